Background: an optimization exercise with open tools, aiming at small area, a short achievable clock period and few clock cycles per item. Do not read the settings as production practice.
The RTL was checked by simulation tests, not by an equivalence proof against the original design.
The runs stand in the order in which they began. Some may have run side by side, so a run need not build on the results above it, and the first need not be the original design.
Some runs may be left out. An edit can pass the tests and still lose a function that they never use.
Power and IR drop assume default switching activity.

**flow/design.v**
```verilog
package psw_pkg;
    localparam int NUM_SENSORS_DEF = 16;
    localparam int WINDOW_LEN_DEF  = 6;
    localparam int SAMPLE_W = 16;
    localparam int SENSOR_W = 4;
    localparam int APB_ADDR_W = 3;
    localparam int APB_DATA_W = 32;
    localparam int REG_IDX_W  = APB_ADDR_W - 2;
    localparam logic [REG_IDX_W-1:0] REG_LEVEL_THRESHOLD = '0;
    localparam logic [SAMPLE_W-1:0]  THRESHOLD_RESET     = 16'd3840;
    localparam logic KIND_AVG    = 1'b0;
    localparam logic KIND_SAMPLE = 1'b1;
    typedef enum logic [2:0] {
        ST_IDLE,
        ST_WRITE,
        ST_SUM,
        ST_DIV,
        ST_AVG,
        ST_RD,
        ST_OUT
    } psw_state_t;
    typedef struct packed {
        logic s_ready;
        logic mem_we;
        logic sum_run;
        logic div_start;
        logic load_avg;
        logic load_win;
    } psw_ctrl_t;
endpackage
module psw_div #(
    parameter int DIVIDEND_W = 19,
    parameter int DIVISOR_W  = 3
) (
    input  logic                  aclk,
    input  logic                  aresetn,
    input  logic                  start,
    input  logic [DIVIDEND_W-1:0] dividend,
    input  logic [DIVISOR_W-1:0]  divisor,
    output logic                  done,
    output logic [DIVIDEND_W-1:0] quotient
);
    localparam int STEP_W = $clog2(DIVIDEND_W + 1);
    logic                  busy_reg;
    logic                  done_reg;
    logic [STEP_W-1:0]     step_reg;
    logic [DIVISOR_W-1:0]  rem_reg;
    logic [DIVIDEND_W-1:0] quo_reg;
    logic [DIVISOR_W:0]    trial;
    logic [DIVISOR_W:0]    diff;
    logic                  ge;
    logic [DIVISOR_W-1:0]  rem_next;
    assign trial    = {rem_reg, quo_reg[DIVIDEND_W-1]};
    assign ge       = (trial >= {1'b0, divisor});
    assign diff     = trial - {1'b0, divisor};
    assign rem_next = ge ? diff[DIVISOR_W-1:0] : trial[DIVISOR_W-1:0];
    always_ff @(posedge aclk) begin
        if (!aresetn) begin
            busy_reg <= 1'b0;
            done_reg <= 1'b0;
            step_reg <= '0;
        end else begin
            done_reg <= 1'b0;
            if (start) begin
                busy_reg <= 1'b1;
                step_reg <= STEP_W'(DIVIDEND_W);
            end else if (busy_reg) begin
                step_reg <= step_reg - 1'b1;
                if (step_reg == STEP_W'(1)) begin
                    busy_reg <= 1'b0;
                    done_reg <= 1'b1;
                end
            end
        end
    end
    always_ff @(posedge aclk) begin
        if (start) begin
            rem_reg <= '0;
            quo_reg <= dividend;
        end else if (busy_reg) begin
            rem_reg <= rem_next;
            quo_reg <= {quo_reg[DIVIDEND_W-2:0], ge};
        end
    end
    assign done     = done_reg;
    assign quotient = quo_reg;
endmodule
module per_sensor_window_average_threshold_top #(
    parameter int NUM_SENSORS = psw_pkg::NUM_SENSORS_DEF,
    parameter int WINDOW_LEN  = psw_pkg::WINDOW_LEN_DEF
) (
    input  logic                            aclk,
    input  logic                            aresetn,
    input  logic                            s_valid,
    output logic                            s_ready,
    input  logic [psw_pkg::SENSOR_W-1:0]    s_sensor_id,
    input  logic [psw_pkg::SAMPLE_W-1:0]    s_sample,
    output logic                            m_valid,
    input  logic                            m_ready,
    output logic [psw_pkg::SENSOR_W-1:0]    m_report_sensor,
    output logic                            m_report_kind,
    output logic [psw_pkg::SAMPLE_W-1:0]    m_value,
    output logic                            m_last,
    input  logic                            psel,
    input  logic                            penable,
    input  logic                            pwrite,
    input  logic [psw_pkg::APB_ADDR_W-1:0]  paddr,
    input  logic [psw_pkg::APB_DATA_W-1:0]  pwdata,
    output logic [psw_pkg::APB_DATA_W-1:0]  prdata,
    output logic                            pready
);
    localparam int SAMPLE_W = psw_pkg::SAMPLE_W;
    localparam int SENSOR_W = psw_pkg::SENSOR_W;
    localparam int SID_W    = (NUM_SENSORS > 1) ? $clog2(NUM_SENSORS) : 1;
    localparam int SLOT_W   = $clog2(WINDOW_LEN);
    localparam int CNT_W    = $clog2(WINDOW_LEN + 1);
    localparam int DEPTH    = NUM_SENSORS * WINDOW_LEN;
    localparam int ADDR_W   = $clog2(DEPTH);
    localparam int SUM_W    = SAMPLE_W + $clog2(WINDOW_LEN);
    logic [SAMPLE_W-1:0] thr_reg;
    logic                cfg_sel;
    logic                cfg_wr;
    assign pready  = 1'b1;
    assign cfg_sel = (paddr[psw_pkg::APB_ADDR_W-1:2] == psw_pkg::REG_LEVEL_THRESHOLD);
    assign cfg_wr  = psel && penable && pwrite && pready && cfg_sel;
    assign prdata  = cfg_sel ? psw_pkg::APB_DATA_W'(thr_reg) : '0;
    always_ff @(posedge aclk) begin
        if (!aresetn) begin
            thr_reg <= psw_pkg::THRESHOLD_RESET;
        end else if (cfg_wr) begin
            thr_reg <= pwdata[SAMPLE_W-1:0];
        end
    end
    logic [CNT_W-1:0]  fill_reg [NUM_SENSORS];
    logic [SLOT_W-1:0] head_reg [NUM_SENSORS];
    psw_pkg::psw_state_t state_reg, state_next;
    psw_pkg::psw_ctrl_t  ctrl;
    logic [SID_W-1:0]    in_sid;
    logic                id_ok;
    logic                take;
    logic [CNT_W-1:0]    old_cnt;
    logic [SLOT_W-1:0]   old_head;
    logic                not_full;
    logic [SLOT_W-1:0]   head_inc;
    logic [CNT_W-1:0]    new_cnt;
    logic [SLOT_W-1:0]   new_head;
    logic [SLOT_W-1:0]   in_wr_slot;
    logic [ADDR_W-1:0]   in_base;
    assign in_sid     = SID_W'(s_sensor_id);
    assign id_ok      = (32'(s_sensor_id) < NUM_SENSORS);
    assign take       = s_valid && ctrl.s_ready && id_ok;
    assign old_cnt    = fill_reg[in_sid];
    assign old_head   = head_reg[in_sid];
    assign not_full   = (old_cnt < CNT_W'(WINDOW_LEN));
    assign head_inc   = (old_head == SLOT_W'(WINDOW_LEN - 1)) ? '0 : old_head + 1'b1;
    assign new_cnt    = not_full ? old_cnt + 1'b1 : old_cnt;
    assign new_head   = not_full ? '0 : head_inc;
    assign in_wr_slot = not_full ? SLOT_W'(old_cnt) : old_head;
    assign in_base    = ADDR_W'(in_sid) * ADDR_W'(WINDOW_LEN);
    always_ff @(posedge aclk) begin
        if (!aresetn) begin
            for (int i = 0; i < NUM_SENSORS; i++) begin
                fill_reg[i] <= '0;
                head_reg[i] <= '0;
            end
        end else if (take) begin
            fill_reg[in_sid] <= new_cnt;
            head_reg[in_sid] <= new_head;
        end
    end
    logic [SENSOR_W-1:0] sensor_reg;
    logic [SAMPLE_W-1:0] sample_reg;
    logic [ADDR_W-1:0]   base_reg;
    logic [SLOT_W-1:0]   wr_slot_reg;
    logic [SLOT_W-1:0]   oldest_reg;
    logic [CNT_W-1:0]    cnt_reg;
    logic [CNT_W-1:0]    idx_reg;
    logic                rd_pend_reg;
    logic [SUM_W-1:0]    sum_reg;
    logic [SAMPLE_W-1:0] rdata_reg;
    logic [SAMPLE_W-1:0] window_mem [DEPTH];
    logic [SLOT_W:0]     rd_sum;
    logic [SLOT_W-1:0]   rd_slot;
    logic [ADDR_W-1:0]   rd_addr;
    logic [ADDR_W-1:0]   wr_addr;
    logic                issue;
    logic                out_free;
    logic                win_last;
    assign rd_sum  = {1'b0, oldest_reg} + (SLOT_W + 1)'(idx_reg);
    assign rd_slot = (rd_sum >= (SLOT_W + 1)'(WINDOW_LEN)) ?
                     SLOT_W'(rd_sum - (SLOT_W + 1)'(WINDOW_LEN)) : SLOT_W'(rd_sum);
    assign rd_addr = base_reg + ADDR_W'(rd_slot);
    assign wr_addr = base_reg + ADDR_W'(wr_slot_reg);
    assign issue    = (idx_reg < cnt_reg);
    assign out_free = !m_valid || m_ready;
    assign win_last = ((idx_reg + 1'b1) == cnt_reg);
    always_ff @(posedge aclk) begin
        if (ctrl.mem_we) begin
            window_mem[wr_addr] <= sample_reg;
        end
        rdata_reg <= window_mem[rd_addr];
    end
    always_ff @(posedge aclk) begin
        if (take) begin
            sensor_reg  <= s_sensor_id;
            sample_reg  <= s_sample;
            base_reg    <= in_base;
            wr_slot_reg <= in_wr_slot;
            oldest_reg  <= new_head;
            cnt_reg     <= new_cnt;
        end
    end
    always_ff @(posedge aclk) begin
        if (!aresetn) begin
            idx_reg     <= '0;
            rd_pend_reg <= 1'b0;
        end else begin
            if (take || ctrl.div_start) begin
                idx_reg <= '0;
            end else if ((ctrl.sum_run && issue) || ctrl.load_win) begin
                idx_reg <= idx_reg + 1'b1;
            end
            rd_pend_reg <= ctrl.sum_run && issue;
        end
    end
    always_ff @(posedge aclk) begin
        if (take) begin
            sum_reg <= '0;
        end else if (ctrl.sum_run && rd_pend_reg) begin
            sum_reg <= sum_reg + SUM_W'(rdata_reg);
        end
    end
    logic             div_done;
    logic [SUM_W-1:0] div_quo;
    logic             below;
    psw_div #(
        .DIVIDEND_W (SUM_W),
        .DIVISOR_W  (CNT_W)
    ) u_div (
        .aclk     (aclk),
        .aresetn  (aresetn),
        .start    (ctrl.div_start),
        .dividend (sum_reg),
        .divisor  (cnt_reg),
        .done     (div_done),
        .quotient (div_quo)
    );
    assign below = (div_quo < SUM_W'(thr_reg));
    always_ff @(posedge aclk) begin
        if (!aresetn) begin
            state_reg <= psw_pkg::ST_IDLE;
        end else begin
            state_reg <= state_next;
        end
    end
    always_comb begin
        state_next = state_reg;
        case (state_reg)
            psw_pkg::ST_IDLE: begin
                if (take) begin
                    state_next = psw_pkg::ST_WRITE;
                end
            end
            psw_pkg::ST_WRITE: begin
                state_next = psw_pkg::ST_SUM;
            end
            psw_pkg::ST_SUM: begin
                if (!issue && !rd_pend_reg) begin
                    state_next = psw_pkg::ST_DIV;
                end
            end
            psw_pkg::ST_DIV: begin
                if (div_done) begin
                    state_next = below ? psw_pkg::ST_AVG : psw_pkg::ST_RD;
                end
            end
            psw_pkg::ST_AVG: begin
                if (out_free) begin
                    state_next = psw_pkg::ST_IDLE;
                end
            end
            psw_pkg::ST_RD: begin
                state_next = psw_pkg::ST_OUT;
            end
            psw_pkg::ST_OUT: begin
                if (out_free) begin
                    state_next = win_last ? psw_pkg::ST_IDLE : psw_pkg::ST_RD;
                end
            end
            default: begin
                state_next = psw_pkg::ST_IDLE;
            end
        endcase
    end
    always_comb begin
        ctrl = '0;
        case (state_reg)
            psw_pkg::ST_IDLE: begin
                ctrl.s_ready = 1'b1;
            end
            psw_pkg::ST_WRITE: begin
                ctrl.mem_we = 1'b1;
            end
            psw_pkg::ST_SUM: begin
                ctrl.sum_run   = 1'b1;
                ctrl.div_start = !issue && !rd_pend_reg;
            end
            psw_pkg::ST_AVG: begin
                ctrl.load_avg = out_free;
            end
            psw_pkg::ST_OUT: begin
                ctrl.load_win = out_free;
            end
            default: begin
                ctrl = '0;
            end
        endcase
    end
    assign s_ready = ctrl.s_ready;
    logic                m_valid_reg;
    logic [SENSOR_W-1:0] m_sensor_reg;
    logic                m_kind_reg;
    logic [SAMPLE_W-1:0] m_value_reg;
    logic                m_last_reg;
    always_ff @(posedge aclk) begin
        if (!aresetn) begin
            m_valid_reg <= 1'b0;
        end else if (ctrl.load_avg || ctrl.load_win) begin
            m_valid_reg <= 1'b1;
        end else if (m_ready) begin
            m_valid_reg <= 1'b0;
        end
    end
    always_ff @(posedge aclk) begin
        if (ctrl.load_avg) begin
            m_sensor_reg <= sensor_reg;
            m_kind_reg   <= psw_pkg::KIND_AVG;
            m_value_reg  <= SAMPLE_W'(div_quo);
            m_last_reg   <= 1'b1;
        end else if (ctrl.load_win) begin
            m_sensor_reg <= sensor_reg;
            m_kind_reg   <= psw_pkg::KIND_SAMPLE;
            m_value_reg  <= rdata_reg;
            m_last_reg   <= win_last;
        end
    end
    assign m_valid         = m_valid_reg;
    assign m_report_sensor = m_sensor_reg;
    assign m_report_kind   = m_kind_reg;
    assign m_value         = m_value_reg;
    assign m_last          = m_last_reg;
endmodule
```
**flow/run.sh**
```bash
#!/bin/bash
# synth_recipe.tcl (not shown) runs the flow's synth.tcl, then flattens the netlist and writes it again
# the make line also repeats each setting of config.mk as NAME=value (left out here)
make -C /OpenROAD-flow-scripts/flow DESIGN_CONFIG=/design/flow/config.mk WORK_HOME=/design/flow/orfs CLKGATE_MAP_FILE= SYNTH_SCRIPT=/design/flow/synth_recipe.tcl finish
```
**flow/config.mk**
```make
export PLATFORM = sky130hd
export DESIGN_NAME = per_sensor_window_average_threshold_top
export DESIGN_NICKNAME = per_sensor_window_average_threshold_top
export VERILOG_FILES = /design/flow/design.v
export SDC_FILE = /design/flow/constraint.sdc
export NUM_CORES = 4
export LEC_CHECK = 0
export CAP_MARGIN = 20
export CORE_MARGIN = 2
export CORE_UTILIZATION = 40
export SLEW_MARGIN = 20
```
**flow/constraint.sdc**
```tcl
create_clock -name core_clock -period 7.0 [get_ports {aclk}]
set_input_delay 1.4000 -clock core_clock [delete_from_list [all_inputs] [get_ports {aclk}]]
set_output_delay 1.4000 -clock core_clock [all_outputs]
set_load 0.01 [all_outputs]
```
==> out/metrics.cfg, run 1 <==
[yosys]
async_reset_ff_share_pct = 0
synthTopCellsByArea = edfxtp_1, mux4_2, dfxtp_1, nand2_1, nor2_1
synth_top_flop_cell = edfxtp_1
synth-seq-area-share_pct = 74.66
synth_area_um2 = 70480
synth_commonest_cells = edfxtp_1, mux4_2, nand2_1, nor2_1, clkbuf_1
synthCells = 3496
synth_most_common_cell = edfxtp_1
yosys_warnings = 2
ys_ff_latch = 1776
synth_edf_count = 1705
avgSynthCellArea_um2 = 20.16
yosys.area.top_type = edfxtp_1
yosysUniqueCellTypes = 71
synth_top_cell_area_share_pct = 72.64

[timing]
finClkSkew_ps = 40.03
setup_viol = 0
drv_slew = 0
fin_setup_tns_ps = 0
max-slew-margin-rel_pct = 23.17
finalCritPeriodShare_pct = 77.04
tightest_slew_ps = 1152
rsz0062_at_grt = no
fmax_mhz = 185.4
min_period_ps = 5393
hold_viol_final = 0

[setup_path]
critPathMaxFanout = 13
endpoint = rdata_reg[9]$_DFF_P_
cp_num_cells = 13
critical_path.top_delay_family = adder cells
crit_path_max_incr_delay_ps = 930
reg2reg_from = idx_reg[0]$_SDFFE_PP0P_
crit_top_cell = ha_4
r2r_slack_ps = 1610
startpoint_type = flip-flop
critPathLaunch = idx_reg[0]$_SDFFE_PP0P_
r2r_cells = 13
end_kind = flip-flop
critPathBufInv = 2
r2r-end = rdata_reg[9]$_DFF_P_
worstPathCellList = ha_4 -> inv_1 -> fa_1 -> xnor2_1 -> nor2_1 -> mux2_2 -> ha_4 -> fa_4 -> xor2_4 -> buf_4 -> mux4_2 -> a211oi_1 -> nor3_1
required_ps = 7630
crit_type = reg2reg
crit_arrival_ps = 6020
crit_path_top_delay_cell = a211oi_1

[floorplan]
die_h_um = 423.8
ios = 119
start_util_pct = 40.15
coreArea_um2 = 175500
die_area_um2 = 179600
rows = 154
die_x_um = 423.8

[grt]
grt_max_degree = 97
grt_usage_pct = 18.31
grt_pass1_wl_um = 241100
grt_overflow = 0
first_global_vias = 34890
antenna_found_initial = 3

[detailed_routing]
first_pass_iters = 5
vias = 34180
ant_nets = 0
drtIter0Drc = 3558
wire_per_inst_um = 26.41
drc = 0
viasPerCell = 5.481
routed_wl_um = 164700

[finish]
drive_above_1_share_pct = 24.42
final_cells = 6236
largest_reg_flops = 1536
syn_to_final_growth_pct = 14.19
nets = 3870

[power_and_ir_drop]
power_frac_seq_pct = 39.8
comb_power_share_pct = 31.7
switchingPower_w = 0.01013
power.density_nw_per_um2 = 398.5
clkPwrFrac_pct = 28.5
intPower_w = 0.02195
peakVddDrop_mv = 0.3109
p_sw_share_pct = 31.58
p_total_w = 0.03207
p_leak_nw = 25.70

[clock_tree]
htreeDepth = 4
root_buffer = clkbuf_16
clk_path_buf_depth = 3
clkSlewWorstSetupHoldPaths_ps = 60
clk_latency_ps = 810
clock_sinks = 1776
cts_hold_buf = 0
ctsResizeCount = 0
cts_tree = done
cts_setup_buffers = 0
cts_inserted_buffers = 180

[flow_run]
maxCapViolCount = 0

[placement]
gp_congestion = 0.8802
placedCellCount = 5898
dp_hpwl_um = 96310
port_buffers = 83

[hold_path]
worstHoldStart = sensor_reg[1]$_DFFE_PP_
hp-class = reg2reg

[run_status]
status = complete, no violations

[metrics by stage]
step	utilization (%)	instance area [µm²]	setup WS [ps]	hold slack, ps
after floorplan	-	70540	2868	400.3
after global placement	42.60	74770	1703	405.1
after detailed placement	42.60	74780	1731	404.5
after CTS	45.79	80380	1706	419.1
after global routing	45.85	80480	1401	430.4
final	45.85	80480	1607	417.9
[final cells by class]
class | count | area [µm²]
multi-input combinational | 1490 | 16910
inverter | 48 | 181.4
tap | 2340 | 2928
timing repair buffer | 248 | 2243
clock buffer | 225 | 4735
fill | 14700 | 95050
sequential | 1776 | 52620
clock inverter | 107 | 860.8
antenna | 2 | 5.005
[cell families after synthesis]
| logic type | Yosys count | synth area share [%] |
|---|---|---|
| compound gates | 227 | 2.120 |
| xor+xnor | 28 | 0.3693 |
| fa+ha+maj | 64 | 1.200 |
| buf+inv | 245 | 1.608 |
| flops | 1776 | 74.66 |
| mux | 546 | 16.22 |
| other cells | 2 | 0.01066 |
| simple gates | 608 | 3.811 |
[worst min-delay path by stage]
stage                                end  slack (ps)  cells after the start
6_report       m_sensor_reg[1]$_DFFE_PP_         420                      0
5_1_grt        m_sensor_reg[1]$_DFFE_PP_         430                      0
4_1_cts        m_sensor_reg[1]$_DFFE_PP_         420                      0
3_5_place_dp   m_sensor_reg[1]$_DFFE_PP_         400                      0
3_3_place_gp   m_sensor_reg[2]$_DFFE_PP_         410                      0
2_1_floorplan  m_sensor_reg[1]$_DFFE_PP_         400                      0
[power by group through the flow]
stage                     registers [W]  clock network [W]  logic (W)
final                            0.0128            0.00913     0.0102
after global placement           0.0130                  0     0.0102
after global routing             0.0128            0.00974     0.0108
after floorplan                  0.0131                  0    0.00664
after detailed placement         0.0130                  0     0.0103
after CTS                        0.0128            0.00932     0.0103
[placed cells by master (no fill, tap or decap), drive strengths merged, types with 19 or more instances in the layout]
cell	n
clkinv	89
clkdlybuf4s50	81
a21o	19
dfxtp	71
o211ai	21
buf	167
a21oi	65
mux2	19
nand3	26
nor2b	23
mux2i	54
inv	52
a211oi	20
nor3	24
ha	58
o21ai	36
clkbuf	225
nand2	228
nor2	240
mux4	473
edfxtp	1705
[per-layer routing]
layer,track usage [%],wire [µm],vias up
met4,5.558,4195,0
met5,0,0,-
met2,28.88,78470,1143
li1,-,-,14760
met3,2.971,10510,215
met1,26.27,71490,18060
Testbench counts, summed over its fixed seeds: cycles 106,972, items 3,200.
==> inputs of run 2 (changes only) <==
==> flow/design.v (replaced) <==
package psw_pkg;
    localparam int NUM_SENSORS_DEF = 16;
    localparam int WINDOW_LEN_DEF  = 6;
    localparam int SAMPLE_W = 16;
    localparam int SENSOR_W = 4;
    localparam int APB_ADDR_W = 3;
    localparam int APB_DATA_W = 32;
    localparam int REG_IDX_W  = APB_ADDR_W - 2;
    localparam logic [REG_IDX_W-1:0] REG_LEVEL_THRESHOLD = '0;
    localparam logic [SAMPLE_W-1:0]  THRESHOLD_RESET     = 16'd3840;
    localparam logic KIND_AVG    = 1'b0;
    localparam logic KIND_SAMPLE = 1'b1;
    typedef enum logic [2:0] {
        ST_IDLE,
        ST_WRITE,
        ST_SUM,
        ST_DIV,
        ST_AVG,
        ST_RD,
        ST_OUT
    } psw_state_t;
    typedef struct packed {
        logic s_ready;
        logic mem_we;
        logic sum_run;
        logic div_start;
        logic load_avg;
        logic load_win;
    } psw_ctrl_t;
endpackage
module psw_div (
    input  logic [18:0] sum,
    input  logic [2:0]  n,
    output logic [15:0] quotient
);
    function automatic logic [2:0] add_mod3(input logic [2:0] a, input logic [2:0] b);
        logic [2:0] r;
        for (int k = 0; k < 3; k++) begin
            r[k] = 1'b0;
            for (int i = 0; i < 3; i++) begin
                r[k] = r[k] | (a[i] & b[(k - i + 3) % 3]);
            end
        end
        add_mod3 = r;
    endfunction
    function automatic logic [4:0] add_mod5(input logic [4:0] a, input logic [4:0] b);
        logic [4:0] r;
        for (int k = 0; k < 5; k++) begin
            r[k] = 1'b0;
            for (int i = 0; i < 5; i++) begin
                r[k] = r[k] | (a[i] & b[(k - i + 5) % 5]);
            end
        end
        add_mod5 = r;
    endfunction
    function automatic logic [17:0] div3(input logic [17:0] x);
        logic [29:0] rs;
        logic [29:0] nx;
        logic [2:0]  r;
        logic [1:0]  d;
        logic [17:0] q;
        for (int i = 0; i < 10; i++) begin
            if (i < 9) begin
                d = x[2*i +: 2];
                rs[3*i +: 3] = {d == 2'd2, d == 2'd1, (d == 2'd0) || (d == 2'd3)};
            end else begin
                rs[3*i +: 3] = 3'b001;
            end
        end
        for (int s = 1; s < 16; s = s * 2) begin
            for (int i = 0; i < 10; i++) begin
                if (i + s < 10) begin
                    nx[3*i +: 3] = add_mod3(rs[3*i +: 3], rs[3*(i+s) +: 3]);
                end else begin
                    nx[3*i +: 3] = rs[3*i +: 3];
                end
            end
            rs = nx;
        end
        for (int i = 0; i < 9; i++) begin
            r = rs[3*(i+1) +: 3];
            d = x[2*i +: 2];
            q[2*i+1] = r[2] | (r[1] & d[1]);
            q[2*i]   = (r[0] & d[1] & d[0]) | (r[1] & !d[1]) | (r[2] & (d[1] | d[0]));
        end
        div3 = q;
    endfunction
    function automatic logic [15:0] div5(input logic [18:0] x);
        logic [19:0] xe;
        logic [29:0] rs;
        logic [29:0] nx;
        logic [4:0]  r;
        logic [3:0]  d;
        logic [3:0]  qd;
        logic [19:0] q;
        xe = {1'b0, x};
        for (int i = 0; i < 6; i++) begin
            rs[5*i +: 5] = 5'b00001;
            if (i < 5) begin
                d = xe[4*i +: 4];
                for (int v = 0; v < 16; v++) begin
                    if (d == 4'(v)) begin
                        rs[5*i +: 5] = 5'(1 << (v % 5));
                    end
                end
            end
        end
        for (int s = 1; s < 8; s = s * 2) begin
            for (int i = 0; i < 6; i++) begin
                if (i + s < 6) begin
                    nx[5*i +: 5] = add_mod5(rs[5*i +: 5], rs[5*(i+s) +: 5]);
                end else begin
                    nx[5*i +: 5] = rs[5*i +: 5];
                end
            end
            rs = nx;
        end
        for (int i = 0; i < 5; i++) begin
            r = rs[5*(i+1) +: 5];
            d = xe[4*i +: 4];
            qd = 4'd0;
            for (int k = 0; k < 5; k++) begin
                for (int v = 0; v < 16; v++) begin
                    if (r[k] && (d == 4'(v))) begin
                        qd = qd | 4'((16 * k + v) / 5);
                    end
                end
            end
            q[4*i +: 4] = qd;
        end
        div5 = q[15:0];
    endfunction
    logic [17:0] x3;
    logic [17:0] q3;
    logic [15:0] q5;
    assign x3 = (n == 3'd6) ? sum[18:1] : sum[17:0];
    assign q3 = div3(x3);
    assign q5 = div5(sum);
    always_comb begin
        case (n)
            3'd1:    quotient = sum[15:0];
            3'd2:    quotient = sum[16:1];
            3'd4:    quotient = sum[17:2];
            3'd5:    quotient = q5;
            default: quotient = q3[15:0];
        endcase
    end
endmodule
module per_sensor_window_average_threshold_top #(
    parameter int NUM_SENSORS = psw_pkg::NUM_SENSORS_DEF,
    parameter int WINDOW_LEN  = psw_pkg::WINDOW_LEN_DEF
) (
    input  logic                            aclk,
    input  logic                            aresetn,
    input  logic                            s_valid,
    output logic                            s_ready,
    input  logic [psw_pkg::SENSOR_W-1:0]    s_sensor_id,
    input  logic [psw_pkg::SAMPLE_W-1:0]    s_sample,
    output logic                            m_valid,
    input  logic                            m_ready,
    output logic [psw_pkg::SENSOR_W-1:0]    m_report_sensor,
    output logic                            m_report_kind,
    output logic [psw_pkg::SAMPLE_W-1:0]    m_value,
    output logic                            m_last,
    input  logic                            psel,
    input  logic                            penable,
    input  logic                            pwrite,
    input  logic [psw_pkg::APB_ADDR_W-1:0]  paddr,
    input  logic [psw_pkg::APB_DATA_W-1:0]  pwdata,
    output logic [psw_pkg::APB_DATA_W-1:0]  prdata,
    output logic                            pready
);
    localparam int SAMPLE_W = psw_pkg::SAMPLE_W;
    localparam int SENSOR_W = psw_pkg::SENSOR_W;
    localparam int CNT_W    = 3;
    localparam int SUM_W    = 19;
    logic [SAMPLE_W-1:0] thr_reg;
    logic                cfg_sel;
    logic                cfg_wr;
    assign pready  = 1'b1;
    assign cfg_sel = (paddr[psw_pkg::APB_ADDR_W-1:2] == psw_pkg::REG_LEVEL_THRESHOLD);
    assign cfg_wr  = psel && penable && pwrite && cfg_sel;
    assign prdata  = cfg_sel ? psw_pkg::APB_DATA_W'(thr_reg) : '0;
    always_ff @(posedge aclk) begin
        if (!aresetn) begin
            thr_reg <= psw_pkg::THRESHOLD_RESET;
        end else if (cfg_wr) begin
            thr_reg <= pwdata[SAMPLE_W-1:0];
        end
    end
    logic r_valid, s_valid_reg, k_valid;
    logic s_below;
    logic [CNT_W-1:0] s_e;
    logic push, s_done, s_free, r_free, take;
    assign push   = s_valid_reg && !k_valid;
    assign s_done = push && (s_below || (s_e == '0));
    assign s_free = !s_valid_reg || s_done;
    assign r_free = !r_valid || s_free;
    assign s_ready = r_free;
    assign take   = s_valid && r_free;
    localparam int WIN_W = WINDOW_LEN * SAMPLE_W;
    logic [WIN_W-1:0]    win_mem  [NUM_SENSORS];
    logic [CNT_W-1:0]    fill_reg [NUM_SENSORS];
    logic [WIN_W-1:0]    in_row;
    logic [CNT_W-1:0]    in_fill;
    logic [CNT_W-1:0]    in_n;
    assign in_row  = win_mem[s_sensor_id];
    assign in_fill = fill_reg[s_sensor_id];
    assign in_n    = (in_fill == CNT_W'(WINDOW_LEN)) ? in_fill : in_fill + 1'b1;
    for (genvar i = 0; i < NUM_SENSORS; i++) begin : g_row
        always_ff @(posedge aclk) begin
            if (take && (s_sensor_id == SENSOR_W'(i))) begin
                win_mem[i] <= {win_mem[i][WIN_W-SAMPLE_W-1:0], s_sample};
            end
        end
    end
    always_ff @(posedge aclk) begin
        if (!aresetn) begin
            for (int i = 0; i < NUM_SENSORS; i++) begin
                fill_reg[i] <= '0;
            end
        end else if (take) begin
            fill_reg[s_sensor_id] <= in_n;
        end
    end
    logic [WIN_W-1:0]    r_win;
    logic [CNT_W-1:0]    r_n;
    logic [SENSOR_W-1:0] r_sid;
    always_ff @(posedge aclk) begin
        if (!aresetn) begin
            r_valid <= 1'b0;
        end else if (r_free) begin
            r_valid <= s_valid;
        end
    end
    always_ff @(posedge aclk) begin
        if (take) begin
            r_win <= {in_row[WIN_W-SAMPLE_W-1:0], s_sample};
            r_n   <= in_n;
            r_sid <= s_sensor_id;
        end
    end
    logic [SAMPLE_W-1:0] r_m [WINDOW_LEN];
    logic [SUM_W-1:0]    cs1_s, cs1_c, cs2_s, cs2_c, cs3_s, cs3_c, cs4_s, cs4_c;
    logic [SUM_W-1:0]    r_sum;
    logic [SUM_W-1:0]    thr_x3, thr_x5, r_thr_n;
    logic [SUM_W:0]      cmp_s, cmp_c, cmp_t;
    logic                r_below;
    function automatic logic [2*SUM_W-1:0] csa(input logic [SUM_W-1:0] a,
                                                input logic [SUM_W-1:0] b,
                                                input logic [SUM_W-1:0] c);
        logic [SUM_W-1:0] sv, cv;
        sv = a ^ b ^ c;
        cv = {(a[SUM_W-2:0] & b[SUM_W-2:0]) | (a[SUM_W-2:0] & c[SUM_W-2:0]) |
              (b[SUM_W-2:0] & c[SUM_W-2:0]), 1'b0};
        csa = {sv, cv};
    endfunction
    always_comb begin
        for (int k = 0; k < WINDOW_LEN; k++) begin
            r_m[k] = (CNT_W'(k) < r_n) ? r_win[k*SAMPLE_W +: SAMPLE_W] : '0;
        end
    end
    assign {cs1_s, cs1_c} = csa(SUM_W'(r_m[0]), SUM_W'(r_m[1]), SUM_W'(r_m[2]));
    assign {cs2_s, cs2_c} = csa(SUM_W'(r_m[3]), SUM_W'(r_m[4]), SUM_W'(r_m[5]));
    assign {cs3_s, cs3_c} = csa(cs1_s, cs1_c, cs2_s);
    assign {cs4_s, cs4_c} = csa(cs3_s, cs3_c, cs2_c);
    assign r_sum = cs4_s + cs4_c;
    assign thr_x3 = SUM_W'(thr_reg) + {2'b00, thr_reg, 1'b0};
    assign thr_x5 = SUM_W'(thr_reg) + {1'b0, thr_reg, 2'b00};
    always_comb begin
        case (r_n)
            3'd1:    r_thr_n = SUM_W'(thr_reg);
            3'd2:    r_thr_n = {2'b00, thr_reg, 1'b0};
            3'd3:    r_thr_n = thr_x3;
            3'd4:    r_thr_n = {1'b0, thr_reg, 2'b00};
            3'd5:    r_thr_n = thr_x5;
            default: r_thr_n = {thr_x3[SUM_W-2:0], 1'b0};
        endcase
    end
    always_comb begin
        cmp_s = {1'b0, cs4_s} ^ {1'b0, cs4_c} ^ {1'b0, ~r_thr_n};
        cmp_c = {({1'b0, cs4_s} & {1'b0, cs4_c}) | ({1'b0, cs4_s} & {1'b0, ~r_thr_n}) |
                 ({1'b0, cs4_c} & {1'b0, ~r_thr_n})} << 1;
        cmp_t = cmp_s + cmp_c + 1'b1;
    end
    assign r_below = !cmp_t[SUM_W];
    logic [WIN_W-1:0]    s_win;
    logic [SUM_W-1:0]    s_sum;
    logic [CNT_W-1:0]    s_n;
    logic [SENSOR_W-1:0] s_sid;
    always_ff @(posedge aclk) begin
        if (!aresetn) begin
            s_valid_reg <= 1'b0;
        end else if (s_free) begin
            s_valid_reg <= r_valid;
        end
    end
    always_ff @(posedge aclk) begin
        if (s_free && r_valid) begin
            s_win   <= r_win;
            s_sum   <= r_sum;
            s_n     <= r_n;
            s_sid   <= r_sid;
            s_below <= r_below;
            s_e     <= r_n - 1'b1;
        end else if (push) begin
            s_e     <= s_e - 1'b1;
        end
    end
    logic [SAMPLE_W-1:0] avg;
    logic [SAMPLE_W-1:0] p_value;
    logic                p_kind;
    logic                p_last;
    psw_div u_div (
        .sum      (s_sum),
        .n        (s_n),
        .quotient (avg)
    );
    assign p_kind  = s_below ? psw_pkg::KIND_AVG : psw_pkg::KIND_SAMPLE;
    assign p_value = s_below ? avg : s_win[s_e*SAMPLE_W +: SAMPLE_W];
    assign p_last  = s_below || (s_e == '0);
    logic                m_valid_reg;
    logic [SENSOR_W-1:0] m_sensor_reg;
    logic                m_kind_reg;
    logic [SAMPLE_W-1:0] m_value_reg;
    logic                m_last_reg;
    logic [SENSOR_W-1:0] k_sensor;
    logic                k_kind;
    logic [SAMPLE_W-1:0] k_value;
    logic                k_last;
    logic                head_free;
    assign head_free = !m_valid_reg || m_ready;
    always_ff @(posedge aclk) begin
        if (!aresetn) begin
            m_valid_reg <= 1'b0;
            k_valid     <= 1'b0;
        end else if (head_free) begin
            m_valid_reg <= k_valid || push;
            k_valid     <= 1'b0;
        end else if (push) begin
            k_valid     <= 1'b1;
        end
    end
    always_ff @(posedge aclk) begin
        if (head_free) begin
            if (k_valid) begin
                m_sensor_reg <= k_sensor;
                m_kind_reg   <= k_kind;
                m_value_reg  <= k_value;
                m_last_reg   <= k_last;
            end else if (push) begin
                m_sensor_reg <= s_sid;
                m_kind_reg   <= p_kind;
                m_value_reg  <= p_value;
                m_last_reg   <= p_last;
            end
        end
    end
    always_ff @(posedge aclk) begin
        if (push && !(head_free && !k_valid)) begin
            k_sensor <= s_sid;
            k_kind   <= p_kind;
            k_value  <= p_value;
            k_last   <= p_last;
        end
    end
    assign m_valid         = m_valid_reg;
    assign m_report_sensor = m_sensor_reg;
    assign m_report_kind   = m_kind_reg;
    assign m_value         = m_value_reg;
    assign m_last          = m_last_reg;
endmodule
==> out/metrics.cfg, run 2 <==
[detailed_routing]
wire_per_inst_um = 26.78  ; was 26.41 µm
wl_met2_um = 89230  ; was 78470 µm
drc = 0  ; unchanged
drtIter0Drc = 5745  ; was 3558
first_pass_iters = 10  ; was 5
viasPerCell = 6.001  ; was 5.481
dr_wl_met3_um = 15180  ; was 10510 µm
routed.top_layer = met5  ; was met4
drt-met1-wl_um = 82340  ; was 71490 µm
ant_nets = 0  ; unchanged
routed_wl_um = 191700  ; was 164700 µm
vias = 42960  ; was 34.18k

[placement]
port_buffers = 83  ; unchanged
dp_hpwl_um = 121700  ; was 96310 µm
placedCellCount = 6861  ; was 5898
gp_congestion = 0.9103  ; was 0.8802

[grt]
first_global_vias = 42370  ; was 34.89k
grt_usage_pct = 21.47  ; was 18.31%
grt_max_degree = 81  ; was 97
grt_overflow = 0  ; unchanged
grt_pass1_wl_um = 281900  ; was 241100 µm
antenna_found_initial = 10  ; was 3

[finish]
final_cells = 7159  ; was 6236
final_util_pct = 45.79  ; was 45.85%
multi_input_area_um2 = 19270  ; was 16910 µm²
nets = 4964  ; was 3870
drive_above_1_share_pct = 10.13  ; was 24.42%
fillers = 14830  ; was 14.70k
largest_reg_flops = 1280  ; was 1536
regArea_um2 = 48480  ; was 52620 µm²
top_register = win_mem
syn_to_final_growth_pct = 13.53  ; was 14.19%
final_common_cell = edfxtp_1  ; unchanged
most-common-layout-cells = edfxtp_1, a22oi_1, a21oi_1, nand2_1, clkbuf_16  ; was edfxtp_1, mux4_2, nand2_1, nor2_1, clkbuf_16

[power_and_ir_drop]
p_total_w = 0.02805  ; was 0.03207 W
peakVddDrop_mv = 0.2730  ; was 0.3109 mV
p_leak_nw = 25.54  ; was 25.70 nW
power.density_nw_per_um2 = 356.3  ; was 398.5 nW/µm²

[clock_tree]
cts_hold_buf = 0  ; unchanged
clk_path_buf_depth = 3  ; unchanged
clkSlewWorstSetupHoldPaths_ps = 60  ; about the same
cts_tree = done  ; unchanged
clock_sinks = 1621  ; was 1776
cts_setup_buffers = 0  ; unchanged
ctsResizeCount = 0  ; unchanged
htreeDepth = 4  ; unchanged
clk_latency_ps = 820  ; was 810 ps
cts_inserted_buffers = 164  ; was 180
root_buffer = clkbuf_16  ; unchanged

[hold_path]
hold_path_depth = 0  ; unchanged
min_to = s_sid[0]$_DFFE_PP_  ; was m_sensor_reg[1]$_DFFE_PP_
worstHoldStart = r_sid[0]$_DFFE_PP_  ; was sensor_reg[1]$_DFFE_PP_
hp-class = reg2reg  ; unchanged

[timing]
tightest_slew_ps = 1159  ; was 1152 ps
max-slew-margin-rel_pct = 22.72  ; was 23.17%
fmax_mhz = 160.2  ; was 185.4 MHz
finClkSkew_ps = 49.70  ; was 40.03 ps
setup_viol = 0  ; unchanged
fin_hold_ws_ps = 418.4  ; was 417.9 ps
finalCritPeriodShare_pct = 89.17  ; was 77.04%
rsz0062_at_grt = no  ; unchanged
min_period_ps = 6242  ; was 5393 ps
hold_viol_final = 0  ; unchanged
drv_slew = 0  ; unchanged
fin_setup_tns_ps = 0  ; unchanged

[yosys]
async_reset_ff_share_pct = 0  ; unchanged
synthCells = 4623  ; was 3496
synth_most_common_cell = edfxtp_1  ; unchanged
synth-seq-area-share_pct = 69.91  ; was 74.66%
synth_edf_count = 1601  ; was 1705
yosys.area.top_type = edfxtp_1  ; unchanged
synth_area_um2 = 69350  ; was 70480 µm²
yosysUniqueCellTypes = 99  ; was 71
avgSynthCellArea_um2 = 15.00  ; was 20.16 µm²
synth_commonest_cells = edfxtp_1, a22oi_1, clkbuf_1, a21oi_1, nor2_1  ; was edfxtp_1, mux4_2, nand2_1, nor2_1, clkbuf_1
ys_ff_latch = 1621  ; was 1776
yosys_warnings = 4  ; was 2
synth_top_cell_area_share_pct = 69.33  ; was 72.64%
synthTopCellsByArea = edfxtp_1, a22oi_1, fa_1, ha_1, a21oi_1  ; was edfxtp_1, mux4_2, dfxtp_1, nand2_1, nor2_1
synth_top_flop_cell = edfxtp_1  ; unchanged

[setup_path]
critPathMaxFanout = 15  ; was 13
r2r_slack_ps = 760  ; was 1610 ps
r2r-end = s_sum[17]$_DFFE_PP_  ; was rdata_reg[9]$_DFF_P_
crit_type = reg2reg  ; unchanged
crit_arrival_ps = 6790  ; was 6020 ps
startpoint_type = flip-flop  ; unchanged
required_ps = 7540  ; was 7630 ps
end_kind = flip-flop  ; unchanged
reg2reg_from = r_n[1]$_DFFE_PP_  ; was idx_reg[0]$_SDFFE_PP0P_
r2r_cells = 23  ; was 13

[floorplan]
coreArea_um2 = 171900  ; was 175500 µm²
die_area_um2 = 176700  ; was 179600 µm²
ios = 119  ; unchanged
die_h_um = 420.4  ; was 423.8 µm
start_util_pct = 40.33  ; was 40.15%
rows = 152  ; was 154
die_x_um = 420.4  ; was 423.8 µm

[run_status]
status = complete, no violations  ; unchanged

[flow_run]
maxCapViolCount = 0  ; unchanged

-- run 2: cell count changes after synthesis, moves of 89 or more --
cell	delta
mux4_2	-434
o22a_1	+91
nand3_1	+89
edfxtp_1	-104
clkbuf_1	+121
a21oi_1	+139
nand4_1	+105
a22oi_1	+458
o21ai_0	+130
inv_1	+117
-- run 2: layer usage --
metal	track usage (%)	vias to the layer above
met3	3.798	286
li1	-	18660
met1	30.24	21870
met5	0	-
met4	6.032	6
met2	34.22	2138
-- run 2: area by class of cell --
cell class                      count  area share [%]
Antenna cell                        3        0.009536
Clock buffer                      220           5.533
Clock inverter                     73           1.059
Inverter                          162          0.7788
Multi-Input combinational cell   2553           24.47
Sequential cell                  1621           61.58
Tap cell                         2310           3.671
Timing Repair Buffer              217           2.899
-- run 2: logic make-up after synthesis --
kind of cell	count (synthesis)	synth area share (%)
adder cells (fa/ha/maj)	184	4.193
multiplexers	88	1.913
AND/OR/NAND/NOR	847	6.366
buffers and inverters	464	2.755
flip-flops	1621	69.91
XOR/XNOR	52	0.6676
AO/OA/AOI/OAI	1365	14.19
other	2	0.01083
-- run 2: through the flow --
stage | instance area (µm²) | worst slack, ps
after floorplan | 69400 | 45.94
after global placement | 73490 | 927.5
after detailed placement | 73500 | 839.3
after CTS | 78690 | 791.5
after global routing | 78720 | 471.5
final | 78720 | 758.3
-- run 2: how the worst max path moves through the flow --
stage | from | endpoint | slack [ps] | cells past startpoint
after floorplan | s_sensor_id[0] | win_mem[13][0]$_DFFE_PP_ | 50 | 6
after global placement | r_n[1]$_DFFE_PP_ | s_sum[17]$_DFFE_PP_ | 930 | 23
after detailed placement | r_n[1]$_DFFE_PP_ | s_sum[17]$_DFFE_PP_ | 840 | 23
after CTS | r_n[1]$_DFFE_PP_ | s_sum[17]$_DFFE_PP_ | 790 | 23
after global routing | r_n[1]$_DFFE_PP_ | s_sum[17]$_DFFE_PP_ | 470 | 23
final | r_n[1]$_DFFE_PP_ | s_sum[17]$_DFFE_PP_ | 760 | 23
-- run 2: critical path, cell delays in order, from the launching register on --
cell and delay, ps:
edfxtp_1 480, inv_1 210, ha_1 380, nand2_1 170, buf_4 230, and2_1 190
fa_1 530, inv_1 50, fa_1 520, inv_1 50, fa_1 490, ha_1 330
a21oi_1 260, o21bai_1 100, a21oi_1 240, o21bai_1 100, a21oi_1 270, nor2b_1 80
nor2_1 110, nor2_1 60, o41ai_1 610, o2111ai_1 220, a21oi_1 210, xnor2_1 80
-- run 2: power by group --
group	total [W]	internal, W	switching [W]	leakage [nW]
Combinational	0.00807	0.00304	0.00503	8.21
Clock	0.00844	0.00469	0.00375	2.50
Sequential	0.0115	0.0111	0.000456	14.8
Testbench counts for the RTL of run 2, summed over its fixed seeds: cycles 7,570, items 3,200.
==> inputs of run 3 (changes only) <==
--- a/flow/design.v
+++ b/flow/design.v
@@ -192,11 +192,29 @@
     logic s_below;
     logic [CNT_W-1:0] s_e;
-    logic push, s_done, s_free, r_free, take;
-    assign push   = s_valid_reg && !k_valid;
-    assign s_done = push && (s_below || (s_e == '0));
-    assign s_free = !s_valid_reg || s_done;
-    assign r_free = !r_valid || s_free;
-    assign s_ready = r_free;
-    assign take   = s_valid && r_free;
+    logic i_valid;
+    logic [SENSOR_W-1:0] i_sid;
+    logic [SAMPLE_W-1:0] i_sample;
+    logic push, s_done, s_free, r_free, i_free, take, adv;
+    assign push    = s_valid_reg && !k_valid;
+    assign s_done  = push && (s_below || (s_e == '0));
+    assign s_free  = !s_valid_reg || s_done;
+    assign r_free  = !r_valid || s_free;
+    assign adv     = i_valid && r_free;
+    assign i_free  = !i_valid || r_free;
+    assign s_ready = i_free;
+    assign take    = s_valid && i_free;
+    always_ff @(posedge aclk) begin
+        if (!aresetn) begin
+            i_valid <= 1'b0;
+        end else if (i_free) begin
+            i_valid <= s_valid;
+        end
+    end
+    always_ff @(posedge aclk) begin
+        if (take) begin
+            i_sid    <= s_sensor_id;
+            i_sample <= s_sample;
+        end
+    end
     localparam int WIN_W = WINDOW_LEN * SAMPLE_W;
     logic [WIN_W-1:0]    win_mem  [NUM_SENSORS];
@@ -205,11 +223,11 @@
     logic [CNT_W-1:0]    in_fill;
     logic [CNT_W-1:0]    in_n;
-    assign in_row  = win_mem[s_sensor_id];
-    assign in_fill = fill_reg[s_sensor_id];
+    assign in_row  = win_mem[i_sid];
+    assign in_fill = fill_reg[i_sid];
     assign in_n    = (in_fill == CNT_W'(WINDOW_LEN)) ? in_fill : in_fill + 1'b1;
     for (genvar i = 0; i < NUM_SENSORS; i++) begin : g_row
         always_ff @(posedge aclk) begin
-            if (take && (s_sensor_id == SENSOR_W'(i))) begin
-                win_mem[i] <= {win_mem[i][WIN_W-SAMPLE_W-1:0], s_sample};
+            if (adv && (i_sid == SENSOR_W'(i))) begin
+                win_mem[i] <= {win_mem[i][WIN_W-SAMPLE_W-1:0], i_sample};
             end
         end
@@ -220,6 +238,6 @@
                 fill_reg[i] <= '0;
             end
-        end else if (take) begin
-            fill_reg[s_sensor_id] <= in_n;
+        end else if (adv) begin
+            fill_reg[i_sid] <= in_n;
         end
     end
@@ -231,12 +249,12 @@
             r_valid <= 1'b0;
         end else if (r_free) begin
-            r_valid <= s_valid;
+            r_valid <= i_valid;
         end
     end
     always_ff @(posedge aclk) begin
-        if (take) begin
-            r_win <= {in_row[WIN_W-SAMPLE_W-1:0], s_sample};
+        if (adv) begin
+            r_win <= {in_row[WIN_W-SAMPLE_W-1:0], i_sample};
             r_n   <= in_n;
-            r_sid <= s_sensor_id;
+            r_sid <= i_sid;
         end
     end
--- a/flow/config.mk
+++ b/flow/config.mk
@@ -6,6 +6,8 @@
 export NUM_CORES = 4
 export LEC_CHECK = 0
+export ABC_CLOCK_PERIOD_IN_PS = 2500
 export CAP_MARGIN = 20
 export CORE_MARGIN = 2
 export CORE_UTILIZATION = 40
+export SETUP_SLACK_MARGIN = 4.0
 export SLEW_MARGIN = 20
==> out/metrics.cfg, run 3 <==
[timing]
setup_viol = 0  ; unchanged
hold_viol_final = 0  ; unchanged
fin_ws_ps = 1436  ; was 758.3 ps
finClkSkew_ps = 62.77  ; was 49.70 ps
fmax_mhz = 179.7  ; was 160.2 MHz
min_period_ps = 5564  ; was 6242 ps
rsz0062_at_grt = yes  ; was no
drv_slew = 0  ; unchanged
tightest_slew_ps = 1172  ; was 1159 ps
fin_setup_tns_ps = 0  ; unchanged
max-slew-margin-rel_pct = 21.31  ; was 22.72%
finalCritPeriodShare_pct = 79.48  ; was 89.17%

[floorplan]
die_area_um2 = 177100  ; was 176700 µm²
die_x_um = 420.9  ; was 420.4 µm
coreArea_um2 = 172100  ; was 171900 µm²
rows = 152  ; unchanged
ios = 119  ; unchanged
die_h_um = 420.9  ; was 420.4 µm
start_util_pct = 40.38  ; was 40.33%

[setup_path]
r2r_cells = 21  ; was 23
critPathMaxFanout = 5  ; was 15
crit_top_cell = fa_1  ; was a21oi_1
critical_path.top_delay_family = adder cells  ; unchanged
startpoint_type = flip-flop  ; unchanged
crit_type = reg2reg  ; unchanged
critPathBufInv = 3  ; was 4
cp_num_cells = 21  ; was 23
crit_path_max_incr_delay_ps = 560  ; was 610 ps
end_kind = flip-flop  ; unchanged
crit_path_top_delay_cell = fa_1  ; was o41ai_1
crit_arrival_ps = 6190  ; was 6790 ps
worstPathCellList = buf_6 -> ha_4 -> a21oi_4 -> and2_4 -> fa_1 -> inv_1 -> fa_1 -> fa_1 -> inv_1 -> fa_1 -> ha_4 -> a21oi_4 -> nor2b_4 -> o21ai_1 -> nand2b_1 -> a2111oi_4 -> o21ai_2 -> a31o_2 -> a21o_1 -> a211o_1 -> a21oi_2  ; was inv_1 -> ha_1 -> nand2_1 -> buf_4 -> and2_1 -> fa_1 -> inv_1 -> fa_1 -> inv_1 -> fa_1 -> ha_1 -> a21oi_1 -> o21bai_1 -> a21oi_1 -> o21bai_1 -> a21oi_1 -> nor2b_1 -> nor2_1 -> nor2_1 -> o41ai_1 -> o2111ai_1 -> a21oi_1 -> xnor2_1
required_ps = 7630  ; was 7540 ps
r2r_slack_ps = 1440  ; was 760 ps

[yosys]
synthCells = 4575  ; was 4623
synth_top_flop_cell = edfxtp_1  ; unchanged
yosysUniqueCellTypes = 92  ; was 99
synth-xor-area-share_pct = 0.6661  ; was 0.6676%
yosys.area.top_type = edfxtp_1  ; unchanged
synth_commonest_cells = edfxtp_1, a22oi_1, clkbuf_1, a21oi_1, nor2_1  ; unchanged
synth_top_cell_area_share_pct = 70.03  ; was 69.33%
avgSynthCellArea_um2 = 15.19  ; was 15.00 µm²
synth_comb_area_leader = compound AO/OA/AOI/OAI gates  ; unchanged
ys_ff_latch = 1646  ; was 1621
synth_area_um2 = 69510  ; was 69350 µm²
async_reset_ff_share_pct = 0  ; unchanged
synthTopCellsByArea = edfxtp_1, a22oi_1, fa_1, ha_1, a21oi_1  ; unchanged
synth_edf_count = 1621  ; was 1601
synthMuxAreaShare_pct = 1.782  ; was 1.913%
synth_most_common_cell = edfxtp_1  ; unchanged
synthSimpleGateAreaFrac_pct = 5.964  ; was 6.366%
synth-seq-area-share_pct = 70.75  ; was 69.91%
synthAdderAreaFrac_pct = 4.169  ; was 4.193%
synth_compound_area_share_pct = 14.13  ; was 14.19%
yosys_warnings = 4  ; unchanged

[finish]
syn_to_final_growth_pct = 20.49  ; was 13.53%
final_common_cell = edfxtp_1  ; unchanged
most-common-layout-cells = edfxtp_1, a22oi_1, buf_4, clkbuf_16, a21oi_1  ; was edfxtp_1, a22oi_1, a21oi_1, nand2_1, clkbuf_16
drive_above_1_share_pct = 19.87  ; was 10.13%
top_register = win_mem  ; unchanged
final_util_pct = 48.66  ; was 45.79%
largest_reg_flops = 1280  ; unchanged
nets = 5188  ; was 4964
fillers = 14330  ; was 14.83k

[power_and_ir_drop]
power.density_nw_per_um2 = 321.4  ; was 356.3 nW/µm²
p_leak_nw = 27.63  ; was 25.54 nW
peakVddDrop_mv = 0.2218  ; was 0.2730 mV

[detailed_routing]
drtIter0Drc = 5959  ; was 5745
ant_nets = 0  ; unchanged
routed_wl_um = 205200  ; was 191700 µm
wire_per_inst_um = 27.77  ; was 26.78 µm
drc = 0  ; unchanged
viasPerCell = 6.048  ; was 6.001
vias = 44700  ; was 42.96k
first_pass_iters = 8  ; was 10

[grt]
grt_overflow = 0  ; unchanged
grt_pass1_wl_um = 291500  ; was 281900 µm
antenna_found_initial = 8  ; was 10
grt_max_degree = 81  ; unchanged
first_global_vias = 43710  ; was 42.37k
grt_usage_pct = 22.18  ; was 21.47%

[clock_tree]
htreeDepth = 4  ; unchanged
root_buffer = clkbuf_16  ; unchanged
clk_latency_ps = 820  ; about the same
cts_tree = done  ; unchanged
clock_sinks = 1646  ; was 1621
clkSlewWorstSetupHoldPaths_ps = 70  ; was 60 ps
clk_path_buf_depth = 3  ; unchanged
cts_inserted_buffers = 168  ; was 164

[hold_path]
hp-class = reg2reg  ; unchanged
hold_path_depth = 0  ; unchanged

[flow_run]
maxCapViolCount = 0  ; unchanged

[placement]
gp_congestion = 0.8996  ; was 0.9103
dp_hpwl_um = 113900  ; was 121700 µm
pre_cts_ws_ps = 679.8  ; was 839.3 ps
port_buffers = 83  ; unchanged

[run_status]
status = complete, no violations  ; unchanged

-- run 3: changes by cell type after synthesis, sizes merged, moves of 14 or more --
cell,before,now
a21o,14,29
buf,85,61
edfxtp,1601,1621
nand2,171,145
nand4,109,94
nor2b,61,47
o21ai,157,130
-- run 3: cell families after synthesis --
| family | count (synthesis) |
|---|---|
| other cells | 2 |
| flops | 1646 |
| xor+xnor | 52 |
| simple gates | 817 |
| compound gates | 1351 |
| mux | 81 |
| fa+ha+maj | 183 |
| buf+inv | 443 |
-- run 3: per-stage QoR --
step | power (W) | area [µm²] | hold WS, ps | std cells
floorplan | 0.01509 | 70450 | 400.3 | 4590
global placement | 0.01639 | 73650 | 402.1 | 6795
detailed placement | 0.01648 | 73660 | 406.1 | 6796
CTS | 0.02626 | 82390 | 387.9 | 7321
global route | 0.02794 | 83740 | 404.6 | 7388
finish | 0.02692 | 83750 | 391.7 | 7391
-- run 3: final timing paths --
path | start | to
hold / removal | win_mem[0][42]$_DFFE_PP_ | win_mem[0][58]$_DFFE_PP_
setup / recovery | r_n[1]$_DFFE_PP_ | s_below$_DFFE_PP_
setup reg to reg | r_n[1]$_DFFE_PP_ | s_below$_DFFE_PP_
hold reg to reg | win_mem[0][42]$_DFFE_PP_ | win_mem[0][58]$_DFFE_PP_
-- run 3: routing by layer --
layer	vias to the layer above	share of wire, %	global-route usage, %
met4	2	3.2	6.913
met1	22720	42	31.46
met2	2498	46	35.16
li1	19080	-	-
met3	401	8.9	3.504
met5	-	0.0044	0
-- run 3: final cells by class --
| class | instances | area [µm²] | share of cell area [%] |
|---|---|---|---|
| repair inverters | 1 | 5.005 | 0.005976 |
| repair buffers | 458 | 5065 | 6.048 |
| multi-input cells | 2509 | 20660 | 24.67 |
| flip-flops and latches | 1646 | 49180 | 58.73 |
| clock buffers | 209 | 4389 | 5.241 |
| clock inverters | 96 | 902.1 | 1.077 |
| inverters | 159 | 643.1 | 0.7679 |
| diodes | 3 | 7.507 | 0.008964 |
| well taps | 2310 | 2890 | 3.451 |
-- run 3: what timing repair did --
action	in CTS	in global routing
pin swaps	106	97
hold buffers	0	0
setup endpoints to repair	1255	867
setup buffers	207	49
gates resized for setup	462	130
cloned	13	18
-- run 3: where the power goes --
part	total [W]	leakage, nW	internal [W]	switching (W)
Sequential	0.0112	15.0	0.0110	0.000159
Clock	0.00854	2.56	0.00473	0.00381
Combinational	0.00718	10.1	0.00318	0.00400
Testbench counts for the RTL of run 3, summed over its fixed seeds: cycles 7,578, items 3,200.
==> inputs of run 4 (changes only) <==
--- a/flow/design.v
+++ b/flow/design.v
@@ -226,4 +226,13 @@
     assign in_fill = fill_reg[i_sid];
     assign in_n    = (in_fill == CNT_W'(WINDOW_LEN)) ? in_fill : in_fill + 1'b1;
+    logic [WIN_W-1:0]    in_win;
+    always_comb begin
+        in_win = {in_row[WIN_W-SAMPLE_W-1:0], i_sample};
+        for (int k = 1; k < WINDOW_LEN; k++) begin
+            if (in_fill < CNT_W'(k)) begin
+                in_win[k*SAMPLE_W +: SAMPLE_W] = '0;
+            end
+        end
+    end
     for (genvar i = 0; i < NUM_SENSORS; i++) begin : g_row
         always_ff @(posedge aclk) begin
@@ -254,5 +263,5 @@
     always_ff @(posedge aclk) begin
         if (adv) begin
-            r_win <= {in_row[WIN_W-SAMPLE_W-1:0], i_sample};
+            r_win <= in_win;
             r_n   <= in_n;
             r_sid <= i_sid;
@@ -276,5 +285,5 @@
     always_comb begin
         for (int k = 0; k < WINDOW_LEN; k++) begin
-            r_m[k] = (CNT_W'(k) < r_n) ? r_win[k*SAMPLE_W +: SAMPLE_W] : '0;
+            r_m[k] = r_win[k*SAMPLE_W +: SAMPLE_W];
         end
     end
==> out/metrics.cfg, run 4 <==
[detailed_routing]
first_pass_iters = 6  ; was 8
routed_wl_um = 205200  ; about the same
viasPerCell = 6.086  ; was 6.048
ant_nets = 0  ; unchanged
wire_per_inst_um = 27.65  ; was 27.77 µm
drc = 0  ; unchanged
vias = 45170  ; was 44.70k
drtIter0Drc = 6016  ; was 5959

[floorplan]
die_x_um = 421.8  ; was 420.9 µm
die_area_um2 = 177900  ; was 177100 µm²
start_util_pct = 40.22  ; was 40.38%
rows = 153  ; was 152
coreArea_um2 = 173600  ; was 172100 µm²
ios = 119  ; unchanged
die_h_um = 421.8  ; was 420.9 µm

[clock_tree]
clkSlewWorstSetupHoldPaths_ps = 60  ; was 70 ps
clk_path_buf_depth = 3  ; unchanged
htreeDepth = 4  ; unchanged
cts_tree = done  ; unchanged
cts_inserted_buffers = 162  ; was 168
clk_latency_ps = 800  ; was 820 ps
root_buffer = clkbuf_16  ; unchanged
clock_sinks = 1646  ; unchanged

[finish]
regArea_um2 = 49190  ; was 49180 µm²
multi_input_area_um2 = 21220  ; was 20660 µm²
drive_above_1_share_pct = 21.20  ; was 19.87%
fin_area_um2 = 83800  ; was 83750 µm²
most-common-layout-cells = edfxtp_1, a22oi_1, nor2_1, buf_4, a21oi_1  ; was edfxtp_1, a22oi_1, buf_4, clkbuf_16, a21oi_1
final_common_cell = edfxtp_1  ; unchanged
nets = 5206  ; was 5188
largest_reg_flops = 1280  ; unchanged
syn_to_final_growth_pct = 20.01  ; was 20.49%
top_register = win_mem  ; unchanged
fillers = 14600  ; was 14.33k

[yosys]
synth-xor-area-share_pct = 0.7239  ; was 0.6661%
synthTopCellsByArea = edfxtp_1, a22oi_1, fa_1, ha_1, a21oi_1  ; unchanged
synth_commonest_cells = edfxtp_1, a22oi_1, nor2_1, clkbuf_1, a21oi_1  ; was edfxtp_1, a22oi_1, clkbuf_1, a21oi_1, nor2_1
synth_area_um2 = 69830  ; was 69510 µm²
yosys_warnings = 4  ; unchanged
synth_top_cell_area_share_pct = 69.71  ; was 70.03%
yosys.area.top_type = edfxtp_1  ; unchanged
synth-seq-area-share_pct = 70.42  ; was 70.75%
synth_top_flop_cell = edfxtp_1  ; unchanged
synthAdderAreaFrac_pct = 4.125  ; was 4.169%
synth_comb_area_leader = compound AO/OA/AOI/OAI gates  ; unchanged
synthSimpleGateAreaFrac_pct = 6.079  ; was 5.964%
avgSynthCellArea_um2 = 15.05  ; was 15.19 µm²
synth_edf_count = 1621  ; unchanged
synth_most_common_cell = edfxtp_1  ; unchanged
yosysUniqueCellTypes = 102  ; was 92
synthCells = 4640  ; was 4575
synth_compound_area_share_pct = 13.99  ; was 14.13%
ys_ff_latch = 1646  ; unchanged
synthMuxAreaShare_pct = 2.026  ; was 1.782%
async_reset_ff_share_pct = 0  ; unchanged

[timing]
fin_setup_tns_ps = 0  ; unchanged
drv_slew = 0  ; unchanged
finClkSkew_ps = 24.71  ; was 62.77 ps
max-slew-margin-rel_pct = 22.95  ; was 21.31%
hold_viol_final = 0  ; unchanged
finalCritPeriodShare_pct = 66.63  ; was 79.48%
tightest_slew_ps = 1156  ; was 1172 ps
rsz0062_at_grt = yes  ; unchanged
setup_viol = 0  ; unchanged
min_period_ps = 4664  ; was 5564 ps
fmax_mhz = 214.4  ; was 179.7 MHz

[setup_path]
critPathLaunch = r_win[50]$_SDFFCE_PN0P_  ; was r_n[1]$_DFFE_PP_
required_ps = 7530  ; was 7630 ps
critPathMaxFanout = 3  ; was 5
startpoint_type = flip-flop  ; unchanged
crit_arrival_ps = 5190  ; was 6190 ps
crit_top_cell = a21oi_2  ; was fa_1
end_kind = flip-flop  ; unchanged
crit_path_top_delay_cell = fa_2  ; was fa_1
reg2reg_from = r_win[50]$_SDFFCE_PN0P_  ; was r_n[1]$_DFFE_PP_
crit_path_max_incr_delay_ps = 640  ; was 560 ps
worstPathCellList = fa_1 -> fa_1 -> inv_2 -> fa_2 -> inv_2 -> ha_4 -> fa_2 -> a21o_1 -> a21oi_2 -> o21bai_1 -> a21oi_2 -> o21bai_1 -> a21oi_2 -> o21bai_1 -> a21oi_2 -> o21ai_2 -> a31oi_1 -> xnor2_1  ; was buf_6 -> ha_4 -> a21oi_4 -> and2_4 -> fa_1 -> inv_1 -> fa_1 -> fa_1 -> inv_1 -> fa_1 -> ha_4 -> a21oi_4 -> nor2b_4 -> o21ai_1 -> nand2b_1 -> a2111oi_4 -> o21ai_2 -> a31o_2 -> a21o_1 -> a211o_1 -> a21oi_2
crit_type = reg2reg  ; unchanged

[flow_run]
maxCapViolCount = 0  ; unchanged

[power_and_ir_drop]
p_leak_nw = 27.37  ; was 27.63 nW
peakVddDrop_mv = 0.2160  ; was 0.2218 mV
p_total_w = 0.02759  ; was 0.02692 W
power.density_nw_per_um2 = 329.3  ; was 321.4 nW/µm²

[grt]
first_global_vias = 44310  ; was 43.71k
antenna_found_initial = 3  ; was 8
grt_pass1_wl_um = 298800  ; was 291500 µm
grt_overflow = 0  ; unchanged
grt_max_degree = 82  ; was 81
grt_usage_pct = 22.47  ; was 22.18%

[hold_path]
worstHoldStart = r_sid[1]$_DFFE_PP_  ; was win_mem[0][42]$_DFFE_PP_
hp-class = reg2reg  ; unchanged

[placement]
gp_congestion = 0.8847  ; was 0.8996
port_buffers = 83  ; unchanged
place_area_um2 = 73950  ; was 73660 µm²
dp_hpwl_um = 113600  ; was 113900 µm

[run_status]
status = complete, no violations  ; unchanged

## run 4: cell count changes after synthesis, moves of 26 or more
| cell | change |
|---|---|
| and2_1 | -69 |
| inv_1 | -29 |
| nand2_1 | +26 |
| nand3_1 | -28 |
| nor2_1 | +74 |
| o22a_1 | -83 |
| o22ai_1 | +82 |
## run 4: metal layers
metal	GRT usage (%)	vias to the layer above	share of wire, %
met1	30.68	22840	41
met5	0	-	0.013
li1	-	19310	-
met3	3.957	489	8.6
met4	8.572	4	4.0
met2	35.91	2528	47
## run 4: cell type report
class                      count  area share (%)
timing repair inverter         2         0.01493
antenna                        2        0.005972
tap                         2325           3.471
clock buffer                 196           5.002
multi-input combinational   2579           25.32
inverter                     131          0.6465
timing repair buffer         442           5.774
clock inverter                99           1.065
sequential                  1646           58.70
## run 4: through the flow
step	hold slack, ps	setup WS (ps)	util, %	std cells
after floorplan	400.3	2753	-	4655
after global placement	404.2	1891	42.59	6850
after detailed placement	404.5	1793	42.59	6850
after CTS	419.7	2353	47.54	7366
after global routing	443.5	2100	48.26	7421
final	418.9	2336	48.26	7422
## run 4: logic make-up after synthesis
kind of cell	Yosys count
AO/OA/AOI/OAI	1371
XOR/XNOR	56
adder cells (fa/ha/maj)	182
buffers and inverters	435
flip-flops	1646
multiplexers	94
other	2
AND/OR/NAND/NOR	854
## run 4: path summary, 6_finish.rpt
| kind | depth (start not counted) | to | slack [ps] |
|---|---|---|---|
| max | 18 | s_sum[16]$_DFFE_PP_ | 2340 |
| min | 0 | s_sid[1]$_DFFE_PP_ | 420 |
| max reg2reg | 18 | s_sum[16]$_DFFE_PP_ | 2340 |
| min reg2reg | 0 | s_sid[1]$_DFFE_PP_ | 420 |
## run 4: power breakdown
part / switching [W] / internal [W]
clock network: 0.00373 / 0.00464
registers: 0.000154 / 0.0110
logic: 0.00447 / 0.00356
total: 0.00836 / 0.0192
## run 4: what timing repair did
action	in CTS	in global routing
resized for setup	455	165
pin swaps	117	130
gates cloned	18	2
endpoints found under the setup margin	1703	546
hold buffers	0	0
setup buffers	203	52
## run 4: worst max-delay path: cells and delay by family, from the launching register on
kind | cells | cell delay, ps
adder cells (fa/ha/maj) | 5 | 2290
AO/OA/AOI/OAI | 10 | 1430
flip-flops | 1 | 410
XOR/XNOR | 1 | 140
buffers and inverters | 2 | 120
Testbench counts for the RTL of run 4, summed over its fixed seeds: cycles 7,578, items 3,200.
==> inputs of run 5 (changes only) <==
--- a/flow/design.v
+++ b/flow/design.v
@@ -30,6 +30,7 @@
 endpackage
 module psw_div (
-    input  logic [18:0] sum,
-    input  logic [2:0]  n,
+    input  logic [18:0] v,
+    input  logic        d3,
+    input  logic        d5,
     output logic [15:0] quotient
 );
@@ -131,19 +132,9 @@
         div5 = q[15:0];
     endfunction
-    logic [17:0] x3;
     logic [17:0] q3;
     logic [15:0] q5;
-    assign x3 = (n == 3'd6) ? sum[18:1] : sum[17:0];
-    assign q3 = div3(x3);
-    assign q5 = div5(sum);
-    always_comb begin
-        case (n)
-            3'd1:    quotient = sum[15:0];
-            3'd2:    quotient = sum[16:1];
-            3'd4:    quotient = sum[17:2];
-            3'd5:    quotient = q5;
-            default: quotient = q3[15:0];
-        endcase
-    end
+    assign q3 = div3(v[17:0]);
+    assign q5 = div5(v);
+    assign quotient = d5 ? q5 : (d3 ? q3[15:0] : v[15:0]);
 endmodule
 module per_sensor_window_average_threshold_top #(
@@ -175,4 +166,6 @@
     localparam int CNT_W    = 3;
     localparam int SUM_W    = 19;
+    localparam int ROW_W    = (WINDOW_LEN - 1) * SAMPLE_W;
+    localparam int WIN_W    = WINDOW_LEN * SAMPLE_W;
     logic [SAMPLE_W-1:0] thr_reg;
     logic                cfg_sel;
@@ -189,13 +182,9 @@
         end
     end
-    logic r_valid, s_valid_reg, k_valid;
-    logic s_below;
-    logic [CNT_W-1:0] s_e;
-    logic i_valid;
-    logic [SENSOR_W-1:0] i_sid;
-    logic [SAMPLE_W-1:0] i_sample;
+    logic i_valid, r_valid, s_valid_reg, k_valid;
+    logic s_below, s_last;
     logic push, s_done, s_free, r_free, i_free, take, adv;
     assign push    = s_valid_reg && !k_valid;
-    assign s_done  = push && (s_below || (s_e == '0));
+    assign s_done  = push && (s_below || s_last);
     assign s_free  = !s_valid_reg || s_done;
     assign r_free  = !r_valid || s_free;
@@ -204,4 +193,6 @@
     assign s_ready = i_free;
     assign take    = s_valid && i_free;
+    logic [SENSOR_W-1:0] i_sid;
+    logic [SAMPLE_W-1:0] i_sample;
     always_ff @(posedge aclk) begin
         if (!aresetn) begin
@@ -217,26 +208,17 @@
         end
     end
-    localparam int WIN_W = WINDOW_LEN * SAMPLE_W;
-    logic [WIN_W-1:0]    win_mem  [NUM_SENSORS];
+    logic [ROW_W-1:0]    win_mem  [NUM_SENSORS];
     logic [CNT_W-1:0]    fill_reg [NUM_SENSORS];
-    logic [WIN_W-1:0]    in_row;
+    logic [ROW_W-1:0]    in_row;
     logic [CNT_W-1:0]    in_fill;
     logic [CNT_W-1:0]    in_n;
+    logic [WIN_W-1:0]    in_win;
     assign in_row  = win_mem[i_sid];
     assign in_fill = fill_reg[i_sid];
     assign in_n    = (in_fill == CNT_W'(WINDOW_LEN)) ? in_fill : in_fill + 1'b1;
-    logic [WIN_W-1:0]    in_win;
-    always_comb begin
-        in_win = {in_row[WIN_W-SAMPLE_W-1:0], i_sample};
-        for (int k = 1; k < WINDOW_LEN; k++) begin
-            if (in_fill < CNT_W'(k)) begin
-                in_win[k*SAMPLE_W +: SAMPLE_W] = '0;
-            end
-        end
-    end
     for (genvar i = 0; i < NUM_SENSORS; i++) begin : g_row
         always_ff @(posedge aclk) begin
             if (adv && (i_sid == SENSOR_W'(i))) begin
-                win_mem[i] <= {win_mem[i][WIN_W-SAMPLE_W-1:0], i_sample};
+                win_mem[i] <= {win_mem[i][ROW_W-SAMPLE_W-1:0], i_sample};
             end
         end
@@ -251,5 +233,47 @@
         end
     end
+    always_comb begin
+        in_win = {in_row, i_sample};
+        for (int k = 1; k < WINDOW_LEN; k++) begin
+            if (in_fill < CNT_W'(k)) begin
+                in_win[k*SAMPLE_W +: SAMPLE_W] = '0;
+            end
+        end
+    end
+    function automatic logic [2*SUM_W-1:0] csa(input logic [SUM_W-1:0] a,
+                                                input logic [SUM_W-1:0] b,
+                                                input logic [SUM_W-1:0] c);
+        logic [SUM_W-1:0] sv, cv;
+        sv = a ^ b ^ c;
+        cv = {(a[SUM_W-2:0] & b[SUM_W-2:0]) | (a[SUM_W-2:0] & c[SUM_W-2:0]) |
+              (b[SUM_W-2:0] & c[SUM_W-2:0]), 1'b0};
+        csa = {sv, cv};
+    endfunction
+    logic [SUM_W-1:0] w [WINDOW_LEN];
+    logic [SUM_W-1:0] a1_s, a1_c, a2_s, a2_c, a3_s, a3_c;
+    always_comb begin
+        for (int k = 0; k < WINDOW_LEN; k++) begin
+            w[k] = SUM_W'(in_win[k*SAMPLE_W +: SAMPLE_W]);
+        end
+    end
+    assign {a1_s, a1_c} = csa(w[1], w[2], w[3]);
+    assign {a2_s, a2_c} = csa(w[4], w[5], w[0]);
+    assign {a3_s, a3_c} = csa(a1_s, a1_c, a2_s);
+    logic [SUM_W-1:0] thr_x1, thr_x3, thr_x5, in_thr_n;
+    assign thr_x1 = SUM_W'(thr_reg);
+    assign thr_x3 = thr_x1 + (thr_x1 << 1);
+    assign thr_x5 = thr_x1 + (thr_x1 << 2);
+    always_comb begin
+        case (in_n)
+            3'd1:    in_thr_n = thr_x1;
+            3'd2:    in_thr_n = thr_x1 << 1;
+            3'd3:    in_thr_n = thr_x3;
+            3'd4:    in_thr_n = thr_x1 << 2;
+            3'd5:    in_thr_n = thr_x5;
+            default: in_thr_n = thr_x3 << 1;
+        endcase
+    end
     logic [WIN_W-1:0]    r_win;
+    logic [SUM_W-1:0]    r_p, r_q, r_r, r_t;
     logic [CNT_W-1:0]    r_n;
     logic [SENSOR_W-1:0] r_sid;
@@ -264,55 +288,34 @@
         if (adv) begin
             r_win <= in_win;
+            r_p   <= a3_s;
+            r_q   <= a3_c;
+            r_r   <= a2_c;
+            r_t   <= ~in_thr_n;
             r_n   <= in_n;
             r_sid <= i_sid;
         end
     end
-    logic [SAMPLE_W-1:0] r_m [WINDOW_LEN];
-    logic [SUM_W-1:0]    cs1_s, cs1_c, cs2_s, cs2_c, cs3_s, cs3_c, cs4_s, cs4_c;
-    logic [SUM_W-1:0]    r_sum;
-    logic [SUM_W-1:0]    thr_x3, thr_x5, r_thr_n;
-    logic [SUM_W:0]      cmp_s, cmp_c, cmp_t;
-    logic                r_below;
-    function automatic logic [2*SUM_W-1:0] csa(input logic [SUM_W-1:0] a,
-                                                input logic [SUM_W-1:0] b,
-                                                input logic [SUM_W-1:0] c);
-        logic [SUM_W-1:0] sv, cv;
-        sv = a ^ b ^ c;
-        cv = {(a[SUM_W-2:0] & b[SUM_W-2:0]) | (a[SUM_W-2:0] & c[SUM_W-2:0]) |
-              (b[SUM_W-2:0] & c[SUM_W-2:0]), 1'b0};
-        csa = {sv, cv};
-    endfunction
+    logic [SUM_W-1:0] x, y, r_sum, r_v;
+    logic [SUM_W:0]   u, v, cmp;
+    logic             r_below;
+    assign {x, y} = csa(r_p, r_q, r_r);
+    assign r_sum  = x + y;
     always_comb begin
-        for (int k = 0; k < WINDOW_LEN; k++) begin
-            r_m[k] = r_win[k*SAMPLE_W +: SAMPLE_W];
-        end
+        u   = {1'b0, x ^ y ^ r_t};
+        v   = {(x & y) | (x & r_t) | (y & r_t), 1'b0};
+        cmp = u + v + 1'b1;
     end
-    assign {cs1_s, cs1_c} = csa(SUM_W'(r_m[0]), SUM_W'(r_m[1]), SUM_W'(r_m[2]));
-    assign {cs2_s, cs2_c} = csa(SUM_W'(r_m[3]), SUM_W'(r_m[4]), SUM_W'(r_m[5]));
-    assign {cs3_s, cs3_c} = csa(cs1_s, cs1_c, cs2_s);
-    assign {cs4_s, cs4_c} = csa(cs3_s, cs3_c, cs2_c);
-    assign r_sum = cs4_s + cs4_c;
-    assign thr_x3 = SUM_W'(thr_reg) + {2'b00, thr_reg, 1'b0};
-    assign thr_x5 = SUM_W'(thr_reg) + {1'b0, thr_reg, 2'b00};
+    assign r_below = !cmp[SUM_W];
     always_comb begin
         case (r_n)
-            3'd1:    r_thr_n = SUM_W'(thr_reg);
-            3'd2:    r_thr_n = {2'b00, thr_reg, 1'b0};
-            3'd3:    r_thr_n = thr_x3;
-            3'd4:    r_thr_n = {1'b0, thr_reg, 2'b00};
-            3'd5:    r_thr_n = thr_x5;
-            default: r_thr_n = {thr_x3[SUM_W-2:0], 1'b0};
+            3'd2, 3'd6: r_v = r_sum >> 1;
+            3'd4:       r_v = r_sum >> 2;
+            default:    r_v = r_sum;
         endcase
     end
-    always_comb begin
-        cmp_s = {1'b0, cs4_s} ^ {1'b0, cs4_c} ^ {1'b0, ~r_thr_n};
-        cmp_c = {({1'b0, cs4_s} & {1'b0, cs4_c}) | ({1'b0, cs4_s} & {1'b0, ~r_thr_n}) |
-                 ({1'b0, cs4_c} & {1'b0, ~r_thr_n})} << 1;
-        cmp_t = cmp_s + cmp_c + 1'b1;
-    end
-    assign r_below = !cmp_t[SUM_W];
     logic [WIN_W-1:0]    s_win;
-    logic [SUM_W-1:0]    s_sum;
-    logic [CNT_W-1:0]    s_n;
+    logic [SUM_W-1:0]    s_v;
+    logic                s_d3, s_d5;
+    logic [CNT_W-1:0]    s_e;
     logic [SENSOR_W-1:0] s_sid;
     always_ff @(posedge aclk) begin
@@ -326,11 +329,14 @@
         if (s_free && r_valid) begin
             s_win   <= r_win;
-            s_sum   <= r_sum;
-            s_n     <= r_n;
+            s_v     <= r_v;
+            s_d3    <= (r_n == 3'd3) || (r_n == 3'd6);
+            s_d5    <= (r_n == 3'd5);
             s_sid   <= r_sid;
             s_below <= r_below;
             s_e     <= r_n - 1'b1;
+            s_last  <= (r_n == 3'd1);
         end else if (push) begin
             s_e     <= s_e - 1'b1;
+            s_last  <= (s_e == 3'd1);
         end
     end
@@ -340,11 +346,12 @@
     logic                p_last;
     psw_div u_div (
-        .sum      (s_sum),
-        .n        (s_n),
+        .v        (s_v),
+        .d3       (s_d3),
+        .d5       (s_d5),
         .quotient (avg)
     );
     assign p_kind  = s_below ? psw_pkg::KIND_AVG : psw_pkg::KIND_SAMPLE;
     assign p_value = s_below ? avg : s_win[s_e*SAMPLE_W +: SAMPLE_W];
-    assign p_last  = s_below || (s_e == '0);
+    assign p_last  = s_below || s_last;
     logic                m_valid_reg;
     logic [SENSOR_W-1:0] m_sensor_reg;
@@ -385,5 +392,5 @@
     end
     always_ff @(posedge aclk) begin
-        if (push && !(head_free && !k_valid)) begin
+        if (push && !head_free) begin
             k_sensor <= s_sid;
             k_kind   <= p_kind;
--- a/flow/config.mk
+++ b/flow/config.mk
@@ -6,8 +6,8 @@
 export NUM_CORES = 4
 export LEC_CHECK = 0
-export ABC_CLOCK_PERIOD_IN_PS = 2500
+export ABC_CLOCK_PERIOD_IN_PS = 3000
 export CAP_MARGIN = 20
 export CORE_MARGIN = 2
 export CORE_UTILIZATION = 40
-export SETUP_SLACK_MARGIN = 4.0
+export SETUP_SLACK_MARGIN = 3.5
 export SLEW_MARGIN = 20
==> out/metrics.cfg, run 5 <==
[yosys]
async_reset_ff_share_pct = 0  ; unchanged
synth_edf_count = 1689  ; was 1621
synth_top_cell_area_share_pct = 70.96  ; was 69.71%
yosys.area.top_type = edfxtp_1  ; unchanged
synthTopCellsByArea = edfxtp_1, a22oi_1, fa_1, ha_1, nor2_1  ; was edfxtp_1, a22oi_1, fa_1, ha_1, a21oi_1
ys_ff_latch = 1714  ; was 1646
yosysUniqueCellTypes = 105  ; was 102
synth_area_um2 = 71480  ; was 69830 µm²
yosys_warnings = 4  ; unchanged
avgSynthCellArea_um2 = 15.15  ; was 15.05 µm²
synth_top_flop_cell = edfxtp_1  ; unchanged
synth-seq-area-share_pct = 71.66  ; was 70.42%
synthCells = 4717  ; was 4640
synth_most_common_cell = edfxtp_1  ; unchanged
synth_commonest_cells = edfxtp_1, a22oi_1, nor2_1, inv_1, a21oi_1  ; was edfxtp_1, a22oi_1, nor2_1, clkbuf_1, a21oi_1

[clock_tree]
cts_inserted_buffers = 174  ; was 162
clkSlewWorstSetupHoldPaths_ps = 70  ; was 60 ps
root_buffer = clkbuf_16  ; unchanged
clock_sinks = 1714  ; was 1646
clk_path_buf_depth = 3  ; unchanged
clk_latency_ps = 830  ; was 800 ps
htreeDepth = 4  ; unchanged
cts_tree = done  ; unchanged

[floorplan]
die_h_um = 426.7  ; was 421.8 µm
rows = 155  ; was 153
die_area_um2 = 182100  ; was 177900 µm²
coreArea_um2 = 178000  ; was 173600 µm²
die_x_um = 426.7  ; was 421.8 µm
start_util_pct = 40.15  ; was 40.22%
ios = 119  ; unchanged

[finish]
syn_to_final_growth_pct = 24.49  ; was 20.01%
nets = 5526  ; was 5206
fin_area_um2 = 88980  ; was 83800 µm²
multi_input_area_um2 = 20480  ; was 21220 µm²
regArea_um2 = 51230  ; was 49190 µm²
largest_reg_flops = 1280  ; unchanged
final_common_cell = edfxtp_1  ; unchanged
drive_above_1_share_pct = 23.84  ; was 21.20%
fillers = 14530  ; was 14.60k
most-common-layout-cells = edfxtp_1, a22oi_1, buf_4, nor2_1, clkbuf_16  ; was edfxtp_1, a22oi_1, nor2_1, buf_4, a21oi_1
top_register = win_mem  ; unchanged

[placement]
gp_congestion = 0.8728  ; was 0.8847
dp_hpwl_um = 118200  ; was 113600 µm
place_area_um2 = 75610  ; was 73950 µm²
port_buffers = 83  ; unchanged

[setup_path]
critical_path.top_delay_family = simple AND/OR/NAND/NOR gates  ; was adder cells
crit_path_max_incr_delay_ps = 490  ; was 640 ps
startpoint_type = flip-flop  ; unchanged
end_kind = flip-flop  ; unchanged
required_ps = 7570  ; was 7530 ps
critPathBufInv = 5  ; was 2
reg2reg_from = s_v[9]$_DFFE_PP_  ; was r_win[50]$_SDFFCE_PN0P_
crit_arrival_ps = 4490  ; was 5190 ps
crit_type = reg2reg  ; unchanged
critPathMaxFanout = 7  ; was 3
crit_top_cell = buf_6  ; was a21oi_2
worstPathCellList = buf_6 -> ha_4 -> buf_6 -> a22o_1 -> a31oi_1 -> or3_4 -> buf_6 -> o22ai_1 -> nor3_4 -> buf_6 -> buf_4 -> o22ai_1 -> or3_4 -> o2bb2ai_2 -> nor4_2 -> o22ai_2 -> mux2_2  ; was fa_1 -> fa_1 -> inv_2 -> fa_2 -> inv_2 -> ha_4 -> fa_2 -> a21o_1 -> a21oi_2 -> o21bai_1 -> a21oi_2 -> o21bai_1 -> a21oi_2 -> o21bai_1 -> a21oi_2 -> o21ai_2 -> a31oi_1 -> xnor2_1
crit_path_top_delay_cell = edfxtp_1  ; was fa_2
critPathLaunch = s_v[9]$_DFFE_PP_  ; was r_win[50]$_SDFFCE_PN0P_

[hold_path]
hp-class = reg2reg  ; unchanged
worstHoldStart = r_win[44]$_DFFE_PP_  ; was r_sid[1]$_DFFE_PP_

[timing]
setup_viol = 0  ; unchanged
drv_slew = 0  ; unchanged
max-slew-margin-rel_pct = 25.41  ; was 22.95%
min_period_ps = 3921  ; was 4664 ps
fmax_mhz = 255.0  ; was 214.4 MHz
fin_hold_ws_ps = 413.6  ; was 418.9 ps
tightest_slew_ps = 1110  ; was 1156 ps
fin_setup_tns_ps = 0  ; unchanged
finalCritPeriodShare_pct = 56.02  ; was 66.63%
rsz0062_at_grt = yes  ; unchanged
hold_viol_final = 0  ; unchanged
finClkSkew_ps = 30.32  ; was 24.71 ps

[detailed_routing]
first_pass_iters = 10  ; was 6
drc = 0  ; unchanged
viasPerCell = 6.100  ; was 6.086
vias = 47410  ; was 45.17k
wire_per_inst_um = 30.22  ; was 27.65 µm
ant_nets = 0  ; unchanged
drtIter0Drc = 7279  ; was 6016
routed_wl_um = 234900  ; was 205200 µm

[power_and_ir_drop]
p_total_w = 0.02666  ; was 0.02759 W
p_leak_nw = 30.36  ; was 27.37 nW
peakVddDrop_mv = 0.1932  ; was 0.2160 mV
power.density_nw_per_um2 = 299.7  ; was 329.3 nW/µm²

[grt]
first_global_vias = 45170  ; was 44.31k
grt_usage_pct = 24.69  ; was 22.47%
grt_pass1_wl_um = 323700  ; was 298800 µm
antenna_found_initial = 11  ; was 3
grt_max_degree = 172  ; was 82
grt_overflow = 0  ; unchanged

[run_status]
status = complete, no violations  ; unchanged

[flow_run]
maxCapViolCount = 0  ; unchanged

run 5: cell types whose count changed after synthesis, sizes merged, moves of 11 or more:
cell    previous run  this run
or2                6        21
edfxtp          1621      1689
inv              125       228
o22ai            123        96
or3                8        69
nor2             269       312
nand2            170       192
o21ai            135       114
clkbuf           211       184
a21oi            212       195
o22a              12         1
ha                99       111
o221ai            10        22
run 5: worst paths after layout:
path / end / slack [ps] / depth (start not counted)
worst max-delay path: m_value_reg[0]$_DFFE_PP_ / 3080 / 17
worst max register to register: m_value_reg[0]$_DFFE_PP_ / 3080 / 17
worst min-delay path: s_win[44]$_DFFE_PP_ / 410 / 0
worst min register to register: s_win[44]$_DFFE_PP_ / 410 / 0
run 5: per-stage QoR:
| stage | setup WS (ps) | instances | util, % |
|---|---|---|---|
| after floorplan | 1949 | 4732 | - |
| after global placement | 2082 | 6994 | 42.42 |
| after detailed placement | 1996 | 6998 | 42.47 |
| after CTS | 3247 | 7656 | 48.80 |
| after global routing | 2986 | 7768 | 49.97 |
| final | 3079 | 7772 | 49.98 |
run 5: timing repair:
action	in CTS	in global routing
pin swaps	153	120
cloned	51	17
endpoints found under the setup margin	191	102
setup buffers	292	91
hold buffers	0	0
resized for setup	485	206
run 5: per-layer routing:
layer / wire, µm / share of wire, % / vias up / global-route usage, %
li1: - / - / 19810 / -
met5: 80 / 0.034 / - / 0
met1: 89170 / 38 / 23800 / 32.69
met4: 13200 / 5.6 / 8 / 10.91
met2: 108900 / 46 / 3152 / 39.98
met3: 23530 / 10 / 650 / 4.313
run 5: logic make-up after synthesis:
| logic type | Yosys count | synth area share (%) |
|---|---|---|
| DFF | 1714 | 71.66 |
| other | 2 | 0.01051 |
| xor gates and xnor gates | 44 | 0.5497 |
| muxes | 77 | 1.665 |
| AOI/OAI and AO/OA | 1242 | 12.46 |
| buffers and inverters | 507 | 2.948 |
| and+or+nand+nor | 939 | 6.493 |
| adders and majority gates | 192 | 4.212 |
run 5: layout make-up:
class / instances / area share [%]
Timing Repair inverter: 1 / 0.008437
Antenna cell: 6 / 0.01687
Timing Repair Buffer: 635 / 8.907
Inverter: 230 / 1.014
Multi-Input combinational cell: 2516 / 23.02
Sequential cell: 1714 / 57.57
Tap cell: 2355 / 3.311
Clock inverter: 97 / 1.008
Clock buffer: 218 / 5.138
run 5: where the power goes:
| group | internal [W] | switching [W] | total, W |
|---|---|---|---|
| combinational | 0.00265 | 0.00323 | 0.00588 |
| clock | 0.00509 | 0.00398 | 0.00907 |
| sequential | 0.0115 | 0.000162 | 0.0117 |
Testbench counts for the RTL of run 5, summed over its fixed seeds: cycles 7,578, items 3,200.
==> inputs of run 6 (changes only) <==
--- a/flow/config.mk
+++ b/flow/config.mk
@@ -9,5 +9,6 @@
 export CAP_MARGIN = 20
 export CORE_MARGIN = 2
-export CORE_UTILIZATION = 40
+export CORE_UTILIZATION = 55
+export CTS_BUF_LIST = sky130_fd_sc_hd__clkbuf_8
 export SETUP_SLACK_MARGIN = 3.5
 export SLEW_MARGIN = 20
==> out/metrics.cfg, run 6 <==
[detailed_routing]
wire_per_inst_um = 31.17  ; was 30.22 µm
vias = 46920  ; was 47.41k
routed_wl_um = 224600  ; was 234900 µm
drc = 0  ; unchanged
drtIter0Drc = 6412  ; was 7279
first_pass_iters = 9  ; was 10
ant_nets = 0  ; unchanged
viasPerCell = 6.514  ; was 6.100

[yosys]
yosys.area.top_type = edfxtp_1  ; unchanged
yosys_warnings = 4  ; unchanged
ys_ff_latch = 1714  ; unchanged
synthTopCellsByArea = edfxtp_1, a22oi_1, fa_1, ha_1, nor2_1  ; unchanged
synth_commonest_cells = edfxtp_1, a22oi_1, nor2_1, inv_1, a21oi_1  ; unchanged
synth_top_cell_area_share_pct = 70.96  ; unchanged
synth_most_common_cell = edfxtp_1  ; unchanged
synth-seq-area-share_pct = 71.66  ; unchanged
avgSynthCellArea_um2 = 15.15  ; unchanged
synth_top_flop_cell = edfxtp_1  ; unchanged
async_reset_ff_share_pct = 0  ; unchanged
synthCells = 4717  ; unchanged
synth_edf_count = 1689  ; unchanged
synth_area_um2 = 71480  ; unchanged
yosysUniqueCellTypes = 105  ; unchanged

[finish]
drive_above_1_share_pct = 23.78  ; was 23.84%
final_common_cell = edfxtp_1  ; unchanged
most-common-layout-cells = edfxtp_1, a22oi_1, clkbuf_8, inv_1, buf_4  ; was edfxtp_1, a22oi_1, buf_4, nor2_1, clkbuf_16
fillers = 9037  ; was 14.53k
final_util_pct = 66.58  ; was 49.98%
largest_reg_flops = 1280  ; unchanged
regArea_um2 = 51250  ; was 51230 µm²
multi_input_area_um2 = 20650  ; was 20480 µm²
syn_to_final_growth_pct = 20.47  ; was 24.49%
nets = 5532  ; was 5526
top_register = win_mem  ; unchanged

[timing]
min_period_ps = 4086  ; was 3921 ps
hold_viol_final = 0  ; unchanged
rsz0062_at_grt = yes  ; unchanged
fin_setup_tns_ps = 0  ; unchanged
setup_viol = 0  ; unchanged
finClkSkew_ps = 76.60  ; was 30.32 ps
drv_slew = 0  ; unchanged
finalCritPeriodShare_pct = 58.37  ; was 56.02%
max-slew-margin-rel_pct = 24.16  ; was 25.41%
tightest_slew_ps = 1129  ; was 1110 ps
fmax_mhz = 244.7  ; was 255.0 MHz

[placement]
port_buffers = 83  ; unchanged
dp_hpwl_um = 118700  ; was 118200 µm
gp_congestion = 0.8834  ; was 0.8728

[setup_path]
crit_arrival_ps = 4830  ; was 4490 ps
critPathMaxFanout = 11  ; was 7
reg2reg_from = s_v[8]$_DFFE_PP_  ; was s_v[9]$_DFFE_PP_
required_ps = 7740  ; was 7570 ps
end_kind = flip-flop  ; unchanged
critPathLaunch = s_v[8]$_DFFE_PP_  ; was s_v[9]$_DFFE_PP_
crit_type = reg2reg  ; unchanged
startpoint_type = flip-flop  ; unchanged

[power_and_ir_drop]
p_total_w = 0.02555  ; was 0.02666 W
peakVddDrop_mv = 0.2211  ; was 0.1932 mV
power.density_nw_per_um2 = 296.8  ; was 299.7 nW/µm²
p_leak_nw = 29.81  ; was 30.36 nW

[floorplan]
coreArea_um2 = 129300  ; was 178000 µm²
start_util_pct = 55.27  ; was 40.15%
die_x_um = 364.5  ; was 426.7 µm
die_area_um2 = 132900  ; was 182100 µm²
ios = 119  ; unchanged
rows = 132  ; was 155
die_h_um = 364.5  ; was 426.7 µm

[clock_tree]
clk_latency_ps = 1030  ; was 830 ps
root_buffer = clkbuf_8  ; was clkbuf_16
htreeDepth = 5  ; was 4
clk_path_buf_depth = 4  ; was 3
cts_hold_buf = 0  ; unchanged
clkSlewWorstSetupHoldPaths_ps = 60  ; was 70 ps
cts_tree = done  ; unchanged
cts_inserted_buffers = 291  ; was 174
clock_sinks = 1714  ; unchanged

[grt]
first_global_vias = 45530  ; was 45.17k
grt_overflow = 0  ; unchanged
grt_usage_pct = 32.48  ; was 24.69%
grt_pass1_wl_um = 309700  ; was 323700 µm
grt_max_degree = 151  ; was 172
antenna_found_initial = 11  ; unchanged

[run_status]
status = complete, no violations  ; unchanged

[hold_path]
worstHoldStart = r_win[13]$_DFFE_PP_  ; was r_win[44]$_DFFE_PP_
hp-class = reg2reg  ; unchanged

[flow_run]
maxCapViolCount = 0  ; unchanged

==> run 6: changes by cell type in the layout (fill, tap and decap cells not counted), moves of 25 or more <==
cell       delta
clkbuf_16   -172
inv_1       +101
buf_6        -25
buf_4        -26
clkbuf_1     -41
buf_12       -38
clkbuf_8    +296
==> run 6: area by class of cell <==
type,instances,area share [%]
Sequential cell,1714,59.52
Clock buffer,297,4.747
Multi-Input combinational cell,2516,23.99
Inverter,230,1.033
Tap cell,1742,2.531
Timing Repair Buffer,525,7.104
Clock inverter,176,1.062
Antenna cell,4,0.01162
==> run 6: final timing paths <==
kind	endpoint	slack (ps)	cells after the start
worst max-delay path	m_value_reg[4]$_DFFE_PP_	2910	13
worst min-delay path	s_win[13]$_DFFE_PP_	380	0
worst max register to register	m_value_reg[4]$_DFFE_PP_	2910	13
worst min register to register	s_win[13]$_DFFE_PP_	380	0
==> run 6: metrics by stage <==
step	cell area [µm²]	setup slack, ps	hold WS [ps]	cells
after floorplan	71610	1949	400.3	4732
after global routing	86100	2756	394.7	7202
after CTS	84240	3151	378.9	7094
after detailed placement	74650	1817	404.5	6388
final	86110	2914	382.6	7204
after global placement	74650	1842	400.5	6387
==> run 6: kinds of logic (layout without fill, tap and decap cells) <==
family                     count (synthesis)  after routing  share of synthesized area (%)
DFF                                     1714           1714                          71.66
AOI/OAI and AO/OA                       1242           1244                          12.46
and+or+nand+nor                          939            941                          6.493
buffers and inverters                    507           1228                          2.948
adders and majority gates                192            192                          4.212
muxes                                     77             78                          1.665
xor gates and xnor gates                  44             44                         0.5497
other                                      2             21                        0.01051
==> run 6: metal layers <==
metal / track usage [%] / vias up / part of all wire [%]
li1: - / 19800 / -
met1: 44.57 / 23570 / 39
met2: 50.91 / 3019 / 46
met3: 7.551 / 533 / 11
met4: 12.42 / 4 / 4.2
met5: 0 / - / 0.012
==> run 6: worst max-delay path, cell delays in order, from the launching register on <==
cell       delay [ps]
edfxtp_1          520
buf_4             210
ha_4              200
buf_4             200
a22oi_1           180
o21ai_0           280
a222oi_1          420
buf_4             190
nor2_1             50
nor3_1            220
o22ai_1           100
a2111oi_0         830
nor3_4            120
mux2_4            300
==> run 6: timing repair <==
item / CTS / global route
setup endpoints to repair: 722 / 249
cloned: 31 / 20
pin swaps: 147 / 97
setup buffers: 202 / 84
resized for setup: 531 / 165
==> run 6: where the power goes <==
part | switching (W) | internal (W) | leakage, nW
sequential | 0.000180 | 0.0116 | 15.6
combinational | 0.00325 | 0.00256 | 11.3
clock | 0.00383 | 0.00419 | 2.94
total | 0.00725 | 0.0183 | 29.8
==> inputs of run 7 (changes only) <==
--- a/flow/design.v
+++ b/flow/design.v
@@ -56,20 +56,26 @@
     endfunction
     function automatic logic [17:0] div3(input logic [17:0] x);
-        logic [29:0] rs;
-        logic [29:0] nx;
+        logic [19:0] xe;
+        logic [17:0] rs;
+        logic [17:0] nx;
         logic [2:0]  r;
-        logic [1:0]  d;
-        logic [17:0] q;
-        for (int i = 0; i < 10; i++) begin
-            if (i < 9) begin
-                d = x[2*i +: 2];
-                rs[3*i +: 3] = {d == 2'd2, d == 2'd1, (d == 2'd0) || (d == 2'd3)};
-            end else begin
-                rs[3*i +: 3] = 3'b001;
+        logic [3:0]  d;
+        logic [3:0]  qd;
+        logic [19:0] q;
+        xe = {2'b00, x};
+        for (int i = 0; i < 6; i++) begin
+            rs[3*i +: 3] = 3'b001;
+            if (i < 5) begin
+                d = xe[4*i +: 4];
+                for (int v = 0; v < 16; v++) begin
+                    if (d == 4'(v)) begin
+                        rs[3*i +: 3] = 3'(1 << (v % 3));
+                    end
+                end
             end
         end
-        for (int s = 1; s < 16; s = s * 2) begin
-            for (int i = 0; i < 10; i++) begin
-                if (i + s < 10) begin
+        for (int s = 1; s < 8; s = s * 2) begin
+            for (int i = 0; i < 6; i++) begin
+                if (i + s < 6) begin
                     nx[3*i +: 3] = add_mod3(rs[3*i +: 3], rs[3*(i+s) +: 3]);
                 end else begin
@@ -79,11 +85,18 @@
             rs = nx;
         end
-        for (int i = 0; i < 9; i++) begin
+        for (int i = 0; i < 5; i++) begin
             r = rs[3*(i+1) +: 3];
-            d = x[2*i +: 2];
-            q[2*i+1] = r[2] | (r[1] & d[1]);
-            q[2*i]   = (r[0] & d[1] & d[0]) | (r[1] & !d[1]) | (r[2] & (d[1] | d[0]));
+            d = xe[4*i +: 4];
+            qd = 4'd0;
+            for (int k = 0; k < 3; k++) begin
+                for (int v = 0; v < 16; v++) begin
+                    if (r[k] && (d == 4'(v))) begin
+                        qd = qd | 4'((16 * k + v) / 3);
+                    end
+                end
+            end
+            q[4*i +: 4] = qd;
         end
-        div3 = q;
+        div3 = q[17:0];
     endfunction
     function automatic logic [15:0] div5(input logic [18:0] x);
@@ -169,4 +182,5 @@
     localparam int WIN_W    = WINDOW_LEN * SAMPLE_W;
     logic [SAMPLE_W-1:0] thr_reg;
+    logic [SAMPLE_W-1:0] prdata_reg;
     logic                cfg_sel;
     logic                cfg_wr;
@@ -174,5 +188,5 @@
     assign cfg_sel = (paddr[psw_pkg::APB_ADDR_W-1:2] == psw_pkg::REG_LEVEL_THRESHOLD);
     assign cfg_wr  = psel && penable && pwrite && cfg_sel;
-    assign prdata  = cfg_sel ? psw_pkg::APB_DATA_W'(thr_reg) : '0;
+    assign prdata  = psw_pkg::APB_DATA_W'(prdata_reg);
     always_ff @(posedge aclk) begin
         if (!aresetn) begin
@@ -182,5 +196,16 @@
         end
     end
-    logic i_valid, r_valid, s_valid_reg, k_valid;
+    always_ff @(posedge aclk) begin
+        if (!cfg_sel) begin
+            prdata_reg <= '0;
+        end else if (!aresetn) begin
+            prdata_reg <= psw_pkg::THRESHOLD_RESET;
+        end else if (cfg_wr) begin
+            prdata_reg <= pwdata[SAMPLE_W-1:0];
+        end else begin
+            prdata_reg <= thr_reg;
+        end
+    end
+    logic i_valid, j_valid, r_valid, s_valid_reg, k_valid;
     logic s_below, s_last;
     logic push, s_done, s_free, r_free, i_free, take, adv;
@@ -191,19 +216,41 @@
     assign adv     = i_valid && r_free;
     assign i_free  = !i_valid || r_free;
-    assign s_ready = i_free;
-    assign take    = s_valid && i_free;
-    logic [SENSOR_W-1:0] i_sid;
-    logic [SAMPLE_W-1:0] i_sample;
+    assign s_ready = !j_valid;
+    assign take    = s_valid && !j_valid;
+    logic [SENSOR_W-1:0]    i_sid, j_sid;
+    logic [SAMPLE_W-1:0]    i_sample, j_sample;
+    logic [NUM_SENSORS-1:0] i_sel;
+    function automatic logic [NUM_SENSORS-1:0] onehot(input logic [SENSOR_W-1:0] id);
+        onehot = '0;
+        onehot[id] = 1'b1;
+    endfunction
     always_ff @(posedge aclk) begin
         if (!aresetn) begin
             i_valid <= 1'b0;
+            j_valid <= 1'b0;
         end else if (i_free) begin
-            i_valid <= s_valid;
+            i_valid <= j_valid || s_valid;
+            j_valid <= 1'b0;
+        end else if (take) begin
+            j_valid <= 1'b1;
         end
     end
     always_ff @(posedge aclk) begin
-        if (take) begin
-            i_sid    <= s_sensor_id;
-            i_sample <= s_sample;
+        if (i_free) begin
+            if (j_valid) begin
+                i_sid    <= j_sid;
+                i_sel    <= onehot(j_sid);
+                i_sample <= j_sample;
+            end else if (take) begin
+                i_sid    <= s_sensor_id;
+                i_sel    <= onehot(s_sensor_id);
+                i_sample <= s_sample;
+            end
+        end
+    end
+    always_ff @(posedge aclk) begin
+        if (take && !i_free) begin
+            j_sid    <= s_sensor_id;
+            j_sample <= s_sample;
         end
     end
@@ -214,21 +261,25 @@
     logic [CNT_W-1:0]    in_n;
     logic [WIN_W-1:0]    in_win;
-    assign in_row  = win_mem[i_sid];
-    assign in_fill = fill_reg[i_sid];
-    assign in_n    = (in_fill == CNT_W'(WINDOW_LEN)) ? in_fill : in_fill + 1'b1;
+    always_comb begin
+        in_row  = '0;
+        in_fill = '0;
+        for (int i = 0; i < NUM_SENSORS; i++) begin
+            in_row  = in_row  | (win_mem[i]  & {ROW_W{i_sel[i]}});
+            in_fill = in_fill | (fill_reg[i] & {CNT_W{i_sel[i]}});
+        end
+    end
+    assign in_n = (in_fill == CNT_W'(WINDOW_LEN)) ? in_fill : in_fill + 1'b1;
     for (genvar i = 0; i < NUM_SENSORS; i++) begin : g_row
         always_ff @(posedge aclk) begin
-            if (adv && (i_sid == SENSOR_W'(i))) begin
+            if (adv && i_sel[i]) begin
                 win_mem[i] <= {win_mem[i][ROW_W-SAMPLE_W-1:0], i_sample};
             end
         end
-    end
-    always_ff @(posedge aclk) begin
-        if (!aresetn) begin
-            for (int i = 0; i < NUM_SENSORS; i++) begin
+        always_ff @(posedge aclk) begin
+            if (!aresetn) begin
                 fill_reg[i] <= '0;
+            end else if (adv && i_sel[i]) begin
+                fill_reg[i] <= in_n;
             end
-        end else if (adv) begin
-            fill_reg[i_sid] <= in_n;
         end
     end
@@ -296,15 +347,43 @@
         end
     end
+    function automatic logic [SUM_W:0] ks_carry(input logic [SUM_W:0] g_in,
+                                                input logic [SUM_W:0] p_in);
+        logic [SUM_W:0] g, p, gn, pn;
+        g = g_in;
+        p = p_in;
+        for (int s = 1; s <= SUM_W; s = s * 2) begin
+            for (int i = 0; i <= SUM_W; i++) begin
+                if (i >= s) begin
+                    gn[i] = g[i] | (p[i] & g[i-s]);
+                    pn[i] = p[i] & p[i-s];
+                end else begin
+                    gn[i] = g[i];
+                    pn[i] = p[i];
+                end
+            end
+            g = gn;
+            p = pn;
+        end
+        ks_carry = g;
+    endfunction
     logic [SUM_W-1:0] x, y, r_sum, r_v;
-    logic [SUM_W:0]   u, v, cmp;
+    logic [SUM_W:0]   u, v, cg, cp, cc, sg, sp, sc;
     logic             r_below;
     assign {x, y} = csa(r_p, r_q, r_r);
-    assign r_sum  = x + y;
     always_comb begin
-        u   = {1'b0, x ^ y ^ r_t};
-        v   = {(x & y) | (x & r_t) | (y & r_t), 1'b0};
-        cmp = u + v + 1'b1;
+        sg = {1'b0, x & y};
+        sp = {1'b0, x ^ y};
+        sc = ks_carry(sg, sp);
+    end
+    assign r_sum = sp[SUM_W-1:0] ^ {sc[SUM_W-2:0], 1'b0};
+    always_comb begin
+        u  = {1'b0, x ^ y ^ r_t};
+        v  = {(x & y) | (x & r_t) | (y & r_t), 1'b0};
+        cg = u & v;
+        cp = u ^ v;
+        cg[0] = cg[0] | cp[0];
+        cc = ks_carry(cg, cp);
     end
-    assign r_below = !cmp[SUM_W];
+    assign r_below = !(cp[SUM_W] ^ cc[SUM_W-1]);
     always_comb begin
         case (r_n)
--- a/flow/config.mk
+++ b/flow/config.mk
@@ -9,6 +9,5 @@
 export CAP_MARGIN = 20
 export CORE_MARGIN = 2
-export CORE_UTILIZATION = 55
-export CTS_BUF_LIST = sky130_fd_sc_hd__clkbuf_8
+export CORE_UTILIZATION = 40
 export SETUP_SLACK_MARGIN = 3.5
 export SLEW_MARGIN = 20
==> out/metrics.cfg, run 7 <==
[yosys]
synth_area_um2 = 72440  ; was 71480 µm²
ys_ff_latch = 1763  ; was 1714
synth_top_cell_area_share_pct = 69.52  ; was 70.96%
synth_top_flop_cell = edfxtp_1  ; unchanged
synth_commonest_cells = edfxtp_1, a22oi_1, nand2_1, nor2_1, inv_1  ; was edfxtp_1, a22oi_1, nor2_1, inv_1, a21oi_1
synth_most_common_cell = edfxtp_1  ; unchanged
avgSynthCellArea_um2 = 15.31  ; was 15.15 µm²
synth-seq-area-share_pct = 71.89  ; was 71.66%
synthTopCellsByArea = edfxtp_1, a22oi_1, dfxtp_1, fa_1, a221oi_1  ; was edfxtp_1, a22oi_1, fa_1, ha_1, nor2_1
async_reset_ff_share_pct = 0  ; unchanged
yosysUniqueCellTypes = 100  ; was 105
synth_edf_count = 1677  ; was 1689
yosys.area.top_type = edfxtp_1  ; unchanged
synthCells = 4730  ; was 4717
yosys_warnings = 5  ; was 4

[grt]
first_global_vias = 44840  ; was 45.53k
grt_overflow = 0  ; unchanged
grt_max_degree = 74  ; was 151
grt_usage_pct = 23.78  ; was 32.48%
antenna_found_initial = 13  ; was 11
grtUsageMet2_pct = 37.62  ; was 50.91%
grt_pass1_wl_um = 318400  ; was 309700 µm
gr-usage-met3_pct = 5.128  ; was 7.551%
busiest_layer = met2  ; unchanged
globalRouteMet1Util_pct = 31.46  ; was 44.57%

[detailed_routing]
viasPerCell = 6.094  ; was 6.514
drtIter0Drc = 6504  ; was 6412
routed_wl_um = 229600  ; was 224600 µm
wire_per_inst_um = 30.15  ; was 31.17 µm
first_pass_iters = 9  ; unchanged
ant_nets = 0  ; unchanged
drc = 0  ; unchanged
vias = 46390  ; was 46.92k

[timing]
drv_slew = 0  ; unchanged
fmax_mhz = 263.2  ; was 244.7 MHz
finalCritPeriodShare_pct = 54.27  ; was 58.37%
rsz0062_at_grt = yes  ; unchanged
tightest_slew_ps = 1140  ; was 1129 ps
fin_setup_tns_ps = 0  ; unchanged
fin_ws_ps = 3201  ; was 2914 ps
setup_viol = 0  ; unchanged
finClkSkew_ps = 35.56  ; was 76.60 ps
max-slew-margin-rel_pct = 24.00  ; was 24.16%
min_period_ps = 3799  ; was 4086 ps
hold_viol_final = 0  ; unchanged

[clock_tree]
clk_latency_ps = 830  ; was 1030 ps
cts_inserted_buffers = 170  ; was 291
root_buffer = clkbuf_16  ; was clkbuf_8
htreeDepth = 4  ; was 5
clkSlewWorstSetupHoldPaths_ps = 60  ; about the same
cts_tree = done  ; unchanged
clock_sinks = 1763  ; was 1714
clk_path_buf_depth = 3  ; was 4

[power_and_ir_drop]
power.density_nw_per_um2 = 386.9  ; was 296.8 nW/µm²
p_leak_nw = 29.75  ; was 29.81 nW
peakVddDrop_mv = 0.2434  ; was 0.2211 mV

[setup_path]
crit_path_max_incr_delay_ps = 540  ; was 830 ps
critPathMaxFanout = 3  ; was 11
crit_top_cell = a21oi_2  ; was buf_4
end_kind = flip-flop  ; unchanged
worstPathCellList = fa_1 -> ha_2 -> fa_2 -> a21o_1 -> a21oi_2 -> o21bai_1 -> a21oi_2 -> o21bai_2 -> a21oi_2 -> o21ai_2 -> o41a_1 -> xor2_1 -> and2_1 -> a221o_1  ; was buf_4 -> ha_4 -> buf_4 -> a22oi_1 -> o21ai_0 -> a222oi_1 -> buf_4 -> nor2_1 -> nor3_1 -> o22ai_1 -> a2111oi_0 -> nor3_4 -> mux2_4
startpoint_type = flip-flop  ; unchanged
required_ps = 7560  ; was 7740 ps
crit_type = reg2reg  ; unchanged
crit_path_top_delay_cell = fa_1  ; was a2111oi_0
crit_arrival_ps = 4350  ; was 4830 ps

[placement]
dp_hpwl_um = 114800  ; was 118700 µm
placedCellCount = 6980  ; was 6388
pre_cts_ws_ps = 2009  ; was 1817 ps
port_buffers = 83  ; unchanged
gp_congestion = 0.8571  ; was 0.8834
place_area_um2 = 75810  ; was 74650 µm²

[hold_path]
hp-class = reg2reg  ; unchanged

[run_status]
status = complete, no violations  ; unchanged

[floorplan]
die_area_um2 = 184500  ; was 132900 µm²
rows = 156  ; was 132
coreArea_um2 = 180400  ; was 129300 µm²
die_h_um = 429.6  ; was 364.5 µm
ios = 119  ; unchanged
die_x_um = 429.6  ; was 364.5 µm
start_util_pct = 40.17  ; was 55.27%

[finish]
largest_reg_flops = 1280  ; unchanged
syn_to_final_growth_pct = 19.60  ; was 20.47%
final_cells = 7613  ; was 7204
top_register = win_mem  ; unchanged
final_common_cell = edfxtp_1  ; unchanged
nets = 5334  ; was 5532
most-common-layout-cells = edfxtp_1, a22oi_1, buf_4, nand2_1  ; was edfxtp_1, a22oi_1, clkbuf_8, inv_1, buf_4
fin_area_um2 = 86640  ; was 86110 µm²
drive_above_1_share_pct = 20.04  ; was 23.78%
fillers = 15060  ; was 9037

[flow_run]
maxCapViolCount = 0  ; unchanged

## run 7: cell types whose count changed in the layout (fill, tap and decap cells not counted), sizes merged, moves of 27 or more
cell    delta
o22ai     -61
nor2     -105
inv      -126
nand2     +47
a22o      +55
or3       -62
a221oi    +56
buf       -75
a21oi     -78
clkbuf    -87
mux2i     +41
and2      +49
ha        -27
dfxtp     +61
## run 7: final cells by class
cell class | instances | area, µm² | area share (%)
sequential | 1763 | 52090 | 60.12
multi-input combinational | 2510 | 20260 | 23.38
timing repair buffer | 459 | 5160 | 5.956
clock buffer | 221 | 4541 | 5.241
tap | 2370 | 2965 | 3.423
clock inverter | 84 | 829.5 | 0.9575
inverter | 203 | 785.8 | 0.9069
antenna | 3 | 7.507 | 0.008665
## run 7: cell families (layout without fill, tap and decap cells)
family	after synthesis	after routing	synth area share [%]
other	2	20	0.01037
multiplexers	115	115	1.945
adder cells (fa/ha/maj)	166	166	3.703
AND/OR/NAND/NOR	854	883	5.805
buffers and inverters	507	967	2.853
AO/OA/AOI/OAI	1263	1269	13.03
XOR/XNOR	60	60	0.7565
flip-flops	1763	1763	71.89
## run 7: stage by stage
step                      hold WS (ps)  power (W)  util (%)
after detailed placement         404.5    0.02152     42.04
after floorplan                  400.3    0.01882         -
after global routing             416.0    0.03491     48.03
after global placement           400.6    0.02128     42.04
final                            411.8    0.03352     48.04
after CTS                        405.4    0.03181     46.79
## run 7: per-layer routing
metal  vias to the layer above  routed length [µm]  share of wire (%)
met5                         -                  99              0.043
li1                      19520                   -                  -
met2                      2952              105000                 46
met1                     23320               87680                 38
met3                       590               24270                 11
met4                        14               12510                5.4
## run 7: critical path, delay by kind of cell, from the launching register on
| family | cells | cell delay, ps |
|---|---|---|
| and+or+nand+nor | 1 | 160 |
| adders and majority gates | 3 | 1090 |
| AOI/OAI and AO/OA | 9 | 1680 |
| DFF | 1 | 400 |
| xor gates and xnor gates | 1 | 200 |
## run 7: worst paths after layout
path | start | to | slack, ps | depth (start not counted)
hold / removal | r_win[62]$_DFFE_PP_ | s_win[62]$_DFFE_PP_ | 410 | 0
setup / recovery | r_p[2]$_DFFE_PP_ | s_v[16]$_DFFE_PP_ | 3200 | 14
setup reg to reg | r_p[2]$_DFFE_PP_ | s_v[16]$_DFFE_PP_ | 3200 | 14
hold reg to reg | r_win[62]$_DFFE_PP_ | s_win[62]$_DFFE_PP_ | 410 | 0
## run 7: power by group
group | leakage [nW] | switching, W | internal [W]
clock | 2.62 | 0.00394 | 0.00503
combinational | 11.0 | 0.00686 | 0.00488
sequential | 16.1 | 0.000332 | 0.0125
total | 29.7 | 0.0111 | 0.0224
## run 7: timing repair
item / 4_1_cts / 5_1_grt
pin swaps: 97 / 126
endpoints found under the setup margin: 823 / 870
endpoints found under the hold margin: 0 / 0
hold buffers: 0 / 0
gates cloned: 50 / 17
gates resized for setup: 240 / 288
setup buffers: 144 / 113
Testbench counts for the RTL of run 7, summed over its fixed seeds: cycles 7,578, items 3,200.
==> inputs of run 8 (changes only) <==
--- a/flow/design.v
+++ b/flow/design.v
@@ -33,4 +33,6 @@
     input  logic        d3,
     input  logic        d5,
+    output logic [15:0] q3,
+    output logic [15:0] q5,
     output logic [15:0] quotient
 );
@@ -145,9 +147,9 @@
         div5 = q[15:0];
     endfunction
-    logic [17:0] q3;
-    logic [15:0] q5;
-    assign q3 = div3(v[17:0]);
-    assign q5 = div5(v);
-    assign quotient = d5 ? q5 : (d3 ? q3[15:0] : v[15:0]);
+    logic [17:0] q3_full;
+    assign q3_full  = div3(v[17:0]);
+    assign q3       = q3_full[15:0];
+    assign q5       = div5(v);
+    assign quotient = d5 ? q5 : (d3 ? q3 : v[15:0]);
 endmodule
 module per_sensor_window_average_threshold_top #(
@@ -255,19 +257,19 @@
         end
     end
-    logic [ROW_W-1:0]    win_mem  [NUM_SENSORS];
-    logic [CNT_W-1:0]    fill_reg [NUM_SENSORS];
+    logic [ROW_W-1:0]    win_mem    [NUM_SENSORS];
+    logic [CNT_W-1:0]    next_n_reg [NUM_SENSORS];
     logic [ROW_W-1:0]    in_row;
-    logic [CNT_W-1:0]    in_fill;
     logic [CNT_W-1:0]    in_n;
+    logic [CNT_W-1:0]    in_n_after;
     logic [WIN_W-1:0]    in_win;
     always_comb begin
-        in_row  = '0;
-        in_fill = '0;
+        in_row = '0;
+        in_n   = '0;
         for (int i = 0; i < NUM_SENSORS; i++) begin
-            in_row  = in_row  | (win_mem[i]  & {ROW_W{i_sel[i]}});
-            in_fill = in_fill | (fill_reg[i] & {CNT_W{i_sel[i]}});
+            in_row = in_row | (win_mem[i]    & {ROW_W{i_sel[i]}});
+            in_n   = in_n   | (next_n_reg[i] & {CNT_W{i_sel[i]}});
         end
     end
-    assign in_n = (in_fill == CNT_W'(WINDOW_LEN)) ? in_fill : in_fill + 1'b1;
+    assign in_n_after = (in_n == CNT_W'(WINDOW_LEN)) ? in_n : in_n + 1'b1;
     for (genvar i = 0; i < NUM_SENSORS; i++) begin : g_row
         always_ff @(posedge aclk) begin
@@ -278,7 +280,7 @@
         always_ff @(posedge aclk) begin
             if (!aresetn) begin
-                fill_reg[i] <= '0;
+                next_n_reg[i] <= CNT_W'(1);
             end else if (adv && i_sel[i]) begin
-                fill_reg[i] <= in_n;
+                next_n_reg[i] <= in_n_after;
             end
         end
@@ -287,5 +289,5 @@
         in_win = {in_row, i_sample};
         for (int k = 1; k < WINDOW_LEN; k++) begin
-            if (in_fill < CNT_W'(k)) begin
+            if (in_n <= CNT_W'(k)) begin
                 in_win[k*SAMPLE_W +: SAMPLE_W] = '0;
             end
@@ -311,20 +313,6 @@
     assign {a2_s, a2_c} = csa(w[4], w[5], w[0]);
     assign {a3_s, a3_c} = csa(a1_s, a1_c, a2_s);
-    logic [SUM_W-1:0] thr_x1, thr_x3, thr_x5, in_thr_n;
-    assign thr_x1 = SUM_W'(thr_reg);
-    assign thr_x3 = thr_x1 + (thr_x1 << 1);
-    assign thr_x5 = thr_x1 + (thr_x1 << 2);
-    always_comb begin
-        case (in_n)
-            3'd1:    in_thr_n = thr_x1;
-            3'd2:    in_thr_n = thr_x1 << 1;
-            3'd3:    in_thr_n = thr_x3;
-            3'd4:    in_thr_n = thr_x1 << 2;
-            3'd5:    in_thr_n = thr_x5;
-            default: in_thr_n = thr_x3 << 1;
-        endcase
-    end
     logic [WIN_W-1:0]    r_win;
-    logic [SUM_W-1:0]    r_p, r_q, r_r, r_t;
+    logic [SUM_W-1:0]    r_p, r_q, r_r;
     logic [CNT_W-1:0]    r_n;
     logic [SENSOR_W-1:0] r_sid;
@@ -342,5 +330,4 @@
             r_q   <= a3_c;
             r_r   <= a2_c;
-            r_t   <= ~in_thr_n;
             r_n   <= in_n;
             r_sid <= i_sid;
@@ -367,4 +354,18 @@
         ks_carry = g;
     endfunction
+    logic [SUM_W-1:0] thr_x1, thr_x3, thr_x5, r_thr_n;
+    assign thr_x1 = SUM_W'(thr_reg);
+    assign thr_x3 = thr_x1 + (thr_x1 << 1);
+    assign thr_x5 = thr_x1 + (thr_x1 << 2);
+    always_comb begin
+        case (r_n)
+            3'd1:    r_thr_n = thr_x1;
+            3'd2:    r_thr_n = thr_x1 << 1;
+            3'd3:    r_thr_n = thr_x3;
+            3'd4:    r_thr_n = thr_x1 << 2;
+            3'd5:    r_thr_n = thr_x5;
+            default: r_thr_n = thr_x3 << 1;
+        endcase
+    end
     logic [SUM_W-1:0] x, y, r_sum, r_v;
     logic [SUM_W:0]   u, v, cg, cp, cc, sg, sp, sc;
@@ -378,6 +379,6 @@
     assign r_sum = sp[SUM_W-1:0] ^ {sc[SUM_W-2:0], 1'b0};
     always_comb begin
-        u  = {1'b0, x ^ y ^ r_t};
-        v  = {(x & y) | (x & r_t) | (y & r_t), 1'b0};
+        u  = {1'b0, x ^ y ^ ~r_thr_n};
+        v  = {(x & y) | (x & ~r_thr_n) | (y & ~r_thr_n), 1'b0};
         cg = u & v;
         cp = u ^ v;
@@ -428,4 +429,6 @@
         .d3       (s_d3),
         .d5       (s_d5),
+        .q3       (q3),
+        .q5       (q5),
         .quotient (avg)
     );
@@ -433,4 +436,16 @@
     assign p_value = s_below ? avg : s_win[s_e*SAMPLE_W +: SAMPLE_W];
     assign p_last  = s_below || s_last;
+    logic [SAMPLE_W-1:0] q3, q5, m_value_next;
+    logic                sel_k, sel_q3, sel_q5, sel_v, sel_w;
+    assign sel_k  = k_valid;
+    assign sel_q3 = !k_valid && s_below && s_d3;
+    assign sel_q5 = !k_valid && s_below && s_d5;
+    assign sel_v  = !k_valid && s_below && !s_d3 && !s_d5;
+    assign sel_w  = !k_valid && !s_below;
+    assign m_value_next = ({SAMPLE_W{sel_k}}  & k_value) |
+                          ({SAMPLE_W{sel_q3}} & q3) |
+                          ({SAMPLE_W{sel_q5}} & q5) |
+                          ({SAMPLE_W{sel_v}}  & s_v[SAMPLE_W-1:0]) |
+                          ({SAMPLE_W{sel_w}}  & s_win[s_e*SAMPLE_W +: SAMPLE_W]);
     logic                m_valid_reg;
     logic [SENSOR_W-1:0] m_sensor_reg;
@@ -460,10 +475,10 @@
                 m_sensor_reg <= k_sensor;
                 m_kind_reg   <= k_kind;
-                m_value_reg  <= k_value;
+                m_value_reg  <= m_value_next;
                 m_last_reg   <= k_last;
             end else if (push) begin
                 m_sensor_reg <= s_sid;
                 m_kind_reg   <= p_kind;
-                m_value_reg  <= p_value;
+                m_value_reg  <= m_value_next;
                 m_last_reg   <= p_last;
             end
--- a/flow/config.mk
+++ b/flow/config.mk
@@ -6,8 +6,8 @@
 export NUM_CORES = 4
 export LEC_CHECK = 0
-export ABC_CLOCK_PERIOD_IN_PS = 3000
+export ABC_CLOCK_PERIOD_IN_PS = 2000
 export CAP_MARGIN = 20
 export CORE_MARGIN = 2
-export CORE_UTILIZATION = 40
-export SETUP_SLACK_MARGIN = 3.5
+export CORE_UTILIZATION = 55
+export SETUP_SLACK_MARGIN = 3.7
 export SLEW_MARGIN = 20
==> out/metrics.cfg, run 8 <==
[yosys]
synth_top_cell_area_share_pct = 68.43  ; was 69.52%
synth_commonest_cells = edfxtp_1, a22oi_1, nand2_1, a221oi_1, a22o_1  ; was edfxtp_1, a22oi_1, nand2_1, nor2_1, inv_1
async_reset_ff_share_pct = 0  ; unchanged
yosys.area.top_type = edfxtp_1  ; unchanged
synth-seq-area-share_pct = 70.80  ; was 71.89%
synth_edf_count = 1658  ; was 1677
synthTopCellsByArea = edfxtp_1, a22oi_1, a221oi_1, a22o_1, dfxtp_1  ; was edfxtp_1, a22oi_1, dfxtp_1, fa_1, a221oi_1
ys_ff_latch = 1744  ; was 1763
yosysUniqueCellTypes = 98  ; was 100
synth_top_flop_cell = edfxtp_1  ; unchanged
synth_area_um2 = 72760  ; was 72440 µm²
yosys_warnings = 5  ; unchanged
synth_most_common_cell = edfxtp_1  ; unchanged
avgSynthCellArea_um2 = 14.99  ; was 15.31 µm²
synthCells = 4855  ; was 4730

[power_and_ir_drop]
p_leak_nw = 29.55  ; was 29.75 nW
peakVddDrop_mv = 0.3051  ; was 0.2434 mV
power.density_nw_per_um2 = 334.4  ; was 386.9 nW/µm²

[hold_path]
hp-class = reg2reg  ; unchanged

[setup_path]
required_ps = 7650  ; was 7560 ps
r2r_cells = 19  ; was 14
reg2reg_from = thr_reg[0]$_DFF_P_  ; was r_p[2]$_DFFE_PP_
end_kind = flip-flop  ; unchanged
crit_arrival_ps = 5020  ; was 4350 ps
endpoint = s_below$_DFFE_PP_  ; was s_v[16]$_DFFE_PP_
r2r_slack_ps = 2630  ; was 3200 ps
crit_type = reg2reg  ; unchanged
critPathMaxFanout = 4  ; was 3
startpoint_type = flip-flop  ; unchanged
critPathLaunch = thr_reg[0]$_DFF_P_  ; was r_p[2]$_DFFE_PP_
r2r-end = s_below$_DFFE_PP_  ; was s_v[16]$_DFFE_PP_

[clock_tree]
clk_latency_ps = 810  ; was 830 ps
clkSlewWorstSetupHoldPaths_ps = 60  ; about the same
cts_tree = done  ; unchanged
clk_path_buf_depth = 3  ; unchanged
cts_inserted_buffers = 175  ; was 170
root_buffer = clkbuf_16  ; unchanged
clock_sinks = 1744  ; was 1763
htreeDepth = 4  ; unchanged

[detailed_routing]
routed_wl_um = 222600  ; was 229600 µm
viasPerCell = 6.669  ; was 6.094
drtIter0Drc = 6396  ; was 6504
drc = 0  ; unchanged
first_pass_iters = 6  ; was 9
ant_nets = 0  ; unchanged
wire_per_inst_um = 31.38  ; was 30.15 µm
vias = 47310  ; was 46.39k

[timing]
finClkSkew_ps = 26.43  ; was 35.56 ps
finalCritPeriodShare_pct = 62.38  ; was 54.27%
fin_ws_ps = 2633  ; was 3201 ps
fin_setup_tns_ps = 0  ; unchanged
fmax_mhz = 229.0  ; was 263.2 MHz
setup_viol = 0  ; unchanged
hold_viol_final = 0  ; unchanged
drv_slew = 0  ; unchanged
rsz0062_at_grt = yes  ; unchanged
min_period_ps = 4367  ; was 3799 ps
tightest_slew_ps = 1134  ; was 1140 ps
max-slew-margin-rel_pct = 23.63  ; was 24.00%

[placement]
place_area_um2 = 75860  ; was 75810 µm²
port_buffers = 83  ; unchanged
gp_congestion = 0.9130  ; was 0.8571
dp_hpwl_um = 128300  ; was 114800 µm
pre_cts_ws_ps = 1725  ; was 2009 ps

[finish]
most-common-layout-cells = edfxtp_1, a22oi_1, nand2_1, buf_4, a221oi_1  ; was edfxtp_1, a22oi_1, buf_4, nand2_1
final_common_cell = edfxtp_1  ; unchanged
drive_above_1_share_pct = 19.97  ; was 20.04%
antenna_cells = 0  ; was 3
top_register = win_mem  ; unchanged
fin_area_um2 = 86460  ; was 86640 µm²
largest_reg_flops = 1280  ; unchanged
syn_to_final_growth_pct = 18.83  ; was 19.60%
final_util_pct = 65.77  ; was 48.04%
nets = 5429  ; was 5334

[floorplan]
die_x_um = 367.7  ; was 429.6 µm
rows = 133  ; was 156
die_area_um2 = 135200  ; was 184500 µm²
start_util_pct = 55.34  ; was 40.17%
coreArea_um2 = 131500  ; was 180400 µm²
die_h_um = 367.7  ; was 429.6 µm
ios = 119  ; unchanged

[grt]
grt_overflow = 0  ; unchanged
antenna_found_initial = 2  ; was 13
first_global_vias = 45560  ; was 44.84k
grt_pass1_wl_um = 317900  ; was 318400 µm
grt_max_degree = 83  ; was 74
grt_usage_pct = 32.51  ; was 23.78%

[flow_run]
maxCapViolCount = 0  ; unchanged

[run_status]
status = complete, no violations  ; unchanged

==> run 8: cell types whose count changed after synthesis, sizes merged, moves of 44 or more <==
cell    before  now
nand2      239  299
a22o       121  199
a22oi      468  328
a31oi       30   74
a221oi     136  211
a21boi       4   53
==> run 8: what timing repair did <==
action | 4_1_cts | 5_1_grt
cloned | 21 | 2
pin swaps | 150 | 83
hold buffers | 0 | 0
hold endpoints to repair | 0 | 0
setup endpoints to repair | 1336 | 775
setup buffers | 179 | 56
gates resized for setup | 513 | 165
==> run 8: critical path: stages (launching register included) <==
cell      delay [ps]
dfxtp_4          370
ha_2             200
fa_2             350
a21o_1           180
a21o_1           210
a21oi_2          150
o21ai_0          110
o211ai_1         180
a31oi_2          170
o21a_1           230
o21ai_1          160
nand2_1           80
a221o_1          330
o22ai_2          150
fa_1             440
ha_1             320
nand2_1           70
a21oi_1           40
a221o_1          310
a31oi_1          150
==> run 8: routing by layer <==
metal,global-route usage (%),share of wire [%]
met2,50.39,46
met5,0,0
met3,6.510,9.5
met1,46.08,41
met4,11.78,3.7
==> run 8: final cells by class <==
type / instances / area (µm²)
sequential: 1744 / 51530
fill: 9307 / 45000
multi-input combinational: 2617 / 21500
timing repair buffer: 460 / 5036
clock buffer: 233 / 4682
tap: 1755 / 2196
inverter: 197 / 859.6
clock inverter: 82 / 610.6
timing repair inverter: 6 / 42.54
==> run 8: cells by family after synthesis <==
kind of cell | synth area share (%)
DFF | 70.80
AOI/OAI and AO/OA | 14.54
and+or+nand+nor | 5.911
buffers and inverters | 2.848
adders and majority gates | 3.690
muxes | 1.496
xor gates and xnor gates | 0.7120
other | 0.01032
==> run 8: how the worst min path moves through the flow <==
stage                        startpoint             endpoint  slack (ps)  depth (start not counted)
detailed placement  r_win[18]$_DFFE_PP_  s_win[18]$_DFFE_PP_         400                          0
finish              r_win[74]$_DFFE_PP_  s_win[74]$_DFFE_PP_         400                          0
floorplan            i_sid[0]$_DFFE_PP_   r_sid[0]$_DFFE_PP_         400                          0
CTS                 r_win[74]$_DFFE_PP_  s_win[74]$_DFFE_PP_         410                          0
global placement    r_win[80]$_DFFE_PP_  s_win[80]$_DFFE_PP_         400                          0
global route        r_win[95]$_DFFE_PP_  s_win[95]$_DFFE_PP_         410                          0
==> run 8: power by group <==
part           leakage (nW)  switching, W  internal, W
sequential             15.9      0.000229       0.0119
clock                  2.59       0.00388      0.00495
combinational          11.0       0.00466      0.00328
total                  29.5       0.00877       0.0201
==> run 8: metrics by stage <==
stage | total power (W) | instances | hold WS [ps]
6_report | 0.02891 | 7094 | 403.6
5_1_grt | 0.02995 | 7094 | 409.5
4_1_cts | 0.02830 | 7036 | 406.7
3_5_place_dp | 0.01809 | 6521 | 404.5
3_3_place_gp | 0.01797 | 6521 | 400.4
2_1_floorplan | 0.01616 | 4870 | 400.3
Testbench counts for the RTL of run 8, summed over its fixed seeds: cycles 7,578, items 3,200.
==> inputs of run 9 (changes only) <==
--- a/flow/design.v
+++ b/flow/design.v
@@ -153,4 +153,62 @@
     assign quotient = d5 ? q5 : (d3 ? q3 : v[15:0]);
 endmodule
+module psw_prefix #(
+    parameter int W = 20
+) (
+    input  logic [W-1:0] g_in,
+    input  logic [W-1:0] p_in,
+    output logic [W-1:0] co
+);
+    logic [W-1:0] g, p, gn, pn;
+    always_comb begin
+        g = g_in;
+        p = p_in;
+        for (int s = 1; s < W; s = s * 2) begin
+            for (int i = 0; i < W; i++) begin
+                if (i >= s) begin
+                    gn[i] = g[i] | (p[i] & g[i-s]);
+                    pn[i] = p[i] & p[i-s];
+                end else begin
+                    gn[i] = g[i];
+                    pn[i] = p[i];
+                end
+            end
+            g = gn;
+            p = pn;
+        end
+        co = g;
+    end
+endmodule
+module psw_add (
+    input  logic [18:0] a,
+    input  logic [18:0] b,
+    output logic [18:0] sum
+);
+    logic [18:0] c;
+    psw_prefix #(.W(19)) u_pre (
+        .g_in (a & b),
+        .p_in (a ^ b),
+        .co   (c)
+    );
+    assign sum = (a ^ b) ^ {c[17:0], 1'b0};
+endmodule
+module psw_below (
+    input  logic [18:0] x,
+    input  logic [18:0] y,
+    input  logic [18:0] thr_n,
+    output logic        below
+);
+    logic [19:0] u, v, g, p, c;
+    assign u = {1'b0, x ^ y ^ ~thr_n};
+    assign v = {(x & y) | (x & ~thr_n) | (y & ~thr_n), 1'b0};
+    assign p = u ^ v;
+    assign g = (u & v) | {19'd0, p[0]};
+    psw_prefix #(.W(20)) u_pre (
+        .g_in (g),
+        .p_in (p),
+        .co   (c)
+    );
+    assign below = !(p[19] ^ c[18]);
+endmodule
 module per_sensor_window_average_threshold_top #(
     parameter int NUM_SENSORS = psw_pkg::NUM_SENSORS_DEF,
@@ -316,4 +374,5 @@
     logic [SUM_W-1:0]    r_p, r_q, r_r;
     logic [CNT_W-1:0]    r_n;
+    logic [5:0]          r_n_oh;
     logic [SENSOR_W-1:0] r_sid;
     always_ff @(posedge aclk) begin
@@ -331,60 +390,39 @@
             r_r   <= a2_c;
             r_n   <= in_n;
+            r_n_oh <= 6'(1 << (in_n - 1'b1));
             r_sid <= i_sid;
         end
     end
-    function automatic logic [SUM_W:0] ks_carry(input logic [SUM_W:0] g_in,
-                                                input logic [SUM_W:0] p_in);
-        logic [SUM_W:0] g, p, gn, pn;
-        g = g_in;
-        p = p_in;
-        for (int s = 1; s <= SUM_W; s = s * 2) begin
-            for (int i = 0; i <= SUM_W; i++) begin
-                if (i >= s) begin
-                    gn[i] = g[i] | (p[i] & g[i-s]);
-                    pn[i] = p[i] & p[i-s];
-                end else begin
-                    gn[i] = g[i];
-                    pn[i] = p[i];
-                end
-            end
-            g = gn;
-            p = pn;
-        end
-        ks_carry = g;
-    endfunction
     logic [SUM_W-1:0] thr_x1, thr_x3, thr_x5, r_thr_n;
     assign thr_x1 = SUM_W'(thr_reg);
-    assign thr_x3 = thr_x1 + (thr_x1 << 1);
-    assign thr_x5 = thr_x1 + (thr_x1 << 2);
-    always_comb begin
-        case (r_n)
-            3'd1:    r_thr_n = thr_x1;
-            3'd2:    r_thr_n = thr_x1 << 1;
-            3'd3:    r_thr_n = thr_x3;
-            3'd4:    r_thr_n = thr_x1 << 2;
-            3'd5:    r_thr_n = thr_x5;
-            default: r_thr_n = thr_x3 << 1;
-        endcase
+    always_ff @(posedge aclk) begin
+        if (!aresetn) begin
+            thr_x3 <= SUM_W'(psw_pkg::THRESHOLD_RESET) * 3;
+            thr_x5 <= SUM_W'(psw_pkg::THRESHOLD_RESET) * 5;
+        end else begin
+            thr_x3 <= thr_x1 + (thr_x1 << 1);
+            thr_x5 <= thr_x1 + (thr_x1 << 2);
+        end
     end
+    assign r_thr_n = ({SUM_W{r_n_oh[0]}} & thr_x1) |
+                     ({SUM_W{r_n_oh[1]}} & (thr_x1 << 1)) |
+                     ({SUM_W{r_n_oh[2]}} & thr_x3) |
+                     ({SUM_W{r_n_oh[3]}} & (thr_x1 << 2)) |
+                     ({SUM_W{r_n_oh[4]}} & thr_x5) |
+                     ({SUM_W{r_n_oh[5]}} & (thr_x3 << 1));
     logic [SUM_W-1:0] x, y, r_sum, r_v;
-    logic [SUM_W:0]   u, v, cg, cp, cc, sg, sp, sc;
     logic             r_below;
     assign {x, y} = csa(r_p, r_q, r_r);
-    always_comb begin
-        sg = {1'b0, x & y};
-        sp = {1'b0, x ^ y};
-        sc = ks_carry(sg, sp);
-    end
-    assign r_sum = sp[SUM_W-1:0] ^ {sc[SUM_W-2:0], 1'b0};
-    always_comb begin
-        u  = {1'b0, x ^ y ^ ~r_thr_n};
-        v  = {(x & y) | (x & ~r_thr_n) | (y & ~r_thr_n), 1'b0};
-        cg = u & v;
-        cp = u ^ v;
-        cg[0] = cg[0] | cp[0];
-        cc = ks_carry(cg, cp);
-    end
-    assign r_below = !(cp[SUM_W] ^ cc[SUM_W-1]);
+    psw_add u_add (
+        .a   (x),
+        .b   (y),
+        .sum (r_sum)
+    );
+    psw_below u_below (
+        .x     (x),
+        .y     (y),
+        .thr_n (r_thr_n),
+        .below (r_below)
+    );
     always_comb begin
         case (r_n)
--- a/flow/config.mk
+++ b/flow/config.mk
@@ -12,2 +12,4 @@
 export SETUP_SLACK_MARGIN = 3.7
 export SLEW_MARGIN = 20
+export SYNTH_HIERARCHICAL = 1
+export SYNTH_MINIMUM_KEEP_SIZE = 0
==> out/metrics.cfg, run 9 <==
[detailed_routing]
drc = 0  ; unchanged
routed_wl_um = 228400  ; was 222600 µm
vias = 47220  ; was 47.31k
viasPerCell = 6.711  ; was 6.669
ant_nets = 0  ; unchanged
first_pass_iters = 8  ; was 6
wire_per_inst_um = 32.46  ; was 31.38 µm
drtIter0Drc = 6894  ; was 6396

[finish]
fin_area_um2 = 87570  ; was 86460 µm²
fillers = 9300  ; was 9307
multi_input_area_um2 = 21520  ; was 21500 µm²
drive_above_1_share_pct = 19.98  ; was 19.97%
final_cells = 7036  ; was 7094
nets = 5350  ; was 5429
regArea_um2 = 52410  ; was 51530 µm²
syn_to_final_growth_pct = 19.06  ; was 18.83%
final_common_cell = edfxtp_1  ; unchanged
largest_reg_flops = 1280  ; unchanged
top_register = win_mem  ; unchanged
most-common-layout-cells = edfxtp_1, a22oi_1, buf_4, a22o_1, a221oi_1  ; was edfxtp_1, a22oi_1, nand2_1, buf_4, a221oi_1

[timing]
setup_viol = 0  ; unchanged
finalCritPeriodShare_pct = 56.65  ; was 62.38%
drv_slew = 0  ; unchanged
max-slew-margin-rel_pct = 25.99  ; was 23.63%
fmax_mhz = 252.2  ; was 229.0 MHz
fin_setup_tns_ps = 0  ; unchanged
min_period_ps = 3966  ; was 4367 ps
hold_viol_final = 0  ; unchanged
fin_hold_ws_ps = 416.0  ; was 403.6 ps
tightest_slew_ps = 1110  ; was 1134 ps
rsz0062_at_grt = yes  ; unchanged
finClkSkew_ps = 46.89  ; was 26.43 ps

[setup_path]
critPathMaxFanout = 6  ; was 4
startpoint_type = flip-flop  ; unchanged
end_kind = flip-flop  ; unchanged
crit_arrival_ps = 4530  ; was 5020 ps
crit_type = reg2reg  ; unchanged
required_ps = 7560  ; was 7650 ps

[clock_tree]
cts_inserted_buffers = 178  ; was 175
clkSlewWorstSetupHoldPaths_ps = 60  ; about the same
clk_latency_ps = 830  ; was 810 ps
root_buffer = clkbuf_16  ; unchanged
htreeDepth = 4  ; unchanged
clk_path_buf_depth = 3  ; unchanged
clock_sinks = 1786  ; was 1744
cts_tree = done  ; unchanged

[grt]
grt_pass1_wl_um = 323200  ; was 317900 µm
grt_overflow = 0  ; unchanged
grt_usage_pct = 33.17  ; was 32.51%
antenna_found_initial = 6  ; was 2
first_global_vias = 45330  ; was 45.56k
grt_max_degree = 68  ; was 83

[floorplan]
coreArea_um2 = 133100  ; was 131500 µm²
rows = 134  ; was 133
die_area_um2 = 136700  ; was 135200 µm²
ios = 119  ; unchanged
die_h_um = 369.7  ; was 367.7 µm
die_x_um = 369.7  ; was 367.7 µm
start_util_pct = 55.25  ; was 55.34%

[hold_path]
hp-class = reg2reg  ; unchanged

[yosys]
synthCells = 4740  ; was 4855
synth_area_um2 = 73550  ; was 72760 µm²
avgSynthCellArea_um2 = 15.52  ; was 14.99 µm²
yosys_warnings = 13  ; was 5

[power_and_ir_drop]
peakVddDrop_mv = 0.2608  ; was 0.3051 mV
power.density_nw_per_um2 = 357.4  ; was 334.4 nW/µm²
p_total_w = 0.03130  ; was 0.02891 W
p_leak_nw = 30.06  ; was 29.55 nW

[placement]
port_buffers = 83  ; unchanged
dp_hpwl_um = 119400  ; was 128300 µm
gp_congestion = 0.8806  ; was 0.9130
place_area_um2 = 76400  ; was 75860 µm²
placedCellCount = 6405  ; was 6521

[run_status]
status = complete, no violations  ; unchanged

[flow_run]
maxCapViolCount = 0  ; unchanged

## run 9: changes by cell type in the layout (fill, tap and decap cells not counted), sizes merged, moves of 19 or more
cell and delta:
o21ai -33, nor2 -32, dfxtp +36, nand3 -32, a221oi +45, nand2 -57
mux2i +22, a21boi -49, nand4 -19, a22oi -60, a22o +50, and3 +30
inv -71
## run 9: critical path, cell delays in order, from the launching register on
cell	delay, ps
edfxtp_1	420
buf_12	170
buf_6	120
nor4bb_1	120
buf_4	140
buf_4	130
buf_4	150
a211o_4	310
a22oi_2	290
a21oi_2	110
o41ai_4	370
o311ai_4	210
a21oi_1	180
o32ai_1	100
o21bai_1	180
or2_2	280
a22o_1	190
mux2_2	260
## run 9: cell type report
cell class / instances / area share (%)
Timing Repair inverter: 3 / 0.02572
Sequential cell: 1786 / 59.85
Tap cell: 1768 / 2.526
Clock buffer: 231 / 5.420
Antenna cell: 4 / 0.01143
Multi-Input combinational cell: 2549 / 24.57
Clock inverter: 95 / 0.8044
Inverter: 122 / 0.6773
Timing Repair Buffer: 478 / 6.108
## run 9: per-stage QoR
step           util (%)  worst slack (ps)
2_1_floorplan         -              3257
4_1_cts           64.79              3017
3_3_place_gp      57.35              2237
3_5_place_dp      57.39              2231
6_report          65.78              3034
5_1_grt           65.77              2921
## run 9: repair_timing
| item | CTS | global route |
|---|---|---|
| gates cloned | 31 | 2 |
| pin swaps | 111 | 109 |
| setup endpoints to repair | 1316 | 623 |
| resized for setup | 393 | 176 |
| setup buffers | 211 | 57 |
| hold buffers | 0 | 0 |
## run 9: path summary, 6_finish.rpt
path / to / slack (ps) / startpoint / cells past startpoint
worst min-delay path: s_win[12]$_DFFE_PP_ / 420 / r_win[12]$_DFFE_PP_ / 0
worst min register to register: s_win[12]$_DFFE_PP_ / 420 / r_win[12]$_DFFE_PP_ / 0
worst max register to register: k_value[5]$_DFFE_PP_ / 3030 / s_v[9]$_DFFE_PP_ / 17
worst max-delay path: k_value[5]$_DFFE_PP_ / 3030 / s_v[9]$_DFFE_PP_ / 17
## run 9: report_power, final
part           switching (W)  internal (W)
logic                0.00567       0.00406
registers           0.000279        0.0123
clock network        0.00404       0.00495
total                0.00999        0.0213
## run 9: metal layers
| layer | track usage, % | part of all wire (%) | vias up | wire length, µm |
|---|---|---|---|---|
| li1 | - | - | 19940 | - |
| met1 | 46.82 | 40 | 23920 | 91280 |
| met2 | 51.22 | 46 | 2866 | 104900 |
| met3 | 6.312 | 9.8 | 485 | 22490 |
| met4 | 13.22 | 4.3 | 8 | 9731 |
| met5 | 0 | 0.024 | - | 55 |
Testbench counts for the RTL of run 9, summed over its fixed seeds: cycles 7,578, items 3,200.
==> inputs of run 10 (changes only) <==
--- a/flow/design.v
+++ b/flow/design.v
@@ -29,6 +29,24 @@
     } psw_ctrl_t;
 endpackage
+module psw_digres (
+    input  logic [18:0] v,
+    output logic [24:0] res5
+);
+    logic [19:0] x5;
+    assign x5 = {1'b0, v};
+    always_comb begin
+        for (int i = 0; i < 5; i++) begin
+            res5[5*i +: 5] = 5'b00001;
+            for (int val = 0; val < 16; val++) begin
+                if (x5[4*i +: 4] == 4'(val)) begin
+                    res5[5*i +: 5] = 5'(1 << (val % 5));
+                end
+            end
+        end
+    end
+endmodule
 module psw_div (
     input  logic [18:0] v,
+    input  logic [24:0] res5,
     input  logic        d3,
     input  logic        d5,
@@ -57,98 +75,78 @@
         add_mod5 = r;
     endfunction
-    function automatic logic [17:0] div3(input logic [17:0] x);
-        logic [19:0] xe;
-        logic [17:0] rs;
-        logic [17:0] nx;
-        logic [2:0]  r;
-        logic [3:0]  d;
-        logic [3:0]  qd;
-        logic [19:0] q;
-        xe = {2'b00, x};
-        for (int i = 0; i < 6; i++) begin
-            rs[3*i +: 3] = 3'b001;
-            if (i < 5) begin
-                d = xe[4*i +: 4];
-                for (int v = 0; v < 16; v++) begin
-                    if (d == 4'(v)) begin
-                        rs[3*i +: 3] = 3'(1 << (v % 3));
-                    end
+    logic [19:0] x3, x5;
+    logic [17:0] rs3, nx3;
+    logic [29:0] rs5, nx5;
+    logic [19:0] qq3, qq5;
+    logic [14:0] res3;
+    logic [2:0]  r3;
+    logic [4:0]  r5;
+    logic [3:0]  d, qd;
+    assign x3 = {2'b00, v[17:0]};
+    assign x5 = {1'b0, v};
+    always_comb begin
+        for (int i = 0; i < 5; i++) begin
+            res3[3*i +: 3] = 3'b001;
+            for (int val = 0; val < 16; val++) begin
+                if (x3[4*i +: 4] == 4'(val)) begin
+                    res3[3*i +: 3] = 3'(1 << (val % 3));
                 end
             end
         end
+    end
+    always_comb begin
+        rs3 = {3'b001, res3};
         for (int s = 1; s < 8; s = s * 2) begin
             for (int i = 0; i < 6; i++) begin
                 if (i + s < 6) begin
-                    nx[3*i +: 3] = add_mod3(rs[3*i +: 3], rs[3*(i+s) +: 3]);
+                    nx3[3*i +: 3] = add_mod3(rs3[3*i +: 3], rs3[3*(i+s) +: 3]);
                 end else begin
-                    nx[3*i +: 3] = rs[3*i +: 3];
-                end
-            end
-            rs = nx;
-        end
-        for (int i = 0; i < 5; i++) begin
-            r = rs[3*(i+1) +: 3];
-            d = xe[4*i +: 4];
-            qd = 4'd0;
-            for (int k = 0; k < 3; k++) begin
-                for (int v = 0; v < 16; v++) begin
-                    if (r[k] && (d == 4'(v))) begin
-                        qd = qd | 4'((16 * k + v) / 3);
-                    end
-                end
-            end
-            q[4*i +: 4] = qd;
-        end
-        div3 = q[17:0];
-    endfunction
-    function automatic logic [15:0] div5(input logic [18:0] x);
-        logic [19:0] xe;
-        logic [29:0] rs;
-        logic [29:0] nx;
-        logic [4:0]  r;
-        logic [3:0]  d;
-        logic [3:0]  qd;
-        logic [19:0] q;
-        xe = {1'b0, x};
-        for (int i = 0; i < 6; i++) begin
-            rs[5*i +: 5] = 5'b00001;
-            if (i < 5) begin
-                d = xe[4*i +: 4];
-                for (int v = 0; v < 16; v++) begin
-                    if (d == 4'(v)) begin
-                        rs[5*i +: 5] = 5'(1 << (v % 5));
-                    end
+                    nx3[3*i +: 3] = rs3[3*i +: 3];
                 end
             end
+            rs3 = nx3;
         end
+    end
+    always_comb begin
+        rs5 = {5'b00001, res5};
         for (int s = 1; s < 8; s = s * 2) begin
             for (int i = 0; i < 6; i++) begin
                 if (i + s < 6) begin
-                    nx[5*i +: 5] = add_mod5(rs[5*i +: 5], rs[5*(i+s) +: 5]);
+                    nx5[5*i +: 5] = add_mod5(rs5[5*i +: 5], rs5[5*(i+s) +: 5]);
                 end else begin
-                    nx[5*i +: 5] = rs[5*i +: 5];
+                    nx5[5*i +: 5] = rs5[5*i +: 5];
                 end
             end
-            rs = nx;
+            rs5 = nx5;
         end
+    end
+    always_comb begin
         for (int i = 0; i < 5; i++) begin
-            r = rs[5*(i+1) +: 5];
-            d = xe[4*i +: 4];
+            r3 = rs3[3*(i+1) +: 3];
+            d  = x3[4*i +: 4];
+            qd = 4'd0;
+            for (int k = 0; k < 3; k++) begin
+                for (int val = 0; val < 16; val++) begin
+                    if (r3[k] && (d == 4'(val))) begin
+                        qd = qd | 4'((16 * k + val) / 3);
+                    end
+                end
+            end
+            qq3[4*i +: 4] = qd;
+            r5 = rs5[5*(i+1) +: 5];
+            d  = x5[4*i +: 4];
             qd = 4'd0;
             for (int k = 0; k < 5; k++) begin
-                for (int v = 0; v < 16; v++) begin
-                    if (r[k] && (d == 4'(v))) begin
-                        qd = qd | 4'((16 * k + v) / 5);
+                for (int val = 0; val < 16; val++) begin
+                    if (r5[k] && (d == 4'(val))) begin
+                        qd = qd | 4'((16 * k + val) / 5);
                     end
                 end
             end
-            q[4*i +: 4] = qd;
+            qq5[4*i +: 4] = qd;
         end
-        div5 = q[15:0];
-    endfunction
-    logic [17:0] q3_full;
-    assign q3_full  = div3(v[17:0]);
-    assign q3       = q3_full[15:0];
-    assign q5       = div5(v);
+    end
+    assign q3       = qq3[15:0];
+    assign q5       = qq5[15:0];
     assign quotient = d5 ? q5 : (d3 ? q3 : v[15:0]);
 endmodule
@@ -280,5 +278,5 @@
     logic [SENSOR_W-1:0]    i_sid, j_sid;
     logic [SAMPLE_W-1:0]    i_sample, j_sample;
-    logic [NUM_SENSORS-1:0] i_sel;
+    logic [NUM_SENSORS-1:0] i_sel, i_sel2;
     function automatic logic [NUM_SENSORS-1:0] onehot(input logic [SENSOR_W-1:0] id);
         onehot = '0;
@@ -301,8 +299,10 @@
                 i_sid    <= j_sid;
                 i_sel    <= onehot(j_sid);
+                i_sel2   <= onehot(j_sid);
                 i_sample <= j_sample;
             end else if (take) begin
                 i_sid    <= s_sensor_id;
                 i_sel    <= onehot(s_sensor_id);
+                i_sel2   <= onehot(s_sensor_id);
                 i_sample <= s_sample;
             end
@@ -325,6 +325,6 @@
         in_n   = '0;
         for (int i = 0; i < NUM_SENSORS; i++) begin
-            in_row = in_row | (win_mem[i]    & {ROW_W{i_sel[i]}});
-            in_n   = in_n   | (next_n_reg[i] & {CNT_W{i_sel[i]}});
+            in_row = in_row | (win_mem[i] & {{(ROW_W / 2){i_sel2[i]}}, {(ROW_W / 2){i_sel[i]}}});
+            in_n   = in_n   | (next_n_reg[i] & {CNT_W{i_sel2[i]}});
         end
     end
@@ -432,6 +432,12 @@
         endcase
     end
+    logic [24:0]         r_res5;
+    psw_digres u_digres (
+        .v    (r_sum),
+        .res5 (r_res5)
+    );
     logic [WIN_W-1:0]    s_win;
     logic [SUM_W-1:0]    s_v;
+    logic [24:0]         s_res5;
     logic                s_d3, s_d5;
     logic [CNT_W-1:0]    s_e;
@@ -448,4 +454,5 @@
             s_win   <= r_win;
             s_v     <= r_v;
+            s_res5  <= r_res5;
             s_d3    <= (r_n == 3'd3) || (r_n == 3'd6);
             s_d5    <= (r_n == 3'd5);
@@ -465,4 +472,5 @@
     psw_div u_div (
         .v        (s_v),
+        .res5     (s_res5),
         .d3       (s_d3),
         .d5       (s_d5),
==> out/metrics.cfg, run 10 <==
[yosys]
synthCells = 4625  ; was 4740
avgSynthCellArea_um2 = 15.85  ; was 15.52 µm²
yosys_warnings = 14  ; was 13
synth_area_um2 = 73310  ; was 73550 µm²

[setup_path]
crit_arrival_ps = 4220  ; was 4530 ps
end_kind = flip-flop  ; unchanged
required_ps = 7620  ; was 7560 ps
crit_type = reg2reg  ; unchanged
crit_path_max_incr_delay_ps = 790  ; was 420 ps
r2r_cells = 10  ; was 17
r2r_slack_ps = 3400  ; was 3030 ps
reg2reg_from = r_p[3]$_DFFE_PP_  ; was s_v[9]$_DFFE_PP_
critPathMaxFanout = 4  ; was 6
r2r-end = s_res5[18]$_DFFE_PP_  ; was k_value[5]$_DFFE_PP_
crit_path_top_delay_cell = fa_2  ; was edfxtp_1
worstPathCellList = fa_2 -> ha_4 -> a21oi_4 -> o211ai_2 -> a41o_1 -> a21o_1 -> a211o_4 -> xor2_4 -> or4b_4 -> o211ai_1  ; was buf_12 -> buf_6 -> nor4bb_1 -> buf_4 -> buf_4 -> buf_4 -> a211o_4 -> a22oi_2 -> a21oi_2 -> o41ai_4 -> o311ai_4 -> a21oi_1 -> o32ai_1 -> o21bai_1 -> or2_2 -> a22o_1 -> mux2_2
startpoint_type = flip-flop  ; unchanged

[clock_tree]
clkSlewWorstSetupHoldPaths_ps = 60  ; about the same
htreeDepth = 4  ; unchanged
clk_path_buf_depth = 3  ; unchanged
cts_inserted_buffers = 180  ; was 178
root_buffer = clkbuf_16  ; unchanged
clock_sinks = 1805  ; was 1786
clk_latency_ps = 820  ; was 830 ps
cts_tree = done  ; unchanged

[detailed_routing]
vias = 46430  ; was 47.22k
viasPerCell = 6.694  ; was 6.711
wire_per_inst_um = 31.87  ; was 32.46 µm
drtIter0Drc = 6642  ; was 6894
routed_wl_um = 221000  ; was 228400 µm
drc = 0  ; unchanged
ant_nets = 0  ; unchanged
first_pass_iters = 8  ; unchanged

[grt]
grt_usage_pct = 31.76  ; was 33.17%
grt_overflow = 0  ; unchanged
grt_pass1_wl_um = 310100  ; was 323200 µm
grt_max_degree = 92  ; was 68
first_global_vias = 44450  ; was 45.33k
antenna_found_initial = 3  ; was 6

[run_status]
status = complete, no violations  ; unchanged

[hold_path]
min_to = s_win[67]$_DFFE_PP_  ; was s_win[12]$_DFFE_PP_
worstHoldStart = r_win[67]$_DFFE_PP_  ; was r_win[12]$_DFFE_PP_
hold_path_depth = 0  ; unchanged
hp-class = reg2reg  ; unchanged

[floorplan]
die_area_um2 = 136200  ; was 136700 µm²
die_h_um = 369.1  ; was 369.7 µm
ios = 119  ; unchanged
rows = 133  ; was 134
die_x_um = 369.1  ; was 369.7 µm
start_util_pct = 55.55  ; was 55.25%
coreArea_um2 = 132000  ; was 133100 µm²

[timing]
min_period_ps = 3597  ; was 3966 ps
hold_viol_final = 0  ; unchanged
fin_setup_tns_ps = 0  ; unchanged
fmax_mhz = 278.0  ; was 252.2 MHz
rsz0062_at_grt = yes  ; unchanged
tightest_slew_ps = 1127  ; was 1110 ps
drv_slew = 0  ; unchanged
max-slew-margin-rel_pct = 24.05  ; was 25.99%
finalCritPeriodShare_pct = 51.39  ; was 56.65%
setup_viol = 0  ; unchanged
finClkSkew_ps = 52.59  ; was 46.89 ps

[finish]
final_common_cell = edfxtp_1  ; unchanged
syn_to_final_growth_pct = 19.09  ; was 19.06%
nets = 5259  ; was 5350
fin_area_um2 = 87300  ; was 87570 µm²
drive_above_1_share_pct = 20.18  ; was 19.98%
most-common-layout-cells = edfxtp_1, a22oi_1, buf_4, nand2_1, a22o_1  ; was edfxtp_1, a22oi_1, buf_4, a22o_1, a221oi_1
top_register = win_mem  ; unchanged
largest_reg_flops = 1280  ; unchanged
final_cells = 6936  ; was 7036

[placement]
gp_congestion = 0.8708  ; was 0.8806
dp_hpwl_um = 120900  ; was 119400 µm
placedCellCount = 6279  ; was 6405
port_buffers = 83  ; unchanged
place_area_um2 = 76120  ; was 76400 µm²

[power_and_ir_drop]
peakVddDrop_mv = 0.4161  ; was 0.2608 mV
power.density_nw_per_um2 = 390.1  ; was 357.4 nW/µm²
p_leak_nw = 29.97  ; was 30.06 nW

[flow_run]
maxCapViolCount = 0  ; unchanged

==> run 10: what timing repair did <==
action	in CTS	in global routing
hold buffers	0	0
pin swaps	78	140
setup buffers	188	102
resized for setup	285	234
endpoints found under the setup margin	1162	441
gates cloned	27	8
==> run 10: per-stage QoR <==
| stage | worst slack, ps | power, W | utilization [%] | hold slack [ps] |
|---|---|---|---|---|
| 6_report | 3403 | 0.03406 | 66.15 | 394.0 |
| 5_1_grt | 3367 | 0.03542 | 66.15 | 409.0 |
| 4_1_cts | 3425 | 0.03247 | 64.59 | 396.9 |
| 3_5_place_dp | 2087 | 0.02117 | 57.69 | 404.5 |
| 3_3_place_gp | 2124 | 0.02095 | 57.65 | 400.7 |
| 2_1_floorplan | 3340 | 0.01861 | - | 400.3 |
==> run 10: layer usage <==
layer  global-route usage [%]  up-vias  wire length (µm)
met5                        0        -                13
met4                    11.33        2              8696
met3                    6.658      511             21700
met2                    49.34     2789            101300
met1                    44.79    23560             89280
li1                         -    19570                 -
==> run 10: worst max-delay path by stage <==
| stage | start | end |
|---|---|---|
| 2_1_floorplan | k_valid$_SDFFE_PP0P_ | s_e[2]$_DFFE_PP_ |
| 3_3_place_gp | i_sel[7]$_SDFFCE_PP0P_ | r_p[6]$_DFFE_PP_ |
| 6_report | r_p[3]$_DFFE_PP_ | s_res5[18]$_DFFE_PP_ |
| 3_5_place_dp | i_sel[7]$_SDFFCE_PP0P_ | r_p[6]$_DFFE_PP_ |
| 4_1_cts | r_r[7]$_DFFE_PP_ | s_res5[18]$_DFFE_PP_ |
| 5_1_grt | r_r[7]$_DFFE_PP_ | s_res5[18]$_DFFE_PP_ |
==> run 10: power by group <==
group	switching (W)	internal, W	total (W)
Combinational	0.00647	0.00502	0.0115
Sequential	0.000451	0.0127	0.0131
Clock	0.00411	0.00532	0.00943
Total	0.0110	0.0230	0.0341
==> run 10: critical path, delay by kind of cell, from the launching register on <==
kind / cells / cell delay (ps)
flops: 1 / 400
fa+ha+maj: 2 / 1060
compound gates: 6 / 1180
simple gates: 1 / 480
xor+xnor: 1 / 230
==> run 10: cell type report <==
type / count / area (µm²)
Inverter: 120 / 575.6
Tap cell: 1755 / 2196
Multi-Input combinational cell: 2428 / 20520
Antenna cell: 2 / 5.005
Clock buffer: 231 / 4811
Clock inverter: 99 / 928.4
Timing Repair Buffer: 484 / 5179
Timing Repair inverter: 12 / 93.84
Fill cell: 9045 / 44660
Sequential cell: 1805 / 52990
Testbench counts for the RTL of run 10, summed over its fixed seeds: cycles 7,578, items 3,200.
==> inputs of run 11 (changes only) <==
--- a/flow/design.v
+++ b/flow/design.v
@@ -49,9 +49,6 @@
     input  logic [18:0] v,
     input  logic [24:0] res5,
-    input  logic        d3,
-    input  logic        d5,
     output logic [15:0] q3,
-    output logic [15:0] q5,
-    output logic [15:0] quotient
+    output logic [15:0] q5
 );
     function automatic logic [2:0] add_mod3(input logic [2:0] a, input logic [2:0] b);
@@ -149,5 +146,4 @@
     assign q3       = qq3[15:0];
     assign q5       = qq5[15:0];
-    assign quotient = d5 ? q5 : (d3 ? q3 : v[15:0]);
 endmodule
 module psw_prefix #(
@@ -265,8 +261,8 @@
         end
     end
-    logic i_valid, j_valid, r_valid, s_valid_reg, k_valid;
+    logic i_valid, j_valid, r_valid, s_valid_reg, head_free;
     logic s_below, s_last;
     logic push, s_done, s_free, r_free, i_free, take, adv;
-    assign push    = s_valid_reg && !k_valid;
+    assign push    = s_valid_reg && head_free;
     assign s_done  = push && (s_below || s_last);
     assign s_free  = !s_valid_reg || s_done;
@@ -466,29 +462,22 @@
         end
     end
-    logic [SAMPLE_W-1:0] avg;
-    logic [SAMPLE_W-1:0] p_value;
     logic                p_kind;
     logic                p_last;
+    logic [SAMPLE_W-1:0] q3, q5;
     psw_div u_div (
         .v        (s_v),
         .res5     (s_res5),
-        .d3       (s_d3),
-        .d5       (s_d5),
         .q3       (q3),
-        .q5       (q5),
-        .quotient (avg)
+        .q5       (q5)
     );
     assign p_kind  = s_below ? psw_pkg::KIND_AVG : psw_pkg::KIND_SAMPLE;
-    assign p_value = s_below ? avg : s_win[s_e*SAMPLE_W +: SAMPLE_W];
     assign p_last  = s_below || s_last;
-    logic [SAMPLE_W-1:0] q3, q5, m_value_next;
-    logic                sel_k, sel_q3, sel_q5, sel_v, sel_w;
-    assign sel_k  = k_valid;
-    assign sel_q3 = !k_valid && s_below && s_d3;
-    assign sel_q5 = !k_valid && s_below && s_d5;
-    assign sel_v  = !k_valid && s_below && !s_d3 && !s_d5;
-    assign sel_w  = !k_valid && !s_below;
-    assign m_value_next = ({SAMPLE_W{sel_k}}  & k_value) |
-                          ({SAMPLE_W{sel_q3}} & q3) |
+    logic [SAMPLE_W-1:0] m_value_next;
+    logic                sel_q3, sel_q5, sel_v, sel_w;
+    assign sel_q3 = s_below && s_d3;
+    assign sel_q5 = s_below && s_d5;
+    assign sel_v  = s_below && !s_d3 && !s_d5;
+    assign sel_w  = !s_below;
+    assign m_value_next = ({SAMPLE_W{sel_q3}} & q3) |
                           ({SAMPLE_W{sel_q5}} & q5) |
                           ({SAMPLE_W{sel_v}}  & s_v[SAMPLE_W-1:0]) |
@@ -499,42 +488,18 @@
     logic [SAMPLE_W-1:0] m_value_reg;
     logic                m_last_reg;
-    logic [SENSOR_W-1:0] k_sensor;
-    logic                k_kind;
-    logic [SAMPLE_W-1:0] k_value;
-    logic                k_last;
-    logic                head_free;
     assign head_free = !m_valid_reg || m_ready;
     always_ff @(posedge aclk) begin
         if (!aresetn) begin
             m_valid_reg <= 1'b0;
-            k_valid     <= 1'b0;
         end else if (head_free) begin
-            m_valid_reg <= k_valid || push;
-            k_valid     <= 1'b0;
-        end else if (push) begin
-            k_valid     <= 1'b1;
-        end
-    end
-    always_ff @(posedge aclk) begin
-        if (head_free) begin
-            if (k_valid) begin
-                m_sensor_reg <= k_sensor;
-                m_kind_reg   <= k_kind;
-                m_value_reg  <= m_value_next;
-                m_last_reg   <= k_last;
-            end else if (push) begin
-                m_sensor_reg <= s_sid;
-                m_kind_reg   <= p_kind;
-                m_value_reg  <= m_value_next;
-                m_last_reg   <= p_last;
-            end
+            m_valid_reg <= push;
         end
     end
     always_ff @(posedge aclk) begin
-        if (push && !head_free) begin
-            k_sensor <= s_sid;
-            k_kind   <= p_kind;
-            k_value  <= p_value;
-            k_last   <= p_last;
+        if (push) begin
+            m_sensor_reg <= s_sid;
+            m_kind_reg   <= p_kind;
+            m_value_reg  <= m_value_next;
+            m_last_reg   <= p_last;
         end
     end
==> out/metrics.cfg, run 11 <==
[finish]
final_common_cell = edfxtp_1  ; unchanged
fin_area_um2 = 85930  ; was 87300 µm²
final_util_pct = 66.28  ; was 66.15%
top_register = win_mem  ; unchanged
most-common-layout-cells = edfxtp_1, a22oi_1, nand2_1, a221oi_1, a22o_1  ; was edfxtp_1, a22oi_1, buf_4, nand2_1, a22o_1
largest_reg_flops = 1280  ; unchanged
nets = 5136  ; was 5259
drive_above_1_share_pct = 19.35  ; was 20.18%
syn_to_final_growth_pct = 19.60  ; was 19.09%

[placement]
pre_cts_ws_ps = 2192  ; was 2087 ps
place_area_um2 = 74920  ; was 76120 µm²
gp_congestion = 0.8724  ; was 0.8708
dp_hpwl_um = 113600  ; was 120900 µm
port_buffers = 83  ; unchanged

[grt]
grt_pass1_wl_um = 317300  ; was 310100 µm
grt_max_degree = 81  ; was 92
first_global_vias = 43580  ; was 44.45k
grt_usage_pct = 33.96  ; was 31.76%
grt_overflow = 0  ; unchanged
antenna_found_initial = 5  ; was 3

[power_and_ir_drop]
comb_power_share_pct = 32.2  ; was 33.7%
p_sw_share_pct = 32.16  ; was 32.40%
intPower_w = 0.02233  ; was 0.02303 W
power.density_nw_per_um2 = 383.1  ; was 390.1 nW/µm²
clkPwrFrac_pct = 28.4  ; was 27.7%
switchingPower_w = 0.01059  ; was 0.01103 W
peakVddDrop_mv = 0.3366  ; was 0.4161 mV
power_frac_seq_pct = 39.4  ; was 38.6%
p_leak_nw = 29.47  ; was 29.97 nW

[timing]
rsz0062_at_grt = yes  ; unchanged
max-slew-margin-rel_pct = 12.73  ; was 24.05%
setup_viol = 0  ; unchanged
tightest_slew_ps = 1309  ; was 1127 ps
drv_slew = 0  ; unchanged
finClkSkew_ps = 30.68  ; was 52.59 ps
finalCritPeriodShare_pct = 50.62  ; was 51.39%
fmax_mhz = 282.2  ; was 278.0 MHz
fin_ws_ps = 3457  ; was 3403 ps
fin_hold_ws_ps = 413.8  ; was 394.0 ps
hold_viol_final = 0  ; unchanged
fin_setup_tns_ps = 0  ; unchanged
min_period_ps = 3543  ; was 3597 ps

[setup_path]
critPathLaunch = i_sel[1]$_SDFFCE_PP0P_  ; was r_p[3]$_DFFE_PP_
crit_arrival_ps = 4100  ; was 4220 ps
reg2reg_from = i_sel[1]$_SDFFCE_PP0P_  ; was r_p[3]$_DFFE_PP_
crit_top_cell = buf_12
critPathMaxFanout = 6  ; was 4
critical_path.top_delay_family = adder cells  ; was compound AO/OA/AOI/OAI gates
required_ps = 7550  ; was 7620 ps
worstPathCellList = clkbuf_16 -> a22oi_1 -> nand2_1 -> or4_4 -> a21oi_4 -> buf_12 -> buf_12 -> buf_16 -> buf_12 -> a31oi_4 -> fa_2 -> fa_1  ; was fa_2 -> ha_4 -> a21oi_4 -> o211ai_2 -> a41o_1 -> a21o_1 -> a211o_4 -> xor2_4 -> or4b_4 -> o211ai_1
r2r_slack_ps = 3460  ; was 3400 ps
startpoint_type = flip-flop  ; unchanged
end_kind = flip-flop  ; unchanged
critPathBufInv = 5  ; was 0
crit_path_top_delay_cell = or4_4  ; was fa_2
crit_path_max_incr_delay_ps = 620  ; was 790 ps
crit_type = reg2reg  ; unchanged

[clock_tree]
clkSlewWorstSetupHoldPaths_ps = 60  ; about the same
cts_hold_buf = 0  ; unchanged
clock_sinks = 1782  ; was 1805
cts_tree = done  ; unchanged
htreeDepth = 4  ; unchanged
clk_latency_ps = 810  ; was 820 ps
cts_inserted_buffers = 180  ; unchanged
clk_path_buf_depth = 3  ; unchanged
root_buffer = clkbuf_16  ; unchanged

[detailed_routing]
drtIter0Drc = 6424  ; was 6642
routed_wl_um = 232300  ; was 221000 µm
ant_nets = 0  ; unchanged
viasPerCell = 6.759  ; was 6.694
wire_per_inst_um = 34.15  ; was 31.87 µm
vias = 45980  ; was 46.43k
first_pass_iters = 10  ; was 8
drc = 0  ; unchanged

[yosys]
yosys_warnings = 14  ; unchanged
synth_area_um2 = 71840  ; was 73310 µm²
synthCells = 4534  ; was 4625
avgSynthCellArea_um2 = 15.85  ; about the same

[flow_run]
maxCapViolCount = 0  ; unchanged

[run_status]
status = complete, no violations  ; unchanged

[floorplan]
rows = 132  ; was 133
die_x_um = 365.4  ; was 369.1 µm
die_area_um2 = 133500  ; was 136200 µm²
start_util_pct = 55.41  ; was 55.55%
die_h_um = 365.4  ; was 369.1 µm
ios = 119  ; unchanged
coreArea_um2 = 129600  ; was 132000 µm²

[hold_path]
hp-class = reg2reg  ; unchanged
worstHoldStart = r_win[26]$_DFFE_PP_  ; was r_win[67]$_DFFE_PP_

-- run 11: area by class of cell --
| type | count | area, µm² |
|---|---|---|
| flip-flops and latches | 1782 | 52300 |
| inverters | 100 | 459.2 |
| fillers | 8880 | 43720 |
| clock inverters | 104 | 883.3 |
| repair buffers | 461 | 5563 |
| multi-input cells | 2376 | 19700 |
| clock buffers | 229 | 4783 |
| well taps | 1742 | 2180 |
| repair inverters | 7 | 50.05 |
| diodes | 2 | 5.005 |
-- run 11: power by group through the flow --
stage / sequential, W / combinational (W) / clock [W]
2_1_floorplan: 0.0129 / 0.00518 / 0
3_3_place_gp: 0.0132 / 0.00712 / 0
3_5_place_dp: 0.0133 / 0.00726 / 0
4_1_cts: 0.0130 / 0.00919 / 0.00941
5_1_grt: 0.0130 / 0.0113 / 0.00982
6_report: 0.0130 / 0.0106 / 0.00935
-- run 11: through the flow --
stage               total power (W)  instances
global route                0.03411       6801
detailed placement          0.02052       6171
CTS                         0.03156       6701
finish                      0.03292       6803
floorplan                   0.01806       4559
global placement            0.02035       6171
-- run 11: worst reg2reg max path: cells and delay by family, from the launching register on --
| family | cells | cell delay (ps) |
|---|---|---|
| buffers and inverters | 5 | 720 |
| DFF | 1 | 420 |
| and+or+nand+nor | 2 | 720 |
| AOI/OAI and AO/OA | 3 | 470 |
| adders and majority gates | 2 | 960 |
-- run 11: final timing paths --
kind                            depth (start not counted)                  end
worst min-delay path                                    0  s_win[26]$_DFFE_PP_
worst max register to register                         12    r_p[13]$_DFFE_PP_
worst min register to register                          0  s_win[26]$_DFFE_PP_
worst max-delay path                                   12    r_p[13]$_DFFE_PP_
-- run 11: metal layers --
layer	vias to the layer above	wire length [µm]	GRT usage (%)
met5	-	52	0
met4	8	13510	16.31
met3	531	24440	6.786
met2	2870	105200	52.51
met1	23430	89180	46.58
li1	19150	-	-
-- run 11: timing repair --
action | CTS | global route
setup endpoints to repair | 1055 | 354
gates cloned | 42 | 9
gates resized for setup | 274 | 133
endpoints found under the hold margin | 0 | 0
setup buffers | 155 | 89
pin swaps | 86 | 89
Testbench counts for the RTL of run 11, summed over its fixed seeds: cycles 7,578, items 3,200.
==> inputs of run 12 (changes only) <==
--- a/flow/design.v
+++ b/flow/design.v
@@ -317,8 +317,13 @@
     logic [CNT_W-1:0]    in_n_after;
     logic [WIN_W-1:0]    in_win;
+    logic [WINDOW_LEN-1:1] in_keep;
     always_comb begin
-        in_row = '0;
-        in_n   = '0;
+        in_row  = '0;
+        in_n    = '0;
+        in_keep = '0;
         for (int i = 0; i < NUM_SENSORS; i++) begin
+            for (int k = 1; k < WINDOW_LEN; k++) begin
+                in_keep[k] = in_keep[k] | (i_sel2[i] && (next_n_reg[i] > CNT_W'(k)));
+            end
             in_row = in_row | (win_mem[i] & {{(ROW_W / 2){i_sel2[i]}}, {(ROW_W / 2){i_sel[i]}}});
             in_n   = in_n   | (next_n_reg[i] & {CNT_W{i_sel2[i]}});
@@ -343,5 +348,5 @@
         in_win = {in_row, i_sample};
         for (int k = 1; k < WINDOW_LEN; k++) begin
-            if (in_n <= CNT_W'(k)) begin
+            if (!in_keep[k]) begin
                 in_win[k*SAMPLE_W +: SAMPLE_W] = '0;
             end
==> out/metrics.cfg, run 12 <==
[grt]
grt_usage_pct = 34.32  ; was 33.96%
grt_pass1_wl_um = 327400  ; was 317300 µm
grt_max_degree = 142  ; was 81
grt_overflow = 0  ; unchanged
first_global_vias = 44440  ; was 43.58k
antenna_found_initial = 8  ; was 5

[clock_tree]
htreeDepth = 4  ; unchanged
clock_sinks = 1782  ; unchanged
cts_inserted_buffers = 179  ; was 180
cts_tree = done  ; unchanged
clkSlewWorstSetupHoldPaths_ps = 60  ; about the same
root_buffer = clkbuf_16  ; unchanged
clk_path_buf_depth = 3  ; unchanged
clk_latency_ps = 820  ; was 810 ps
cts_hold_buf = 0  ; unchanged

[power_and_ir_drop]
switchingPower_w = 0.01028  ; was 0.01059 W
peakVddDrop_mv = 0.4444  ; was 0.3366 mV
clkPwrFrac_pct = 29.7  ; was 28.4%
p_sw_share_pct = 31.61  ; was 32.16%
power_frac_seq_pct = 39.5  ; was 39.4%
comb_power_share_pct = 30.8  ; was 32.2%
intPower_w = 0.02223  ; was 0.02233 W
p_total_w = 0.03251  ; was 0.03292 W
p_leak_nw = 30.01  ; was 29.47 nW
power.density_nw_per_um2 = 374.5  ; was 383.1 nW/µm²

[placement]
gp_congestion = 0.8771  ; was 0.8724
pre_cts_ws_ps = 2167  ; was 2192 ps
dp_hpwl_um = 110700  ; was 113600 µm
port_buffers = 83  ; unchanged

[timing]
fin_setup_tns_ps = 0  ; unchanged
max-slew-margin-rel_pct = 29.95  ; was 12.73%
setup_viol = 0  ; unchanged
rsz0062_at_grt = yes  ; unchanged
tightest_slew_ps = 1051  ; was 1309 ps
fmax_mhz = 283.0  ; was 282.2 MHz
hold_viol_final = 0  ; unchanged
drv_slew = 0  ; unchanged
min_period_ps = 3533  ; was 3543 ps
fin_ws_ps = 3467  ; was 3457 ps
finalCritPeriodShare_pct = 50.47  ; was 50.62%
finClkSkew_ps = 45.66  ; was 30.68 ps

[setup_path]
endpoint = s_res5[15]$_DFFE_PP_  ; was r_p[13]$_DFFE_PP_
required_ps = 7530  ; was 7550 ps
r2r-end = s_res5[15]$_DFFE_PP_  ; was r_p[13]$_DFFE_PP_
critPathBufInv = 1  ; was 5
end_kind = flip-flop  ; unchanged
critical_path.top_delay_family = adder cells  ; unchanged
crit_arrival_ps = 4070  ; was 4100 ps
startpoint_type = flip-flop  ; unchanged
critPathMaxFanout = 5  ; was 6
critPathLaunch = r_r[7]$_DFFE_PP_  ; was i_sel[1]$_SDFFCE_PP0P_
crit_path_top_delay_cell = fa_2  ; was or4_4
cp_num_cells = 11  ; was 12
crit_type = reg2reg  ; unchanged
reg2reg_from = r_r[7]$_DFFE_PP_  ; was i_sel[1]$_SDFFCE_PP0P_
crit_top_cell = xor2_4  ; was buf_12
worstPathCellList = fa_2 -> ha_4 -> a21oi_4 -> o21ai_2 -> a41o_1 -> a21o_4 -> a211o_1 -> xor2_4 -> buf_12 -> xor2_4 -> and3b_1  ; was clkbuf_16 -> a22oi_1 -> nand2_1 -> or4_4 -> a21oi_4 -> buf_12 -> buf_12 -> buf_16 -> buf_12 -> a31oi_4 -> fa_2 -> fa_1
r2r_cells = 11  ; was 12
crit_path_max_incr_delay_ps = 740  ; was 620 ps
r2r_slack_ps = 3470  ; was 3460 ps

[detailed_routing]
viasPerCell = 6.723  ; was 6.759
first_pass_iters = 9  ; was 10
ant_nets = 0  ; unchanged
drc = 0  ; unchanged
routed_wl_um = 234900  ; was 232300 µm
drtIter0Drc = 7336  ; was 6424
wire_per_inst_um = 33.53  ; was 34.15 µm
vias = 47100  ; was 45.98k

[floorplan]
ios = 119  ; unchanged
die_area_um2 = 135100  ; was 133500 µm²
rows = 133  ; was 132
die_h_um = 367.5  ; was 365.4 µm
coreArea_um2 = 131300  ; was 129600 µm²
die_x_um = 367.5  ; was 365.4 µm
start_util_pct = 55.36  ; was 55.41%

[finish]
syn_to_final_growth_pct = 19.46  ; was 19.60%
nets = 5332  ; was 5136
largest_reg_flops = 1280  ; unchanged
final_util_pct = 66.13  ; was 66.28%
top_register = win_mem  ; unchanged
drive_above_1_share_pct = 18.79  ; was 19.35%
final_common_cell = edfxtp_1  ; unchanged
most-common-layout-cells = edfxtp_1, a22oi_1, nand2_1, buf_4, clkbuf_16  ; was edfxtp_1, a22oi_1, nand2_1, a221oi_1, a22o_1

[yosys]
synth_area_um2 = 72680  ; was 71840 µm²
avgSynthCellArea_um2 = 15.27  ; was 15.85 µm²
synthCells = 4759  ; was 4534
yosys_warnings = 14  ; unchanged

[hold_path]
hold_path_depth = 0  ; unchanged
hp-class = reg2reg  ; unchanged

[run_status]
status = complete, no violations  ; unchanged

[flow_run]
maxCapViolCount = 0  ; unchanged

==> run 12: worst min path at each step <==
stage,start,endpoint,slack [ps]
final,r_win[67]$_DFFE_PP_,s_win[67]$_DFFE_PP_,410
after detailed placement,r_sid[3]$_DFFE_PP_,s_sid[3]$_DFFE_PP_,400
after global placement,r_win[61]$_DFFE_PP_,s_win[61]$_DFFE_PP_,400
after CTS,r_win[68]$_DFFE_PP_,s_win[68]$_DFFE_PP_,410
after global routing,r_win[44]$_DFFE_PP_,s_win[44]$_DFFE_PP_,420
after floorplan,s_sid[0]$_DFFE_PP_,m_sensor_reg[0]$_DFFE_PP_,400
==> run 12: cell type report <==
| class | count | area, µm² |
|---|---|---|
| flip-flops and latches | 1782 | 52300 |
| repair inverters | 5 | 35.03 |
| multi-input cells | 2507 | 20240 |
| repair buffers | 443 | 5364 |
| diodes | 2 | 5.005 |
| clock inverters | 104 | 1106 |
| well taps | 1755 | 2196 |
| inverters | 184 | 764.5 |
| clock buffers | 223 | 4810 |
| fillers | 9050 | 44470 |
==> run 12: routing by layer <==
metal  share of wire, %  global-route usage, %  vias up  routed length (µm)
li1                   -                      -    19710                   -
met1                 39                  47.11    23750               90470
met2                 46                  52.82     3072              107300
met3                 10                  6.703      561               23980
met4                5.6                  16.98        4               13090
met5             0.0098                      0        -                  23
==> run 12: worst register-to-register path, stage by stage (launching register included) <==
cell and delay, ps:
edfxtp_1 470, fa_2 740, ha_4 280, a21oi_4 160, o21ai_2 80, a41o_1 230
a21o_4 220, a211o_1 320, xor2_4 230, buf_12 140, xor2_4 190, and3b_1 210
==> run 12: metrics by stage <==
step | cell area (µm²) | hold slack (ps) | std cells
after global placement | 75680 | 400.8 | 6385
after CTS | 85230 | 409.0 | 6917
final | 86820 | 413.2 | 7005
after floorplan | 73040 | 400.3 | 4784
after global routing | 86820 | 416.2 | 7003
after detailed placement | 75680 | 404.5 | 6385
==> run 12: what timing repair did <==
item                                   in CTS  in global routing
setup endpoints to repair                1398                305
resized for setup                         213                175
endpoints found under the hold margin       0                  0
cloned                                     45                  4
pin swaps                                  64                 96
setup buffers                             160                 80
==> run 12: power groups by stage <==
| stage | combinational, W | clock (W) | sequential [W] |
|---|---|---|---|
| after floorplan | 0.00489 | 0 | 0.0128 |
| after global placement | 0.00669 | 0 | 0.0131 |
| after detailed placement | 0.00684 | 0 | 0.0132 |
| after CTS | 0.00845 | 0.00971 | 0.0128 |
| after global routing | 0.0107 | 0.0101 | 0.0129 |
| final | 0.0100 | 0.00966 | 0.0128 |
Testbench counts for the RTL of run 12, summed over its fixed seeds: cycles 7,578, items 3,200.
==> inputs of run 13 (changes only) <==
--- a/flow/design.v
+++ b/flow/design.v
@@ -236,5 +236,4 @@
     localparam int WIN_W    = WINDOW_LEN * SAMPLE_W;
     logic [SAMPLE_W-1:0] thr_reg;
-    logic [SAMPLE_W-1:0] prdata_reg;
     logic                cfg_sel;
     logic                cfg_wr;
@@ -242,5 +241,5 @@
     assign cfg_sel = (paddr[psw_pkg::APB_ADDR_W-1:2] == psw_pkg::REG_LEVEL_THRESHOLD);
     assign cfg_wr  = psel && penable && pwrite && cfg_sel;
-    assign prdata  = psw_pkg::APB_DATA_W'(prdata_reg);
+    assign prdata  = cfg_sel ? psw_pkg::APB_DATA_W'(thr_reg) : '0;
     always_ff @(posedge aclk) begin
         if (!aresetn) begin
@@ -250,15 +249,4 @@
         end
     end
-    always_ff @(posedge aclk) begin
-        if (!cfg_sel) begin
-            prdata_reg <= '0;
-        end else if (!aresetn) begin
-            prdata_reg <= psw_pkg::THRESHOLD_RESET;
-        end else if (cfg_wr) begin
-            prdata_reg <= pwdata[SAMPLE_W-1:0];
-        end else begin
-            prdata_reg <= thr_reg;
-        end
-    end
     logic i_valid, j_valid, r_valid, s_valid_reg, head_free;
     logic s_below, s_last;
--- a/flow/config.mk
+++ b/flow/config.mk
@@ -10,4 +10,6 @@
 export CORE_MARGIN = 2
 export CORE_UTILIZATION = 55
+export CTS_CLUSTER_DIAMETER = 100
+export CTS_CLUSTER_SIZE = 30
 export SETUP_SLACK_MARGIN = 3.7
 export SLEW_MARGIN = 20
==> out/metrics.cfg, run 13 <==
[timing]
hold_viol_final = 0  ; unchanged
setup_viol = 0  ; unchanged
rsz0062_at_grt = yes  ; unchanged
tightest_slew_ps = 1187  ; was 1051 ps
finClkSkew_ps = 53.51  ; was 45.66 ps
fin_setup_tns_ps = 0  ; unchanged
drv_slew = 0  ; unchanged
fmax_mhz = 284.3  ; was 283.0 MHz
fin_ws_ps = 3482  ; was 3467 ps
finalCritPeriodShare_pct = 50.26  ; was 50.47%
max-slew-margin-rel_pct = 20.83  ; was 29.95%
min_period_ps = 3518  ; was 3533 ps

[detailed_routing]
routed_wl_um = 216200  ; was 234900 µm
wire_per_inst_um = 32.27  ; was 33.53 µm
viasPerCell = 6.726  ; was 6.723
drtIter0Drc = 6983  ; was 7336
ant_nets = 0  ; unchanged
first_pass_iters = 9  ; unchanged
drc = 0  ; unchanged
vias = 45050  ; was 47.10k

[setup_path]
end_kind = flip-flop  ; unchanged
required_ps = 7460  ; was 7530 ps
worstPathCellList = buf_4 -> buf_6 -> buf_12 -> nand3_2 -> nand4_1 -> or4_4 -> nor2_4 -> buf_12 -> buf_6 -> buf_8 -> a31oi_4 -> fa_2 -> fa_2  ; was fa_2 -> ha_4 -> a21oi_4 -> o21ai_2 -> a41o_1 -> a21o_4 -> a211o_1 -> xor2_4 -> buf_12 -> xor2_4 -> and3b_1
crit_path_top_delay_cell = fa_2  ; unchanged
crit_path_max_incr_delay_ps = 580  ; was 740 ps
crit_type = reg2reg  ; unchanged
crit_arrival_ps = 3980  ; was 4070 ps
critPathBufInv = 6  ; was 1
critical_path.top_delay_family = adder cells  ; unchanged
r2r_slack_ps = 3480  ; was 3470 ps
reg2reg_from = i_sel[5]$_SDFFCE_PP0P_  ; was r_r[7]$_DFFE_PP_
r2r_cells = 13  ; was 11
critPathMaxFanout = 6  ; was 5
r2r-end = r_p[12]$_DFFE_PP_  ; was s_res5[15]$_DFFE_PP_
startpoint_type = flip-flop  ; unchanged

[power_and_ir_drop]
switchingPower_w = 0.009000  ; was 0.01028 W
intPower_w = 0.01820  ; was 0.02223 W
p_leak_nw = 27.77  ; was 30.01 nW
p_sw_share_pct = 33.09  ; was 31.61%
clkPwrFrac_pct = 18.8  ; was 29.7%
power.density_nw_per_um2 = 331.3  ; was 374.5 nW/µm²
peakVddDrop_mv = 0.3610  ; was 0.4444 mV
comb_power_share_pct = 34.2  ; was 30.8%
power_frac_seq_pct = 47.0  ; was 39.5%
p_total_w = 0.02720  ; was 0.03251 W

[finish]
largest_reg_flops = 1280  ; unchanged
final_cells = 6698  ; was 7005
most-common-layout-cells = edfxtp_1, a22oi_1, nand2_1, buf_4, a221oi_1  ; was edfxtp_1, a22oi_1, nand2_1, buf_4, clkbuf_16
nets = 5149  ; was 5332
drive_above_1_share_pct = 16.27  ; was 18.79%
final_common_cell = edfxtp_1  ; unchanged
syn_to_final_growth_pct = 13.44  ; was 19.46%
top_register = win_mem  ; unchanged

[floorplan]
die_h_um = 366.8  ; was 367.5 µm
rows = 133  ; unchanged
die_x_um = 366.8  ; was 367.5 µm
start_util_pct = 55.20  ; was 55.36%
coreArea_um2 = 131100  ; was 131300 µm²
ios = 119  ; unchanged
die_area_um2 = 134500  ; was 135100 µm²

[placement]
port_buffers = 83  ; unchanged
placedCellCount = 6337  ; was 6385
dp_hpwl_um = 116300  ; was 110700 µm
pre_cts_ws_ps = 2096  ; was 2167 ps
gp_congestion = 0.8788  ; was 0.8771

[yosys]
avgSynthCellArea_um2 = 15.40  ; was 15.27 µm²
synthCells = 4701  ; was 4759
yosys_warnings = 14  ; unchanged
synth_area_um2 = 72390  ; was 72680 µm²

[hold_path]
hp-class = reg2reg  ; unchanged
hold_path_depth = 0  ; unchanged
min_to = s_win[20]$_DFFE_PP_  ; was s_win[67]$_DFFE_PP_
worstHoldStart = r_win[20]$_DFFE_PP_  ; was r_win[67]$_DFFE_PP_

[clock_tree]
clkSlewWorstSetupHoldPaths_ps = 120  ; was 60 ps
clock_sinks = 1766  ; was 1782
cts_hold_buf = 0  ; unchanged
root_buffer = clkbuf_16  ; unchanged
cts_tree = done  ; unchanged
clk_latency_ps = 720  ; was 820 ps
cts_inserted_buffers = 71  ; was 179
clk_path_buf_depth = 3  ; unchanged
htreeDepth = 3  ; was 4

[grt]
grt_usage_pct = 31.27  ; was 34.32%
grt_max_degree = 85  ; was 142
first_global_vias = 42830  ; was 44.44k
grt_overflow = 0  ; unchanged
grt_pass1_wl_um = 303300  ; was 327400 µm
antenna_found_initial = 4  ; was 8

[flow_run]
maxCapViolCount = 0  ; unchanged

[run_status]
status = complete, no violations  ; unchanged

==> run 13: cell type report <==
type,count,area (µm²)
repair buffers,418,4873
repair inverters,12,82.58
multi-input cells,2464,20200
inverters,185,758.2
flip-flops and latches,1766,51980
clock inverters,13,188.9
diodes,1,2.502
well taps,1755,2196
fillers,9627,49020
clock buffers,84,1826
==> run 13: layer usage <==
metal  vias to the layer above  global-route usage, %  part of all wire (%)
met5                         -                      0                0.0060
met4                         2                  11.81                   4.4
met3                       421                  7.118                    10
met2                      2602                  48.07                    45
met1                     22920                  43.89                    40
li1                      19110                      -                     -
==> run 13: how the worst max path moves through the flow <==
stage / startpoint / end / slack, ps / cells past startpoint
floorplan: m_ready / s_below$_DFFE_PP_ / 2770 / 4
global placement: m_ready / win_mem[9][71]$_DFFE_PP_ / 2140 / 8
detailed placement: m_ready / win_mem[13][71]$_DFFE_PP_ / 2100 / 8
CTS: i_sel[13]$_SDFFCE_PN0P_ / r_p[2]$_DFFE_PP_ / 3460 / 7
global route: s_v[16]$_DFFE_PP_ / m_value_reg[0]$_DFFE_PP_ / 3300 / 12
finish: i_sel[5]$_SDFFCE_PP0P_ / r_p[12]$_DFFE_PP_ / 3480 / 13
==> run 13: power groups by stage <==
stage	logic (W)	clock network, W	registers, W
detailed placement	0.00692	0	0.0131
floorplan	0.00511	0	0.0128
CTS	0.00821	0.00516	0.0128
global route	0.0100	0.00549	0.0128
finish	0.00930	0.00512	0.0128
global placement	0.00679	0	0.0131
==> run 13: metrics by stage <==
stage                     hold WS (ps)  util (%)  cell area (µm²)
after floorplan                  400.3         -            72740
after global placement           400.3     57.46            75340
after detailed placement         404.5     57.46            75350
after CTS                        416.3     61.57            80740
after global routing             430.4     62.62            82110
final                            412.7     62.62            82120
==> run 13: what timing repair did <==
item	in CTS	in global routing
setup endpoints to repair	1637	487
setup buffers	155	68
gates resized for setup	310	168
cloned	33	7
pin swaps	64	95
endpoints found under the hold margin	0	0
Testbench counts for the RTL of run 13, summed over its fixed seeds: cycles 7,578, items 3,200.
==> inputs of run 14 (changes only) <==
--- a/flow/design.v
+++ b/flow/design.v
@@ -48,4 +48,5 @@
 module psw_div (
     input  logic [18:0] v,
+    input  logic [18:0] v5,
     input  logic [24:0] res5,
     output logic [15:0] q3,
@@ -81,5 +82,5 @@
     logic [3:0]  d, qd;
     assign x3 = {2'b00, v[17:0]};
-    assign x5 = {1'b0, v};
+    assign x5 = {1'b0, v5};
     always_comb begin
         for (int i = 0; i < 5; i++) begin
@@ -400,5 +401,5 @@
                      ({SUM_W{r_n_oh[4]}} & thr_x5) |
                      ({SUM_W{r_n_oh[5]}} & (thr_x3 << 1));
-    logic [SUM_W-1:0] x, y, r_sum, r_v;
+    logic [SUM_W-1:0] x, y, r_sum;
     logic             r_below;
     assign {x, y} = csa(r_p, r_q, r_r);
@@ -414,11 +415,4 @@
         .below (r_below)
     );
-    always_comb begin
-        case (r_n)
-            3'd2, 3'd6: r_v = r_sum >> 1;
-            3'd4:       r_v = r_sum >> 2;
-            default:    r_v = r_sum;
-        endcase
-    end
     logic [24:0]         r_res5;
     psw_digres u_digres (
@@ -429,5 +423,5 @@
     logic [SUM_W-1:0]    s_v;
     logic [24:0]         s_res5;
-    logic                s_d3, s_d5;
+    logic                s_d3, s_d5, s_h1, s_h2, s_n6;
     logic [CNT_W-1:0]    s_e;
     logic [SENSOR_W-1:0] s_sid;
@@ -442,8 +436,11 @@
         if (s_free && r_valid) begin
             s_win   <= r_win;
-            s_v     <= r_v;
+            s_v     <= r_sum;
             s_res5  <= r_res5;
-            s_d3    <= (r_n == 3'd3) || (r_n == 3'd6);
-            s_d5    <= (r_n == 3'd5);
+            s_d3    <= r_n_oh[2] || r_n_oh[5];
+            s_d5    <= r_n_oh[4];
+            s_h1    <= r_n_oh[0];
+            s_h2    <= r_n_oh[1];
+            s_n6    <= r_n_oh[5];
             s_sid   <= r_sid;
             s_below <= r_below;
@@ -458,6 +455,9 @@
     logic                p_last;
     logic [SAMPLE_W-1:0] q3, q5;
+    logic [SUM_W-1:0] e_v;
+    assign e_v = s_n6 ? {1'b0, s_v[SUM_W-1:1]} : s_v;
     psw_div u_div (
-        .v        (s_v),
+        .v        (e_v),
+        .v5       (s_v),
         .res5     (s_res5),
         .q3       (q3),
@@ -467,12 +467,16 @@
     assign p_last  = s_below || s_last;
     logic [SAMPLE_W-1:0] m_value_next;
-    logic                sel_q3, sel_q5, sel_v, sel_w;
+    logic                sel_q3, sel_q5, sel_h1, sel_h2, sel_h4, sel_w;
     assign sel_q3 = s_below && s_d3;
     assign sel_q5 = s_below && s_d5;
-    assign sel_v  = s_below && !s_d3 && !s_d5;
+    assign sel_h1 = s_below && s_h1;
+    assign sel_h2 = s_below && s_h2;
+    assign sel_h4 = s_below && !s_d3 && !s_d5 && !s_h1 && !s_h2;
     assign sel_w  = !s_below;
     assign m_value_next = ({SAMPLE_W{sel_q3}} & q3) |
                           ({SAMPLE_W{sel_q5}} & q5) |
-                          ({SAMPLE_W{sel_v}}  & s_v[SAMPLE_W-1:0]) |
+                          ({SAMPLE_W{sel_h1}} & s_v[SAMPLE_W-1:0]) |
+                          ({SAMPLE_W{sel_h2}} & s_v[SAMPLE_W:1]) |
+                          ({SAMPLE_W{sel_h4}} & s_v[SAMPLE_W+1:2]) |
                           ({SAMPLE_W{sel_w}}  & s_win[s_e*SAMPLE_W +: SAMPLE_W]);
     logic                m_valid_reg;
--- a/flow/config.mk
+++ b/flow/config.mk
@@ -10,6 +10,4 @@
 export CORE_MARGIN = 2
 export CORE_UTILIZATION = 55
-export CTS_CLUSTER_DIAMETER = 100
-export CTS_CLUSTER_SIZE = 30
 export SETUP_SLACK_MARGIN = 3.7
 export SLEW_MARGIN = 20
==> out/metrics.cfg, run 14 <==
[run_status]
status = complete, no violations  ; unchanged

[detailed_routing]
first_pass_iters = 9  ; unchanged
routed_wl_um = 234200  ; was 216200 µm
vias = 46740  ; was 45.05k
wire_per_inst_um = 33.75  ; was 32.27 µm
drtIter0Drc = 7798  ; was 6983
drc = 0  ; unchanged
ant_nets = 0  ; unchanged
viasPerCell = 6.736  ; was 6.726

[timing]
rsz0062_at_grt = yes  ; unchanged
fin_hold_ws_ps = 415.3  ; was 412.7 ps
hold_viol_final = 0  ; unchanged
fin_setup_tns_ps = 0  ; unchanged
finClkSkew_ps = 26.33  ; was 53.51 ps
fmax_mhz = 268.1  ; was 284.3 MHz
finalCritPeriodShare_pct = 53.28  ; was 50.26%
fin_ws_ps = 3270  ; was 3482 ps
tightest_slew_ps = 1088  ; was 1187 ps
min_period_ps = 3730  ; was 3518 ps
max-slew-margin-rel_pct = 27.44  ; was 20.83%
setup_viol = 0  ; unchanged
drv_slew = 0  ; unchanged

[clock_tree]
clkSlewWorstSetupHoldPaths_ps = 70  ; was 120 ps
clk_path_buf_depth = 3  ; unchanged
clock_sinks = 1770  ; was 1766
cts_tree = done  ; unchanged
clk_latency_ps = 820  ; was 720 ps
cts_inserted_buffers = 176  ; was 71
htreeDepth = 4  ; was 3
root_buffer = clkbuf_16  ; unchanged

[placement]
pre_cts_ws_ps = 2055  ; was 2096 ps
port_buffers = 83  ; unchanged
gp_congestion = 0.8787  ; was 0.8788
dp_hpwl_um = 118100  ; was 116300 µm

[floorplan]
die_x_um = 367.3  ; was 366.8 µm
start_util_pct = 55.29  ; was 55.20%
rows = 133  ; unchanged
ios = 119  ; unchanged
coreArea_um2 = 131300  ; was 131100 µm²
die_h_um = 367.3  ; was 366.8 µm
die_area_um2 = 134900  ; was 134500 µm²

[finish]
final_util_pct = 65.40  ; was 62.62%
nets = 5255  ; was 5149
drive_above_1_share_pct = 18.06  ; was 16.27%
top_register = win_mem  ; unchanged
syn_to_final_growth_pct = 18.30  ; was 13.44%
largest_reg_flops = 1280  ; unchanged
final_common_cell = edfxtp_1  ; unchanged
most-common-layout-cells = edfxtp_1, a22oi_1, nand2_1, clkbuf_16, buf_4  ; was edfxtp_1, a22oi_1, nand2_1, buf_4, a221oi_1

[grt]
first_global_vias = 44470  ; was 42.83k
grt_overflow = 0  ; unchanged
grt_pass1_wl_um = 325300  ; was 303300 µm
antenna_found_initial = 13  ; was 4
grt_usage_pct = 34.03  ; was 31.27%
grt_max_degree = 135  ; was 85

[setup_path]
reg2reg_from = s_n6$_DFFE_PP_  ; was i_sel[5]$_SDFFCE_PP0P_
end_kind = flip-flop  ; unchanged
crit_type = reg2reg  ; unchanged
endpoint = m_value_reg[0]$_DFFE_PP_  ; was r_p[12]$_DFFE_PP_
crit_arrival_ps = 4270  ; was 3980 ps
r2r_cells = 15  ; was 13
r2r_slack_ps = 3270  ; was 3480 ps
critPathLaunch = s_n6$_DFFE_PP_  ; was i_sel[5]$_SDFFCE_PP0P_
r2r-end = m_value_reg[0]$_DFFE_PP_  ; was r_p[12]$_DFFE_PP_
startpoint_type = flip-flop  ; unchanged
required_ps = 7540  ; was 7460 ps
critPathMaxFanout = 6  ; unchanged

[power_and_ir_drop]
power.density_nw_per_um2 = 362.9  ; was 331.3 nW/µm²
p_total_w = 0.03116  ; was 0.02720 W
peakVddDrop_mv = 0.2793  ; was 0.3610 mV
p_leak_nw = 29.47  ; was 27.77 nW

[yosys]
synth_area_um2 = 72590  ; was 72390 µm²
yosys_warnings = 14  ; unchanged
synthCells = 4724  ; was 4701
avgSynthCellArea_um2 = 15.37  ; was 15.40 µm²

[hold_path]
worstHoldStart = r_win[44]$_DFFE_PP_  ; was r_win[20]$_DFFE_PP_
hp-class = reg2reg  ; unchanged

[flow_run]
maxCapViolCount = 0  ; unchanged

==> run 14: cell types whose count changed in the layout (fill, tap and decap cells not counted), moves of 27 or more <==
cell and delta:
clkinv_1 +44, clkbuf_16 +108, nand3_1 +27, nand2_1 -35, a22oi_1 +61, clkbuf_1 +42
a221oi_1 -28
==> run 14: worst min path at each step <==
| stage | to | slack (ps) | cells past startpoint |
|---|---|---|---|
| 2_1_floorplan | m_sensor_reg[0]$_DFFE_PP_ | 400 | 0 |
| 3_3_place_gp | s_win[9]$_DFFE_PP_ | 400 | 0 |
| 3_5_place_dp | r_sid[1]$_DFFE_PP_ | 400 | 0 |
| 4_1_cts | s_win[70]$_DFFE_PP_ | 400 | 0 |
| 5_1_grt | s_win[70]$_DFFE_PP_ | 400 | 0 |
| 6_report | s_win[44]$_DFFE_PP_ | 420 | 0 |
==> run 14: final cells by class <==
class	instances	area, µm²
timing repair buffer	400	5076
timing repair inverter	6	46.29
clock inverter	87	760.7
tap	1755	2196
fill	9252	45420
antenna	6	15.01
multi-input combinational	2491	20070
inverter	184	809.5
sequential	1770	52120
clock buffer	240	4778
==> run 14: critical path, stage by stage, from the launching register on <==
cell and delay (ps):
edfxtp_1 380, buf_6 150, buf_12 130, mux2_4 350, buf_6 140, or3b_4 230
o211ai_4 70, and2_4 170, a221o_2 440, a222oi_1 390, buf_4 240, nor2_4 40
a221oi_2 250, o21ai_1 150, a22oi_1 190, o2111ai_1 130
==> run 14: through the flow <==
stage,instance area (µm²),cells
after floorplan,72840,4749
after global placement,75430,6357
after detailed placement,75430,6357
after CTS,84840,6867
after global routing,85860,6935
final,85870,6939
==> run 14: routing by layer <==
metal | vias up | global-route usage [%] | wire length (µm)
met5 | - | 0 | 55
met4 | 10 | 13.82 | 11250
met3 | 533 | 7.463 | 26010
li1 | 19580 | - | -
met2 | 3053 | 52.17 | 105900
met1 | 23570 | 47.68 | 90990
==> run 14: repair_timing <==
item	CTS	global route
setup buffers	141	61
hold buffers	0	0
setup endpoints to repair	1558	373
cloned	42	5
resized for setup	358	127
pin swaps	91	70
==> run 14: power breakdown <==
| group | internal (W) | switching (W) |
|---|---|---|
| combinational | 0.00381 | 0.00526 |
| clock | 0.00519 | 0.00401 |
| sequential | 0.0124 | 0.000473 |
| total | 0.0214 | 0.00975 |
Testbench counts for the RTL of run 14, summed over its fixed seeds: cycles 7,578, items 3,200.
==> inputs of run 15 (changes only) <==
--- a/flow/design.v
+++ b/flow/design.v
@@ -48,5 +48,4 @@
 module psw_div (
     input  logic [18:0] v,
-    input  logic [18:0] v5,
     input  logic [24:0] res5,
     output logic [15:0] q3,
@@ -82,5 +81,5 @@
     logic [3:0]  d, qd;
     assign x3 = {2'b00, v[17:0]};
-    assign x5 = {1'b0, v5};
+    assign x5 = {1'b0, v};
     always_comb begin
         for (int i = 0; i < 5; i++) begin
@@ -375,5 +374,5 @@
     always_ff @(posedge aclk) begin
         if (adv) begin
-            r_win <= in_win;
+            r_win <= {in_row, i_sample};
             r_p   <= a3_s;
             r_q   <= a3_c;
@@ -401,5 +400,5 @@
                      ({SUM_W{r_n_oh[4]}} & thr_x5) |
                      ({SUM_W{r_n_oh[5]}} & (thr_x3 << 1));
-    logic [SUM_W-1:0] x, y, r_sum;
+    logic [SUM_W-1:0] x, y, r_sum, r_v;
     logic             r_below;
     assign {x, y} = csa(r_p, r_q, r_r);
@@ -415,4 +414,11 @@
         .below (r_below)
     );
+    always_comb begin
+        case (r_n)
+            3'd2, 3'd6: r_v = r_sum >> 1;
+            3'd4:       r_v = r_sum >> 2;
+            default:    r_v = r_sum;
+        endcase
+    end
     logic [24:0]         r_res5;
     psw_digres u_digres (
@@ -423,5 +429,5 @@
     logic [SUM_W-1:0]    s_v;
     logic [24:0]         s_res5;
-    logic                s_d3, s_d5, s_h1, s_h2, s_n6;
+    logic                s_d3, s_d5;
     logic [CNT_W-1:0]    s_e;
     logic [SENSOR_W-1:0] s_sid;
@@ -436,11 +442,8 @@
         if (s_free && r_valid) begin
             s_win   <= r_win;
-            s_v     <= r_sum;
+            s_v     <= r_v;
             s_res5  <= r_res5;
-            s_d3    <= r_n_oh[2] || r_n_oh[5];
-            s_d5    <= r_n_oh[4];
-            s_h1    <= r_n_oh[0];
-            s_h2    <= r_n_oh[1];
-            s_n6    <= r_n_oh[5];
+            s_d3    <= (r_n == 3'd3) || (r_n == 3'd6);
+            s_d5    <= (r_n == 3'd5);
             s_sid   <= r_sid;
             s_below <= r_below;
@@ -455,9 +458,6 @@
     logic                p_last;
     logic [SAMPLE_W-1:0] q3, q5;
-    logic [SUM_W-1:0] e_v;
-    assign e_v = s_n6 ? {1'b0, s_v[SUM_W-1:1]} : s_v;
     psw_div u_div (
-        .v        (e_v),
-        .v5       (s_v),
+        .v        (s_v),
         .res5     (s_res5),
         .q3       (q3),
@@ -467,16 +467,12 @@
     assign p_last  = s_below || s_last;
     logic [SAMPLE_W-1:0] m_value_next;
-    logic                sel_q3, sel_q5, sel_h1, sel_h2, sel_h4, sel_w;
+    logic                sel_q3, sel_q5, sel_v, sel_w;
     assign sel_q3 = s_below && s_d3;
     assign sel_q5 = s_below && s_d5;
-    assign sel_h1 = s_below && s_h1;
-    assign sel_h2 = s_below && s_h2;
-    assign sel_h4 = s_below && !s_d3 && !s_d5 && !s_h1 && !s_h2;
+    assign sel_v  = s_below && !s_d3 && !s_d5;
     assign sel_w  = !s_below;
     assign m_value_next = ({SAMPLE_W{sel_q3}} & q3) |
                           ({SAMPLE_W{sel_q5}} & q5) |
-                          ({SAMPLE_W{sel_h1}} & s_v[SAMPLE_W-1:0]) |
-                          ({SAMPLE_W{sel_h2}} & s_v[SAMPLE_W:1]) |
-                          ({SAMPLE_W{sel_h4}} & s_v[SAMPLE_W+1:2]) |
+                          ({SAMPLE_W{sel_v}}  & s_v[SAMPLE_W-1:0]) |
                           ({SAMPLE_W{sel_w}}  & s_win[s_e*SAMPLE_W +: SAMPLE_W]);
     logic                m_valid_reg;
--- a/flow/config.mk
+++ b/flow/config.mk
@@ -10,4 +10,6 @@
 export CORE_MARGIN = 2
 export CORE_UTILIZATION = 55
+export CTS_CLUSTER_DIAMETER = 100
+export CTS_CLUSTER_SIZE = 30
 export SETUP_SLACK_MARGIN = 3.7
 export SLEW_MARGIN = 20
==> out/metrics.cfg, run 15 <==
[finish]
drive_above_1_share_pct = 14.70  ; was 18.06%
nets = 5045  ; was 5255
most-common-layout-cells = edfxtp_1, a22o_1, a221oi_1, nand2_1, buf_4  ; was edfxtp_1, a22oi_1, nand2_1, clkbuf_16, buf_4
largest_reg_flops = 1280  ; unchanged
final_common_cell = edfxtp_1  ; unchanged
top_register = win_mem  ; unchanged
syn_to_final_growth_pct = 12.36  ; was 18.30%

[timing]
rsz0062_at_grt = yes  ; unchanged
fmax_mhz = 287.1  ; was 268.1 MHz
tightest_slew_ps = 1206  ; was 1088 ps
finClkSkew_ps = 47.55  ; was 26.33 ps
hold_viol_final = 0  ; unchanged
finalCritPeriodShare_pct = 49.75  ; was 53.28%
max-slew-margin-rel_pct = 19.63  ; was 27.44%
fin_setup_tns_ps = 0  ; unchanged
setup_viol = 0  ; unchanged
min_period_ps = 3483  ; was 3730 ps
drv_slew = 0  ; unchanged

[yosys]
yosys_warnings = 14  ; unchanged
synth_area_um2 = 72170  ; was 72590 µm²
avgSynthCellArea_um2 = 15.61  ; was 15.37 µm²
synthCells = 4624  ; was 4724

[detailed_routing]
ant_nets = 0  ; unchanged
first_pass_iters = 8  ; was 9
vias = 45230  ; was 46.74k
wire_per_inst_um = 34.10  ; was 33.75 µm
drc = 0  ; unchanged
drtIter0Drc = 7020  ; was 7798
viasPerCell = 6.870  ; was 6.736
routed_wl_um = 224500  ; was 234200 µm

[setup_path]
critPathMaxFanout = 14  ; was 6
reg2reg_from = s_res5[21]$_DFFE_PP_  ; was s_n6$_DFFE_PP_
required_ps = 7430  ; was 7540 ps
crit_type = reg2reg  ; unchanged
critPathLaunch = s_res5[21]$_DFFE_PP_  ; was s_n6$_DFFE_PP_
end_kind = flip-flop  ; unchanged
startpoint_type = flip-flop  ; unchanged
crit_arrival_ps = 3920  ; was 4270 ps

[floorplan]
die_h_um = 366.2  ; was 367.3 µm
die_x_um = 366.2  ; was 367.3 µm
rows = 132  ; was 133
die_area_um2 = 134100  ; was 134900 µm²
coreArea_um2 = 129800  ; was 131300 µm²
ios = 119  ; unchanged
start_util_pct = 55.59  ; was 55.29%

[hold_path]
hp-class = reg2reg  ; unchanged
worstHoldStart = r_win[25]$_DFFE_PP_  ; was r_win[44]$_DFFE_PP_

[clock_tree]
cts_inserted_buffers = 72  ; was 176
clk_latency_ps = 740  ; was 820 ps
clk_path_buf_depth = 3  ; unchanged
root_buffer = clkbuf_16  ; unchanged
cts_hold_buf = 0  ; unchanged
cts_tree = done  ; unchanged
clkSlewWorstSetupHoldPaths_ps = 110  ; was 70 ps
clock_sinks = 1766  ; was 1770
htreeDepth = 3  ; was 4

[power_and_ir_drop]
p_total_w = 0.02693  ; was 0.03116 W
peakVddDrop_mv = 0.2890  ; was 0.2793 mV
power.density_nw_per_um2 = 332.1  ; was 362.9 nW/µm²
p_leak_nw = 26.78  ; was 29.47 nW

[grt]
first_global_vias = 42770  ; was 44.47k
grt_usage_pct = 32.47  ; was 34.03%
antenna_found_initial = 12  ; was 13
grt_pass1_wl_um = 311200  ; was 325300 µm
grt_overflow = 0  ; unchanged
grt_max_degree = 142  ; was 135

[placement]
dp_hpwl_um = 113200  ; was 118100 µm
port_buffers = 83  ; unchanged
gp_congestion = 0.8777  ; was 0.8787

[run_status]
status = complete, no violations  ; unchanged

[flow_run]
maxCapViolCount = 0  ; unchanged

==> run 15: timing repair <==
action                                   CTS  global route
gates cloned                              37             9
gates resized for setup                  247           125
endpoints found under the hold margin      0             0
setup buffers                            160            38
pin swaps                                 82            87
endpoints found under the setup margin  1304           493
==> run 15: report_power, final <==
part	leakage, nW	internal [W]	switching [W]
registers	15.7	0.0122	0.000421
logic	10.1	0.00375	0.00534
clock network	1.01	0.00200	0.00319
==> run 15: final cells by class <==
| class | instances | area [µm²] |
|---|---|---|
| antenna | 6 | 15.01 |
| clock buffer | 82 | 1871 |
| clock inverter | 14 | 176.4 |
| fill | 9571 | 48720 |
| inverter | 167 | 768.2 |
| multi-input combinational | 2408 | 19450 |
| sequential | 1766 | 51980 |
| tap | 1742 | 2180 |
| timing repair buffer | 391 | 4592 |
| timing repair inverter | 8 | 55.05 |
==> run 15: routing by layer <==
metal	GRT usage, %	wire, µm
met4	11.60	9450
met2	49.44	101000
met3	6.361	23890
met5	0	97
met1	47.01	90040
==> run 15: path summary, 6_finish.rpt <==
check / to / slack [ps] / depth (start not counted)
worst min-delay path: s_win[25]$_DFFE_PP_ / 410 / 0
worst max-delay path: m_value_reg[0]$_DFFE_PP_ / 3520 / 11
worst min register to register: s_win[25]$_DFFE_PP_ / 410 / 0
worst max register to register: m_value_reg[0]$_DFFE_PP_ / 3520 / 11
==> run 15: per-stage QoR <==
step	hold slack (ps)	util (%)	setup WS (ps)	cells	area [µm²]
finish	411.3	62.47	3517	6584	81090
global route	431.3	62.45	3322	6578	81080
CTS	419.0	61.72	3579	6529	80130
detailed placement	404.5	57.79	2060	6236	75020
global placement	400.8	57.78	2089	6235	75000
floorplan	400.3	-	2771	4649	72460
==> run 15: worst max-delay path, cell delays in order, from the launching register on <==
cell and delay [ps]:
edfxtp_1 660, a222oi_1 570, nand2_2 280, a222oi_1 360, nand2_1 220, nand2_1 140
nand3_1 80, a22o_1 200, a221oi_1 270, o211ai_1 160, a22oi_2 130, a31oi_1 110
Testbench counts for the RTL of run 15, summed over its fixed seeds: cycles 7,578, items 3,200.
==> inputs of run 16 (changes only) <==
--- a/flow/config.mk
+++ b/flow/config.mk
@@ -9,5 +9,5 @@
 export CAP_MARGIN = 20
 export CORE_MARGIN = 2
-export CORE_UTILIZATION = 55
+export CORE_UTILIZATION = 65
 export CTS_CLUSTER_DIAMETER = 100
 export CTS_CLUSTER_SIZE = 30
==> out/metrics.cfg, run 16 <==
[clock_tree]
clk_latency_ps = 700  ; was 740 ps
clk_path_buf_depth = 3  ; unchanged
clkSlewWorstSetupHoldPaths_ps = 120  ; was 110 ps
cts_tree = done  ; unchanged
cts_inserted_buffers = 71  ; was 72
htreeDepth = 3  ; unchanged
clock_sinks = 1766  ; unchanged
root_buffer = clkbuf_16  ; unchanged
cts_hold_buf = 0  ; unchanged

[detailed_routing]
viasPerCell = 7.230  ; was 6.870
drtIter0Drc = 7899  ; was 7020
drc = 0  ; unchanged
first_pass_iters = 11  ; was 8
ant_nets = 0  ; unchanged
routed_wl_um = 218600  ; was 224500 µm
vias = 45740  ; was 45.23k
wire_per_inst_um = 34.55  ; was 34.10 µm

[finish]
final_util_pct = 73.19  ; was 62.47%
fillers = 6859  ; was 9571
largest_reg_flops = 1280  ; unchanged
final_cells = 6327  ; was 6584
syn_to_final_growth_pct = 11.93  ; was 12.36%
nets = 5048  ; was 5045
regArea_um2 = 51980  ; unchanged
fin_area_um2 = 80780  ; was 81090 µm²
final_common_cell = edfxtp_1  ; unchanged
drive_above_1_share_pct = 14.00  ; was 14.70%
top_register = win_mem  ; unchanged
most-common-layout-cells = edfxtp_1, a221oi_1, a22o_1, nand2_1, buf_4  ; was edfxtp_1, a22o_1, a221oi_1, nand2_1, buf_4
multi_input_area_um2 = 19420  ; was 19450 µm²

[timing]
finClkSkew_ps = 32.72  ; was 47.55 ps
fin_setup_tns_ps = 0  ; unchanged
fmax_mhz = 278.9  ; was 287.1 MHz
fin_hold_ws_ps = 425.4  ; was 411.3 ps
hold_viol_final = 0  ; unchanged
drv_slew = 0  ; unchanged
min_period_ps = 3586  ; was 3483 ps
setup_viol = 0  ; unchanged
max-slew-margin-rel_pct = 15.03  ; was 19.63%
finalCritPeriodShare_pct = 51.23  ; was 49.75%
tightest_slew_ps = 1275  ; was 1206 ps
rsz0062_at_grt = yes  ; unchanged

[yosys]
synth_area_um2 = 72170  ; unchanged
avgSynthCellArea_um2 = 15.61  ; unchanged
synthCells = 4624  ; unchanged
yosys_warnings = 14  ; unchanged

[setup_path]
end_kind = flip-flop  ; unchanged
required_ps = 7400  ; was 7430 ps
startpoint_type = flip-flop  ; unchanged
crit_type = reg2reg  ; unchanged
crit_arrival_ps = 3990  ; was 3920 ps
critPathMaxFanout = 44  ; was 14

[power_and_ir_drop]
peakVddDrop_mv = 0.2836  ; was 0.2890 mV
p_leak_nw = 26.84  ; was 26.78 nW
p_sw_share_pct = 33.41  ; was 33.24%
intPower_w = 0.01785  ; was 0.01798 W
power_frac_seq_pct = 47.2  ; was 47.0%
clkPwrFrac_pct = 18.8  ; was 19.3%
comb_power_share_pct = 33.9  ; was 33.7%
switchingPower_w = 0.008957  ; was 0.008951 W
power.density_nw_per_um2 = 331.9  ; was 332.1 nW/µm²

[run_status]
status = complete, no violations  ; unchanged

[hold_path]
hp-class = reg2reg  ; unchanged

[floorplan]
ios = 119  ; unchanged
rows = 122  ; was 132
die_h_um = 337.2  ; was 366.2 µm
start_util_pct = 65.39  ; was 55.59%
die_area_um2 = 113700  ; was 134100 µm²
coreArea_um2 = 110400  ; was 129800 µm²
die_x_um = 337.2  ; was 366.2 µm

[grt]
grt_usage_pct = 37.70  ; was 32.47%
grt_overflow = 0  ; unchanged
grt_max_degree = 81  ; was 142
antenna_found_initial = 14  ; was 12
grt_pass1_wl_um = 302500  ; was 311200 µm
first_global_vias = 42950  ; was 42.77k

[placement]
place_area_um2 = 74650  ; was 75020 µm²
gp_congestion = 0.9091  ; was 0.8777
dp_hpwl_um = 110700  ; was 113200 µm
placedCellCount = 5994  ; was 6236
port_buffers = 83  ; unchanged

[flow_run]
maxCapViolCount = 0  ; unchanged

==> run 16: power by group through the flow <==
stage	Sequential [W]	Combinational [W]	Clock [W]
floorplan	0.0126	0.00505	0
global placement	0.0130	0.00665	0
detailed placement	0.0130	0.00682	0
global route	0.0127	0.00974	0.00538
finish	0.0127	0.00910	0.00505
CTS	0.0127	0.00811	0.00504
==> run 16: what timing repair did <==
item                                    4_1_cts  5_1_grt
endpoints found under the setup margin     1505      729
cloned                                       35       15
pin swaps                                    61       47
setup buffers                               138       49
gates resized for setup                     314      103
hold endpoints to repair                      0        0
==> run 16: routing by layer <==
| layer | vias up | track usage (%) | share of wire [%] |
|---|---|---|---|
| met5 | - | 0 | 0.052 |
| met4 | 18 | 17.50 | 5.4 |
| met3 | 582 | 7.973 | 13 |
| met2 | 3402 | 58.10 | 45 |
| met1 | 22790 | 52.28 | 37 |
| li1 | 18950 | - | - |
==> run 16: critical path: stages, from the launching register on <==
cell,delay [ps]
edfxtp_1,430
buf_8,210
a22oi_2,260
nand2_2,80
or3_4,400
or4_4,480
buf_12,190
nand2_1,100
fa_1,430
inv_2,100
fa_1,480
==> run 16: final cells by class <==
cell class	count	area share, %
sequential	1766	64.35
multi-input combinational	2411	24.05
timing repair buffer	393	5.805
tap	1488	2.305
clock buffer	81	2.299
inverter	167	0.9619
clock inverter	9	0.1441
timing repair inverter	7	0.06970
antenna	5	0.01549
==> run 16: metrics by stage <==
stage	setup slack, ps	power (W)
finish	3414	0.02681
CTS	3581	0.02580
floorplan	2771	0.01770
global route	3419	0.02781
detailed placement	1639	0.01981
global placement	1704	0.01961
==> run 16: final timing paths <==
check             slack [ps]  cells past startpoint               startpoint                  end
setup / recovery        3410                     10  i_sel[12]$_SDFFCE_PN0P_     r_p[2]$_DFFE_PP_
hold / removal           430                      0      r_win[87]$_DFFE_PP_  s_win[87]$_DFFE_PP_
setup reg to reg        3410                     10  i_sel[12]$_SDFFCE_PN0P_     r_p[2]$_DFFE_PP_
hold reg to reg          430                      0      r_win[87]$_DFFE_PP_  s_win[87]$_DFFE_PP_

==> static timing again, ports no longer ideal <==
In the flow no input, the clock included, has a driving cell. The finished layouts below were timed again as built, in two steps. Step 1 sets driving cells, clkbuf_16 on the clock port and buf_2 on the other inputs (assumed; they add their load-dependent delay and slew). Step 2 adds t to the input delays and takes it off the output delays; t is the mean of the earliest and latest rising clock arrival at the registers after step 1. Input paths then give back, and output paths get back, about the clock's delay inside the block. Three values: no drivers, after step 1, after step 2; two values: the first two.
| run | shift t [ns] | setup slack, ns | worst register clock-pin slew, ns | worst data-port slew with drivers (ns) | pins driven straight from the clock port |
|---|---|---|---|---|---|
| run 1 | 0.880 | 1.607 / 1.607 / 1.607 | 0.06 / 0.06 | 0.04 | 1 |
| run 2 | 0.881 | 0.758 / 0.758 / 0.758 | 0.06 / 0.06 | 0.15 | 1 |
| run 3 | 0.869 | 1.436 / 1.436 / 1.436 | 0.07 / 0.07 | 0.06 | 1 |
| run 4 | 0.869 | 2.336 / 2.336 / 2.336 | 0.07 / 0.07 | 0.13 | 1 |
| run 5 | 0.891 | 3.079 / 3.079 / 2.828 | 0.07 / 0.07 | 0.04 | 1 |
| run 6 | 1.065 | 2.914 / 2.914 / 2.914 | 0.07 / 0.07 | 0.06 | 1 |
| run 7 | 0.905 | 3.201 / 3.201 / 3.201 | 0.07 / 0.07 | 0.05 | 1 |
| run 8 | 0.877 | 2.633 / 2.633 / 2.633 | 0.07 / 0.07 | 0.06 | 1 |
| run 9 | 0.889 | 3.034 / 3.034 / 3.034 | 0.06 / 0.06 | 0.04 | 1 |
| run 10 | 0.880 | 3.403 / 3.403 / 2.957 | 0.07 / 0.07 | 0.06 | 1 |
| run 11 | 0.887 | 3.457 / 3.457 / 2.872 | 0.07 / 0.07 | 0.05 | 1 |
| run 12 | 0.883 | 3.467 / 3.467 / 2.935 | 0.06 / 0.06 | 0.05 | 1 |
| run 13 | 0.780 | 3.482 / 3.482 / 2.975 | 0.12 / 0.12 | 0.08 | 1 |
| run 14 | 0.891 | 3.270 / 3.270 / 2.809 | 0.07 / 0.07 | 0.09 | 1 |
| run 15 | 0.804 | 3.517 / 3.517 / 2.851 | 0.12 / 0.12 | 0.08 | 1 |
| run 16 | 0.762 | 3.414 / 3.414 / 2.953 | 0.12 / 0.12 | 0.11 | 1 |
After both steps setup and hold are still met in every run listed. For run 15, which loses most, drivers alone change the setup slack by 0.000 ns; drivers and shift together by -0.666 ns.
